This design comes from an exercise in tuning for small area and a short achievable clock period on the open sky130 flow, not from production work.
At most, simulation tests tie the RTL to the original design; equivalence was not proved.
Order is by start time. A run may have started before the one above it ended, and the first run may already hold edits.
Not every run is shown, and edits may drop behaviour that the tests do not exercise.
Function not checked in runs 16 and 17: the RTL went through the layout flow alone.

$ cat flow/run.sh
#!/bin/bash
# synth_recipe.tcl (not shown) runs the flow's synth.tcl, then flattens the netlist and writes it again
# the make line also repeats each setting of config.mk as NAME=value (left out here)
make -C /OpenROAD-flow-scripts/flow DESIGN_CONFIG=/design/flow/config.mk WORK_HOME=/design/flow/orfs CLKGATE_MAP_FILE= SYNTH_SCRIPT=/design/flow/synth_recipe.tcl finish
$ cat flow/config.mk
export PLATFORM = sky130hd
export DESIGN_NAME = data_mem_responder
export DESIGN_NICKNAME = data_mem_responder
export VERILOG_FILES = /design/flow/design.v
export SDC_FILE = /design/flow/constraint.sdc
export NUM_CORES = 4
export LEC_CHECK = 0
export CAP_MARGIN = 20
export CORE_MARGIN = 2
export CORE_UTILIZATION = 40
export SLEW_MARGIN = 20
$ cat flow/constraint.sdc
create_clock -name core_clock -period 6.0 [get_ports {clk}]
set_input_delay 1.2000 -clock core_clock [delete_from_list [all_inputs] [get_ports {clk}]]
set_output_delay 1.2000 -clock core_clock [all_outputs]
set_load 0.01 [all_outputs]
$ cat flow/design.v
module data_mem_responder #(
  parameter int DEPTH       = 64,
  parameter int WAIT_STATES = 2
) (
  input  logic        clk,
  input  logic        reset,
  input  logic        req_valid,
  output logic        req_ready,
  input  logic        req_write,
  input  logic [31:0] req_addr,
  input  logic [31:0] req_wdata,
  input  logic [3:0]  req_be,
  output logic        rsp_valid,
  input  logic        rsp_ready,
  output logic [31:0] rsp_rdata,
  output logic        rsp_err
);
  localparam int AW = $clog2(DEPTH);
  localparam logic [7:0] CNT_INIT = 8'(WAIT_STATES > 0 ? WAIT_STATES - 1 : 0);
  typedef enum logic [1:0] {IDLE, WAIT, RESP} state_t;
  state_t      state_q, state_d;
  logic [7:0]  cnt_q, cnt_d;
  logic        wr_q, wr_d, err_q, err_d;
  logic [31:0] addr_q, addr_d, wdata_q, wdata_d, rdata_q, rdata_d;
  logic [3:0]  be_q, be_d;
  logic [31:0] mem [DEPTH];
  logic          commit, c_wr, c_err;
  logic [31:0]   c_addr, c_wdata, c_word, merged;
  logic [3:0]    c_be;
  logic [AW-1:0] c_idx;
  assign c_wr    = state_q == IDLE ? req_write : wr_q;
  assign c_addr  = state_q == IDLE ? req_addr  : addr_q;
  assign c_wdata = state_q == IDLE ? req_wdata : wdata_q;
  assign c_be    = state_q == IDLE ? req_be    : be_q;
  assign c_idx   = c_addr[AW+1:2];
  assign c_word  = mem[c_idx];
  assign commit  = (state_q == WAIT && cnt_q == 8'd0) ||
                   (state_q == IDLE && req_valid && WAIT_STATES == 0);
  assign c_err = (|c_addr[1:0]) || (|c_addr[31:AW+2]);
  always_comb begin
    merged = c_word;
    for (int i = 0; i < 4; i++)
      if (c_be[i]) merged[8*i +: 8] = c_wdata[8*i +: 8];
  end
  always_comb begin
    state_d = state_q;
    cnt_d   = cnt_q;
    wr_d    = wr_q;
    addr_d  = addr_q;
    wdata_d = wdata_q;
    be_d    = be_q;
    rdata_d = rdata_q;
    err_d   = err_q;
    case (state_q)
      IDLE: if (req_valid) begin
        wr_d    = req_write;
        addr_d  = req_addr;
        wdata_d = req_wdata;
        be_d    = req_be;
        cnt_d   = CNT_INIT;
        state_d = WAIT_STATES == 0 ? RESP : WAIT;
      end
      WAIT: begin
        cnt_d   = cnt_q == 8'd0 ? 8'd0 : cnt_q - 8'd1;
        state_d = cnt_q == 8'd0 ? RESP : WAIT;
      end
      RESP:    state_d = rsp_ready ? IDLE : RESP;
      default: state_d = IDLE;
    endcase
    if (commit) begin
      rdata_d = (c_wr || c_err) ? 32'd0 : c_word;
      err_d   = c_err;
    end
  end
  always_ff @(posedge clk) begin
    if (reset) begin
      state_q <= IDLE;
      cnt_q   <= 8'd0;
      wr_q    <= 1'b0;
      addr_q  <= 32'd0;
      wdata_q <= 32'd0;
      be_q    <= 4'd0;
      rdata_q <= 32'd0;
      err_q   <= 1'b0;
    end else begin
      state_q <= state_d;
      cnt_q   <= cnt_d;
      wr_q    <= wr_d;
      addr_q  <= addr_d;
      wdata_q <= wdata_d;
      be_q    <= be_d;
      rdata_q <= rdata_d;
      err_q   <= err_d;
    end
  end
  always_ff @(posedge clk)
    if (!reset && commit && c_wr && !c_err) mem[c_idx] <= merged;
  assign req_ready = state_q == IDLE;
  assign rsp_valid = state_q == RESP;
  assign rsp_rdata = rdata_q;
  assign rsp_err   = err_q;
endmodule
==> key figures, run 1 <==
Route
  • Routed vias/inst: 6.77
  • Final WL: 348000 µm
  • DRC: 0
  • First-pass iteration count of the detailed router: 10
  • Routed len/inst: 40.4 µm
  • Final ANT Viol Nets: 0
  • DR iter-0 viols: 10993
  • Via count: 58318

Min path
  • Hold Path Cell Cnt: 1
  • HP Class: flop to flop
  • Hold Crit Start: rdata_q[19]$_SDFFE_PP0N_
  • Hold Path Sink: rdata_q[19]$_SDFFE_PP0N_

Floorplan
  • Die Wd: 459 µm
  • Starting Density: 40.1%
  • Ports: 108
  • Die height: 459 µm
  • FP Rows: 167
  • Core Footprint: 0.206 mm²
  • Die ar.: 0.211 mm²

STA
  • Final WS setup: 0.273 ns
  • Fmax: 0.175 GHz
  • RSZ-0062 raised after global routing: no
  • Setup Skew: 0.0442 ns
  • Slew @ Worst Pin: 1.29 ns
  • Final Max Tran Viols: 0
  • Final period util: 95.5%
  • Tmin final: 5.73 ns
  • Rel. slew slack: 13.6%
  • Setup violations, final: 0
  • Final hold vios: 0

Placement
  • Dpl ws: 0.00892 ns
  • Placed insts: 8195
  • DP Area: 0.0924 mm²
  • Hpwl dp: 214000 µm
  • Gp weighted congestion: 0.959
  • Count of buffers from port buffering: 107

Synthesis
  • Synth Area per Inst: 15.9 µm²
  • Post-Syn Instances: 5199
  • Syn nets: 5274
  • Most used DFF post-synth: edfxtp_1
  • Unique masters post-synth: 100
  • Synth area leaders: edfxtp_1 74%, a22oi_1 3.3%, dfxtp_1 2.7%, mux2i_1 2.2%, nand2_1 1.7%
  • Area fraction of the dominant cell type after synthesis: 74.2%
  • Number of synthesized flops with an enable pin: 2048
  • FF+latch count, synth: 2160
  • Post-synthesis sequential area ratio: 77.0%
  • Synth area leader: edfxtp_1
  • Ys Warns: 1
  • Mapped Area: 0.0828 mm²
  • Asr flop ratio synth: 0%

Clocking
  • Clk pin slew, worst setup/hold paths: 0.06 ns
  • CTS tree: done
  • CTS Buffer Depth: 3
  • Post-CTS Setup Bufs: 0
  • Cts bufs inserted: 210
  • Clock Sinks: 2160
  • H-tree depth: 4
  • Worst-skew pair later-pin latency: 0.88 ns
  • Cts hold-fix bufs: 0
  • Post-cts sizing count: 0
  • Root Driver: clkbuf_16

Final layout
  • Share of cells above drive strength 1: 18.0%
  • Fin area: 0.0993 mm²
  • Area of the multi-input gates: 0.0184 mm²
  • Seq. cell area: 0.0637 mm²
  • Layout Nets: 5779
  • Fillcell total: 17310
  • Non-filler cells, final: 8608
  • Synth-to-Final Area Change: 19.8%
  • Final Util: 48.1%

Worst setup path
  • CP Data Required Time: 6.61 ns
  • Worst-path maximum fanout: 64
  • Reg2Reg Setup Slack: 0.27 ns
  • CP Capture Type: flop
  • FF-to-FF End: mem[28][2]$_DFFE_PP_
  • Crit path kind: flop to flop
  • CP Data Arrival Time: 6.33 ns
  • Worst r2r src: state_q[1]$_SDFFE_PP0P_
  • Startpoint types: flop
  • R2R cell count: 12

GRT
  • Largest net degree at the start of global routing: 75
  • Gr ovfl total: 0
  • Wire length of the first global-routing pass: 465000 µm
  • All-layer global routing usage: 32.3%
  • Initial antenna violation count: 21
  • Vias in the first global route: 53930

Status
  • Status: no timing/DRC/antenna violations

Flow run
  • Max-cap violations: 0
[stage by stage]
stage,hold WS (ns),setup TNS [ns]
after global placement,0.437,-6.18
final,0.454,0
after floorplan,0.431,0
after detailed placement,0.444,0
after global routing,0.472,0
after CTS,0.457,0
[sequential cells by signal, indices dropped and copies added (netlist names)]
signal,flops
mem,2048
addr_q,32
rdata_q,32
wdata_q,32
cnt_q,8
be_q,4
state_q,2
err_q,1
wr_q,1
[cell usage after synthesis, drive strengths merged (10+ instances only)]
cell and number:
or3 12, a2111oi 31, nand4 23, mux2i 181, a31oi 15, o21a 11
nor3 74, inv 15, nor4 32, o221ai 28, o41ai 11, clkbuf 136
mux2 41, and3 18, o31a 10, a21o 36, nand2b 16, dfxtp 112
a222oi 70, buf 219, o22ai 150, a211oi 31, a41oi 28, nor3b 30
a22o 65, a21oi 246, nor2 183, nand2 384, edfxtp 2048, a221oi 52
o21ai 236, nand3 123, o2111ai 23, o22a 14, o211ai 12, a22oi 368
a41o 11
[cell type report]
cell class	count	share of cell area [%]
flip-flops and latches	2160	64.2
multi-input cells	2667	18.6
repair buffers	648	6.84
clock buffers	263	5.57
well taps	2704	3.41
clock inverters	131	1.27
inverters	17	0.0656
diodes	18	0.0454
[kinds of logic after synthesis]
family	Yosys count	synth area share (%)
and+or+nand+nor	947	5.35
xor gates and xnor gates	5	0.0529
muxes	222	2.75
buffers and inverters	372	2.16
AOI/OAI and AO/OA	1491	12.7
adders and majority gates	2	0.0302
DFF	2160	77.0
[cells in the final DEF (no fill, tap or decap), types with 34 or more instances in the layout]
| cell | instances |
|---|---|
| clkbuf_1 | 45 |
| o21ai_0 | 215 |
| a22o_1 | 64 |
| nor2_4 | 67 |
| dfxtp_1 | 110 |
| buf_12 | 132 |
| nand2_1 | 371 |
| a21oi_1 | 245 |
| buf_4 | 408 |
| nor2_1 | 111 |
| clkbuf_16 | 211 |
| a22oi_1 | 366 |
| mux2i_1 | 173 |
| a21o_1 | 35 |
| o22ai_1 | 140 |
| nor3_1 | 52 |
| clkdlybuf4s50_1 | 106 |
| a222oi_1 | 70 |
| nand3_1 | 123 |
| clkinv_1 | 57 |
| edfxtp_1 | 2048 |
| a221oi_1 | 51 |
| clkinv_2 | 34 |
| mux2_2 | 34 |
[worst max-delay path, stage by stage, from the launching register on]
cell and delay, ns:
dfxtp_2 0.60, or2_4 0.31, clkinv_2 0.56, o21ai_2 1.04, nand2_2 0.73, nor3_1 0.76
buf_4 0.24, or3_1 0.23, nor4_2 0.08, buf_4 0.21, o21ai_1 0.08, and3_2 0.23
buf_12 0.23
[metal layers]
metal	part of all wire, %	track usage, %	vias up
li1	-	-	22143
met1	34	42.0	29420
met2	42	46.1	5493
met3	16	10.7	1238
met4	8.1	21.3	24
met5	0.056	0	-
[worst max path at each step]
stage	startpoint	end	slack [ns]	cells after the start
after floorplan	req_addr[4]	mem[0][31]$_DFFE_PP_	0.35	12
after global placement	req_addr[2]	mem[45][20]$_DFFE_PP_	-0.11	13
after detailed placement	req_addr[2]	mem[29][10]$_DFFE_PP_	0.009	12
after global routing	state_q[1]$_SDFFE_PP0P_	mem[2][15]$_DFFE_PP_	0.42	10
after CTS	state_q[1]$_SDFFE_PP0P_	mem[28][2]$_DFFE_PP_	0.63	12
final	state_q[1]$_SDFFE_PP0P_	mem[28][2]$_DFFE_PP_	0.27	12
Power of run 1 is not shown: the default activity estimate is doubtful for this run.
==> inputs of run 2 (changes only) <==
==> flow/design.v (replaced) <==
module data_mem_responder #(
  parameter int DEPTH       = 64,
  parameter int WAIT_STATES = 2
) (
  input  logic        clk,
  input  logic        reset,
  input  logic        req_valid,
  output logic        req_ready,
  input  logic        req_write,
  input  logic [31:0] req_addr,
  input  logic [31:0] req_wdata,
  input  logic [3:0]  req_be,
  output logic        rsp_valid,
  input  logic        rsp_ready,
  output logic [31:0] rsp_rdata,
  output logic        rsp_err
);
  localparam int AW = $clog2(DEPTH);
  logic idle_q, w1_q, w2_q, resp_q;
  always_ff @(posedge clk) begin
    if (reset) begin
      idle_q <= 1'b1;
      w1_q   <= 1'b0;
      w2_q   <= 1'b0;
      resp_q <= 1'b0;
    end else begin
      idle_q <= (idle_q & ~req_valid) | (resp_q & rsp_ready);
      w1_q   <= idle_q & req_valid;
      w2_q   <= w1_q;
      resp_q <= w2_q | (resp_q & ~rsp_ready);
    end
  end
  logic [AW-1:0] idx_q;
  logic          err_q, wr_q;
  logic [31:0]   wdata_q;
  logic [3:0]    be_q;
  logic          a_err;
  assign a_err = (|req_addr[1:0]) | (|req_addr[31:AW+2]);
  always_ff @(posedge clk)
    if (idle_q) begin
      idx_q   <= req_addr[AW+1:2];
      err_q   <= a_err;
      wr_q    <= req_write;
      wdata_q <= req_wdata;
      be_q    <= req_be;
    end
  logic [31:0] mem [DEPTH];
  always_ff @(posedge clk)
    if (resp_q && wr_q && !err_q)
      for (int i = 0; i < 4; i++)
        if (be_q[i]) mem[idx_q][8*i +: 8] <= wdata_q[8*i +: 8];
  logic [31:0] rdata_q;
  always_ff @(posedge clk)
    if (w2_q) rdata_q <= (wr_q || err_q) ? 32'd0 : mem[idx_q];
  assign req_ready = idle_q;
  assign rsp_valid = resp_q;
  assign rsp_rdata = rdata_q;
  assign rsp_err   = err_q;
endmodule
==> run 2 against run 1 <==
  * Critical endpoint is now rdata_q[25]$_SDFFCE_PP0P_
  * Highest routed layer unchanged
  * Core utilization shrank 2.6 points
  * Setup slack gained 1.4 ns
  * Wire length decreased by 27%
  * Critical path depth decreased by 4
  * Largest cell class unchanged
  * Final cell count is 11% lower
  * Fmax up 34%
==> key figures, run 2 <==
Floorplan
  • FP Rows: 165
  • Die height: 456 µm
  • Core Footprint: 0.203 mm²
  • Die Wd: 456 µm
  • Ports: 108
  • Starting Density: 40.3%
  • Die ar.: 0.208 mm²

Clocking
  • Clk pin slew, worst setup/hold paths: 0.06 ns
  • CTS tree: done
  • Clock Sinks: 2128
  • H-tree depth: 4
  • CTS Buffer Depth: 3
  • Root Driver: clkbuf_16
  • Cts bufs inserted: 210
  • Cts hold-fix bufs: 0
  • Post-CTS Setup Bufs: 0
  • Worst-skew pair later-pin latency: 0.86 ns
  • Post-cts sizing count: 0

Synthesis
  • Top-count cell post-synth: edfxtp_1
  • Post-synthesis sequential area ratio: 78.3%
  • Most used DFF post-synth: edfxtp_1
  • Asr flop ratio synth: 0%
  • Syn nets: 4837
  • Number of synthesized flops with an enable pin: 2124
  • Post-Syn Instances: 4764
  • Unique masters post-synth: 66
  • Area fraction of the dominant cell type after synthesis: 78.2%
  • Synth area leaders: edfxtp_1 78%, a221oi_1 4.2%, a22oi_1 2.6%, nor2_1 2.1%, mux2i_1 1.8%
  • FF+latch count, synth: 2128
  • Top post-synthesis cells by count: 2124 x edfxtp_1, 446 x nor2_1, 393 x a221oi_1
  • Synth Area per Inst: 17.1 µm²
  • Mapped Area: 0.0816 mm²
  • Synth area leader: edfxtp_1
  • Ys Warns: 1

Placement
  • Hpwl dp: 151000 µm
  • Gp weighted congestion: 0.878
  • DP Area: 0.0855 mm²
  • Count of buffers from port buffering: 107

GRT
  • Wire length of the first global-routing pass: 356000 µm
  • Vias in the first global route: 46356
  • All-layer global routing usage: 23.8%
  • Largest net degree at the start of global routing: 109
  • Gr ovfl total: 0
  • Initial antenna violation count: 10

Final layout
  • Layout Nets: 4918
  • Share of cells above drive strength 1: 11.4%
  • Most frequent cells in the layout: 2124 x edfxtp_1, 438 x nor2_1, 393 x a221oi_1, 282 x a22oi_1, 211 x clkbuf_16
  • Commonest non-fill, non-tap cell in the layout: edfxtp_1
  • Largest register FFs: 2048
  • Synth-to-Final Area Change: 13.0%
  • Largest registers: mem (2048), rdata_q (32), wdata_q (32)
  • Fin area: 0.0922 mm²
  • Biggest register: mem
  • Fillcell total: 17058
  • Final Util: 45.5%

STA
  • Setup Skew: 0.0422 ns
  • RSZ-0062 raised after global routing: no
  • Setup Total Neg Slack: 0 ns
  • Final period util: 71.3%
  • Final Max Tran Viols: 0
  • Setup violations, final: 0
  • Slew @ Worst Pin: 1.19 ns
  • Fmax: 0.234 GHz
  • Tmin final: 4.28 ns
  • Rel. slew slack: 20.5%
  • Fin Hold WS: 0.433 ns
  • Final hold vios: 0

Worst setup path
  • Slowest-stage cell, CP: o22ai_1
  • CP Data Required Time: 6.67 ns
  • Crit-path most repeated cell: buf_4
  • R2R cell count: 8
  • Startpoint types: flop
  • Crit path kind: flop to flop
  • CP Data Arrival Time: 4.95 ns
  • CP Capture Type: flop
  • Critical-path cell list: buf_4 > buf_4 > and2_4 > buf_4 > a22oi_1 > o22ai_1 > a211oi_1 > a41oi_1
  • Worst-path maximum fanout: 47
  • Max incr delay on CP: 0.87 ns

Route
  • Final ANT Viol Nets: 0
  • DRC: 0
  • Routed vias/inst: 6.32
  • DR iter-0 viols: 7243
  • Via count: 48582
  • Routed len/inst: 32.9 µm
  • Final WL: 253000 µm
  • First-pass iteration count of the detailed router: 5

Min path
  • Hold Path Cell Cnt: 1
  • HP Class: flop to flop

Status
  • Status: no timing/DRC/antenna violations

Flow run
  • Max-cap violations: 0
## run 2: metal layers
layer	share of wire [%]	up-vias	GRT usage, %
met2	46	3207	36.6
met4	4.1	6	9.30
met5	0.013	-	0
li1	-	19834	-
met1	39	25019	32.9
met3	11	516	5.28
## run 2: cell type report
class | instances | area [µm²] | area share [%]
clock inverters | 115 | 1190 | 1.29
multi-input cells | 2259 | 16000 | 17.4
well taps | 2672 | 3340 | 3.63
flip-flops and latches | 2128 | 63900 | 69.3
repair buffers | 240 | 2270 | 2.47
diodes | 5 | 12.5 | 0.0136
inverters | 6 | 31.3 | 0.0339
clock buffers | 267 | 5490 | 5.95
## run 2: critical path: cells and delay by family (launching register included)
family,cells,cell delay (ns)
AOI/OAI and AO/OA,4,1.75
and+or+nand+nor,1,0.66
DFF,1,0.40
buffers and inverters,3,1.20
## run 2: final timing paths
path | start | to | slack, ns
worst max register to register | idx_q[0]$_DFFE_PP_ | rdata_q[25]$_SDFFCE_PP0P_ | 1.72
worst min register to register | w1_q$_SDFF_PP0_ | w2_q$_SDFF_PP0_ | 0.43
worst max-delay path | idx_q[0]$_DFFE_PP_ | rdata_q[25]$_SDFFCE_PP0P_ | 1.72
worst min-delay path | w1_q$_SDFF_PP0_ | w2_q$_SDFF_PP0_ | 0.43
## run 2: logic make-up after synthesis
kind of cell	count (synthesis)	synth area share [%]
simple gates	712	3.62
compound gates	1274	11.8
mux	273	4.06
buf+inv	377	2.28
flops	2128	78.3
## run 2: through the flow
step           cells  setup WS [ns]
3_5_place_dp    7303           1.95
4_1_cts         7685           1.92
2_1_floorplan   4764           3.43
3_3_place_gp    7303           1.96
5_1_grt         7688           1.80
6_report        7692           1.72
Power of run 2 is not shown: the default activity estimate is doubtful for this run.
==> inputs of run 3 (changes only) <==
--- a/flow/design.v
+++ b/flow/design.v
@@ -15,7 +15,6 @@
   output logic [31:0] rsp_rdata,
   output logic        rsp_err
 );
-  localparam int AW = $clog2(DEPTH);
   logic idle_q, w1_q, w2_q, resp_q;
   always_ff @(posedge clk) begin
     if (reset) begin
@@ -30,28 +29,45 @@
       resp_q <= w2_q | (resp_q & ~rsp_ready);
     end
   end
-  logic [AW-1:0] idx_q;
-  logic          err_q, wr_q;
-  logic [31:0]   wdata_q;
-  logic [3:0]    be_q;
-  logic          a_err;
-  assign a_err = (|req_addr[1:0]) | (|req_addr[31:AW+2]);
+  logic [7:0]  hi_q, lo_q;
+  logic        err_q, wr_q;
+  logic [31:0] wdata_q;
+  logic [3:0]  be_q;
+  logic        a_err;
+  assign a_err = (|req_addr[1:0]) | (|req_addr[31:8]);
   always_ff @(posedge clk)
     if (idle_q) begin
-      idx_q   <= req_addr[AW+1:2];
+      for (int g = 0; g < 8; g++) begin
+        hi_q[g] <= req_addr[7:5] == 3'(g);
+        lo_q[g] <= req_addr[4:2] == 3'(g);
+      end
       err_q   <= a_err;
       wr_q    <= req_write;
       wdata_q <= req_wdata;
       be_q    <= req_be;
     end
-  logic [31:0] mem [DEPTH];
+  logic [31:0] mem [64];
+  logic [3:0]  wbe;
+  assign wbe = be_q & {4{resp_q & wr_q & ~err_q}};
   always_ff @(posedge clk)
-    if (resp_q && wr_q && !err_q)
-      for (int i = 0; i < 4; i++)
-        if (be_q[i]) mem[idx_q][8*i +: 8] <= wdata_q[8*i +: 8];
+    for (int g = 0; g < 8; g++)
+      for (int j = 0; j < 8; j++)
+        for (int i = 0; i < 4; i++)
+          if (hi_q[g] && lo_q[j] && wbe[i]) mem[8*g+j][8*i +: 8] <= wdata_q[8*i +: 8];
+  logic [31:0] grp [8];
+  logic [31:0] rword;
+  always_comb begin
+    rword = 32'd0;
+    for (int g = 0; g < 8; g++) begin
+      grp[g] = 32'd0;
+      for (int j = 0; j < 8; j++)
+        grp[g] = grp[g] | ({32{lo_q[j]}} & mem[8*g+j]);
+      rword = rword | ({32{hi_q[g]}} & grp[g]);
+    end
+  end
   logic [31:0] rdata_q;
   always_ff @(posedge clk)
-    if (w2_q) rdata_q <= (wr_q || err_q) ? 32'd0 : mem[idx_q];
+    if (w2_q) rdata_q <= (wr_q || err_q) ? 32'd0 : rword;
   assign req_ready = idle_q;
   assign rsp_valid = resp_q;
   assign rsp_rdata = rdata_q;
--- a/flow/config.mk
+++ b/flow/config.mk
@@ -8,4 +8,5 @@
 export CAP_MARGIN = 20
 export CORE_MARGIN = 2
 export CORE_UTILIZATION = 40
+export SETUP_SLACK_MARGIN = 3.2
 export SLEW_MARGIN = 20
==> run 3 against run 2 <==
  * Sequential cell count rose by 10
  * Via count fell by 12%
  * First-iteration DRC count fell by 22%
  * Cell area fell by 3.6%
  * Register-to-register slack improved by 1.4 ns
  * Synthesized cell count fell by 12%
  * Synthesized area fell by 4.9%
  * Non-clock buffer count fell by 37
==> key figures, run 3 <==
Final layout
  • Seq. cell area: 0.0642 mm²
  • Non-filler cells, final: 7041
  • Share of cells above drive strength 1: 14.8%
  • Layout Nets: 4403
  • Fin area: 0.0889 mm²
  • Fillcell total: 16149
  • Largest register FFs: 2048
  • Synth-to-Final Area Change: 14.6%
  • Commonest non-fill, non-tap cell in the layout: edfxtp_1
  • Area of the multi-input gates: 0.0128 mm²
  • Final Util: 46.2%
  • Biggest register: mem
  • Largest registers: mem (2048), rdata_q (32), wdata_q (32)
  • Most frequent cells in the layout: 2134 x edfxtp_1, 1088 x a22oi_1, 214 x clkbuf_16, 176 x nor2_2, 161 x nand4_1

Worst setup path
  • Max incr delay on CP: 0.82 ns
  • CP Capture Type: flop
  • Slowest-stage cell, CP: nand2_1
  • Worst-path maximum fanout: 40
  • Crit path from: hi_q[7]$_DFFE_PP_
  • Worst r2r src: hi_q[7]$_DFFE_PP_
  • Crit path kind: flop to flop
  • R2R cell count: 3
  • Startpoint types: flop
  • CP Data Required Time: 6.48 ns
  • CP Data Arrival Time: 3.34 ns
  • Critical-path cell list: buf_4 > nand2_1 > nor2_2

Synthesis
  • Number of synthesized flops with an enable pin: 2134
  • Syn nets: 4277
  • FF+latch count, synth: 2138
  • Area fraction of the dominant cell type after synthesis: 82.6%
  • Top post-synthesis cells by count: 2134 x edfxtp_1, 1088 x a22oi_1, 262 x nor2_1
  • Synth area leader: edfxtp_1
  • Unique masters post-synth: 25
  • Synth area leaders: edfxtp_1 83%, a22oi_1 11%, nand4_1 1.3%, nor2_1 1.3%, a41oi_1 1.1%
  • Synth Area per Inst: 18.5 µm²
  • Post-Syn Instances: 4204
  • Asr flop ratio synth: 0%
  • Ys Warns: 3
  • Top-count cell post-synth: edfxtp_1
  • Post-synthesis sequential area ratio: 82.7%
  • Mapped Area: 0.0776 mm²
  • Most used DFF post-synth: edfxtp_1

Flow run
  • Max-cap violations: 0

Route
  • Routed len/inst: 31.6 µm
  • Via count: 42683
  • First-pass iteration count of the detailed router: 8
  • Final ANT Viol Nets: 0
  • DRC: 0
  • Routed vias/inst: 6.06
  • Final WL: 223000 µm
  • DR iter-0 viols: 5639

STA
  • Setup Skew: 0.0506 ns
  • Final hold vios: 0
  • Setup violations, final: 0
  • RSZ-0062 raised after global routing: yes
  • Final period util: 47.7%
  • Setup Total Neg Slack: 0 ns
  • Slew @ Worst Pin: 1.09 ns
  • Rel. slew slack: 27.1%
  • Final Max Tran Viols: 0
  • Fmax: 0.350 GHz
  • Tmin final: 2.86 ns

Placement
  • DP Area: 0.0814 mm²
  • Count of buffers from port buffering: 107
  • Gp weighted congestion: 0.851
  • Placed insts: 6634
  • Hpwl dp: 129000 µm

Floorplan
  • FP Rows: 161
  • Die height: 444 µm
  • Starting Density: 40.3%
  • Core Footprint: 0.193 mm²
  • Die Wd: 444 µm
  • Ports: 108
  • Die ar.: 0.198 mm²

Min path
  • HP Class: flop to flop
  • Hold Path Cell Cnt: 1
  • Hold Crit Start: w1_q$_SDFF_PP0_

Clocking
  • Worst-skew pair later-pin latency: 0.88 ns
  • CTS Buffer Depth: 3
  • Root Driver: clkbuf_16
  • Clock Sinks: 2138
  • CTS tree: done
  • Cts hold-fix bufs: 0
  • Clk pin slew, worst setup/hold paths: 0.06 ns
  • Cts bufs inserted: 213
  • H-tree depth: 4

GRT
  • Largest net degree at the start of global routing: 166
  • Gr ovfl total: 0
  • All-layer global routing usage: 22.2%
  • Initial antenna violation count: 3
  • Wire length of the first global-routing pass: 312000 µm
  • Vias in the first global route: 41568

Status
  • Status: no timing/DRC/antenna violations
[run 3: cell count changes after synthesis, sizes merged, moves of 43 or more]
cell and change:
nand2 -58, o22ai -97, nor2 -187, o21ai -128, nor3 -52, mux2 -87, nand4 +156, o221ai -43
buf -103, a221oi -393, a41oi +76, a22oi +806, a21oi -108, mux2i -149
[run 3: cell families (layout without fill, tap and decap cells)]
family | count (synthesis) | after routing | synth area share [%]
AND/OR/NAND/NOR | 519 | 519 | 3.12
flip-flops | 2138 | 2138 | 82.7
AO/OA/AOI/OAI | 1250 | 1250 | 12.5
other | 0 | 2 | 0
buffers and inverters | 297 | 606 | 1.68
[run 3: final timing paths]
check	to	slack, ns
max	mem[61][18]$_DFFE_PP_	3.14
min	w2_q$_SDFF_PP0_	0.44
max reg2reg	mem[61][18]$_DFFE_PP_	3.14
min reg2reg	w2_q$_SDFF_PP0_	0.44
[run 3: critical path, delay by kind of cell (launching register included)]
family,cells,cell delay [ns]
buf+inv,1,0.59
flops,1,0.32
simple gates,2,1.52
[run 3: layer usage]
layer,vias to the layer above,routed length (µm),GRT usage (%),share of wire [%]
li1,18020,-,-,-
met3,319,20200,4.54,9.1
met4,0,8880,8.70,4.0
met1,22202,88300,30.2,40
met5,-,0,0,0
met2,2142,105000,35.0,47
[run 3: final cells by class]
| type | instances | area share (%) |
|---|---|---|
| clock inverters | 142 | 1.44 |
| inverters | 5 | 0.0296 |
| multi-input cells | 1769 | 14.4 |
| repair buffers | 203 | 2.17 |
| clock buffers | 256 | 6.20 |
| flip-flops and latches | 2138 | 72.2 |
| diodes | 2 | 0.00563 |
| well taps | 2526 | 3.56 |
[run 3: repair_timing]
item,CTS,global route
pin swaps,0,2
gates resized for setup,290,60
setup endpoints to repair,2088,670
cloned,1,0
setup buffers,6,0
[run 3: through the flow]
step | worst slack [ns] | hold WS (ns)
after global routing | 3.14 | 0.466
after CTS | 3.02 | 0.439
after floorplan | 3.25 | 0.414
after detailed placement | 2.54 | 0.427
after global placement | 2.53 | 0.430
final | 3.14 | 0.437
Power of run 3 is not shown: the default activity estimate is doubtful for this run.
==> inputs of run 4 (changes only) <==
==> flow/design.v (replaced) <==
module data_mem_responder #(
  parameter int DEPTH       = 64,
  parameter int WAIT_STATES = 2
) (
  input  logic        clk,
  input  logic        reset,
  input  logic        req_valid,
  output logic        req_ready,
  input  logic        req_write,
  input  logic [31:0] req_addr,
  input  logic [31:0] req_wdata,
  input  logic [3:0]  req_be,
  output logic        rsp_valid,
  input  logic        rsp_ready,
  output logic [31:0] rsp_rdata,
  output logic        rsp_err
);
  logic idle_q, w1_q, w2_q, resp_q;
  always_ff @(posedge clk) begin
    if (reset) begin
      idle_q <= 1'b1;
      w1_q   <= 1'b0;
      w2_q   <= 1'b0;
      resp_q <= 1'b0;
    end else begin
      idle_q <= (idle_q & ~req_valid) | (resp_q & rsp_ready);
      w1_q   <= idle_q & req_valid;
      w2_q   <= w1_q;
      resp_q <= w2_q | (resp_q & ~rsp_ready);
    end
  end
  logic [5:0] cnt_q;
  logic       seen_reset_q;
  always_ff @(posedge clk) begin
    if (reset) seen_reset_q <= 1'b1;
    if (seen_reset_q || !reset) cnt_q <= cnt_q + 6'd1;
    else                        cnt_q <= 6'd0;
  end
  logic [5:0]  pos_q;
  logic        err_q, wr_q;
  logic [31:0] wdata_q;
  logic [3:0]  be_q;
  logic        a_err;
  assign a_err = (|req_addr[1:0]) | (|req_addr[31:8]);
  always_ff @(posedge clk)
    if (idle_q) begin
      pos_q   <= req_addr[7:2] + cnt_q;
      err_q   <= a_err;
      wr_q    <= req_write;
      wdata_q <= req_wdata;
      be_q    <= req_be;
    end else begin
      pos_q   <= pos_q + 6'd1;
    end
  logic arm1_q, arm2_q, wact;
  logic st_ok;
  assign st_ok = wr_q & ~err_q;
  always_ff @(posedge clk) begin
    arm1_q <= w2_q & st_ok & ~reset;
    arm2_q <= arm1_q;
  end
  assign wact = (w2_q & st_ok & ~reset) | arm1_q | arm2_q;
  logic [31:0] ring_q [64];
  for (genvar p = 0; p < 64; p++) begin : g_ring
    localparam int PREV = (p + 63) % 64;
    if (PREV % 3 == 0) begin : g_port
      logic wsel;
      assign wsel = wact && pos_q == 6'(PREV);
      for (genvar i = 0; i < 4; i++) begin : g_byte
        always_ff @(posedge clk)
          ring_q[p][8*i +: 8] <= (wsel && be_q[i]) ? wdata_q[8*i +: 8] : ring_q[PREV][8*i +: 8];
      end
    end else begin : g_pass
      always_ff @(posedge clk)
        ring_q[p] <= ring_q[PREV];
    end
  end
  logic [31:0] rword;
  always_comb begin
    rword = 32'd0;
    for (int k = 0; k < 32; k++)
      rword = rword | ({32{pos_q[5:1] == 5'(k)}} & ring_q[2*k]);
  end
  logic [31:0] rdata_q;
  always_ff @(posedge clk)
    if ((w1_q || w2_q) && !pos_q[0]) rdata_q <= (wr_q || err_q) ? 32'd0 : rword;
  assign req_ready = idle_q;
  assign rsp_valid = resp_q;
  assign rsp_rdata = rdata_q;
  assign rsp_err   = err_q;
endmodule
--- a/flow/config.mk
+++ b/flow/config.mk
@@ -8,5 +8,4 @@
 export CAP_MARGIN = 20
 export CORE_MARGIN = 2
 export CORE_UTILIZATION = 40
-export SETUP_SLACK_MARGIN = 3.2
 export SLEW_MARGIN = 20
==> run 4 against run 3 <==
  * First-iteration DRC count decreased by 27%
  * Critical path depth increased by 3
  * Non-clock buffer count is 11 lower
  * Synthesized cell count increased by 1.5%
  * Clock skew is 0.025 ns lower
  * Global-route usage increased by 3.6 points
  * Sequential share of layout area shrank 11 points
  * Setup slack worse by 1.2 ns
  * Sequential cell count fell by 2
  * Wire length down 7.7%
  * Highest routed layer is now met5
==> key figures, run 4 <==
Synthesis
  • Most used DFF post-synth: dfxtp_1
  • Post-synthesis sequential area ratio: 71.4%
  • Number of synthesized flops with an enable pin: 70
  • Asr flop ratio synth: 0%
  • Synth area leaders: dfxtp_1 68%, mux2_2 13%, edfxtp_1 3.5%, a22oi_1 2.9%, and3_1 1.5%
  • Synth Area per Inst: 14.3 µm²
  • Top post-synthesis cells by count: 2066 x dfxtp_1, 691 x mux2_2, 232 x a22oi_1
  • Top-count cell post-synth: dfxtp_1
  • Syn nets: 4351
  • Unique masters post-synth: 78
  • Post-Syn Instances: 4267
  • Synth area leader: dfxtp_1
  • Ys Warns: 2
  • Mapped Area: 0.0608 mm²
  • FF+latch count, synth: 2136
  • Area fraction of the dominant cell type after synthesis: 68.0%

Final layout
  • Commonest non-fill, non-tap cell in the layout: dfxtp_1
  • Layout Nets: 4520
  • Non-filler cells, final: 6640
  • Largest registers: ring_q (2048), rdata_q (32), wdata_q (32)
  • Largest register FFs: 2048
  • Biggest register: ring_q
  • Seq. cell area: 0.0435 mm²
  • Most frequent cells in the layout: 2060 x dfxtp_1, 691 x mux2_2, 232 x a22oi_1, 207 x clkbuf_16, 170 x nand3_1
  • Fillcell total: 13402
  • Final Util: 47.0%
  • Share of cells above drive strength 1: 27.0%
  • Synth-to-Final Area Change: 17.1%
  • Area of the multi-input gates: 0.0166 mm²

Floorplan
  • Starting Density: 40.2%
  • Ports: 108
  • FP Rows: 143
  • Die ar.: 0.155 mm²
  • Core Footprint: 0.152 mm²
  • Die Wd: 394 µm
  • Die height: 394 µm

Placement
  • Count of buffers from port buffering: 107
  • Hpwl dp: 127000 µm
  • Dpl ws: 1.49 ns
  • Placed insts: 6263
  • Gp weighted congestion: 0.868

Route
  • DR iter-0 viols: 4144
  • Via count: 36648
  • Routed vias/inst: 5.52
  • DRC: 0
  • First-pass iteration count of the detailed router: 5
  • Final ANT Viol Nets: 0
  • Final WL: 206000 µm
  • Routed len/inst: 31.0 µm

Worst setup path
  • Max incr delay on CP: 0.87 ns
  • CP Data Arrival Time: 4.58 ns
  • Crit path kind: flop to flop
  • Startpoint types: flop
  • CP Data Required Time: 6.55 ns
  • Delay-heaviest family, CP: simple AND/OR/NAND/NOR gates
  • Worst-path maximum fanout: 47
  • CP bufs+invs: 1
  • Slowest-stage cell, CP: dfxtp_4
  • CP Capture Type: flop
  • Critical-path cell list: nand2b_1 > nor2_2 > buf_4 > a22oi_1 > and3_1 > a41oi_1

STA
  • Setup Total Neg Slack: 0 ns
  • Setup Skew: 0.0260 ns
  • Final period util: 67.1%
  • Final hold vios: 0
  • Final WS setup: 1.97 ns
  • Rel. slew slack: 21.2%
  • RSZ-0062 raised after global routing: no
  • Tmin final: 4.03 ns
  • Final Max Tran Viols: 0
  • Fmax: 0.248 GHz
  • Slew @ Worst Pin: 1.18 ns
  • Setup violations, final: 0

Clocking
  • Post-CTS Setup Bufs: 0
  • H-tree depth: 4
  • Post-cts sizing count: 0
  • Cts bufs inserted: 200
  • Root Driver: clkbuf_16
  • CTS tree: done
  • Cts hold-fix bufs: 0
  • CTS Buffer Depth: 3
  • Worst-skew pair later-pin latency: 0.84 ns
  • Clk pin slew, worst setup/hold paths: 0.06 ns
  • Clock Sinks: 2136

Min path
  • HP Class: flop to flop

GRT
  • Largest net degree at the start of global routing: 74
  • Vias in the first global route: 35787
  • Wire length of the first global-routing pass: 281000 µm
  • Initial antenna violation count: 17
  • Gr ovfl total: 0
  • All-layer global routing usage: 25.7%

Status
  • Status: no timing/DRC/antenna violations

Flow run
  • Max-cap violations: 0
run 4: metrics by stage:
step	instance area, µm²	hold slack, ns
after floorplan	60800	0.310
after global placement	64400	0.310
after detailed placement	64400	0.312
after CTS	71200	0.308
after global routing	71200	0.320
final	71200	0.310
run 4: area by class of cell:
cell class              instances  area share, %
diodes                          5         0.0176
multi-input cells            1894           23.3
clock inverters                67           1.28
inverters                      12         0.0632
repair buffers                192           2.46
well taps                    2030           3.57
flip-flops and latches       2136           61.0
clock buffers                 304           8.30
run 4: cells by family after synthesis:
family	count (synthesis)	share of synthesized area (%)
compound gates	416	5.36
xor+xnor	12	0.173
fa+ha+maj	11	0.239
buf+inv	237	1.73
flops	2136	71.4
mux	767	14.1
simple gates	688	6.95
run 4: final timing paths:
kind | startpoint | end | slack (ns) | cells past startpoint
worst max register to register | pos_q[4]$_DFF_P_ | rdata_q[14]$_SDFFCE_PP0P_ | 1.97 | 6
worst min-delay path | ring_q[17][13]$_DFF_P_ | ring_q[18][13]$_DFF_P_ | 0.31 | 0
worst max-delay path | pos_q[4]$_DFF_P_ | rdata_q[14]$_SDFFCE_PP0P_ | 1.97 | 6
worst min register to register | ring_q[17][13]$_DFF_P_ | ring_q[18][13]$_DFF_P_ | 0.31 | 0
run 4: layer usage:
| metal | GRT usage, % | up-vias | share of wire [%] | wire length [µm] |
|---|---|---|---|---|
| met2 | 39.9 | 1840 | 45 | 92100 |
| met4 | 11.1 | 12 | 4.5 | 9230 |
| met3 | 5.96 | 465 | 8.7 | 18000 |
| li1 | - | 15688 | - | - |
| met5 | 0 | - | 0.035 | 72 |
| met1 | 34.4 | 18643 | 42 | 86200 |
Power of run 4 is not shown: the default activity estimate is doubtful for this run.
==> inputs of run 5 (changes only) <==
--- a/flow/config.mk
+++ b/flow/config.mk
@@ -8,4 +8,5 @@
 export CAP_MARGIN = 20
 export CORE_MARGIN = 2
 export CORE_UTILIZATION = 40
+export SETUP_SLACK_MARGIN = 3.5
 export SLEW_MARGIN = 20
==> run 5 against run 4 <==
  * Clock skew grew 0.013 ns
  * Still clean on timing, DRC and antenna
  * Final cell count rose by 4.9%
  * Largest cell class unchanged
  * Highest routed layer unchanged
  * Synthesized cell count is the same
  * Hold slack got worse by 0.0056 ns
  * Non-clock buffer count increased by 311
  * Setup slack better by 1.3 ns
  * Register-to-register slack improved by 1.4 ns
  * Wire length is 9.7% higher
==> key figures, run 5 <==
Route
  • Via count: 39138
  • Routed len/inst: 32.4 µm
  • First-pass iteration count of the detailed router: 6
  • Final WL: 225000 µm
  • DRC: 0
  • DR iter-0 viols: 5121
  • Routed vias/inst: 5.62
  • Final ANT Viol Nets: 0

Status
  • Status: no timing/DRC/antenna violations

STA
  • Final Max Tran Viols: 0
  • Final WS setup: 3.32 ns
  • Setup Total Neg Slack: 0 ns
  • RSZ-0062 raised after global routing: yes
  • Final hold vios: 0
  • Setup violations, final: 0
  • Tmin final: 2.68 ns
  • Rel. slew slack: 21.6%
  • Slew @ Worst Pin: 1.18 ns
  • Final period util: 44.7%
  • Fmax: 0.373 GHz
  • Setup Skew: 0.0388 ns

Synthesis
  • Syn nets: 4351
  • Synth area leaders: dfxtp_1 68%, mux2_2 13%, edfxtp_1 3.5%, a22oi_1 2.9%, and3_1 1.5%
  • Mapped Area: 0.0608 mm²
  • Post-synthesis sequential area ratio: 71.4%
  • Ys Warns: 2
  • Area fraction of the dominant cell type after synthesis: 68.0%
  • Post-Syn Instances: 4267
  • Top post-synthesis cells by count: 2066 x dfxtp_1, 691 x mux2_2, 232 x a22oi_1
  • Synth area leader: dfxtp_1
  • Number of synthesized flops with an enable pin: 70
  • Synth Area per Inst: 14.3 µm²
  • Top-count cell post-synth: dfxtp_1
  • Asr flop ratio synth: 0%
  • FF+latch count, synth: 2136
  • Most used DFF post-synth: dfxtp_1
  • Unique masters post-synth: 78

Clocking
  • Worst-skew pair later-pin latency: 0.84 ns
  • H-tree depth: 4
  • CTS Buffer Depth: 3
  • Clock Sinks: 2136
  • CTS tree: done
  • Root Driver: clkbuf_16
  • Clk pin slew, worst setup/hold paths: 0.06 ns
  • Cts bufs inserted: 202

GRT
  • Initial antenna violation count: 17
  • Gr ovfl total: 0
  • Vias in the first global route: 38016
  • Wire length of the first global-routing pass: 300000 µm
  • All-layer global routing usage: 27.5%
  • Largest net degree at the start of global routing: 42

Worst setup path
  • Worst r2r src: pos_q[1]$_DFF_P_
  • R2R cell count: 7
  • CP Data Arrival Time: 1.48 ns
  • Worst-path maximum fanout: 1
  • Crit path kind: flop to output port
  • Reg2Reg Setup Slack: 3.35 ns
  • Critical-path cell list: buf_2
  • Slowest-stage cell, CP: edfxtp_1
  • FF-to-FF End: ring_q[19][18]$_DFF_P_
  • Delay-heaviest family, CP: flip-flops
  • CP Data Required Time: 4.80 ns
  • CP bufs+invs: 1
  • CP Capture Type: output port
  • Startpoint types: flop
  • Max incr delay on CP: 0.47 ns

Final layout
  • Most frequent cells in the layout: 2058 x dfxtp_1, 492 x mux2_2, 232 x mux2_4, 225 x buf_4, 215 x clkbuf_16
  • Commonest non-fill, non-tap cell in the layout: dfxtp_1
  • Share of cells above drive strength 1: 36.1%
  • Layout Nets: 4838
  • Seq. cell area: 0.0435 mm²
  • Synth-to-Final Area Change: 27.7%
  • Fillcell total: 12481
  • Area of the multi-input gates: 0.0194 mm²
  • Biggest register: ring_q
  • Largest register FFs: 2048
  • Largest registers: ring_q (2048), rdata_q (32), wdata_q (32)
  • Fin area: 0.0777 mm²

Min path
  • Hold Path Cell Cnt: 0
  • HP Class: flop to flop
  • Hold Path Sink: ring_q[38][18]$_DFF_P_
  • Hold Crit Start: ring_q[37][18]$_DFF_P_

Floorplan
  • Starting Density: 40.2%
  • Core Footprint: 0.152 mm²
  • Ports: 108
  • Die height: 394 µm
  • Die Wd: 394 µm
  • FP Rows: 143
  • Die ar.: 0.155 mm²

Placement
  • Hpwl dp: 128000 µm
  • Dpl ws: 1.74 ns
  • DP Area: 0.0654 mm²
  • Count of buffers from port buffering: 107
  • Gp weighted congestion: 0.881

Flow run
  • Max-cap violations: 0
==> run 5: changes by cell type in the layout (fill, tap and decap cells not counted), moves of 28 or more <==
cell             change
mux2_2             -199
nand2_8             +50
mux2_4             +232
clkdlybuf4s50_1     -36
buf_2               +32
a22oi_1             -28
buf_12              +61
a22oi_2             +28
a2111oi_0           -41
buf_4              +144
mux2_1              -33
buf_6               +74
nand2_2             -48
==> run 5: cell families (layout without fill, tap and decap cells) <==
family          count (synthesis)  count (layout)  synth area share [%]
other cells                     0              11                     0
simple gates                  688             693                  6.95
buf+inv                       237             890                  1.73
fa+ha+maj                      11              11                 0.239
flops                        2136            2136                  71.4
xor+xnor                       12              12                 0.173
compound gates                416             416                  5.36
mux                           767             767                  14.1
==> run 5: metal layers <==
metal	vias up	share of wire, %	global-route usage, %
met5	-	0.028	0
met4	8	5.5	12.9
met3	630	10	6.57
met2	2386	43	41.5
met1	19801	41	37.2
li1	16313	-	-
==> run 5: final cells by class <==
type | instances | area share, %
Antenna cell | 11 | 0.0354
Clock buffer | 305 | 7.76
Clock inverter | 70 | 1.06
Inverter | 12 | 0.0628
Multi-Input combinational cell | 1899 | 24.9
Sequential cell | 2136 | 56.0
Tap cell | 2030 | 3.27
Timing Repair Buffer | 503 | 6.94
==> run 5: how the worst max path moves through the flow <==
stage                               from                endpoint  slack [ns]  depth (start not counted)
2_1_floorplan                      reset   ring_q[61][0]$_DFF_P_        3.20                          6
3_3_place_gp                       reset  ring_q[55][13]$_DFF_P_        1.75                          7
3_5_place_dp                       reset  ring_q[55][14]$_DFF_P_        1.74                          7
4_1_cts        rdata_q[31]$_SDFFCE_PP0P_           rsp_rdata[31]        3.23                          1
5_1_grt        rdata_q[31]$_SDFFCE_PP0P_           rsp_rdata[31]        3.25                          1
6_report       rdata_q[31]$_SDFFCE_PP0P_           rsp_rdata[31]        3.32                          1
==> run 5: metrics by stage <==
step	hold WS (ns)	utilization [%]	instances
6_report	0.305	51.3	6966
5_1_grt	0.312	51.3	6956
4_1_cts	0.307	49.9	6875
3_5_place_dp	0.312	43.2	6270
3_3_place_gp	0.310	43.2	6269
2_1_floorplan	0.310	-	4267
==> run 5: what timing repair did <==
action / in CTS / in global routing
gates cloned: 9 / 7
pin swaps: 84 / 98
hold endpoints to repair: 0 / 0
endpoints found under the setup margin: 773 / 610
resized for setup: 427 / 238
setup buffers: 221 / 73
hold buffers: 0 / 0
Power of run 5 is not shown: the default activity estimate is doubtful for this run.
==> inputs of run 6 (changes only) <==
--- a/flow/config.mk
+++ b/flow/config.mk
@@ -7,6 +7,6 @@
 export LEC_CHECK = 0
 export CAP_MARGIN = 20
 export CORE_MARGIN = 2
-export CORE_UTILIZATION = 40
-export SETUP_SLACK_MARGIN = 3.5
+export CORE_UTILIZATION = 60
+export SETUP_SLACK_MARGIN = 3.35
 export SLEW_MARGIN = 20
==> run 6 against run 5 <==
  * Still clean
  * First-iteration DRC count rose by 4.5%
  * Register-to-register slack worse by 0.06 ns
  * Non-clock buffer count shrank 109
==> key figures, run 6 <==
Route
  • Final ANT Viol Nets: 0
  • DRC: 0
  • First-pass iteration count of the detailed router: 6
  • Routed len/inst: 34.0 µm
  • DR iter-0 viols: 5349
  • Wire length on met2: 90100 µm
  • Met1 Routed Length: 85500 µm
  • Highest routing layer actually used: met5
  • Via count: 38320
  • WL met3: 22000 µm
  • Routed vias/inst: 6.23
  • Final WL: 209000 µm

Final layout
  • Biggest register: ring_q
  • Area of the multi-input gates: 0.0184 mm²
  • Fillcell total: 6541
  • Fin area: 0.0739 mm²
  • Largest register FFs: 2048
  • Final Util: 73.6%
  • Seq. cell area: 0.0435 mm²
  • Synth-to-Final Area Change: 21.4%
  • Commonest non-fill, non-tap cell in the layout: dfxtp_1
  • Most frequent cells in the layout: 2060 x dfxtp_1, 507 x mux2_2, 232 x a22oi_1, 230 x buf_4, 217 x mux2_4
  • Layout Nets: 4715
  • Share of cells above drive strength 1: 32.1%
  • Largest registers: ring_q (2048), rdata_q (32), wdata_q (32)

Clocking
  • Clk pin slew, worst setup/hold paths: 0.06 ns
  • H-tree depth: 4
  • Worst-skew pair later-pin latency: 0.82 ns
  • CTS tree: done
  • Cts hold-fix bufs: 0
  • Clock Sinks: 2136
  • Cts bufs inserted: 192
  • Root Driver: clkbuf_16
  • CTS Buffer Depth: 3

Worst setup path
  • CP Data Arrival Time: 3.23 ns
  • Crit path from: pos_q[5]$_DFF_P_
  • Stages on worst setup path: 9
  • Critical-path cell list: buf_12 > buf_4 > nand3b_1 > buf_4 > nor2_4 > buf_4 > a2111oi_2 > nand3_1 > o31a_1
  • Delay-heaviest family, CP: compound AO/OA/AOI/OAI gates
  • CP bufs+invs: 4
  • R2R cell count: 9
  • CP Data Required Time: 6.52 ns
  • Reg2Reg Setup Slack: 3.29 ns
  • Max incr delay on CP: 0.50 ns
  • Crit path kind: flop to flop
  • Crit-path most repeated cell: buf_4
  • Worst-path maximum fanout: 9
  • Startpoint types: flop
  • Worst r2r src: pos_q[5]$_DFF_P_
  • Slowest-stage cell, CP: dfxtp_4
  • FF-to-FF End: rdata_q[29]$_SDFFCE_PP0P_
  • Worst setup path endpoint: rdata_q[29]$_SDFFCE_PP0P_
  • CP Capture Type: flop

Placement
  • Hpwl dp: 124000 µm
  • DP Area: 0.0645 mm²
  • Count of buffers from port buffering: 107
  • Dpl ws: 1.90 ns
  • Gp weighted congestion: 0.912

Synthesis
  • Synth area leader: dfxtp_1
  • Post-synthesis sequential area ratio: 71.4%
  • Asr flop ratio synth: 0%
  • FF+latch count, synth: 2136
  • Number of synthesized flops with an enable pin: 70
  • Synth area leaders: dfxtp_1 68%, mux2_2 13%, edfxtp_1 3.5%, a22oi_1 2.9%, and3_1 1.5%
  • Mapped Area: 0.0608 mm²
  • Ys Warns: 2
  • Post-Syn Instances: 4267
  • Syn nets: 4351
  • Unique masters post-synth: 78
  • Area fraction of the dominant cell type after synthesis: 68.0%
  • Top post-synthesis cells by count: 2066 x dfxtp_1, 691 x mux2_2, 232 x a22oi_1
  • Top-count cell post-synth: dfxtp_1
  • Synth Area per Inst: 14.3 µm²
  • Most used DFF post-synth: dfxtp_1

Floorplan
  • Die ar.: 0.104 mm²
  • FP Rows: 116
  • Ports: 108
  • Die height: 322 µm
  • Die Wd: 322 µm
  • Core Footprint: 0.100 mm²
  • Starting Density: 60.7%

STA
  • Final Max Tran Viols: 0
  • Rel. slew slack: 28.4%
  • Setup Total Neg Slack: 0 ns
  • Fmax: 0.369 GHz
  • Final hold vios: 0
  • Setup violations, final: 0
  • Final WS setup: 3.29 ns
  • RSZ-0062 raised after global routing: yes
  • Slew @ Worst Pin: 1.07 ns
  • Final period util: 45.2%
  • Setup Skew: 0.0270 ns
  • Tmin final: 2.71 ns

Min path
  • HP Class: flop to flop

Status
  • Status: no timing/DRC/antenna violations

GRT
  • Initial antenna violation count: 13
  • All-layer global routing usage: 40.0%
  • Largest net degree at the start of global routing: 35
  • Wire length of the first global-routing pass: 287000 µm
  • Gr ovfl total: 0
  • Vias in the first global route: 37013

Flow run
  • Max-cap violations: 0
run 6: cell counts after synthesis:
No cell type changed its count.
run 6: worst min-delay path by stage:
stage	start	endpoint	slack, ns	cells past startpoint
after floorplan	ring_q[11][0]$_DFF_P_	ring_q[12][0]$_DFF_P_	0.31	0
after global placement	ring_q[19][26]$_DFF_P_	ring_q[20][26]$_DFF_P_	0.31	0
after detailed placement	ring_q[5][0]$_DFF_P_	ring_q[6][0]$_DFF_P_	0.31	0
after CTS	ring_q[11][28]$_DFF_P_	ring_q[12][28]$_DFF_P_	0.32	0
after global routing	ring_q[17][28]$_DFF_P_	ring_q[18][28]$_DFF_P_	0.32	0
final	ring_q[7][16]$_DFF_P_	ring_q[8][16]$_DFF_P_	0.31	0
run 6: metal layers:
layer	GRT usage, %	up-vias
met3	9.30	576
li1	-	16044
met1	54.9	19233
met4	20.1	6
met2	59.3	2461
met5	0	-
run 6: cell families after synthesis:
kind of cell,share of synthesized area [%]
XOR/XNOR,0.173
AND/OR/NAND/NOR,6.95
AO/OA/AOI/OAI,5.36
adder cells (fa/ha/maj),0.239
buffers and inverters,1.73
flip-flops,71.4
multiplexers,14.1
run 6: stage by stage:
stage                     std cells  hold slack, ns
final                          6152           0.307
after global routing           6148           0.318
after CTS                      6126           0.316
after detailed placement       5591           0.312
after global placement         5590           0.310
after floorplan                4267           0.310
run 6: area by class of cell:
| cell class | instances | share of cell area, % |
|---|---|---|
| Timing Repair Buffer | 394 | 5.07 |
| Antenna cell | 5 | 0.0169 |
| Clock buffer | 294 | 7.81 |
| Clock inverter | 59 | 0.944 |
| Multi-Input combinational cell | 1895 | 24.9 |
| Inverter | 12 | 0.0661 |
| Tap cell | 1357 | 2.30 |
| Sequential cell | 2136 | 58.9 |
run 6: what timing repair did:
item                                    CTS  global route
endpoints found under the hold margin     0             0
setup buffers                           180            21
endpoints found under the setup margin  771           212
pin swaps                                50             3
cloned                                    2             0
gates resized for setup                 258            66
Power of run 6 is not shown: the default activity estimate is doubtful for this run.
==> inputs of run 7 (changes only) <==
--- a/flow/config.mk
+++ b/flow/config.mk
@@ -7,6 +7,7 @@
 export LEC_CHECK = 0
 export CAP_MARGIN = 20
 export CORE_MARGIN = 2
-export CORE_UTILIZATION = 60
+export CORE_UTILIZATION = 40
+export CTS_BUF_LIST = sky130_fd_sc_hd__clkbuf_8
 export SETUP_SLACK_MARGIN = 3.35
 export SLEW_MARGIN = 20
==> run 7 against run 6 <==
  * Highest routed layer is now met4
  * Synthesized area unchanged
  * Global-route usage decreased by 13 points
  * Fmax decreased by 8.3%
  * Cell area increased by 0.72%
  * Core utilization decreased by 25 points
  * First-iteration DRC count decreased by 18%
  * Count of clock-buffer cells in the layout increased by 114
  * Hold slack got worse by 0.013 ns
  * Sequential share of layout area decreased by 0.42 points
  * Wire length increased by 3.2%
==> key figures, run 7 <==
Worst setup path
  • Slowest-stage cell, CP: edfxtp_1
  • CP Capture Type: output port
  • Critical-path cell list: buf_2
  • Worst-path maximum fanout: 1
  • CP Data Required Time: 4.80 ns
  • Reg2Reg Setup Slack: 3.25 ns
  • Crit path kind: flop to output port
  • CP Data Arrival Time: 1.75 ns
  • Max incr delay on CP: 0.52 ns
  • Delay-heaviest family, CP: flip-flops
  • Startpoint types: flop
  • CP bufs+invs: 1

Route
  • Final ANT Viol Nets: 0
  • WL met3: 21300 µm
  • Routed vias/inst: 5.49
  • Via count: 38543
  • Highest routing layer actually used: met4
  • Wire length on met2: 94700 µm
  • DRC: 0
  • DR iter-0 viols: 4404
  • Final WL: 216000 µm
  • First-pass iteration count of the detailed router: 8
  • Routed len/inst: 30.7 µm
  • Met1 Routed Length: 90200 µm

GRT
  • All-layer global routing usage: 27.0%
  • Wire length of the first global-routing pass: 294000 µm
  • Initial antenna violation count: 16
  • Vias in the first global route: 37851
  • Largest net degree at the start of global routing: 38
  • Gr ovfl total: 0

Synthesis
  • Synth area leader: dfxtp_1
  • Post-Syn Instances: 4267
  • Number of synthesized flops with an enable pin: 70
  • Ys Warns: 2
  • FF+latch count, synth: 2136
  • Synth area leaders: dfxtp_1 68%, mux2_2 13%, edfxtp_1 3.5%, a22oi_1 2.9%, and3_1 1.5%
  • Most used DFF post-synth: dfxtp_1
  • Synth Area per Inst: 14.3 µm²
  • Area fraction of the dominant cell type after synthesis: 68.0%
  • Asr flop ratio synth: 0%
  • Unique masters post-synth: 78
  • Syn nets: 4351
  • Mapped Area: 0.0608 mm²
  • Top-count cell post-synth: dfxtp_1
  • Post-synthesis sequential area ratio: 71.4%
  • Top post-synthesis cells by count: 2066 x dfxtp_1, 691 x mux2_2, 232 x a22oi_1

Clocking
  • Cts bufs inserted: 341
  • H-tree depth: 5
  • CTS tree: done
  • CTS Buffer Depth: 4
  • Clock Sinks: 2136
  • Clk pin slew, worst setup/hold paths: 0.07 ns
  • Root Driver: clkbuf_8
  • Worst-skew pair later-pin latency: 1.04 ns

Final layout
  • Largest registers: ring_q (2048), rdata_q (32), wdata_q (32)
  • Commonest non-fill, non-tap cell in the layout: dfxtp_1
  • Most frequent cells in the layout: 2059 x dfxtp_1, 507 x mux2_2, 408 x clkbuf_8, 229 x a22oi_1, 217 x mux2_4
  • Share of cells above drive strength 1: 33.9%
  • Fillcell total: 13061
  • Biggest register: ring_q
  • Non-filler cells, final: 7020
  • Largest register FFs: 2048
  • Synth-to-Final Area Change: 22.3%
  • Layout Nets: 4834
  • Fin area: 0.0744 mm²

Placement
  • Placed insts: 6264
  • Dpl ws: 1.67 ns
  • DP Area: 0.0653 mm²
  • Hpwl dp: 128000 µm
  • Count of buffers from port buffering: 107
  • Gp weighted congestion: 0.874

STA
  • RSZ-0062 raised after global routing: yes
  • Rel. slew slack: 20.7%
  • Slew @ Worst Pin: 1.19 ns
  • Setup violations, final: 0
  • Final period util: 49.2%
  • Final WS setup: 3.05 ns
  • Final hold vios: 0
  • Fmax: 0.339 GHz
  • Setup Skew: 0.0766 ns
  • Final Max Tran Viols: 0
  • Tmin final: 2.95 ns
  • Setup Total Neg Slack: 0 ns

Floorplan
  • Starting Density: 40.2%
  • Ports: 108
  • Core Footprint: 0.152 mm²
  • FP Rows: 143
  • Die Wd: 394 µm
  • Die ar.: 0.155 mm²
  • Die height: 394 µm

Min path
  • HP Class: flop to flop

Status
  • Status: no timing/DRC/antenna violations

Flow run
  • Max-cap violations: 0
run 7: timing repair:
action / CTS / global route
setup endpoints to repair: 773 / 408
setup buffers: 131 / 34
hold buffers: 0 / 0
gates resized for setup: 319 / 84
pin swaps: 42 / 21
gates cloned: 8 / 0
run 7: per-layer routing:
metal  track usage [%]  vias to the layer above
li1                  -                    16330
met1              36.2                    19462
met2              41.0                     2233
met3              7.02                      518
met4              11.8                        0
met5                 0                        -
run 7: area by class of cell:
type	instances	area, µm²	area share, %
Clock inverter	166	810	1.09
Antenna cell	9	22.5	0.0303
Tap cell	2030	2540	3.41
Sequential cell	2136	43500	58.5
Timing Repair Buffer	361	3530	4.75
Clock buffer	408	5620	7.55
Multi-Input combinational cell	1898	18300	24.7
Inverter	12	48.8	0.0656
run 7: per-stage QoR:
stage	hold slack (ns)	utilization, %
finish	0.294	49.1
global placement	0.310	43.1
floorplan	0.310	-
detailed placement	0.312	43.1
CTS	0.288	48.6
global route	0.298	49.1
run 7: final timing paths:
check,cells after the start,from,to
setup / recovery,1,rdata_q[14]$_SDFFCE_PP0P_,rsp_rdata[14]
hold / removal,0,ring_q[31][7]$_DFF_P_,ring_q[32][7]$_DFF_P_
setup reg to reg,8,pos_q[5]$_DFF_P_,rdata_q[25]$_SDFFCE_PP0P_
hold reg to reg,0,ring_q[31][7]$_DFF_P_,ring_q[32][7]$_DFF_P_
run 7: logic make-up after synthesis:
| family | synth area share, % |
|---|---|
| DFF | 71.4 |
| muxes | 14.1 |
| and+or+nand+nor | 6.95 |
| AOI/OAI and AO/OA | 5.36 |
| buffers and inverters | 1.73 |
| xor gates and xnor gates | 0.173 |
| adders and majority gates | 0.239 |
Power of run 7 is not shown: the default activity estimate is doubtful for this run.
==> inputs of run 8 (changes only) <==
--- a/flow/design.v
+++ b/flow/design.v
@@ -42,16 +42,17 @@
   logic [3:0]  be_q;
   logic        a_err;
   assign a_err = (|req_addr[1:0]) | (|req_addr[31:8]);
-  always_ff @(posedge clk)
+  logic [5:0] pos_d;
+  assign pos_d = idle_q ? req_addr[7:2] + cnt_q : pos_q + 6'd1;
+  always_ff @(posedge clk) begin
+    pos_q <= pos_d;
     if (idle_q) begin
-      pos_q   <= req_addr[7:2] + cnt_q;
-      err_q   <= a_err;
       wr_q    <= req_write;
       wdata_q <= req_wdata;
       be_q    <= req_be;
-    end else begin
-      pos_q   <= pos_q + 6'd1;
     end
+    err_q <= (idle_q & a_err) | (~idle_q & err_q);
+  end
   logic arm1_q, arm2_q, wact;
   logic st_ok;
   assign st_ok = wr_q & ~err_q;
@@ -60,15 +61,33 @@
     arm2_q <= arm1_q;
   end
   assign wact = (w2_q & st_ok & ~reset) | arm1_q | arm2_q;
+  localparam int NPORT = 22;
+  logic [31:0] ring_d [64];
+  logic [NPORT-1:0] psel_q;
+  always_ff @(posedge clk)
+    for (int k = 0; k < NPORT; k++)
+      psel_q[k] <= pos_d == 6'(3 * k);
+  function automatic logic inv_pos(input integer p);
+    inv_pos = p == 0 ? 1'b1 : ((p - 1) / 3) % 2 == 1;
+  endfunction
+  logic [31:0] wdata_n;
+  assign wdata_n = ~wdata_q;
   logic [31:0] ring_q [64];
   for (genvar p = 0; p < 64; p++) begin : g_ring
     localparam int PREV = (p + 63) % 64;
     if (PREV % 3 == 0) begin : g_port
-      logic wsel;
-      assign wsel = wact && pos_q == 6'(PREV);
       for (genvar i = 0; i < 4; i++) begin : g_byte
+        logic s;
+        assign s = psel_q[PREV / 3] & wact & be_q[i];
+        dmr_port8 u_port (
+          .s (s),
+          .sn(~s),
+          .w (inv_pos(PREV) ? wdata_n[8*i +: 8] : wdata_q[8*i +: 8]),
+          .p (ring_q[PREV][8*i +: 8]),
+          .y (ring_d[p][8*i +: 8])
+        );
         always_ff @(posedge clk)
-          ring_q[p][8*i +: 8] <= (wsel && be_q[i]) ? wdata_q[8*i +: 8] : ring_q[PREV][8*i +: 8];
+          ring_q[p][8*i +: 8] <= ring_d[p][8*i +: 8];
       end
     end else begin : g_pass
       always_ff @(posedge clk)
@@ -79,13 +98,24 @@
   always_comb begin
     rword = 32'd0;
     for (int k = 0; k < 32; k++)
-      rword = rword | ({32{pos_q[5:1] == 5'(k)}} & ring_q[2*k]);
+      rword = rword | ({32{pos_q[5:1] == 5'(k)}} & (inv_pos(2*k) ? ~ring_q[2*k] : ring_q[2*k]));
   end
   logic [31:0] rdata_q;
+  logic        rd_ld;
+  assign rd_ld = (w1_q | w2_q) & ~pos_q[0];
   always_ff @(posedge clk)
-    if ((w1_q || w2_q) && !pos_q[0]) rdata_q <= (wr_q || err_q) ? 32'd0 : rword;
+    rdata_q <= ({32{rd_ld & ~wr_q & ~err_q}} & rword) | ({32{~rd_ld}} & rdata_q);
   assign req_ready = idle_q;
   assign rsp_valid = resp_q;
   assign rsp_rdata = rdata_q;
   assign rsp_err   = err_q;
 endmodule
+module dmr_port8 (
+  input  logic       s,
+  input  logic       sn,
+  input  logic [7:0] w,
+  input  logic [7:0] p,
+  output logic [7:0] y
+);
+  assign y = ~(({8{s}} & w) | ({8{sn}} & p));
+endmodule
--- a/flow/config.mk
+++ b/flow/config.mk
@@ -7,7 +7,6 @@
 export LEC_CHECK = 0
 export CAP_MARGIN = 20
 export CORE_MARGIN = 2
-export CORE_UTILIZATION = 40
-export CTS_BUF_LIST = sky130_fd_sc_hd__clkbuf_8
-export SETUP_SLACK_MARGIN = 3.35
+export CORE_UTILIZATION = 60
+export SETUP_SLACK_MARGIN = 3.4
 export SLEW_MARGIN = 20
==> run 8 against run 7 <==
  * Count of clock-buffer cells in the layout fell by 109
  * Via count rose by 1.6%
  * Non-clock buffer count fell by 24
==> key figures, run 8 <==
Status
  • Status: no timing/DRC/antenna violations

Worst setup path
  • CP Data Required Time: 6.72 ns
  • Worst r2r src: pos_q[3]$_DFF_P_
  • Crit path from: pos_q[3]$_DFF_P_
  • Worst-path maximum fanout: 14
  • Startpoint types: flop
  • Critical-path cell list: buf_12 > or3b_4 > buf_4 > nor2_1 > a2111oi_0 > o2111ai_1 > nor4_4 > o21ai_1
  • CP Data Arrival Time: 3.51 ns
  • Worst setup path endpoint: rdata_q[29]$_DFF_P_
  • Crit path kind: flop to flop
  • R2R cell count: 8
  • Delay-heaviest family, CP: simple AND/OR/NAND/NOR gates
  • Reg2Reg Setup Slack: 3.21 ns
  • CP Capture Type: flop
  • CP bufs+invs: 2
  • Max incr delay on CP: 0.60 ns
  • FF-to-FF End: rdata_q[29]$_DFF_P_
  • Stages on worst setup path: 8
  • Slowest-stage cell, CP: nor2_1

Floorplan
  • Core Footprint: 0.0970 mm²
  • Die Wd: 317 µm
  • Die height: 317 µm
  • FP Rows: 114
  • Ports: 108
  • Starting Density: 60.7%
  • Die ar.: 0.101 mm²

Final layout
  • Largest register FFs: 2048
  • Fillcell total: 6460
  • Most frequent cells in the layout: 2099 x dfxtp_1, 392 x nor2_1, 361 x a21oi_1, 356 x mux2i_1, 204 x clkbuf_16
  • Commonest non-fill, non-tap cell in the layout: dfxtp_1
  • Largest registers: ring_q (2048), rdata_q (32), wdata_q (32)
  • Biggest register: ring_q
  • Share of cells above drive strength 1: 16.5%
  • Layout Nets: 5008
  • Synth-to-Final Area Change: 21.6%

Synthesis
  • Adder-Cell Fraction of Synth Area: 0.183%
  • Area fraction of the dominant cell type after synthesis: 72.1%
  • Mapped Area: 0.0588 mm²
  • Post-Syn Instances: 4638
  • Asr flop ratio synth: 0%
  • Largest family of logic cells by synthesized area: compound AO/OA/AOI/OAI gates
  • Synth Area per Inst: 12.7 µm²
  • Synth area leader: dfxtp_1
  • FF+latch count, synth: 2158
  • Post-synthesis xor/xnor area fraction: 0.149%
  • Synth area leaders: dfxtp_1 72%, mux2i_1 6.1%, a21oi_1 3.1%, nor2_1 2.6%, edfxtp_1 1.9%
  • Most used DFF post-synth: dfxtp_1
  • Simple-Gate Fraction of Synth Area: 7.84%
  • Ys Warns: 4
  • Top-count cell post-synth: dfxtp_1
  • Unique masters post-synth: 74
  • Post-synthesis mux area share: 6.09%
  • Top post-synthesis cells by count: 2120 x dfxtp_1, 408 x nor2_1, 362 x a21oi_1
  • Syn nets: 4719
  • Compound-Gate Fraction of Synth Area: 9.74%
  • Post-synthesis sequential area ratio: 74.1%
  • Number of synthesized flops with an enable pin: 38

Clocking
  • Worst-skew pair later-pin latency: 0.81 ns
  • Clk pin slew, worst setup/hold paths: 0.06 ns
  • Cts bufs inserted: 194
  • H-tree depth: 4
  • Root Driver: clkbuf_16
  • CTS tree: done
  • Clock Sinks: 2158
  • CTS Buffer Depth: 3

STA
  • Fmax: 0.358 GHz
  • Setup Skew: 0.0276 ns
  • Final period util: 46.6%
  • Final Max Tran Viols: 0
  • Slew @ Worst Pin: 1.02 ns
  • Rel. slew slack: 31.7%
  • RSZ-0062 raised after global routing: yes
  • Setup Total Neg Slack: 0 ns
  • Setup violations, final: 0
  • Tmin final: 2.79 ns
  • Final hold vios: 0

GRT
  • Wire length of the first global-routing pass: 272000 µm
  • Largest net degree at the start of global routing: 35
  • All-layer global routing usage: 38.9%
  • Gr ovfl total: 0
  • Initial antenna violation count: 15
  • Vias in the first global route: 36864

Placement
  • Hpwl dp: 118000 µm
  • Count of buffers from port buffering: 107
  • Gp weighted congestion: 0.885

Route
  • DRC: 0
  • Via count: 39146
  • Final WL: 200000 µm
  • Routed len/inst: 31.4 µm
  • DR iter-0 viols: 5087
  • First-pass iteration count of the detailed router: 6
  • Routed vias/inst: 6.15
  • Final ANT Viol Nets: 0

Min path
  • HP Class: flop to flop

Flow run
  • Max-cap violations: 0
[run 8: layout make-up]
type | instances | area [µm²] | share of cell area (%)
Inverter | 11 | 41.3 | 0.0577
Sequential cell | 2158 | 43600 | 61.0
Timing Repair Buffer | 337 | 3730 | 5.22
Clock buffer | 299 | 6040 | 8.45
Tap cell | 1276 | 1600 | 2.23
Multi-Input combinational cell | 2225 | 15700 | 22.0
Clock inverter | 60 | 795 | 1.11
Antenna cell | 3 | 7.51 | 0.0105
[run 8: through the flow]
stage | instances | utilization [%] | cell area, µm² | hold WS (ns) | setup WS (ns)
2_1_floorplan | 4638 | - | 59000 | 0.310 | 3.13
3_3_place_gp | 5854 | 63.2 | 61300 | 0.310 | 1.74
3_5_place_dp | 5854 | 63.2 | 61300 | 0.312 | 1.62
4_1_cts | 6313 | 72.7 | 70600 | 0.312 | 3.23
5_1_grt | 6366 | 73.8 | 71500 | 0.320 | 3.15
6_report | 6369 | 73.8 | 71500 | 0.315 | 3.21
[run 8: worst min path at each step]
stage,from,end,slack (ns),depth (start not counted)
2_1_floorplan,ring_q[11][0]$_DFF_P_,ring_q[12][0]$_DFF_P_,0.31,0
3_3_place_gp,ring_q[5][30]$_DFF_P_,ring_q[6][30]$_DFF_P_,0.31,0
3_5_place_dp,ring_q[61][16]$_DFF_P_,ring_q[62][16]$_DFF_P_,0.31,0
4_1_cts,ring_q[37][15]$_DFF_P_,ring_q[38][15]$_DFF_P_,0.31,0
5_1_grt,ring_q[11][3]$_DFF_P_,ring_q[12][3]$_DFF_P_,0.32,0
6_report,ring_q[31][15]$_DFF_P_,ring_q[32][15]$_DFF_P_,0.31,0
[run 8: metal layers]
metal	wire, µm	global-route usage [%]
met5	105	0
met4	9900	17.4
met3	22000	10.2
met2	86300	58.1
met1	81600	53.5
[run 8: kinds of logic (layout without fill, tap and decap cells)]
group,Yosys count,after routing
and+or+nand+nor,987,993
xor gates and xnor gates,10,10
adders and majority gates,8,8
muxes,358,358
buffers and inverters,261,707
AOI/OAI and AO/OA,856,856
other,0,3
DFF,2158,2158
[run 8: what timing repair did]
item,in CTS,in global routing
hold buffers,0,0
gates cloned,9,3
pin swaps,30,18
endpoints found under the setup margin,793,765
gates resized for setup,434,123
setup buffers,91,50
Power of run 8 is not shown: the default activity estimate is doubtful for this run.
==> inputs of run 9 (changes only) <==
--- a/flow/config.mk
+++ b/flow/config.mk
@@ -8,5 +8,7 @@
 export CAP_MARGIN = 20
 export CORE_MARGIN = 2
 export CORE_UTILIZATION = 60
+export CTS_CLUSTER_DIAMETER = 80
+export CTS_CLUSTER_SIZE = 30
 export SETUP_SLACK_MARGIN = 3.4
 export SLEW_MARGIN = 20
==> run 9 against run 8 <==
  * Count of clock-buffer cells in the layout down 188
  * Critical path depth is 1 higher
  * Hold slack got worse by 0.0041 ns
  * Wire length shrank 1.8%
  * Sequential share of layout area grew 4.1 points
  * Fmax up 5.2%
  * Register-to-register slack better by 0.14 ns
  * Clock skew grew 0.0035 ns
  * Synthesized area is the same
  * Via count is 2.7% lower
  * Synthesized cell count did not move
==> key figures, run 9 <==
Status
  • Status: no timing/DRC/antenna violations

Synthesis
  • Top post-synthesis cells by count: 2120 x dfxtp_1, 408 x nor2_1, 362 x a21oi_1
  • Mapped Area: 0.0588 mm²
  • Most used DFF post-synth: dfxtp_1
  • Synth area leaders: dfxtp_1 72%, mux2i_1 6.1%, a21oi_1 3.1%, nor2_1 2.6%, edfxtp_1 1.9%
  • Syn nets: 4719
  • Simple-Gate Fraction of Synth Area: 7.84%
  • Unique masters post-synth: 74
  • Number of synthesized flops with an enable pin: 38
  • Post-Syn Instances: 4638
  • Adder-Cell Fraction of Synth Area: 0.183%
  • Post-synthesis xor/xnor area fraction: 0.149%
  • Area fraction of the dominant cell type after synthesis: 72.1%
  • Post-synthesis mux area share: 6.09%
  • Synth Area per Inst: 12.7 µm²
  • Synth area leader: dfxtp_1
  • Largest family of logic cells by synthesized area: compound AO/OA/AOI/OAI gates
  • FF+latch count, synth: 2158
  • Ys Warns: 4
  • Top-count cell post-synth: dfxtp_1
  • Compound-Gate Fraction of Synth Area: 9.74%
  • Asr flop ratio synth: 0%
  • Post-synthesis sequential area ratio: 74.1%

Route
  • DRC: 0
  • Final WL: 196000 µm
  • DR iter-0 viols: 5129
  • First-pass iteration count of the detailed router: 6
  • Routed len/inst: 32.1 µm
  • Routed vias/inst: 6.22
  • Final ANT Viol Nets: 0
  • Via count: 38073

Final layout
  • Seq. cell area: 0.0436 mm²
  • Commonest non-fill, non-tap cell in the layout: dfxtp_1
  • Non-filler cells, final: 6121
  • Largest registers: ring_q (2048), rdata_q (32), wdata_q (32)
  • Synth-to-Final Area Change: 14.0%
  • Share of cells above drive strength 1: 11.4%
  • Layout Nets: 4888
  • Largest register FFs: 2048
  • Area of the multi-input gates: 0.0159 mm²
  • Most frequent cells in the layout: 2107 x dfxtp_1, 401 x nor2_1, 362 x a21oi_1, 356 x mux2i_1, 141 x buf_4
  • Biggest register: ring_q
  • Fillcell total: 7008

STA
  • Final WS setup: 3.34 ns
  • Final hold vios: 0
  • Fmax: 0.377 GHz
  • Setup Total Neg Slack: 0 ns
  • Slew @ Worst Pin: 1.12 ns
  • RSZ-0062 raised after global routing: yes
  • Final Max Tran Viols: 0
  • Setup violations, final: 0
  • Tmin final: 2.66 ns
  • Final period util: 44.3%
  • Rel. slew slack: 25.4%
  • Fin Hold WS: 0.311 ns
  • Setup Skew: 0.0312 ns

Clocking
  • Clock Sinks: 2158
  • Clk pin slew, worst setup/hold paths: 0.11 ns
  • Root Driver: clkbuf_16
  • Cts bufs inserted: 82
  • CTS Buffer Depth: 3
  • CTS tree: done
  • H-tree depth: 3
  • Cts hold-fix bufs: 0
  • Worst-skew pair later-pin latency: 0.71 ns

Floorplan
  • FP Rows: 114
  • Core Footprint: 0.0970 mm²
  • Die Wd: 317 µm
  • Die ar.: 0.101 mm²
  • Ports: 108
  • Die height: 317 µm
  • Starting Density: 60.7%

GRT
  • Gr ovfl total: 0
  • Met2 usage: 57.1%
  • Vias in the first global route: 35580
  • GR peak layer: met2
  • Met1 usage: 53.9%
  • Initial antenna violation count: 10
  • Wire length of the first global-routing pass: 269000 µm
  • Met3 GRT Util: 9.33%
  • Largest net degree at the start of global routing: 35
  • All-layer global routing usage: 38.4%

Placement
  • Dpl ws: 1.62 ns
  • Placed insts: 5854
  • Count of buffers from port buffering: 107
  • Hpwl dp: 118000 µm
  • Gp weighted congestion: 0.885

Flow run
  • Max-cap violations: 0

Worst setup path
  • CP Capture Type: flop
  • CP Data Required Time: 6.61 ns
  • Crit path kind: flop to flop
  • Worst-path maximum fanout: 14
  • CP Data Arrival Time: 3.26 ns
  • Startpoint types: flop

Min path
  • HP Class: flop to flop
==> run 9: cell types whose count changed in the layout (fill, tap and decap cells not counted), sizes merged, moves of 5 or more <==
cell	before	now
dlygate4sd2	0	23
bufinv	19	0
diode	3	9
clkdlybuf4s15	17	12
buf	234	217
clkbuf	307	114
inv	16	11
clkinv	34	1
==> run 9: repair_timing <==
item,4_1_cts,5_1_grt
pin swaps,29,17
resized for setup,436,79
cloned,11,2
endpoints found under the setup margin,793,696
setup buffers,108,24
==> run 9: worst max-delay path, cell delays in order (launching register included) <==
cell and delay (ns):
dfxtp_4 0.41, buf_12 0.17, or3b_4 0.30, buf_4 0.17, nor2_4 0.05, buf_6 0.18, buf_4 0.24, a2111o_1 0.47
nor4_4 0.38, o21ai_0 0.12
==> run 9: cell families after synthesis <==
kind of cell | after synthesis
flip-flops | 2158
XOR/XNOR | 10
adder cells (fa/ha/maj) | 8
AND/OR/NAND/NOR | 987
AO/OA/AOI/OAI | 856
multiplexers | 358
buffers and inverters | 261
==> run 9: cell type report <==
type | instances | share of cell area, %
diodes | 9 | 0.0336
flip-flops and latches | 2158 | 65.0
well taps | 1276 | 2.38
repair buffers | 329 | 5.32
multi-input cells | 2225 | 23.7
clock buffers | 111 | 3.44
inverters | 11 | 0.0616
clock inverters | 2 | 0.0560
==> run 9: worst paths after layout <==
check | start | end | slack (ns) | cells after the start
setup / recovery | pos_q[3]$_DFF_P_ | rdata_q[9]$_DFF_P_ | 3.34 | 9
hold / removal | ring_q[13][20]$_DFF_P_ | ring_q[14][20]$_DFF_P_ | 0.31 | 0
setup reg to reg | pos_q[3]$_DFF_P_ | rdata_q[9]$_DFF_P_ | 3.34 | 9
hold reg to reg | ring_q[13][20]$_DFF_P_ | ring_q[14][20]$_DFF_P_ | 0.31 | 0
==> run 9: routing by layer <==
layer / part of all wire (%) / wire (µm)
met5: 0 / 0
met2: 43 / 84400
met1: 42 / 81900
met4: 4.8 / 9520
met3: 10 / 20400
==> run 9: stage by stage <==
step	utilization [%]	instance area (µm²)
after global placement	63.2	61300
after floorplan	-	59000
after global routing	69.1	67000
after CTS	68.5	66500
after detailed placement	63.2	61300
final	69.1	67100
Power of run 9 is not shown: the default activity estimate is doubtful for this run.
==> inputs of run 10 (changes only) <==
--- a/flow/design.v
+++ b/flow/design.v
@@ -94,11 +94,17 @@
         ring_q[p] <= ring_q[PREV];
     end
   end
+  logic [7:0] rhi_q;
+  logic [3:0] rlo_q;
+  always_ff @(posedge clk) begin
+    for (int g = 0; g < 8; g++) rhi_q[g] <= pos_d[5:3] == 3'(g);
+    for (int j = 0; j < 4; j++) rlo_q[j] <= pos_d[2:1] == 2'(j);
+  end
   logic [31:0] rword;
   always_comb begin
     rword = 32'd0;
     for (int k = 0; k < 32; k++)
-      rword = rword | ({32{pos_q[5:1] == 5'(k)}} & (inv_pos(2*k) ? ~ring_q[2*k] : ring_q[2*k]));
+      rword = rword | ({32{rhi_q[k / 4] & rlo_q[k % 4]}} & (inv_pos(2*k) ? ~ring_q[2*k] : ring_q[2*k]));
   end
   logic [31:0] rdata_q;
   logic        rd_ld;
--- a/flow/config.mk
+++ b/flow/config.mk
@@ -10,5 +10,5 @@
 export CORE_UTILIZATION = 60
 export CTS_CLUSTER_DIAMETER = 80
 export CTS_CLUSTER_SIZE = 30
-export SETUP_SLACK_MARGIN = 3.4
+export SETUP_SLACK_MARGIN = 3.45
 export SLEW_MARGIN = 20
==> run 10 against run 9 <==
  * Still clean
  * Final cell count down 0.16%
  * Sequential cell count up 12
  * Die area up 0.83%
  * Setup slack better by 0.039 ns
  * Non-clock buffer count down 154
  * Synthesized cell count up 3.3%
==> key figures, run 10 <==
GRT
  • Initial antenna violation count: 6
  • Gr ovfl total: 0
  • Largest net degree at the start of global routing: 79
  • Vias in the first global route: 34939
  • Wire length of the first global-routing pass: 249000 µm
  • All-layer global routing usage: 34.1%

Min path
  • HP Class: flop to flop

Final layout
  • Fin area: 0.0650 mm²
  • Final Util: 66.2%
  • Layout Nets: 4871
  • Most frequent cells in the layout: 2098 x dfxtp_1, 390 x a21oi_1, 387 x nor2_1, 352 x mux2i_1, 241 x nand2_1
  • Largest register FFs: 2048
  • Synth-to-Final Area Change: 9.57%
  • Largest registers: ring_q (2048), rdata_q (32), wdata_q (32)
  • Commonest non-fill, non-tap cell in the layout: dfxtp_1
  • Share of cells above drive strength 1: 7.84%
  • Biggest register: ring_q
  • Fillcell total: 7480

Worst setup path
  • CP Data Arrival Time: 3.26 ns
  • Crit path kind: flop to flop
  • Startpoint types: flop
  • Max incr delay on CP: 0.76 ns
  • CP Data Required Time: 6.64 ns
  • Critical-path cell list: buf_4 > nand2_1 > o22ai_1 > nor3_1 > nand4_1 > a22o_1
  • CP Capture Type: flop
  • Worst-path maximum fanout: 22
  • Delay-heaviest family, CP: flip-flops
  • Slowest-stage cell, CP: dfxtp_4
  • CP bufs+invs: 1

Placement
  • Dpl ws: 1.58 ns
  • DP Area: 0.0614 mm²
  • Count of buffers from port buffering: 107
  • Hpwl dp: 102000 µm
  • Gp weighted congestion: 0.828

STA
  • Final WS setup: 3.38 ns
  • Rel. slew slack: 26.8%
  • Setup Skew: 0.0348 ns
  • Final Max Tran Viols: 0
  • Slew @ Worst Pin: 1.09 ns
  • Setup violations, final: 0
  • Setup Total Neg Slack: 0 ns
  • Final period util: 43.6%
  • RSZ-0062 raised after global routing: yes
  • Final hold vios: 0
  • Tmin final: 2.62 ns
  • Fmax: 0.382 GHz

Synthesis
  • Top post-synthesis cells by count: 2132 x dfxtp_1, 394 x a21oi_1, 390 x nor2_1
  • Unique masters post-synth: 76
  • Number of synthesized flops with an enable pin: 38
  • Synth Area per Inst: 12.4 µm²
  • Synth area leader: dfxtp_1
  • Syn nets: 4872
  • Area fraction of the dominant cell type after synthesis: 71.9%
  • Mapped Area: 0.0593 mm²
  • FF+latch count, synth: 2170
  • Ys Warns: 4
  • Synth area leaders: dfxtp_1 72%, mux2i_1 6.0%, a21oi_1 3.3%, nor2_1 2.5%, nand2_1 2.0%
  • Top-count cell post-synth: dfxtp_1
  • Post-synthesis sequential area ratio: 73.9%
  • Most used DFF post-synth: dfxtp_1
  • Post-Syn Instances: 4791
  • Asr flop ratio synth: 0%

Clocking
  • Clock Sinks: 2170
  • Clk pin slew, worst setup/hold paths: 0.11 ns
  • Worst-skew pair later-pin latency: 0.70 ns
  • Cts bufs inserted: 82
  • Root Driver: clkbuf_16
  • CTS Buffer Depth: 3
  • H-tree depth: 3
  • CTS tree: done
  • Cts hold-fix bufs: 0

Route
  • Routed vias/inst: 6.04
  • Via count: 36939
  • DRC: 0
  • Final ANT Viol Nets: 0
  • First-pass iteration count of the detailed router: 5
  • DR iter-0 viols: 4404
  • Routed len/inst: 29.0 µm
  • Final WL: 177000 µm

Floorplan
  • Die height: 318 µm
  • Core Footprint: 0.0981 mm²
  • FP Rows: 115
  • Die Wd: 318 µm
  • Die ar.: 0.101 mm²
  • Ports: 108
  • Starting Density: 60.5%

Flow run
  • Max-cap violations: 0

Status
  • Status: no timing/DRC/antenna violations
run 10: changes by cell type after synthesis, sizes merged, moves of 26 or more:
cell,before,now
o21ai,38,180
nand2,199,336
or3,95,7
nor3,86,29
nand2b,7,61
o221ai,9,48
a21oi,362,394
a2bb2oi,54,23
o22ai,114,143
o2111ai,47,19
o22a,29,1
o2bb2ai,26,0
run 10: worst reg2reg max path, cell delays in order, from the launching register on:
cell	delay, ns
dfxtp_4	0.76
buf_4	0.60
nand2_1	0.43
o22ai_1	0.30
nor3_1	0.09
nand4_1	0.23
a22o_1	0.17
run 10: kinds of logic after synthesis:
| logic type | count (synthesis) | share of synthesized area (%) |
|---|---|---|
| adders and majority gates | 8 | 0.181 |
| and+or+nand+nor | 900 | 6.50 |
| DFF | 2170 | 73.9 |
| xor gates and xnor gates | 10 | 0.160 |
| buffers and inverters | 289 | 1.96 |
| AOI/OAI and AO/OA | 1061 | 11.4 |
| muxes | 353 | 5.96 |
run 10: area by class of cell:
cell class / instances / area (µm²) / area share, %
clock buffer: 116 / 2330 / 3.58
antenna: 1 / 2.50 / 0.00385
clock inverter: 1 / 20.0 / 0.0308
sequential: 2170 / 43900 / 67.6
multi-input combinational: 2333 / 15100 / 23.2
timing repair buffer: 175 / 1810 / 2.79
inverter: 28 / 206 / 0.318
tap: 1287 / 1610 / 2.48
run 10: path summary, 6_finish.rpt:
check,startpoint,end,slack [ns],depth (start not counted)
worst min-delay path,ring_q[19][14]$_DFF_P_,ring_q[20][14]$_DFF_P_,0.32,0
worst max-delay path,rhi_q[6]$_DFF_P_,rdata_q[18]$_DFF_P_,3.38,6
worst min register to register,ring_q[19][14]$_DFF_P_,ring_q[20][14]$_DFF_P_,0.32,0
worst max register to register,rhi_q[6]$_DFF_P_,rdata_q[18]$_DFF_P_,3.38,6
run 10: per-layer routing:
metal | part of all wire [%] | vias up | routed length (µm) | GRT usage [%]
li1 | - | 16528 | - | -
met1 | 44 | 18314 | 77400 | 49.1
met2 | 45 | 1749 | 79100 | 52.9
met3 | 8.1 | 348 | 14300 | 5.35
met4 | 3.7 | 0 | 6560 | 11.3
met5 | 0 | - | 0 | 0
run 10: stage by stage:
stage	hold WS (ns)	instances
2_1_floorplan	0.310	4791
3_3_place_gp	0.310	5966
3_5_place_dp	0.312	5967
4_1_cts	0.321	6103
5_1_grt	0.326	6110
6_report	0.324	6111
run 10: repair_timing:
| action | 4_1_cts | 5_1_grt |
|---|---|---|
| endpoints found under the setup margin | 804 | 630 |
| pin swaps | 11 | 6 |
| resized for setup | 312 | 64 |
| gates cloned | 1 | 3 |
| setup buffers | 18 | 4 |
Power of run 10 is not shown: the default activity estimate is doubtful for this run.
==> inputs of run 11 (changes only) <==
--- a/flow/design.v
+++ b/flow/design.v
@@ -94,17 +94,14 @@
         ring_q[p] <= ring_q[PREV];
     end
   end
-  logic [7:0] rhi_q;
-  logic [3:0] rlo_q;
-  always_ff @(posedge clk) begin
-    for (int g = 0; g < 8; g++) rhi_q[g] <= pos_d[5:3] == 3'(g);
-    for (int j = 0; j < 4; j++) rlo_q[j] <= pos_d[2:1] == 2'(j);
-  end
+  logic [31:0] rsel_q;
+  always_ff @(posedge clk)
+    for (int k = 0; k < 32; k++) rsel_q[k] <= pos_d[5:1] == 5'(k);
   logic [31:0] rword;
   always_comb begin
     rword = 32'd0;
     for (int k = 0; k < 32; k++)
-      rword = rword | ({32{rhi_q[k / 4] & rlo_q[k % 4]}} & (inv_pos(2*k) ? ~ring_q[2*k] : ring_q[2*k]));
+      rword = rword | ({32{rsel_q[k]}} & (inv_pos(2*k) ? ~ring_q[2*k] : ring_q[2*k]));
   end
   logic [31:0] rdata_q;
   logic        rd_ld;
==> run 11 against run 10 <==
  * Sequential cell count is 20 higher
  * Die area shrank 0.99%
  * Largest cell class unchanged
  * First-iteration DRC count decreased by 9.2%
  * Wire length down 1.3%
  * Non-clock buffer count up 4
  * Global-route usage rose by 0.21 points
==> key figures, run 11 <==
Status
  • Status: no timing/DRC/antenna violations

Synthesis
  • Number of synthesized flops with an enable pin: 38
  • Synth area leaders: dfxtp_1 73%, mux2i_1 6.0%, a21oi_1 3.0%, nor2_1 2.5%, o22ai_1 2.2%
  • Syn nets: 4763
  • Area fraction of the dominant cell type after synthesis: 73.4%
  • FF+latch count, synth: 2190
  • Mapped Area: 0.0587 mm²
  • Post-synthesis sequential area ratio: 75.3%
  • Synth area leader: dfxtp_1
  • Top-count cell post-synth: dfxtp_1
  • Most used DFF post-synth: dfxtp_1
  • Synth Area per Inst: 12.5 µm²
  • Ys Warns: 4
  • Asr flop ratio synth: 0%
  • Post-Syn Instances: 4682
  • Top post-synthesis cells by count: 2152 x dfxtp_1, 398 x nor2_1, 356 x a21oi_1
  • Unique masters post-synth: 63

Floorplan
  • Die Wd: 317 µm
  • Die height: 317 µm
  • Die ar.: 0.100 mm²
  • Ports: 108
  • FP Rows: 114
  • Starting Density: 60.6%
  • Core Footprint: 0.0969 mm²

Clocking
  • Cts hold-fix bufs: 0
  • Root Driver: clkbuf_16
  • Clock Sinks: 2190
  • CTS Buffer Depth: 3
  • H-tree depth: 3
  • CTS tree: done
  • Clk pin slew, worst setup/hold paths: 0.11 ns
  • Worst-skew pair later-pin latency: 0.71 ns
  • Cts bufs inserted: 82

STA
  • Tmin final: 2.58 ns
  • Setup Skew: 0.0147 ns
  • RSZ-0062 raised after global routing: yes
  • Final Max Tran Viols: 0
  • Final WS setup: 3.42 ns
  • Setup Total Neg Slack: 0 ns
  • Slew @ Worst Pin: 0.987 ns
  • Fmax: 0.387 GHz
  • Final hold vios: 0
  • Setup violations, final: 0
  • Rel. slew slack: 34.2%
  • Final period util: 43.1%

Route
  • Final ANT Viol Nets: 0
  • Routed vias/inst: 5.92
  • Routed len/inst: 29.0 µm
  • DR iter-0 viols: 3998
  • First-pass iteration count of the detailed router: 6
  • Final WL: 175000 µm
  • DRC: 0
  • Via count: 35726

Final layout
  • Layout Nets: 4804
  • Biggest register: ring_q
  • Non-filler cells, final: 6031
  • Most frequent cells in the layout: 2133 x dfxtp_1, 393 x nor2_1, 355 x a21oi_1, 352 x mux2i_1, 252 x nand2_1
  • Fin area: 0.0641 mm²
  • Synth-to-Final Area Change: 9.08%
  • Largest register FFs: 2048
  • Share of cells above drive strength 1: 7.81%
  • Commonest non-fill, non-tap cell in the layout: dfxtp_1

GRT
  • Initial antenna violation count: 6
  • Vias in the first global route: 33362
  • All-layer global routing usage: 34.3%
  • Wire length of the first global-routing pass: 243000 µm
  • Gr ovfl total: 0
  • Largest net degree at the start of global routing: 34

Flow run
  • Max-cap violations: 0

Worst setup path
  • Startpoint types: flop
  • Max incr delay on CP: 0.56 ns
  • CP Data Arrival Time: 3.16 ns
  • Worst-path maximum fanout: 17
  • Slowest-stage cell, CP: or4_1
  • CP Capture Type: flop
  • Crit path kind: flop to flop
  • Critical-path cell list: inv_4 > buf_6 > o22ai_1 > or4_1 > nor4_2 > o21ai_1
  • CP Data Required Time: 6.58 ns

Placement
  • Dpl ws: 1.61 ns
  • Placed insts: 5887
  • Count of buffers from port buffering: 107
  • Hpwl dp: 102000 µm
  • DP Area: 0.0609 mm²
  • Gp weighted congestion: 0.853

Min path
  • HP Class: flop to flop
[run 11: logic make-up after synthesis]
family | count (synthesis) | share of synthesized area (%)
AOI/OAI and AO/OA | 920 | 9.14
xor gates and xnor gates | 12 | 0.192
adders and majority gates | 8 | 0.183
buffers and inverters | 254 | 1.85
DFF | 2190 | 75.3
muxes | 355 | 6.05
and+or+nand+nor | 943 | 7.29
[run 11: worst paths after layout]
path,cells after the start,slack [ns],endpoint,startpoint
setup reg to reg,6,3.42,rdata_q[16]$_DFF_P_,rsel_q[23]$_DFF_P_
hold / removal,0,0.33,ring_q[18][21]$_DFF_P_,ring_q[17][21]$_DFF_P_
hold reg to reg,0,0.33,ring_q[18][21]$_DFF_P_,ring_q[17][21]$_DFF_P_
setup / recovery,6,3.42,rdata_q[16]$_DFF_P_,rsel_q[23]$_DFF_P_
[run 11: timing repair]
action | CTS | global route
resized for setup | 219 | 63
setup endpoints to repair | 822 | 69
gates cloned | 2 | 0
pin swaps | 8 | 1
setup buffers | 23 | 3
hold endpoints to repair | 0 | 0
[run 11: metrics by stage]
stage,utilization (%),hold slack [ns]
floorplan,-,0.310
global placement,62.9,0.309
detailed placement,62.9,0.312
global route,66.1,0.337
finish,66.1,0.326
CTS,66.1,0.334
[run 11: layout make-up]
type                    instances  area [µm²]
flip-flops and latches       2190       44300
inverters                      30         200
fillers                      7422       32800
clock inverters                 1        8.76
clock buffers                 113        2270
well taps                    1276        1600
diodes                          2        5.00
multi-input cells            2240       14100
repair buffers                179        1650
[run 11: routing by layer]
layer	GRT usage, %	wire length [µm]	vias up
li1	-	-	16076
met5	0	24	-
met2	53.2	77800	1625
met3	5.08	14200	361
met1	49.3	75700	17660
met4	12.5	7170	4
[run 11: critical path: cells and delay by family (launching register included)]
| family | cells | cell delay [ns] |
|---|---|---|
| AO/OA/AOI/OAI | 2 | 0.27 |
| flip-flops | 1 | 0.34 |
| buffers and inverters | 2 | 0.74 |
| AND/OR/NAND/NOR | 2 | 1.08 |
Power of run 11 is not shown: the default activity estimate is doubtful for this run.
==> inputs of run 12 (changes only) <==
==> flow/flow/run.sh (new file) <==
#!/bin/bash
set -euo pipefail
export BUFFER_PORTS_ARGS="-buffer_cell sky130_fd_sc_hd__buf_4"
bash standard.sh > standard.log 2>&1
==> flow/standard.sh (new file) <==
#!/bin/bash
# synth_recipe.tcl (not shown) runs the flow's synth.tcl, then flattens the netlist and writes it again
# the make line also repeats each setting of config.mk as NAME=value (left out here)
make -C /OpenROAD-flow-scripts/flow DESIGN_CONFIG=/design/flow/config.mk WORK_HOME=/design/flow/orfs CLKGATE_MAP_FILE= SYNTH_SCRIPT=/design/flow/synth_recipe.tcl "${@:-finish}"
removed: flow/run.sh
==> run 12 against run 11 <==
  * Critical path depth unchanged
  * Global-route usage down 0.40 points
  * Via count down 0.22%
  * Non-clock buffer count down 10
  * Hold slack about the same
  * Critical endpoint is now rdata_q[9]$_DFF_P_
  * Largest cell class unchanged
==> key figures, run 12 <==
Status
  • Status: no timing/DRC/antenna violations

STA
  • Slew @ Worst Pin: 1.17 ns
  • RSZ-0062 raised after global routing: yes
  • Final hold vios: 0
  • Setup violations, final: 0
  • Setup Total Neg Slack: 0 ns
  • Setup Skew: 0.0235 ns
  • Final period util: 42.6%
  • Fmax: 0.392 GHz
  • Tmin final: 2.55 ns
  • Final WS setup: 3.45 ns
  • Final Max Tran Viols: 0
  • Rel. slew slack: 21.6%

Clocking
  • CTS Buffer Depth: 3
  • Clock Sinks: 2190
  • CTS tree: done
  • Cts bufs inserted: 82
  • Root Driver: clkbuf_16
  • Cts hold-fix bufs: 0
  • H-tree depth: 3
  • Clk pin slew, worst setup/hold paths: 0.11 ns
  • Worst-skew pair later-pin latency: 0.71 ns

Floorplan
  • Die Wd: 317 µm
  • Die height: 317 µm
  • Ports: 108
  • FP Rows: 114
  • Die ar.: 0.100 mm²
  • Core Footprint: 0.0969 mm²
  • Starting Density: 60.6%

Worst setup path
  • Crit path kind: flop to flop
  • Crit path from: rsel_q[21]$_DFF_P_
  • Max incr delay on CP: 0.57 ns
  • CP bufs+invs: 2
  • CP Capture Type: flop
  • R2R cell count: 6
  • Worst r2r src: rsel_q[21]$_DFF_P_
  • Startpoint types: flop
  • Stages on worst setup path: 6
  • CP Data Required Time: 6.56 ns
  • Slowest-stage cell, CP: or4_1
  • CP Data Arrival Time: 3.12 ns
  • Worst-path maximum fanout: 20
  • Delay-heaviest family, CP: simple AND/OR/NAND/NOR gates
  • Critical-path cell list: inv_6 > buf_4 > o21ai_0 > or4_1 > nor4_1 > o21ai_1

GRT
  • Wire length of the first global-routing pass: 240000 µm
  • Vias in the first global route: 33463
  • All-layer global routing usage: 33.9%
  • Largest net degree at the start of global routing: 32
  • Initial antenna violation count: 2
  • Gr ovfl total: 0

Placement
  • Gp weighted congestion: 0.844
  • Count of buffers from port buffering: 107
  • Placed insts: 5882
  • Dpl ws: 1.97 ns
  • Hpwl dp: 101000 µm

Synthesis
  • Synth area leaders: dfxtp_1 73%, mux2i_1 6.0%, a21oi_1 3.0%, nor2_1 2.5%, o22ai_1 2.2%
  • Top-count cell post-synth: dfxtp_1
  • Unique masters post-synth: 63
  • Synth Area per Inst: 12.5 µm²
  • Post-Syn Instances: 4682
  • Post-synthesis sequential area ratio: 75.3%
  • Most used DFF post-synth: dfxtp_1
  • Area fraction of the dominant cell type after synthesis: 73.4%
  • Syn nets: 4763
  • Number of synthesized flops with an enable pin: 38
  • Ys Warns: 4
  • FF+latch count, synth: 2190
  • Synth area leader: dfxtp_1
  • Mapped Area: 0.0587 mm²
  • Asr flop ratio synth: 0%
  • Top post-synthesis cells by count: 2152 x dfxtp_1, 398 x nor2_1, 356 x a21oi_1

Route
  • Routed len/inst: 28.8 µm
  • DRC: 0
  • First-pass iteration count of the detailed router: 5
  • Via count: 35649
  • Final WL: 173000 µm
  • Final ANT Viol Nets: 0
  • DR iter-0 viols: 4156
  • Routed vias/inst: 5.92

Final layout
  • Layout Nets: 4796
  • Diodes inserted: 0
  • Non-filler cells, final: 6020
  • Synth-to-Final Area Change: 8.38%
  • Commonest non-fill, non-tap cell in the layout: dfxtp_1
  • Largest register FFs: 2048
  • Share of cells above drive strength 1: 9.09%
  • Fillcell total: 7369
  • Most frequent cells in the layout: 2137 x dfxtp_1, 395 x nor2_1, 356 x a21oi_1, 353 x mux2i_1, 252 x nand2_1
  • Biggest register: ring_q

Flow run
  • Max-cap violations: 0

Min path
  • HP Class: flop to flop
  • Hold Crit Start: ring_q[47][19]$_DFF_P_
  • Hold Path Cell Cnt: 0
-- run 12: cell type report --
type	instances	area, µm²	area share (%)
Multi-Input combinational cell	2242	13900	21.8
Clock buffer	113	2320	3.64
Sequential cell	2190	44200	69.5
Timing Repair Buffer	169	1430	2.24
Inverter	30	193	0.303
Tap cell	1276	1600	2.51
-- run 12: worst register-to-register path: stages (launching register included) --
cell	delay [ns]
dfxtp_1	0.36
inv_6	0.33
buf_4	0.41
o21ai_0	0.13
or4_1	0.57
nor4_1	0.53
o21ai_1	0.11
-- run 12: kinds of logic after synthesis --
group                      synth area share [%]
xor gates and xnor gates                  0.192
buffers and inverters                      1.85
and+or+nand+nor                            7.29
AOI/OAI and AO/OA                          9.14
DFF                                        75.3
adders and majority gates                 0.183
muxes                                      6.05
-- run 12: what timing repair did --
item,in CTS,in global routing
setup buffers,10,11
setup endpoints to repair,767,436
gates cloned,4,0
resized for setup,110,14
pin swaps,5,7
-- run 12: final timing paths --
path                            end  slack [ns]
min reg2reg  ring_q[48][19]$_DFF_P_        0.33
max reg2reg      rdata_q[9]$_DFF_P_        3.45
min          ring_q[48][19]$_DFF_P_        0.33
max              rdata_q[9]$_DFF_P_        3.45
-- run 12: metrics by stage --
stage          hold WS (ns)  util [%]  cell area, µm²
3_5_place_dp          0.312      62.6           60600
2_1_floorplan         0.310         -           58800
6_report              0.326      65.7           63700
3_3_place_gp          0.309      62.6           60600
5_1_grt               0.322      65.7           63700
4_1_cts               0.324      65.5           63500
-- run 12: layer usage --
metal	global-route usage [%]	vias to the layer above	wire length, µm
met3	5.42	343	13500
met1	48.0	17669	75400
li1	-	16080	-
met2	53.6	1557	78300
met4	11.2	0	6340
met5	0	-	0
Power of run 12 is not shown: the default activity estimate is doubtful for this run.
==> inputs of run 13 (changes only) <==
--- a/flow/design.v
+++ b/flow/design.v
@@ -53,14 +53,15 @@
     end
     err_q <= (idle_q & a_err) | (~idle_q & err_q);
   end
-  logic arm1_q, arm2_q, wact;
-  logic st_ok;
+  logic       st_ok, arm1_q, armx_q;
+  logic [3:0] cb_q, wb;
   assign st_ok = wr_q & ~err_q;
   always_ff @(posedge clk) begin
+    cb_q   <= be_q & {4{w1_q & st_ok & ~reset}};
     arm1_q <= w2_q & st_ok & ~reset;
-    arm2_q <= arm1_q;
+    armx_q <= (w2_q & st_ok & ~reset) | arm1_q;
   end
-  assign wact = (w2_q & st_ok & ~reset) | arm1_q | arm2_q;
+  assign wb = (cb_q & {4{~reset}}) | (be_q & {4{armx_q}});
   localparam int NPORT = 22;
   logic [31:0] ring_d [64];
   logic [NPORT-1:0] psel_q;
@@ -78,7 +79,7 @@
     if (PREV % 3 == 0) begin : g_port
       for (genvar i = 0; i < 4; i++) begin : g_byte
         logic s;
-        assign s = psel_q[PREV / 3] & wact & be_q[i];
+        assign s = psel_q[PREV / 3] & wb[i];
         dmr_port8 u_port (
           .s (s),
           .sn(~s),
==> flow/flow/run.sh (replaced) <==
#!/bin/bash
set -euo pipefail
export BUFFER_PORTS_ARGS="-buffer_cell sky130_fd_sc_hd__buf_4"
bash standard.sh MATCH_CELL_FOOTPRINT=0 finish > standard.log 2>&1
==> run 13 against run 12 <==
  * Critical endpoint is now psel_q[21]$_DFF_P_
  * Synthesized area is 0.25% lower
  * Register-to-register slack worse by 0.02 ns
  * Fmax shrank 0.73%
  * Wire length up 1.5%
  * Final cell count grew 0.33%
  * Non-clock buffer count up 6
  * Setup slack worse by 0.019 ns
  * Critical path depth grew 4
  * Core utilization is essentially flat
  * Global-route usage rose by 0.47 points
  * Count of clock-buffer cells in the layout up 5
==> key figures, run 13 <==
Status
  • Status: no timing/DRC/antenna violations

Placement
  • Hpwl dp: 105000 µm
  • Count of buffers from port buffering: 107
  • Gp weighted congestion: 0.907
  • Placed insts: 5900

Synthesis
  • Mapped Area: 0.0586 mm²
  • Synth area leader: dfxtp_1
  • Post-Syn Instances: 4691
  • Syn nets: 4772
  • Asr flop ratio synth: 0%
  • Top post-synthesis cells by count: 2156 x dfxtp_1, 394 x nor2_1, 357 x a21oi_1
  • Synth area leaders: dfxtp_1 74%, mux2i_1 6.0%, a21oi_1 3.0%, nor2_1 2.5%, o22ai_1 2.2%
  • FF+latch count, synth: 2194
  • Synth Area per Inst: 12.5 µm²
  • Most used DFF post-synth: dfxtp_1
  • Post-synthesis sequential area ratio: 75.6%
  • Area fraction of the dominant cell type after synthesis: 73.7%
  • Ys Warns: 4
  • Number of synthesized flops with an enable pin: 38
  • Top-count cell post-synth: dfxtp_1
  • Unique masters post-synth: 57

Final layout
  • Layout Nets: 4808
  • Non-filler cells, final: 6040
  • Share of cells above drive strength 1: 7.33%
  • Fillcell total: 7394
  • Final Util: 65.7%
  • Largest register FFs: 2048
  • Synth-to-Final Area Change: 8.45%
  • Most frequent cells in the layout: 2142 x dfxtp_1, 393 x nor2_1, 357 x a21oi_1, 354 x mux2i_1, 329 x nand2_1
  • Commonest non-fill, non-tap cell in the layout: dfxtp_1
  • Biggest register: ring_q

Route
  • Routed len/inst: 29.1 µm
  • Routed vias/inst: 5.95
  • First-pass iteration count of the detailed router: 6
  • DR iter-0 viols: 4496
  • Via count: 35938
  • Final WL: 176000 µm
  • Final ANT Viol Nets: 0
  • DRC: 0

Worst setup path
  • Startpoint types: primary input
  • Crit path kind: primary input to flop
  • Worst-path maximum fanout: 7
  • Crit-path most repeated cell: a21o_1
  • Slowest-stage cell, CP: a221o_2
  • CP Data Required Time: 6.64 ns
  • CP Data Arrival Time: 3.21 ns
  • Critical-path cell list: buf_6 > ha_4 > fa_2 > a21o_1 > a21o_1 > a221o_2 > buf_12 > clkinv_8 > nand2_8 > nor3_2
  • Max incr delay on CP: 0.48 ns
  • CP Capture Type: flop

GRT
  • Gr ovfl total: 0
  • Wire length of the first global-routing pass: 242000 µm
  • Largest net degree at the start of global routing: 34
  • All-layer global routing usage: 34.4%
  • Vias in the first global route: 33378
  • Initial antenna violation count: 7

STA
  • Setup Skew: 0.0280 ns
  • Final Max Tran Viols: 0
  • Setup Total Neg Slack: 0 ns
  • Final period util: 42.9%
  • RSZ-0062 raised after global routing: yes
  • Tmin final: 2.57 ns
  • Fmax: 0.389 GHz
  • Final hold vios: 0
  • Rel. slew slack: 23.6%
  • Setup violations, final: 0
  • Slew @ Worst Pin: 1.15 ns

Clocking
  • H-tree depth: 3
  • Clk pin slew, worst setup/hold paths: 0.12 ns
  • Root Driver: clkbuf_16
  • Cts hold-fix bufs: 0
  • Cts bufs inserted: 83
  • CTS Buffer Depth: 3
  • Worst-skew pair later-pin latency: 0.70 ns
  • Clock Sinks: 2194
  • CTS tree: done

Floorplan
  • Starting Density: 60.6%
  • Ports: 108
  • Core Footprint: 0.0967 mm²
  • Die ar.: 0.100 mm²
  • FP Rows: 114
  • Die Wd: 316 µm
  • Die height: 316 µm

Min path
  • HP Class: flop to flop

Flow run
  • Max-cap violations: 0
-- run 13: path summary, 6_finish.rpt --
path,startpoint,endpoint,slack [ns],cells after the start
max,req_addr[2],psel_q[21]$_DFF_P_,3.43,10
min,ring_q[59][16]$_DFF_P_,ring_q[60][16]$_DFF_P_,0.32,0
min reg2reg,ring_q[59][16]$_DFF_P_,ring_q[60][16]$_DFF_P_,0.32,0
max reg2reg,rsel_q[28]$_DFF_P_,rdata_q[4]$_DFF_P_,3.43,5
-- run 13: repair_timing --
action                                  in CTS  in global routing
setup buffers                                3                 13
endpoints found under the setup margin      83                 59
gates cloned                                 0                  2
gates resized for setup                     67                 35
pin swaps                                    0                  7
endpoints found under the hold margin        0                  0
-- run 13: cell families after synthesis --
kind of cell | after synthesis | synth area share [%]
simple gates | 941 | 7.10
xor+xnor | 12 | 0.192
buf+inv | 259 | 1.69
mux | 355 | 6.07
fa+ha+maj | 8 | 0.184
flops | 2194 | 75.6
compound gates | 922 | 9.14
-- run 13: metal layers --
layer  share of wire (%)  up-vias  track usage, %
met5               0.041        -               0
met4                 3.7       12            10.6
met3                  10      381            7.76
met2                  43     1809            51.8
met1                  43    17626            49.7
li1                    -    16110               -
-- run 13: layout make-up --
| class | count | area (µm²) | area share, % |
|---|---|---|---|
| sequential | 2194 | 44300 | 69.8 |
| antenna | 2 | 5.00 | 0.00788 |
| clock buffer | 118 | 2340 | 3.68 |
| multi-input combinational | 2239 | 13600 | 21.4 |
| tap | 1276 | 1600 | 2.51 |
| timing repair buffer | 175 | 1460 | 2.30 |
| inverter | 34 | 201 | 0.317 |
| clock inverter | 2 | 35.0 | 0.0551 |
-- run 13: worst max-delay path, delay by kind of cell --
| kind | cells | cell delay, ns |
|---|---|---|
| compound gates | 3 | 0.91 |
| fa+ha+maj | 2 | 0.50 |
| buf+inv | 3 | 0.34 |
| simple gates | 2 | 0.26 |
-- run 13: metrics by stage --
stage,setup slack [ns],area (µm²),hold WS (ns)
6_report,3.43,63500,0.324
5_1_grt,3.41,63500,0.335
4_1_cts,3.28,63200,0.331
3_5_place_dp,2.48,60600,0.312
3_3_place_gp,2.53,60600,0.310
2_1_floorplan,3.14,58700,0.310
Power of run 13 is not shown: the default activity estimate is doubtful for this run.
==> inputs of run 14 (changes only) <==
==> flow/run.sh (new file) <==
#!/bin/bash
# synth_recipe.tcl (not shown) runs the flow's synth.tcl, then flattens the netlist and writes it again
# the make line also repeats each setting of config.mk as NAME=value (left out here)
make -C /OpenROAD-flow-scripts/flow DESIGN_CONFIG=/design/flow/config.mk WORK_HOME=/design/flow/orfs CLKGATE_MAP_FILE= SYNTH_SCRIPT=/design/flow/synth_recipe.tcl finish
removed: flow/flow/run.sh
removed: flow/standard.sh
==> run 14 against run 13 <==
  * Still clean
  * Sequential share of layout area shrank 0.56 points
  * Core utilization increased by 0.55 points
  * Sequential cell count stayed put
  * Via count is 0.33% higher
  * Register-to-register slack got worse by 0.02 ns
  * Die area did not move
  * First-iteration DRC count up 2.0%
  * Cell area grew 0.83%
==> key figures, run 14 <==
Clocking
  • Clock Sinks: 2194
  • H-tree depth: 3
  • CTS Buffer Depth: 3
  • Cts bufs inserted: 83
  • Root Driver: clkbuf_16
  • Clk pin slew, worst setup/hold paths: 0.11 ns
  • Worst-skew pair later-pin latency: 0.70 ns
  • CTS tree: done

Synthesis
  • Post-synthesis sequential area ratio: 75.6%
  • Syn nets: 4772
  • Top post-synthesis cells by count: 2156 x dfxtp_1, 394 x nor2_1, 357 x a21oi_1
  • Top-count cell post-synth: dfxtp_1
  • FF+latch count, synth: 2194
  • Most used DFF post-synth: dfxtp_1
  • Synth area leaders: dfxtp_1 74%, mux2i_1 6.0%, a21oi_1 3.0%, nor2_1 2.5%, o22ai_1 2.2%
  • Area fraction of the dominant cell type after synthesis: 73.7%
  • Asr flop ratio synth: 0%
  • Mapped Area: 0.0586 mm²
  • Unique masters post-synth: 57
  • Synth Area per Inst: 12.5 µm²
  • Synth area leader: dfxtp_1
  • Ys Warns: 4
  • Post-Syn Instances: 4691
  • Number of synthesized flops with an enable pin: 38

Worst setup path
  • Crit path kind: flop to flop
  • CP Data Required Time: 6.55 ns
  • Startpoint types: flop
  • Reg2Reg Setup Slack: 3.41 ns
  • Worst-path maximum fanout: 17
  • R2R cell count: 6
  • CP Data Arrival Time: 3.13 ns
  • CP Capture Type: flop
  • FF-to-FF End: rdata_q[30]$_DFF_P_
  • Worst r2r src: rsel_q[5]$_DFF_P_

STA
  • Tmin final: 2.59 ns
  • RSZ-0062 raised after global routing: yes
  • Setup Total Neg Slack: 0 ns
  • Rel. slew slack: 22.5%
  • Slew @ Worst Pin: 1.16 ns
  • Fmax: 0.386 GHz
  • Final WS setup: 3.41 ns
  • Final hold vios: 0
  • Final Max Tran Viols: 0
  • Setup Skew: 0.0271 ns
  • Setup violations, final: 0
  • Final period util: 43.2%

Floorplan
  • Die ar.: 0.100 mm²
  • Die Wd: 316 µm
  • Die height: 316 µm
  • Ports: 108
  • FP Rows: 114
  • Starting Density: 60.6%
  • Core Footprint: 0.0967 mm²

Final layout
  • Layout Nets: 4812
  • Most frequent cells in the layout: 2140 x dfxtp_1, 393 x nor2_1, 356 x a21oi_1, 353 x mux2i_1, 263 x nand2_1
  • Commonest non-fill, non-tap cell in the layout: dfxtp_1
  • Fillcell total: 7413
  • Largest register FFs: 2048
  • Biggest register: ring_q
  • Synth-to-Final Area Change: 9.35%
  • Share of cells above drive strength 1: 7.14%
  • Fin area: 0.0641 mm²

Route
  • Final WL: 180000 µm
  • First-pass iteration count of the detailed router: 6
  • DRC: 0
  • Via count: 36055
  • DR iter-0 viols: 4585
  • Routed len/inst: 29.9 µm
  • Routed vias/inst: 5.97
  • Final ANT Viol Nets: 0

GRT
  • Vias in the first global route: 33584
  • Initial antenna violation count: 5
  • Wire length of the first global-routing pass: 248000 µm
  • Gr ovfl total: 0
  • Largest net degree at the start of global routing: 34
  • All-layer global routing usage: 35.4%

Min path
  • Hold Crit Start: ring_q[47][20]$_DFF_P_
  • Hold Path Cell Cnt: 0
  • Hold Path Sink: ring_q[48][20]$_DFF_P_
  • HP Class: flop to flop

Placement
  • DP Area: 0.0609 mm²
  • Dpl ws: 2.13 ns
  • Count of buffers from port buffering: 107
  • Hpwl dp: 109000 µm
  • Gp weighted congestion: 0.950

Status
  • Status: no timing/DRC/antenna violations

Flow run
  • Max-cap violations: 0
-- run 14: cell counts after synthesis --
Identical to the previous run, type by type.
-- run 14: area by class of cell --
cell class | count | area (µm²) | share of cell area (%)
antenna | 2 | 5.00 | 0.00781
clock buffer | 117 | 2330 | 3.64
clock inverter | 1 | 30.0 | 0.0469
inverter | 34 | 223 | 0.348
multi-input combinational | 2240 | 13800 | 21.6
sequential | 2194 | 44300 | 69.2
tap | 1276 | 1600 | 2.49
timing repair buffer | 178 | 1690 | 2.64
-- run 14: what timing repair did --
item,CTS,global route
setup buffers,11,1
hold buffers,0,0
endpoints found under the setup margin,811,74
pin swaps,11,4
resized for setup,229,61
gates cloned,3,0
-- run 14: worst max path at each step --
stage                            startpoint                  end  slack [ns]  cells past startpoint
final                     rsel_q[5]$_DFF_P_  rdata_q[30]$_DFF_P_        3.41                      6
after global routing            req_addr[2]    psel_q[4]$_DFF_P_        3.40                     10
after CTS                 idle_q$_SDFF_PP1_            req_ready        3.09                      1
after detailed placement        req_addr[2]   psel_q[11]$_DFF_P_        2.13                      8
after global placement          req_addr[2]    psel_q[5]$_DFF_P_        2.12                      8
after floorplan                 req_addr[2]   psel_q[10]$_DFF_P_        3.14                      9
-- run 14: metrics by stage --
| stage | hold slack [ns] | utilization, % | cells |
|---|---|---|---|
| 5_1_grt | 0.289 | 66.2 | 6040 |
| 3_3_place_gp | 0.310 | 63.0 | 5905 |
| 2_1_floorplan | 0.310 | - | 4691 |
| 6_report | 0.299 | 66.2 | 6042 |
| 3_5_place_dp | 0.312 | 63.0 | 5905 |
| 4_1_cts | 0.297 | 66.2 | 6037 |
-- run 14: kinds of logic after synthesis --
family                     count (synthesis)  share of synthesized area, %
buffers and inverters                    259                          1.69
xor gates and xnor gates                  12                         0.192
muxes                                    355                          6.07
adders and majority gates                  8                         0.184
AOI/OAI and AO/OA                        922                          9.14
and+or+nand+nor                          941                          7.10
DFF                                     2194                          75.6
-- run 14: worst max-delay path, cell delays in order, from the launching register on --
cell and delay (ns):
dfxtp_1 0.34, clkinv_4 0.29, buf_8 0.33, o21ai_0 0.24
or4_1 0.64, nor4_2 0.44, o21ai_0 0.13
-- run 14: metal layers --
layer,global-route usage (%),vias to the layer above,wire [µm]
met3,6.57,356,16900
met1,51.3,17777,78100
met4,11.6,2,6910
met5,0,-,13
met2,54.0,1806,78600
li1,-,16114,-
Power of run 14 is not shown: the default activity estimate is doubtful for this run.
==> inputs of run 15 (changes only) <==
--- a/flow/config.mk
+++ b/flow/config.mk
@@ -8,7 +8,7 @@
 export CAP_MARGIN = 20
 export CORE_MARGIN = 2
 export CORE_UTILIZATION = 60
-export CTS_CLUSTER_DIAMETER = 80
-export CTS_CLUSTER_SIZE = 30
+export CTS_CLUSTER_DIAMETER = 60
+export CTS_CLUSTER_SIZE = 36
 export SETUP_SLACK_MARGIN = 3.45
 export SLEW_MARGIN = 20
==> run 15 against run 14 <==
  * First-iteration DRC count fell by 6.4%
  * Synthesized cell count did not move
  * Count of clock-buffer cells in the layout up 16
  * Setup slack improved by 0.010 ns
  * Sequential cell count unchanged
  * Core utilization grew 2.2 points
  * Wire length increased by 0.67%
==> key figures, run 15 <==
Route
  • DRC: 0
  • Highest routing layer actually used: met5
  • Via count: 36563
  • Wire length on met2: 79800 µm
  • Routed vias/inst: 5.94
  • DR iter-0 viols: 4292
  • Routed len/inst: 29.5 µm
  • Final WL: 182000 µm
  • Met1 Routed Length: 78800 µm
  • First-pass iteration count of the detailed router: 6
  • Final ANT Viol Nets: 0
  • WL met3: 16500 µm

Synthesis
  • Asr flop ratio synth: 0%
  • Mapped Area: 0.0586 mm²
  • Post-synthesis sequential area ratio: 75.6%
  • Synth area leaders: dfxtp_1 74%, mux2i_1 6.0%, a21oi_1 3.0%, nor2_1 2.5%, o22ai_1 2.2%
  • Synth Area per Inst: 12.5 µm²
  • Area fraction of the dominant cell type after synthesis: 73.7%
  • Unique masters post-synth: 57
  • Synth area leader: dfxtp_1
  • FF+latch count, synth: 2194
  • Post-Syn Instances: 4691
  • Number of synthesized flops with an enable pin: 38
  • Top-count cell post-synth: dfxtp_1
  • Top post-synthesis cells by count: 2156 x dfxtp_1, 394 x nor2_1, 357 x a21oi_1
  • Most used DFF post-synth: dfxtp_1
  • Syn nets: 4772
  • Ys Warns: 4

STA
  • Fmax: 0.388 GHz
  • Setup Skew: 0.0384 ns
  • Tmin final: 2.58 ns
  • Slew @ Worst Pin: 1.16 ns
  • Final Max Tran Viols: 0
  • Final period util: 43.0%
  • RSZ-0062 raised after global routing: yes
  • Setup Total Neg Slack: 0 ns
  • Final hold vios: 0
  • Setup violations, final: 0
  • Rel. slew slack: 22.4%

GRT
  • Initial antenna violation count: 7
  • Wire length of the first global-routing pass: 250000 µm
  • Largest net degree at the start of global routing: 37
  • Gr ovfl total: 0
  • Vias in the first global route: 34216
  • All-layer global routing usage: 35.7%

Placement
  • Gp weighted congestion: 0.950
  • Count of buffers from port buffering: 107
  • Hpwl dp: 109000 µm

Flow run
  • Max-cap violations: 0

Clocking
  • Root Driver: clkbuf_16
  • Clock Sinks: 2194
  • Worst-skew pair later-pin latency: 0.76 ns
  • CTS Buffer Depth: 3
  • Clk pin slew, worst setup/hold paths: 0.10 ns
  • H-tree depth: 3
  • CTS tree: done
  • Cts bufs inserted: 119
  • Cts hold-fix bufs: 0

Final layout
  • Biggest register: ring_q
  • Most frequent cells in the layout: 2123 x dfxtp_1, 392 x nor2_1, 356 x a21oi_1, 352 x mux2i_1, 271 x nand2_1
  • Synth-to-Final Area Change: 13.1%
  • Layout Nets: 4851
  • Largest register FFs: 2048
  • Commonest non-fill, non-tap cell in the layout: dfxtp_1
  • Share of cells above drive strength 1: 10.2%
  • Fillcell total: 7131

Worst setup path
  • CP Capture Type: flop
  • Slowest-stage cell, CP: or4b_1
  • Delay-heaviest family, CP: simple AND/OR/NAND/NOR gates
  • Critical-path cell list: inv_6 > buf_8 > o22ai_1 > or4_1 > or4b_1 > a22o_1
  • Stages on worst setup path: 6
  • Max incr delay on CP: 0.61 ns
  • Startpoint types: flop
  • R2R cell count: 6
  • CP Data Required Time: 6.64 ns
  • Worst-path maximum fanout: 18
  • CP Data Arrival Time: 3.22 ns
  • Crit path kind: flop to flop
  • CP bufs+invs: 2

Floorplan
  • Die height: 316 µm
  • Ports: 108
  • Die ar.: 0.100 mm²
  • Core Footprint: 0.0967 mm²
  • FP Rows: 114
  • Die Wd: 316 µm
  • Starting Density: 60.6%

Min path
  • Hold Path Cell Cnt: 0
  • HP Class: flop to flop

Status
  • Status: no timing/DRC/antenna violations
## run 15: cell counts after synthesis
No cell type changed its count.
## run 15: worst paths after layout
path / startpoint / end / slack [ns]
max: rsel_q[11]$_DFF_P_ / rdata_q[4]$_DFF_P_ / 3.42
min: ring_q[23][24]$_DFF_P_ / ring_q[24][24]$_DFF_P_ / 0.31
max reg2reg: rsel_q[11]$_DFF_P_ / rdata_q[4]$_DFF_P_ / 3.42
min reg2reg: ring_q[23][24]$_DFF_P_ / ring_q[24][24]$_DFF_P_ / 0.31
## run 15: final cells by class
| cell class | count | area (µm²) | share of cell area, % |
|---|---|---|---|
| Clock buffer | 133 | 3220 | 4.86 |
| Inverter | 34 | 231 | 0.349 |
| Timing Repair Buffer | 181 | 1750 | 2.64 |
| Clock inverter | 93 | 1290 | 1.94 |
| Antenna cell | 1 | 2.50 | 0.00378 |
| Tap cell | 1276 | 1600 | 2.41 |
| Sequential cell | 2194 | 44400 | 67.0 |
| Multi-Input combinational cell | 2240 | 13800 | 20.8 |
## run 15: timing repair
action                                  in CTS  in global routing
setup buffers                               12                  4
resized for setup                          247                 66
endpoints found under the setup margin     773                298
pin swaps                                   10                  9
cloned                                       2                  0
## run 15: metal layers
metal,vias to the layer above,global-route usage [%]
met5,-,0
met2,1788,54.6
li1,16323,-
met1,18086,51.4
met4,2,11.3
met3,364,6.74
## run 15: through the flow
step | utilization (%) | setup slack (ns) | std cells | area (µm²) | hold WS, ns
floorplan | - | 3.14 | 4691 | 58700 | 0.310
global placement | 63.0 | 2.12 | 5905 | 60900 | 0.310
detailed placement | 63.0 | 2.13 | 5905 | 60900 | 0.312
CTS | 68.3 | 3.27 | 6145 | 66000 | 0.309
global route | 68.5 | 3.44 | 6151 | 66200 | 0.312
finish | 68.5 | 3.42 | 6152 | 66200 | 0.313
## run 15: cell families (layout without fill, tap and decap cells)
kind of cell,after synthesis,count (layout),share of synthesized area [%]
mux,355,355,6.07
fa+ha+maj,8,8,0.184
other cells,0,1,0
simple gates,941,941,7.10
buf+inv,259,441,1.69
xor+xnor,12,12,0.192
compound gates,922,924,9.14
flops,2194,2194,75.6
## run 15: worst reg2reg max path, delay by kind of cell (launching register included)
kind / cells / cell delay, ns
and+or+nand+nor: 2 / 1.16
buffers and inverters: 2 / 0.59
AOI/OAI and AO/OA: 2 / 0.36
DFF: 1 / 0.35
Power of run 15 is not shown: the default activity estimate is doubtful for this run.
==> inputs of run 16 (changes only) <==
--- a/flow/design.v
+++ b/flow/design.v
@@ -67,7 +67,7 @@
   logic [NPORT-1:0] psel_q;
   always_ff @(posedge clk)
     for (int k = 0; k < NPORT; k++)
-      psel_q[k] <= pos_d == 6'(3 * k);
+      psel_q[k] <= pos_q + 6'd1 == 6'(3 * k);
   function automatic logic inv_pos(input integer p);
     inv_pos = p == 0 ? 1'b1 : ((p - 1) / 3) % 2 == 1;
   endfunction
==> flow/flow/run.sh (new file) <==
#!/bin/bash
set -euo pipefail
export BUFFER_PORTS_ARGS="-buffer_cell sky130_fd_sc_hd__buf_4"
bash standard.sh > standard.log 2>&1
==> flow/standard.sh (new file) <==
#!/bin/bash
# synth_recipe.tcl (not shown) runs the flow's synth.tcl, then flattens the netlist and writes it again
# the make line also repeats each setting of config.mk as NAME=value (left out here)
make -C /OpenROAD-flow-scripts/flow DESIGN_CONFIG=/design/flow/config.mk WORK_HOME=/design/flow/orfs CLKGATE_MAP_FILE= SYNTH_SCRIPT=/design/flow/synth_recipe.tcl "${@:-finish}"
--- a/flow/config.mk
+++ b/flow/config.mk
@@ -8,7 +8,7 @@
 export CAP_MARGIN = 20
 export CORE_MARGIN = 2
 export CORE_UTILIZATION = 60
-export CTS_CLUSTER_DIAMETER = 60
-export CTS_CLUSTER_SIZE = 36
+export CTS_CLUSTER_DIAMETER = 80
+export CTS_CLUSTER_SIZE = 30
 export SETUP_SLACK_MARGIN = 3.45
 export SLEW_MARGIN = 20
removed: flow/run.sh
==> run 16 against run 15 <==
  * Setup slack lost 0.027 ns
  * Still clean
  * Critical endpoint is now rdata_q[5]$_DFF_P_
  * Critical path depth is the same
  * Sequential share of layout area grew 2.9 points
==> key figures, run 16 <==
Route
  • DR iter-0 viols: 4831
  • Final ANT Viol Nets: 0
  • DRC: 0
  • Routed vias/inst: 6.02
  • Via count: 36327
  • First-pass iteration count of the detailed router: 10
  • Routed len/inst: 30.0 µm
  • Final WL: 181000 µm

GRT
  • Initial antenna violation count: 5
  • Gr ovfl total: 0
  • Wire length of the first global-routing pass: 249000 µm
  • Largest net degree at the start of global routing: 42
  • Vias in the first global route: 33895
  • All-layer global routing usage: 35.4%

STA
  • Final WS setup: 3.39 ns
  • Final hold vios: 0
  • Final period util: 43.4%
  • Setup Skew: 0.0367 ns
  • Rel. slew slack: 28.8%
  • Final Max Tran Viols: 0
  • Setup violations, final: 0
  • RSZ-0062 raised after global routing: no
  • Tmin final: 2.61 ns
  • Slew @ Worst Pin: 1.07 ns
  • Fmax: 0.384 GHz
  • Setup Total Neg Slack: 0 ns

Final layout
  • Area of the multi-input gates: 0.0137 mm²
  • Biggest register: ring_q
  • Synth-to-Final Area Change: 7.74%
  • Most frequent cells in the layout: 2142 x dfxtp_1, 384 x nor2_1, 357 x a21oi_1, 352 x mux2i_1, 334 x nand2_1
  • Share of cells above drive strength 1: 7.13%
  • Layout Nets: 4811
  • Final Util: 65.4%
  • Largest register FFs: 2048
  • Seq. cell area: 0.0443 mm²
  • Fillcell total: 7401
  • Commonest non-fill, non-tap cell in the layout: dfxtp_1

Synthesis
  • Post-synthesis sequential area ratio: 75.2%
  • FF+latch count, synth: 2194
  • Asr flop ratio synth: 0%
  • Synth area leader: dfxtp_1
  • Most used DFF post-synth: dfxtp_1
  • Top post-synthesis cells by count: 2156 x dfxtp_1, 384 x nor2_1, 357 x a21oi_1
  • Syn nets: 4785
  • Synth area leaders: dfxtp_1 73%, mux2i_1 6.0%, a21oi_1 3.0%, nor2_1 2.4%, o22ai_1 2.3%
  • Area fraction of the dominant cell type after synthesis: 73.3%
  • Number of synthesized flops with an enable pin: 38
  • Unique masters post-synth: 56
  • Synth Area per Inst: 12.5 µm²
  • Mapped Area: 0.0589 mm²
  • Ys Warns: 4
  • Top-count cell post-synth: dfxtp_1
  • Post-Syn Instances: 4701

Clocking
  • Clock Sinks: 2194
  • Cts hold-fix bufs: 0
  • Root Driver: clkbuf_16
  • CTS Buffer Depth: 3
  • Clk pin slew, worst setup/hold paths: 0.11 ns
  • H-tree depth: 3
  • Cts bufs inserted: 83
  • Worst-skew pair later-pin latency: 0.70 ns
  • CTS tree: done

Placement
  • Dpl ws: 2.58 ns
  • Count of buffers from port buffering: 107
  • Gp weighted congestion: 0.982
  • Hpwl dp: 109000 µm

Floorplan
  • Die Wd: 317 µm
  • Die ar.: 0.101 mm²
  • Core Footprint: 0.0970 mm²
  • Ports: 108
  • FP Rows: 114
  • Die height: 317 µm
  • Starting Density: 60.7%

Status
  • Status: no timing/DRC/antenna violations

Worst setup path
  • CP Data Arrival Time: 3.20 ns
  • Critical-path cell list: inv_2 > buf_6 > o21ai_0 > or4_1 > nor4_2 > o21ai_1
  • Startpoint types: flop
  • Crit path kind: flop to flop
  • CP Capture Type: flop
  • CP Data Required Time: 6.59 ns
  • CP bufs+invs: 2
  • Max incr delay on CP: 0.55 ns
  • Worst-path maximum fanout: 25
  • Slowest-stage cell, CP: or4_1
  • Delay-heaviest family, CP: simple AND/OR/NAND/NOR gates

Flow run
  • Max-cap violations: 0

Min path
  • HP Class: flop to flop
run 16: what timing repair did:
action | in CTS | in global routing
gates resized for setup | 40 | 12
endpoints found under the hold margin | 0 | 0
setup buffers | 4 | 1
setup endpoints to repair | 55 | 22
pin swaps | 0 | 2
cloned | 1 | 1
run 16: worst paths after layout:
check	start	end	slack, ns	depth (start not counted)
worst max-delay path	rsel_q[3]$_DFF_P_	rdata_q[5]$_DFF_P_	3.39	6
worst min-delay path	ring_q[41][13]$_DFF_P_	ring_q[42][13]$_DFF_P_	0.32	0
worst max register to register	rsel_q[3]$_DFF_P_	rdata_q[5]$_DFF_P_	3.39	6
worst min register to register	ring_q[41][13]$_DFF_P_	ring_q[42][13]$_DFF_P_	0.32	0
run 16: stage by stage:
step	instance area [µm²]	hold slack, ns	std cells
floorplan	59000	0.310	4701
global placement	60800	0.310	5911
detailed placement	60800	0.312	5911
CTS	63400	0.327	6029
global route	63500	0.334	6031
finish	63500	0.320	6032
run 16: metal layers:
metal / up-vias / part of all wire [%] / GRT usage [%]
li1: 16123 / - / -
met1: 17963 / 43 / 51.0
met2: 1850 / 44 / 54.0
met3: 389 / 9.7 / 6.91
met4: 2 / 3.6 / 11.3
met5: - / 0.0061 / 0
run 16: area by class of cell:
class | count | share of cell area (%)
Tap cell | 1276 | 2.52
Timing Repair Buffer | 165 | 2.05
Multi-Input combinational cell | 2252 | 21.6
Sequential cell | 2194 | 69.8
Clock inverter | 1 | 0.0473
Inverter | 31 | 0.264
Clock buffer | 112 | 3.65
Antenna cell | 1 | 0.00394
run 16: kinds of logic after synthesis:
kind of cell    after synthesis  synth area share, %
compound gates              922                 9.11
flops                      2194                 75.2
simple gates                946                 7.27
buf+inv                     257                 1.88
fa+ha+maj                    11                0.246
mux                         353                 6.00
xor+xnor                     18                0.280
Power of run 16 is not shown: the default activity estimate is doubtful for this run.
==> inputs of run 17 (changes only) <==
==> flow/run.sh (new file) <==
#!/bin/bash
# synth_recipe.tcl (not shown) runs the flow's synth.tcl, then flattens the netlist and writes it again
# the make line also repeats each setting of config.mk as NAME=value (left out here)
make -C /OpenROAD-flow-scripts/flow DESIGN_CONFIG=/design/flow/config.mk WORK_HOME=/design/flow/orfs CLKGATE_MAP_FILE= SYNTH_SCRIPT=/design/flow/synth_recipe.tcl finish
removed: flow/flow/run.sh
removed: flow/standard.sh
==> run 17 against run 16 <==
  * Critical path depth down 1
  * Cell area increased by 1.4%
  * Setup slack lost 0.082 ns
  * Largest cell class unchanged
  * Via count decreased by 1.4%
  * Core utilization is 0.89 points higher
  * Non-clock buffer count grew 4
  * Register-to-register slack better by 0.03 ns
  * Fmax is 3.0% lower
  * Still clean on timing, DRC and antenna
  * Count of clock-buffer cells in the layout rose by 5
  * Wire length decreased by 2.9%
  * Global-route usage is 0.97 points lower
==> key figures, run 17 <==
Status
  • Status: no timing/DRC/antenna violations

Worst setup path
  • Worst-path maximum fanout: 22
  • CP Capture Type: flop
  • R2R cell count: 6
  • CP Data Required Time: 6.61 ns
  • Startpoint types: primary input
  • FF-to-FF End: rdata_q[15]$_DFF_P_
  • Worst r2r src: rsel_q[9]$_DFF_P_
  • Crit path kind: primary input to flop
  • Reg2Reg Setup Slack: 3.42 ns
  • CP Data Arrival Time: 3.29 ns

Final layout
  • Commonest non-fill, non-tap cell in the layout: dfxtp_1
  • Most frequent cells in the layout: 2140 x dfxtp_1, 384 x nor2_1, 357 x a21oi_1, 352 x mux2i_1, 248 x nand2_1
  • Diodes inserted: 0
  • Biggest register: ring_q
  • Largest register FFs: 2048
  • Fillcell total: 7377
  • Synth-to-Final Area Change: 9.21%
  • Share of cells above drive strength 1: 7.49%
  • Fin area: 0.0643 mm²
  • Layout Nets: 4816

STA
  • Final period util: 44.8%
  • Final hold vios: 0
  • Fmax: 0.372 GHz
  • Final Max Tran Viols: 0
  • Setup Skew: 0.0335 ns
  • Slew @ Worst Pin: 1.01 ns
  • RSZ-0062 raised after global routing: yes
  • Tmin final: 2.69 ns
  • Rel. slew slack: 32.5%
  • Fin Hold WS: 0.326 ns
  • Setup Total Neg Slack: 0 ns
  • Setup violations, final: 0

Route
  • Routed len/inst: 29.0 µm
  • DRC: 0
  • Routed vias/inst: 5.93
  • First-pass iteration count of the detailed router: 5
  • Final ANT Viol Nets: 0
  • Final WL: 175000 µm
  • DR iter-0 viols: 4486
  • Via count: 35831

Min path
  • HP Class: flop to flop
  • Hold Path Sink: ring_q[20][31]$_DFF_P_
  • Hold Path Cell Cnt: 0
  • Hold Crit Start: ring_q[19][31]$_DFF_P_

Synthesis
  • Mapped Area: 0.0589 mm²
  • Ys Warns: 4
  • Synth Area per Inst: 12.5 µm²
  • Largest family of logic cells by synthesized area: compound AO/OA/AOI/OAI gates
  • Post-synthesis sequential area ratio: 75.2%
  • Top-count cell post-synth: dfxtp_1
  • Adder-Cell Fraction of Synth Area: 0.246%
  • Compound-Gate Fraction of Synth Area: 9.11%
  • Syn nets: 4785
  • Synth area leaders: dfxtp_1 73%, mux2i_1 6.0%, a21oi_1 3.0%, nor2_1 2.4%, o22ai_1 2.3%
  • Post-synthesis xor/xnor area fraction: 0.280%
  • Simple-Gate Fraction of Synth Area: 7.27%
  • Top post-synthesis cells by count: 2156 x dfxtp_1, 384 x nor2_1, 357 x a21oi_1
  • Post-Syn Instances: 4701
  • Asr flop ratio synth: 0%
  • Unique masters post-synth: 56
  • Area fraction of the dominant cell type after synthesis: 73.3%
  • FF+latch count, synth: 2194
  • Synth area leader: dfxtp_1
  • Number of synthesized flops with an enable pin: 38
  • Most used DFF post-synth: dfxtp_1
  • Post-synthesis mux area share: 6.00%

GRT
  • All-layer global routing usage: 34.4%
  • Vias in the first global route: 33915
  • Initial antenna violation count: 7
  • Wire length of the first global-routing pass: 243000 µm
  • Largest net degree at the start of global routing: 45
  • Gr ovfl total: 0

Placement
  • DP Area: 0.0610 mm²
  • Gp weighted congestion: 0.840
  • Hpwl dp: 101000 µm
  • Count of buffers from port buffering: 107

Floorplan
  • Starting Density: 60.7%
  • Die ar.: 0.101 mm²
  • Ports: 108
  • Core Footprint: 0.0970 mm²
  • Die height: 317 µm
  • FP Rows: 114
  • Die Wd: 317 µm

Clocking
  • CTS Buffer Depth: 3
  • Cts hold-fix bufs: 0
  • CTS tree: done
  • Root Driver: clkbuf_16
  • H-tree depth: 3
  • Worst-skew pair later-pin latency: 0.71 ns
  • Clk pin slew, worst setup/hold paths: 0.11 ns
  • Cts bufs inserted: 83
  • Clock Sinks: 2194

Flow run
  • Max-cap violations: 0
-- run 17: cell counts after synthesis --
No cell type changed its count.
-- run 17: worst max-delay path, cell delays in order --
cell and delay, ns:
clkdlybuf4s50_1 0.63, o21ai_1 0.24, buf_4 0.40, nand2_2 0.42, mux2i_1 0.36
-- run 17: kinds of logic (layout without fill, tap and decap cells) --
group           Yosys count  after routing
xor+xnor                 18             18
fa+ha+maj                11             11
compound gates          922            925
flops                  2194           2194
buf+inv                 257            318
mux                     353            353
simple gates            946            946
-- run 17: cell type report --
type | count | area, µm² | share of cell area, %
Clock inverter | 1 | 30.0 | 0.0467
Sequential cell | 2194 | 44300 | 68.9
Tap cell | 1276 | 1600 | 2.48
Inverter | 31 | 181 | 0.282
Clock buffer | 117 | 2330 | 3.63
Multi-Input combinational cell | 2253 | 14200 | 22.1
Timing Repair Buffer | 169 | 1620 | 2.51
-- run 17: what timing repair did --
item                       CTS  global route
setup buffers               15             2
pin swaps                   10             9
gates resized for setup    181           131
gates cloned                 3             0
setup endpoints to repair  725           562
-- run 17: routing by layer --
| layer | share of wire [%] | vias to the layer above | GRT usage [%] |
|---|---|---|---|
| li1 | - | 16136 | - |
| met1 | 44 | 17704 | 48.9 |
| met2 | 43 | 1610 | 51.7 |
| met3 | 8.6 | 375 | 7.34 |
| met4 | 4.1 | 6 | 13.4 |
| met5 | 0.019 | - | 0 |
-- run 17: worst max-delay path by stage --
stage | startpoint | to | slack (ns) | cells after the start
floorplan | req_addr[2] | rsel_q[16]$_DFF_P_ | 3.26 | 7
global placement | reset | ring_q[40][3]$_DFF_P_ | 1.92 | 4
detailed placement | reset | ring_q[13][0]$_DFF_P_ | 1.89 | 5
CTS | reset | ring_q[25][12]$_DFF_P_ | 3.16 | 6
global route | reset | ring_q[1][31]$_DFF_P_ | 3.26 | 5
finish | reset | ring_q[40][30]$_DFF_P_ | 3.31 | 5
-- run 17: metrics by stage --
stage | worst slack [ns] | std cells | utilization [%]
global placement | 1.92 | 5903 | 62.9
finish | 3.31 | 6041 | 66.3
CTS | 3.16 | 6039 | 66.0
global route | 3.26 | 6041 | 66.3
detailed placement | 1.89 | 5903 | 62.9
floorplan | 3.26 | 4701 | -
Power of run 17 is not shown: the default activity estimate is doubtful for this run.
==> inputs of run 18 (changes only) <==
--- a/flow/design.v
+++ b/flow/design.v
@@ -67,7 +67,7 @@
   logic [NPORT-1:0] psel_q;
   always_ff @(posedge clk)
     for (int k = 0; k < NPORT; k++)
-      psel_q[k] <= pos_q + 6'd1 == 6'(3 * k);
+      psel_q[k] <= pos_d == 6'(3 * k);
   function automatic logic inv_pos(input integer p);
     inv_pos = p == 0 ? 1'b1 : ((p - 1) / 3) % 2 == 1;
   endfunction
==> flow/flow/run.sh (new file) <==
#!/bin/bash
set -euo pipefail
export BUFFER_PORTS_ARGS="-buffer_cell sky130_fd_sc_hd__buf_4"
bash standard.sh > standard.log 2>&1
==> flow/standard.sh (new file) <==
#!/bin/bash
# synth_recipe.tcl (not shown) runs the flow's synth.tcl, then flattens the netlist and writes it again
# the make line also repeats each setting of config.mk as NAME=value (left out here)
make -C /OpenROAD-flow-scripts/flow DESIGN_CONFIG=/design/flow/config.mk WORK_HOME=/design/flow/orfs CLKGATE_MAP_FILE= SYNTH_SCRIPT=/design/flow/synth_recipe.tcl "${@:-finish}"
removed: flow/run.sh
==> run 18 against run 17 <==
  * Still clean on timing, DRC and antenna
  * Global-route usage barely moved
  * Clock skew is 0.0065 ns lower
  * Final cell count unchanged
  * Count of clock-buffer cells in the layout grew 1
  * Sequential share of layout area rose by 0.87 points
  * Critical path type is now flop to flop
==> key figures, run 18 <==
Status
  • Status: no timing/DRC/antenna violations

Worst setup path
  • Crit path kind: flop to flop
  • R2R cell count: 5
  • Startpoint types: flop
  • Reg2Reg Setup Slack: 3.42 ns
  • Worst setup path endpoint: rdata_q[4]$_DFF_P_
  • Max incr delay on CP: 0.60 ns
  • FF-to-FF End: rdata_q[4]$_DFF_P_
  • CP Capture Type: flop
  • Crit path from: rsel_q[28]$_DFF_P_
  • Critical-path cell list: buf_6 > a22o_1 > or4_1 > or4b_1 > a22o_1
  • Worst r2r src: rsel_q[28]$_DFF_P_
  • Worst-path maximum fanout: 18
  • CP Data Required Time: 6.60 ns
  • Crit-path most repeated cell: a22o_1
  • CP Data Arrival Time: 3.18 ns
  • Slowest-stage cell, CP: or4b_1

Placement
  • Gp weighted congestion: 0.907
  • Count of buffers from port buffering: 107
  • Hpwl dp: 105000 µm

Synthesis
  • Mapped Area: 0.0586 mm²
  • Synth Area per Inst: 12.5 µm²
  • Top-count cell post-synth: dfxtp_1
  • Area fraction of the dominant cell type after synthesis: 73.7%
  • Synth area leader: dfxtp_1
  • FF+latch count, synth: 2194
  • Number of synthesized flops with an enable pin: 38
  • Unique masters post-synth: 57
  • Post-synthesis mux area share: 6.07%
  • Top post-synthesis cells by count: 2156 x dfxtp_1, 394 x nor2_1, 357 x a21oi_1
  • Syn nets: 4772
  • Ys Warns: 4
  • Most used DFF post-synth: dfxtp_1
  • Adder-Cell Fraction of Synth Area: 0.184%
  • Simple-Gate Fraction of Synth Area: 7.10%
  • Post-Syn Instances: 4691
  • Compound-Gate Fraction of Synth Area: 9.14%
  • Largest family of logic cells by synthesized area: compound AO/OA/AOI/OAI gates
  • Post-synthesis xor/xnor area fraction: 0.192%
  • Post-synthesis sequential area ratio: 75.6%
  • Synth area leaders: dfxtp_1 74%, mux2i_1 6.0%, a21oi_1 3.0%, nor2_1 2.5%, o22ai_1 2.2%
  • Asr flop ratio synth: 0%

Route
  • Final WL: 176000 µm
  • Final ANT Viol Nets: 0
  • Routed len/inst: 29.1 µm
  • Routed vias/inst: 5.95
  • Via count: 35974
  • DR iter-0 viols: 4508
  • DRC: 0
  • First-pass iteration count of the detailed router: 8

Final layout
  • Layout Nets: 4808
  • Most frequent cells in the layout: 2142 x dfxtp_1, 393 x nor2_1, 357 x a21oi_1, 354 x mux2i_1, 329 x nand2_1
  • Largest register FFs: 2048
  • Biggest register: ring_q
  • Seq. cell area: 0.0443 mm²
  • Synth-to-Final Area Change: 8.45%
  • Fillcell total: 7394
  • Area of the multi-input gates: 0.0136 mm²
  • Commonest non-fill, non-tap cell in the layout: dfxtp_1
  • Share of cells above drive strength 1: 7.33%

GRT
  • Wire length of the first global-routing pass: 242000 µm
  • Vias in the first global route: 33378
  • Largest net degree at the start of global routing: 34
  • Gr ovfl total: 0
  • All-layer global routing usage: 34.4%
  • Initial antenna violation count: 7

Floorplan
  • Die height: 316 µm
  • Starting Density: 60.6%
  • Core Footprint: 0.0967 mm²
  • FP Rows: 114
  • Die Wd: 316 µm
  • Die ar.: 0.100 mm²
  • Ports: 108

STA
  • Fmax: 0.387 GHz
  • Slew @ Worst Pin: 1.16 ns
  • Fin Hold WS: 0.326 ns
  • Setup Skew: 0.0270 ns
  • Rel. slew slack: 22.8%
  • Setup Total Neg Slack: 0 ns
  • Setup violations, final: 0
  • Final Max Tran Viols: 0
  • Tmin final: 2.58 ns
  • Final period util: 43.0%
  • RSZ-0062 raised after global routing: yes
  • Final hold vios: 0

Flow run
  • Max-cap violations: 0

Clocking
  • CTS Buffer Depth: 3
  • CTS tree: done
  • Clk pin slew, worst setup/hold paths: 0.12 ns
  • Worst-skew pair later-pin latency: 0.70 ns
  • Cts hold-fix bufs: 0
  • Root Driver: clkbuf_16
  • Cts bufs inserted: 83
  • H-tree depth: 3
  • Clock Sinks: 2194

Min path
  • HP Class: flop to flop
-- run 18: changes by cell type in the layout (fill, tap and decap cells not counted), moves of 10 or more --
cell / delta
buf_4: +112
o21ai_1: -23
nand2_4: -30
clkbuf_2: -11
a22o_1: +10
o21ai_0: +25
nand2_2: -50
a22oi_1: -11
nand2_1: +81
clkdlybuf4s50_1: -69
nor3b_2: -13
o211ai_1: -10
clkdlybuf4s15_1: -15
-- run 18: logic make-up (layout without fill, tap and decap cells) --
| group | count (synthesis) | count (layout) |
|---|---|---|
| compound gates | 922 | 923 |
| simple gates | 941 | 941 |
| mux | 355 | 355 |
| flops | 2194 | 2194 |
| fa+ha+maj | 8 | 8 |
| buf+inv | 259 | 329 |
| other cells | 0 | 3 |
| xor+xnor | 12 | 12 |
-- run 18: worst min-delay path by stage --
stage / startpoint / endpoint / cells after the start / slack [ns]
3_5_place_dp: ring_q[23][31]$_DFF_P_ / ring_q[24][31]$_DFF_P_ / 0 / 0.31
5_1_grt: ring_q[11][20]$_DFF_P_ / ring_q[12][20]$_DFF_P_ / 0 / 0.33
3_3_place_gp: ring_q[17][29]$_DFF_P_ / ring_q[18][29]$_DFF_P_ / 0 / 0.31
4_1_cts: ring_q[11][20]$_DFF_P_ / ring_q[12][20]$_DFF_P_ / 0 / 0.33
6_report: ring_q[59][16]$_DFF_P_ / ring_q[60][16]$_DFF_P_ / 0 / 0.33
2_1_floorplan: ring_q[11][0]$_DFF_P_ / ring_q[12][0]$_DFF_P_ / 0 / 0.31
-- run 18: worst max-delay path: cells and delay by family (launching register included) --
kind                   cells  cell delay [ns]
AO/OA/AOI/OAI              2             0.44
buffers and inverters      1             0.31
flip-flops                 1             0.58
AND/OR/NAND/NOR            2             1.11
-- run 18: area by class of cell --
class                   instances  area share (%)
flip-flops and latches       2194            69.8
multi-input cells            2239            21.4
clock buffers                 118            3.68
well taps                    1276            2.51
repair buffers                175            2.30
inverters                      34           0.319
clock inverters                 2          0.0551
diodes                          3          0.0118
-- run 18: layer usage --
layer / track usage, % / share of wire [%] / vias up
met4: 10.6 / 3.6 / 12
met1: 49.7 / 43 / 17653
met5: 0 / 0.041 / -
met3: 7.76 / 10 / 386
li1: - / - / 16110
met2: 51.8 / 43 / 1813
-- run 18: per-stage QoR --
| stage | cell area, µm² | instances | util, % | setup WS [ns] |
|---|---|---|---|---|
| after floorplan | 58700 | 4691 | - | 3.14 |
| after global placement | 60600 | 5900 | 62.7 | 2.53 |
| after detailed placement | 60600 | 5900 | 62.7 | 2.48 |
| after CTS | 63200 | 6023 | 65.4 | 3.28 |
| after global routing | 63500 | 6038 | 65.7 | 3.41 |
| final | 63500 | 6041 | 65.7 | 3.42 |
-- run 18: repair_timing --
action,in CTS,in global routing
gates resized for setup,52,34
pin swaps,0,7
setup buffers,3,13
cloned,0,2
endpoints found under the setup margin,83,59
Power of run 18 is not shown: the default activity estimate is doubtful for this run.
==> inputs of run 19 (changes only) <==
--- a/flow/config.mk
+++ b/flow/config.mk
@@ -7,8 +7,8 @@
 export LEC_CHECK = 0
 export CAP_MARGIN = 20
 export CORE_MARGIN = 2
-export CORE_UTILIZATION = 60
+export CORE_UTILIZATION = 70
 export CTS_CLUSTER_DIAMETER = 80
 export CTS_CLUSTER_SIZE = 30
-export SETUP_SLACK_MARGIN = 3.45
+export SETUP_SLACK_MARGIN = 3.55
 export SLEW_MARGIN = 20
==> run 19 against run 18 <==
  * Synthesized cell count is the same
  * Critical path type is now primary input to flop
  * Hold slack worse by 0.018 ns
  * Final cell count fell by 3.5%
  * Setup slack gained 0.0095 ns
  * Still clean on timing, DRC and antenna
  * Sequential cell count unchanged
==> key figures, run 19 <==
Placement
  • Placed insts: 5695
  • Count of buffers from port buffering: 107
  • Gp weighted congestion: 0.867
  • Hpwl dp: 96200 µm
  • Dpl ws: 2.49 ns

STA
  • Setup violations, final: 0
  • Setup Total Neg Slack: 0 ns
  • RSZ-0062 raised after global routing: yes
  • Fmax: 0.389 GHz
  • Final hold vios: 0
  • Rel. slew slack: 28.2%
  • Slew @ Worst Pin: 1.07 ns
  • Tmin final: 2.57 ns
  • Final Max Tran Viols: 0
  • Final WS setup: 3.43 ns
  • Fin Hold WS: 0.308 ns
  • Final period util: 42.9%
  • Setup Skew: 0.0215 ns

Worst setup path
  • Startpoint types: primary input
  • CP Capture Type: flop
  • CP Data Required Time: 6.59 ns
  • CP Data Arrival Time: 3.16 ns
  • Crit path kind: primary input to flop
  • Worst-path maximum fanout: 5

Floorplan
  • Die height: 293 µm
  • Die Wd: 293 µm
  • FP Rows: 106
  • Ports: 108
  • Die ar.: 0.0860 mm²
  • Starting Density: 70.3%
  • Core Footprint: 0.0833 mm²

Route
  • Final WL: 171000 µm
  • Routed len/inst: 29.3 µm
  • First-pass iteration count of the detailed router: 6
  • DR iter-0 viols: 4362
  • DRC: 0
  • Via count: 36657
  • Routed vias/inst: 6.29
  • Final ANT Viol Nets: 0

GRT
  • Wire length of the first global-routing pass: 236000 µm
  • All-layer global routing usage: 38.7%
  • Vias in the first global route: 34477
  • Met2 usage: 57.8%
  • Met1 usage: 55.0%
  • GR peak layer: met2
  • Met3 GRT Util: 8.59%
  • Gr ovfl total: 0
  • Largest net degree at the start of global routing: 35
  • Initial antenna violation count: 6

Synthesis
  • Synth area leaders: dfxtp_1 74%, mux2i_1 6.0%, a21oi_1 3.0%, nor2_1 2.5%, o22ai_1 2.2%
  • Post-Syn Instances: 4691
  • Asr flop ratio synth: 0%
  • FF+latch count, synth: 2194
  • Mapped Area: 0.0586 mm²
  • Area fraction of the dominant cell type after synthesis: 73.7%
  • Synth Area per Inst: 12.5 µm²
  • Syn nets: 4772
  • Most used DFF post-synth: dfxtp_1
  • Top-count cell post-synth: dfxtp_1
  • Ys Warns: 4
  • Number of synthesized flops with an enable pin: 38
  • Synth area leader: dfxtp_1
  • Top post-synthesis cells by count: 2156 x dfxtp_1, 394 x nor2_1, 357 x a21oi_1
  • Unique masters post-synth: 57
  • Post-synthesis sequential area ratio: 75.6%

Final layout
  • Fillcell total: 5462
  • Commonest non-fill, non-tap cell in the layout: dfxtp_1
  • Largest register FFs: 2048
  • Layout Nets: 4798
  • Share of cells above drive strength 1: 8.22%
  • Synth-to-Final Area Change: 8.43%
  • Non-filler cells, final: 5827
  • Biggest register: ring_q
  • Most frequent cells in the layout: 2142 x dfxtp_1, 387 x nor2_1, 356 x a21oi_1, 353 x mux2i_1, 290 x nand2_1

Status
  • Status: no timing/DRC/antenna violations

Clocking
  • CTS Buffer Depth: 3
  • Worst-skew pair later-pin latency: 0.68 ns
  • Root Driver: clkbuf_16
  • Clock Sinks: 2194
  • H-tree depth: 3
  • CTS tree: done
  • Clk pin slew, worst setup/hold paths: 0.11 ns
  • Cts bufs inserted: 83

Min path
  • HP Class: flop to flop

Flow run
  • Max-cap violations: 0
[run 19: stage by stage]
| step | area (µm²) | utilization [%] |
|---|---|---|
| 3_5_place_dp | 60300 | 72.4 |
| 6_report | 63500 | 76.3 |
| 2_1_floorplan | 58700 | - |
| 3_3_place_gp | 60300 | 72.4 |
| 4_1_cts | 63100 | 75.8 |
| 5_1_grt | 63500 | 76.3 |
[run 19: final timing paths]
kind	from	endpoint	slack, ns	cells after the start
worst max-delay path	req_addr[2]	rsel_q[10]$_DFF_P_	3.43	8
worst min-delay path	ring_q[11][20]$_DFF_P_	ring_q[12][20]$_DFF_P_	0.31	0
worst max register to register	pos_q[0]$_DFF_P_	rdata_q[18]$_DFF_P_	3.50	4
worst min register to register	ring_q[11][20]$_DFF_P_	ring_q[12][20]$_DFF_P_	0.31	0
[run 19: critical path, stage by stage]
cell,delay [ns]
buf_8,0.11
ha_4,0.15
fa_2,0.45
mux2i_2,0.30
inv_1,0.18
nor2_2,0.31
nand2_1,0.22
nor2_1,0.23
[run 19: cells by family after synthesis]
group           count (synthesis)  share of synthesized area, %
xor+xnor                       12                         0.192
buf+inv                       259                          1.69
flops                        2194                          75.6
simple gates                  941                          7.10
mux                           355                          6.07
compound gates                922                          9.14
fa+ha+maj                       8                         0.184
[run 19: repair_timing]
item                                    in CTS  in global routing
cloned                                       1                  2
setup buffers                                7                  7
endpoints found under the setup margin     394                326
hold endpoints to repair                     0                  0
gates resized for setup                     97                 77
pin swaps                                    9                 13
hold buffers                                 0                  0
[run 19: final cells by class]
type	instances	area, µm²	share of cell area, %
well taps	1080	1350	2.13
repair buffers	164	1470	2.31
diodes	2	5.00	0.00788
clock buffers	112	2330	3.68
multi-input cells	2240	13800	21.7
clock inverters	1	30.0	0.0473
flip-flops and latches	2194	44300	69.8
inverters	34	238	0.374
[run 19: layer usage]
layer  up-vias  routed length, µm
met3       467              18500
met2      2045              74000
met4         2               7810
li1      16090                  -
met5         -                  7
met1     18053              70600
Power of run 19 is not shown: the default activity estimate is doubtful for this run.
==> inputs of run 20 (changes only) <==
--- a/flow/config.mk
+++ b/flow/config.mk
@@ -7,8 +7,9 @@
 export LEC_CHECK = 0
 export CAP_MARGIN = 20
 export CORE_MARGIN = 2
-export CORE_UTILIZATION = 70
+export CORE_UTILIZATION = 60
+export CTS_BUF_LIST = sky130_fd_sc_hd__clkbuf_16 sky130_fd_sc_hd__clkbuf_8
 export CTS_CLUSTER_DIAMETER = 80
 export CTS_CLUSTER_SIZE = 30
-export SETUP_SLACK_MARGIN = 3.55
+export SETUP_SLACK_MARGIN = 3.45
 export SLEW_MARGIN = 20
==> run 20 against run 19 <==
  * Global-route usage is 4.3 points lower
  * Sequential share of layout area about the same
  * Synthesized area unchanged
  * Die area rose by 16%
  * Via count decreased by 2.4%
  * Highest routed layer unchanged
==> key figures, run 20 <==
GRT
  • Vias in the first global route: 33384
  • Wire length of the first global-routing pass: 243000 µm
  • Met2 usage: 51.9%
  • Initial antenna violation count: 7
  • All-layer global routing usage: 34.4%
  • GR peak layer: met2
  • Gr ovfl total: 0
  • Met1 usage: 49.7%
  • Met3 GRT Util: 7.76%
  • Largest net degree at the start of global routing: 34

Final layout
  • Most frequent cells in the layout: 2142 x dfxtp_1, 393 x nor2_1, 357 x a21oi_1, 354 x mux2i_1, 329 x nand2_1
  • Commonest non-fill, non-tap cell in the layout: dfxtp_1
  • Fillcell total: 7394
  • Layout Nets: 4808
  • Share of cells above drive strength 1: 7.33%
  • Biggest register: ring_q
  • Non-filler cells, final: 6042
  • Largest register FFs: 2048
  • Synth-to-Final Area Change: 8.47%

Clocking
  • Cts bufs inserted: 83
  • Worst-skew pair later-pin latency: 0.70 ns
  • CTS tree: done
  • Clock Sinks: 2194
  • Cts hold-fix bufs: 0
  • Clk pin slew, worst setup/hold paths: 0.12 ns
  • Root Driver: clkbuf_16
  • H-tree depth: 3
  • CTS Buffer Depth: 3

Worst setup path
  • Crit path kind: flop to flop
  • Worst r2r src: rsel_q[11]$_DFF_P_
  • CP Capture Type: flop
  • Worst-path maximum fanout: 18
  • CP Data Required Time: 6.60 ns
  • Critical-path cell list: clkinv_4 > buf_8 > o22ai_1 > or4_1 > or4b_1 > a22o_1
  • Startpoint types: flop
  • Slowest-stage cell, CP: or4b_1
  • Max incr delay on CP: 0.60 ns
  • CP Data Arrival Time: 3.16 ns
  • Crit path from: rsel_q[11]$_DFF_P_
  • CP bufs+invs: 2
  • Delay-heaviest family, CP: simple AND/OR/NAND/NOR gates

Synthesis
  • Synth area leaders: dfxtp_1 74%, mux2i_1 6.0%, a21oi_1 3.0%, nor2_1 2.5%, o22ai_1 2.2%
  • Ys Warns: 4
  • Post-synthesis sequential area ratio: 75.6%
  • Area fraction of the dominant cell type after synthesis: 73.7%
  • Unique masters post-synth: 57
  • Syn nets: 4772
  • Mapped Area: 0.0586 mm²
  • Number of synthesized flops with an enable pin: 38
  • FF+latch count, synth: 2194
  • Synth area leader: dfxtp_1
  • Top-count cell post-synth: dfxtp_1
  • Asr flop ratio synth: 0%
  • Most used DFF post-synth: dfxtp_1
  • Post-Syn Instances: 4691
  • Synth Area per Inst: 12.5 µm²
  • Top post-synthesis cells by count: 2156 x dfxtp_1, 394 x nor2_1, 357 x a21oi_1

Floorplan
  • FP Rows: 114
  • Die Wd: 316 µm
  • Starting Density: 60.6%
  • Ports: 108
  • Die ar.: 0.100 mm²
  • Die height: 316 µm
  • Core Footprint: 0.0967 mm²

STA
  • Setup violations, final: 0
  • Final WS setup: 3.43 ns
  • Tmin final: 2.57 ns
  • Slew @ Worst Pin: 1.15 ns
  • Final Max Tran Viols: 0
  • Final hold vios: 0
  • RSZ-0062 raised after global routing: yes
  • Setup Total Neg Slack: 0 ns
  • Fin Hold WS: 0.326 ns
  • Rel. slew slack: 23.3%
  • Final period util: 42.8%
  • Fmax: 0.390 GHz
  • Setup Skew: 0.0286 ns

Route
  • Final ANT Viol Nets: 0
  • DRC: 0
  • Final WL: 176000 µm
  • Routed vias/inst: 5.92
  • First-pass iteration count of the detailed router: 6
  • Routed len/inst: 29.1 µm
  • DR iter-0 viols: 4477
  • Via count: 35791

Placement
  • Hpwl dp: 105000 µm
  • Count of buffers from port buffering: 107
  • Dpl ws: 2.48 ns
  • Gp weighted congestion: 0.907
  • Placed insts: 5900

Flow run
  • Max-cap violations: 0

Status
  • Status: no timing/DRC/antenna violations

Min path
  • HP Class: flop to flop
  • Hold Crit Start: ring_q[59][16]$_DFF_P_
[run 20: worst register-to-register path: stages (launching register included)]
cell and delay, ns:
dfxtp_1 0.35, clkinv_4 0.30, buf_8 0.36, o22ai_1 0.14, or4_1 0.51, or4b_1 0.60, a22o_1 0.22
[run 20: logic make-up (layout without fill, tap and decap cells)]
family	count (synthesis)	after routing	synth area share (%)
AO/OA/AOI/OAI	922	923	9.14
XOR/XNOR	12	12	0.192
adder cells (fa/ha/maj)	8	8	0.184
buffers and inverters	259	329	1.69
flip-flops	2194	2194	75.6
multiplexers	355	355	6.07
other	0	4	0
AND/OR/NAND/NOR	941	941	7.10
[run 20: cell type report]
type                    instances  area [µm²]  area share [%]
clock inverters                31         144           0.226
diodes                          4        10.0          0.0158
repair buffers                175        1460            2.30
well taps                    1276        1600            2.51
inverters                      34         203           0.319
multi-input cells            2239       13600            21.4
clock buffers                  89        2230            3.50
flip-flops and latches       2194       44300            69.8
[run 20: final timing paths]
kind                       endpoint  slack, ns  cells past startpoint
min reg2reg  ring_q[60][16]$_DFF_P_       0.33                      0
max              rdata_q[4]$_DFF_P_       3.43                      6
min          ring_q[60][16]$_DFF_P_       0.33                      0
max reg2reg      rdata_q[4]$_DFF_P_       3.43                      6
[run 20: through the flow]
step | instance area, µm² | util (%)
after floorplan | 58700 | -
after global placement | 60600 | 62.7
after detailed placement | 60600 | 62.7
after CTS | 63200 | 65.4
after global routing | 63500 | 65.7
final | 63500 | 65.7
[run 20: repair_timing]
action,in CTS,in global routing
cloned,0,2
pin swaps,0,7
setup buffers,3,13
hold endpoints to repair,0,0
gates resized for setup,53,34
setup endpoints to repair,83,58
[run 20: metal layers]
metal  vias up  share of wire [%]
met5         -              0.034
met1     17605                 43
met2      1693                 43
met4        10                3.4
met3       367                9.8
li1      16116                  -
Power of run 20 is not shown: the default activity estimate is doubtful for this run.
==> inputs of run 21 (changes only) <==
==> flow/flow/run.sh (replaced) <==
#!/bin/bash
set -euo pipefail
export BUFFER_PORTS_ARGS="-buffer_cell sky130_fd_sc_hd__buf_2"
bash standard.sh > standard.log 2>&1
--- a/flow/config.mk
+++ b/flow/config.mk
@@ -8,7 +8,6 @@
 export CAP_MARGIN = 20
 export CORE_MARGIN = 2
 export CORE_UTILIZATION = 60
-export CTS_BUF_LIST = sky130_fd_sc_hd__clkbuf_16 sky130_fd_sc_hd__clkbuf_8
 export CTS_CLUSTER_DIAMETER = 80
 export CTS_CLUSTER_SIZE = 30
 export SETUP_SLACK_MARGIN = 3.45
==> run 21 against run 20 <==
  * Wire length barely moved
  * Final cell count fell by 0.33%
  * Sequential cell count did not move
  * Setup slack got worse by 0.045 ns
  * Critical path type is now primary input to flop
==> key figures, run 21 <==
Status
  • Status: no timing/DRC/antenna violations

Worst setup path
  • CP Capture Type: flop
  • Delay-heaviest family, CP: compound AO/OA/AOI/OAI gates
  • CP Data Arrival Time: 3.23 ns
  • Max incr delay on CP: 0.45 ns
  • Worst-path maximum fanout: 7
  • Startpoint types: primary input
  • R2R cell count: 6
  • Slowest-stage cell, CP: a221o_2
  • Critical-path cell list: buf_2 > ha_4 > fa_2 > a21o_1 > a21o_1 > a221o_2 > buf_12 > inv_8 > nand2_2 > nor3_1
  • CP Data Required Time: 6.62 ns
  • CP bufs+invs: 3
  • Crit path kind: primary input to flop
  • Stages on worst setup path: 10
  • Crit-path most repeated cell: a21o_1

Floorplan
  • Die Wd: 316 µm
  • Die height: 316 µm
  • Ports: 108
  • Core Footprint: 0.0967 mm²
  • FP Rows: 114
  • Die ar.: 0.100 mm²
  • Starting Density: 60.6%

Synthesis
  • Ys Warns: 4
  • Synth area leader: dfxtp_1
  • Top-count cell post-synth: dfxtp_1
  • FF+latch count, synth: 2194
  • Adder-Cell Fraction of Synth Area: 0.184%
  • Mapped Area: 0.0586 mm²
  • Top post-synthesis cells by count: 2156 x dfxtp_1, 394 x nor2_1, 357 x a21oi_1
  • Synth Area per Inst: 12.5 µm²
  • Largest family of logic cells by synthesized area: compound AO/OA/AOI/OAI gates
  • Most used DFF post-synth: dfxtp_1
  • Syn nets: 4772
  • Synth area leaders: dfxtp_1 74%, mux2i_1 6.0%, a21oi_1 3.0%, nor2_1 2.5%, o22ai_1 2.2%
  • Simple-Gate Fraction of Synth Area: 7.10%
  • Number of synthesized flops with an enable pin: 38
  • Post-synthesis sequential area ratio: 75.6%
  • Area fraction of the dominant cell type after synthesis: 73.7%
  • Asr flop ratio synth: 0%
  • Post-Syn Instances: 4691
  • Compound-Gate Fraction of Synth Area: 9.14%
  • Post-synthesis xor/xnor area fraction: 0.192%
  • Unique masters post-synth: 57
  • Post-synthesis mux area share: 6.07%

Clocking
  • H-tree depth: 3
  • Clock Sinks: 2194
  • Worst-skew pair later-pin latency: 0.70 ns
  • Root Driver: clkbuf_16
  • Clk pin slew, worst setup/hold paths: 0.11 ns
  • Cts bufs inserted: 83
  • CTS tree: done
  • CTS Buffer Depth: 3

Final layout
  • Largest register FFs: 2048
  • Synth-to-Final Area Change: 7.67%
  • Layout Nets: 4796
  • Share of cells above drive strength 1: 7.08%
  • Area of the multi-input gates: 0.0135 mm²
  • Most frequent cells in the layout: 2143 x dfxtp_1, 391 x nor2_1, 357 x a21oi_1, 353 x mux2i_1, 326 x nand2_1
  • Fin area: 0.0631 mm²
  • Biggest register: ring_q
  • Fillcell total: 7539
  • Commonest non-fill, non-tap cell in the layout: dfxtp_1
  • Seq. cell area: 0.0443 mm²

STA
  • Setup violations, final: 0
  • Final hold vios: 0
  • Final Max Tran Viols: 0
  • Setup Total Neg Slack: 0 ns
  • Slew @ Worst Pin: 1.14 ns
  • Setup Skew: 0.0310 ns
  • Final period util: 43.5%
  • RSZ-0062 raised after global routing: yes
  • Fmax: 0.383 GHz
  • Rel. slew slack: 24.1%
  • Tmin final: 2.61 ns
  • Final WS setup: 3.39 ns

Route
  • Routed len/inst: 29.2 µm
  • Routed vias/inst: 5.93
  • Final WL: 176000 µm
  • WL met3: 16400 µm
  • Final ANT Viol Nets: 0
  • Wire length on met2: 75800 µm
  • First-pass iteration count of the detailed router: 6
  • DRC: 0
  • DR iter-0 viols: 4541
  • Met1 Routed Length: 78600 µm
  • Highest routing layer actually used: met4
  • Via count: 35714

Placement
  • DP Area: 0.0603 mm²
  • Dpl ws: 2.32 ns
  • Gp weighted congestion: 0.906
  • Count of buffers from port buffering: 107
  • Hpwl dp: 106000 µm

GRT
  • Largest net degree at the start of global routing: 34
  • Gr ovfl total: 0
  • Vias in the first global route: 33081
  • Wire length of the first global-routing pass: 242000 µm
  • Initial antenna violation count: 4
  • All-layer global routing usage: 34.5%

Min path
  • Hold Path Cell Cnt: 0
  • HP Class: flop to flop

Flow run
  • Max-cap violations: 0
run 21: cell counts after synthesis:
No cell type changed its count.
run 21: worst paths after layout:
check | from | end | slack (ns)
min | ring_q[49][3]$_DFF_P_ | ring_q[50][3]$_DFF_P_ | 0.32
min reg2reg | ring_q[49][3]$_DFF_P_ | ring_q[50][3]$_DFF_P_ | 0.32
max | req_addr[2] | psel_q[19]$_DFF_P_ | 3.39
max reg2reg | rsel_q[18]$_DFF_P_ | rdata_q[4]$_DFF_P_ | 3.42
run 21: layout make-up:
type | instances | area share (%)
inverter | 34 | 0.317
sequential | 2194 | 70.3
tap | 1276 | 2.53
clock buffer | 114 | 3.68
timing repair buffer | 164 | 1.73
multi-input combinational | 2238 | 21.4
clock inverter | 1 | 0.0476
antenna | 1 | 0.00397
run 21: cell families (layout without fill, tap and decap cells):
family          Yosys count  in the layout
mux                     355            355
compound gates          922            922
fa+ha+maj                 8              8
flops                  2194           2194
other cells               0              1
buf+inv                 259            313
xor+xnor                 12             12
simple gates            941            941
run 21: per-layer routing:
layer	vias up	GRT usage, %
met3	296	6.98
met5	-	0
met1	17640	51.5
met4	0	9.59
met2	1685	51.1
li1	16093	-
run 21: what timing repair did:
item,4_1_cts,5_1_grt
hold endpoints to repair,0,0
resized for setup,63,29
pin swaps,0,1
endpoints found under the setup margin,261,162
hold buffers,0,0
setup buffers,4,3
run 21: through the flow:
stage	cells	hold WS, ns	util [%]
after floorplan	4691	0.310	-
after global placement	5899	0.310	62.4
after detailed placement	5899	0.312	62.4
after CTS	6018	0.326	65.1
after global routing	6021	0.329	65.2
final	6022	0.324	65.2
Power of run 21 is not shown: the default activity estimate is doubtful for this run.
==> inputs of run 22 (changes only) <==
==> flow/design.v (replaced) <==
module data_mem_responder #(
  parameter int DEPTH       = 64,
  parameter int WAIT_STATES = 2
) (
  input  logic        clk,
  input  logic        reset,
  input  logic        req_valid,
  output logic        req_ready,
  input  logic        req_write,
  input  logic [31:0] req_addr,
  input  logic [31:0] req_wdata,
  input  logic [3:0]  req_be,
  output logic        rsp_valid,
  input  logic        rsp_ready,
  output logic [31:0] rsp_rdata,
  output logic        rsp_err
);
  logic idle_q, w1_q, w2_q, resp_q;
  always_ff @(posedge clk) begin
    if (reset) begin
      idle_q <= 1'b1;
      w1_q   <= 1'b0;
      w2_q   <= 1'b0;
      resp_q <= 1'b0;
    end else begin
      idle_q <= (idle_q & ~req_valid) | (resp_q & rsp_ready);
      w1_q   <= idle_q & req_valid;
      w2_q   <= w1_q;
      resp_q <= w2_q | (resp_q & ~rsp_ready);
    end
  end
  logic [7:0]  hi_q, lo_q;
  logic        err_q, wr_q;
  logic [31:0] wdata_q;
  logic [3:0]  be_q;
  logic        a_err;
  assign a_err = (|req_addr[1:0]) | (|req_addr[31:8]);
  always_ff @(posedge clk)
    if (idle_q) begin
      for (int g = 0; g < 8; g++) begin
        hi_q[g] <= req_addr[7:5] == 3'(g);
        lo_q[g] <= req_addr[4:2] == 3'(g);
      end
      err_q   <= a_err;
      wr_q    <= req_write;
      wdata_q <= req_wdata;
      be_q    <= req_be;
    end
  logic [31:0] mem [64];
  logic [3:0]  wbe;
  assign wbe = be_q & {4{resp_q & wr_q & ~err_q}};
  always_ff @(posedge clk)
    for (int g = 0; g < 8; g++)
      for (int j = 0; j < 8; j++)
        for (int i = 0; i < 4; i++)
          if (hi_q[g] && lo_q[j] && wbe[i]) mem[8*g+j][8*i +: 8] <= wdata_q[8*i +: 8];
  logic [31:0] grp [8];
  logic [31:0] rword;
  always_comb begin
    rword = 32'd0;
    for (int g = 0; g < 8; g++) begin
      grp[g] = 32'd0;
      for (int j = 0; j < 8; j++)
        grp[g] = grp[g] | ({32{lo_q[j]}} & mem[8*g+j]);
      rword = rword | ({32{hi_q[g]}} & grp[g]);
    end
  end
  logic [31:0] rdata_q;
  always_ff @(posedge clk)
    if (w2_q) rdata_q <= (wr_q || err_q) ? 32'd0 : rword;
  assign req_ready = idle_q;
  assign rsp_valid = resp_q;
  assign rsp_rdata = rdata_q;
  assign rsp_err   = err_q;
endmodule
==> flow/flow/run.sh (replaced) <==
#!/bin/bash
set -euo pipefail
export BUFFER_PORTS_ARGS="-buffer_cell sky130_fd_sc_hd__buf_4"
bash standard.sh > standard.log 2>&1
==> run 22 against run 21 <==
  * Critical path type is now flop to flop
  * Hold slack improved by 0.12 ns
  * Fmax shrank 7.8%
  * Highest routed layer is now met5
  * Wire length grew 25%
==> key figures, run 22 <==
Status
  • Status: no timing/DRC/antenna violations

Clocking
  • Clk pin slew, worst setup/hold paths: 0.11 ns
  • Worst-skew pair later-pin latency: 0.73 ns
  • Cts bufs inserted: 89
  • Cts hold-fix bufs: 0
  • H-tree depth: 3
  • CTS tree: done
  • CTS Buffer Depth: 3
  • Root Driver: clkbuf_16
  • Clock Sinks: 2138

Placement
  • Dpl ws: 2.59 ns
  • DP Area: 0.0802 mm²
  • Count of buffers from port buffering: 107
  • Gp weighted congestion: 0.884
  • Hpwl dp: 130000 µm

GRT
  • Met1 usage: 48.4%
  • Largest net degree at the start of global routing: 100
  • Wire length of the first global-routing pass: 301000 µm
  • Vias in the first global route: 39718
  • Initial antenna violation count: 3
  • All-layer global routing usage: 32.8%
  • Met3 GRT Util: 7.76%
  • Met2 usage: 48.8%
  • GR peak layer: met2
  • Gr ovfl total: 0

Route
  • Routed vias/inst: 6.95
  • Final ANT Viol Nets: 0
  • Via count: 41867
  • DR iter-0 viols: 5609
  • Final WL: 220000 µm
  • Routed len/inst: 36.5 µm
  • First-pass iteration count of the detailed router: 5
  • DRC: 0

STA
  • Rel. slew slack: 19.4%
  • Setup violations, final: 0
  • Setup Skew: 0.0254 ns
  • Final period util: 47.2%
  • RSZ-0062 raised after global routing: yes
  • Slew @ Worst Pin: 1.21 ns
  • Setup Total Neg Slack: 0 ns
  • Final hold vios: 0
  • Fmax: 0.353 GHz
  • Tmin final: 2.83 ns
  • Final WS setup: 3.17 ns
  • Final Max Tran Viols: 0

Worst setup path
  • CP Data Arrival Time: 3.19 ns
  • CP Capture Type: flop
  • CP Data Required Time: 6.36 ns
  • Crit path from: lo_q[5]$_DFFE_PP_
  • Startpoint types: flop
  • Worst r2r src: lo_q[5]$_DFFE_PP_
  • Crit path kind: flop to flop
  • Worst-path maximum fanout: 27

Synthesis
  • Post-synthesis xor/xnor area fraction: 0%
  • Syn nets: 4277
  • Post-synthesis sequential area ratio: 82.7%
  • Post-Syn Instances: 4204
  • Post-synthesis mux area share: 0%
  • Simple-Gate Fraction of Synth Area: 3.12%
  • Compound-Gate Fraction of Synth Area: 12.5%
  • Mapped Area: 0.0776 mm²
  • Largest family of logic cells by synthesized area: compound AO/OA/AOI/OAI gates
  • Most used DFF post-synth: edfxtp_1
  • Adder-Cell Fraction of Synth Area: 0%
  • FF+latch count, synth: 2138
  • Synth area leader: edfxtp_1
  • Ys Warns: 3
  • Number of synthesized flops with an enable pin: 2134
  • Synth area leaders: edfxtp_1 83%, a22oi_1 11%, nand4_1 1.3%, nor2_1 1.3%, a41oi_1 1.1%
  • Unique masters post-synth: 25
  • Asr flop ratio synth: 0%
  • Area fraction of the dominant cell type after synthesis: 82.6%
  • Top post-synthesis cells by count: 2134 x edfxtp_1, 1088 x a22oi_1, 262 x nor2_1
  • Top-count cell post-synth: edfxtp_1
  • Synth Area per Inst: 18.5 µm²

Final layout
  • Largest registers: mem (2048), rdata_q (32), wdata_q (32)
  • Biggest register: mem
  • Fillcell total: 8507
  • Commonest non-fill, non-tap cell in the layout: edfxtp_1
  • Largest register FFs: 2048
  • Synth-to-Final Area Change: 10.2%
  • Layout Nets: 4323
  • Fin area: 0.0855 mm²
  • Share of cells above drive strength 1: 18.6%
  • Most frequent cells in the layout: 2134 x edfxtp_1, 1003 x a22oi_1, 215 x nor2_2, 175 x buf_4, 161 x nand4_1
  • Final Util: 66.8%

Floorplan
  • Core Footprint: 0.128 mm²
  • Ports: 108
  • Starting Density: 60.6%
  • Die ar.: 0.132 mm²
  • Die height: 364 µm
  • FP Rows: 131
  • Die Wd: 364 µm

Min path
  • Hold Crit Start: w1_q$_SDFF_PP0_
  • HP Class: flop to flop

Flow run
  • Max-cap violations: 0
==> run 22: final cells by class <==
type                       instances  area, µm²  area share [%]
clock inverter                    36        362           0.423
inverter                           5       26.3          0.0307
multi-input combinational       1769      13900            16.3
clock buffer                      99       2310            2.70
sequential                      2138      64200            75.1
tap                             1729       2160            2.53
timing repair buffer             247       2550            2.98
antenna                            2       5.00         0.00585
==> run 22: final timing paths <==
| kind | slack (ns) | cells past startpoint | to |
|---|---|---|---|
| worst max-delay path | 3.17 | 4 | mem[5][23]$_DFFE_PP_ |
| worst min-delay path | 0.44 | 1 | w2_q$_SDFF_PP0_ |
| worst max register to register | 3.17 | 4 | mem[5][23]$_DFFE_PP_ |
| worst min register to register | 0.44 | 1 | w2_q$_SDFF_PP0_ |
==> run 22: cells by family after synthesis <==
group	Yosys count
DFF	2138
AOI/OAI and AO/OA	1250
and+or+nand+nor	519
buffers and inverters	297
==> run 22: worst max-delay path, stage by stage, from the launching register on <==
cell	delay (ns)
edfxtp_1	0.38
buf_4	0.21
buf_6	0.40
nand2_1	0.77
nor2_2	0.67
==> run 22: metrics by stage <==
stage / hold WS (ns) / instances
6_report: 0.444 / 6025
2_1_floorplan: 0.414 / 4204
5_1_grt: 0.449 / 6023
3_3_place_gp: 0.419 / 5845
3_5_place_dp: 0.430 / 5845
4_1_cts: 0.445 / 6000
==> run 22: timing repair <==
| action | in CTS | in global routing |
|---|---|---|
| resized for setup | 317 | 169 |
| pin swaps | 12 | 42 |
| gates cloned | 0 | 9 |
| endpoints found under the setup margin | 2101 | 535 |
| setup buffers | 20 | 14 |
| hold endpoints to repair | 0 | 0 |
==> run 22: routing by layer <==
| layer | share of wire (%) | up-vias |
|---|---|---|
| li1 | - | 17701 |
| met1 | 40 | 21661 |
| met2 | 45 | 2217 |
| met3 | 10 | 286 |
| met4 | 4.1 | 2 |
| met5 | 0.0055 | - |
Power of run 22 is not shown: the default activity estimate is doubtful for this run.

==> separate check: timing with driven ports <==
Ports are ideal in the flow. The routed layouts listed here were re-timed in OpenROAD. Step 1, drivers: a clkbuf_16 drives clk and a buf_2 each remaining input, both assumed. Step 2 times the ports against the registers' clock, not the clock port: input delays grow and output delays shrink by t, the midpoint of the rising clock arrivals with the driver on. Slacks: no drivers / after step 1 / after step 2; pairs: no drivers / after step 1.
run	shift t [ns]	setup slack, ns	worst register clock-pin slew, ns	cell pins on the clock port's net
run 1	0.953	0.273 / 0.273 / -0.242	0.07 / 0.07	1
run 2	0.922	1.722 / 1.722 / 1.722	0.07 / 0.07	1
run 3	0.936	3.140 / 3.080 / 3.140	0.07 / 0.07	1
run 4	0.909	1.972 / 1.972 / 1.573	0.07 / 0.07	1
run 5	0.911	3.318 / 3.232 / 2.649	0.07 / 0.07	1
run 6	0.877	3.291 / 3.291 / 2.522	0.07 / 0.07	1
run 7	1.078	3.047 / 2.969 / 2.265	0.07 / 0.07	1
run 8	0.872	3.206 / 3.206 / 2.584	0.07 / 0.07	1
run 9	0.786	3.345 / 3.345 / 2.687	0.12 / 0.12	1
run 10	0.761	3.383 / 3.383 / 2.778	0.11 / 0.11	1
run 11	0.778	3.416 / 3.416 / 2.772	0.12 / 0.12	1
run 12	0.772	3.446 / 3.446 / 2.781	0.11 / 0.11	1
run 13	0.760	3.428 / 3.380 / 2.709	0.12 / 0.12	1
run 14	0.768	3.411 / 3.411 / 2.719	0.11 / 0.11	1
run 15	0.819	3.421 / 3.411 / 2.677	0.12 / 0.12	1
run 16	0.763	3.394 / 3.394 / 2.790	0.12 / 0.12	1
run 17	0.762	3.313 / 3.359 / 2.596	0.12 / 0.12	1
run 18	0.758	3.419 / 3.380 / 2.712	0.12 / 0.12	1
run 19	0.746	3.428 / 3.402 / 2.716	0.11 / 0.11	1
run 20	0.760	3.433 / 3.375 / 2.732	0.12 / 0.12	1
run 21	0.764	3.388 / 3.420 / 2.679	0.12 / 0.12	1
run 22	0.798	3.167 / 3.159 / 3.167	0.11 / 0.11	1
Met with ideal ports but missed after step 2: setup timing in run 1. The setup slack of run 7, which loses most, moves by -0.078 ns with the drivers and by -0.782 ns with both steps.
